Background: an optimization exercise with open tools, aiming at small area, a short achievable clock period and few clock cycles per item. Do not read the settings as production practice.
RTL that was checked went through simulation tests only; none was proved equivalent to the original.
Runs are listed by start time; runs that overlapped did not see each other's results, and the first one shown may already differ from the original design.
The series may have gaps, and a smaller design here may also do less where the tests do not look.
No functional check of the RTL was part of runs 2 to 4.
Power and IR drop assume default switching activity.

==> flow/design.v <==
module reg_file_array #(
    parameter int                DATA_W   = 32,
    parameter int                IDX_W    = 6,
    parameter int                DEPTH    = 64,
    parameter logic [DATA_W-1:0] ID_VALUE = 32'hACC0_0001
) (
    input  logic                  clk,
    input  logic                  reset,
    input  logic                  we,
    input  logic [IDX_W-1:0]      waddr,
    input  logic [DATA_W-1:0]     wdata,
    input  logic [DATA_W/8-1:0]   wstrb,
    input  logic                  re,
    input  logic [IDX_W-1:0]      raddr,
    output logic [DATA_W-1:0]     rdata
);
    localparam int NB = DATA_W / 8;
    logic [DEPTH-1:1][DATA_W-1:0] mem;
    logic [DATA_W-1:0]            din;
    logic [NB-1:0]                strb_eff;
    assign din      = reset ? wdata : '0;
    assign strb_eff = reset ? wstrb : '1;
    for (genvar i = 1; i < DEPTH; i++) begin : g_row
        logic row_en;
        assign row_en = !reset || (we && waddr == IDX_W'(i));
        for (genvar b = 0; b < NB; b++) begin : g_byte
            always_ff @(posedge clk) begin
                if (row_en && strb_eff[b])
                    mem[i][b*8 +: 8] <= din[b*8 +: 8];
            end
        end
    end
    always_comb begin
        rdata = (re && raddr == '0) ? ID_VALUE : '0;
        for (int i = 1; i < DEPTH; i++)
            if (re && raddr == IDX_W'(i))
                rdata = rdata | mem[i];
    end
endmodule
module reg_file_ctrl #(
    parameter int                DATA_W   = 32,
    parameter int                ADDR_W   = 8,
    parameter int                DEPTH    = 64,
    parameter int                RO_COUNT = 1,
    parameter logic [DATA_W-1:0] ID_VALUE = 32'hACC0_0001
) (
    input  logic                  clk,
    input  logic                  reset,
    input  logic                  req_valid,
    output logic                  req_ready,
    input  logic [1:0]            req_op,
    input  logic [ADDR_W-1:0]     req_addr,
    input  logic [DATA_W-1:0]     req_wdata,
    input  logic [DATA_W/8-1:0]   req_wstrb,
    output logic                  rsp_valid,
    input  logic                  rsp_ready,
    output logic [DATA_W-1:0]     rsp_rdata,
    output logic [3:0]            rsp_error,
    output logic [7:0]            err_count
);
    localparam logic [1:0] OP_NOP   = 2'b00;
    localparam logic [1:0] OP_WRITE = 2'b01;
    localparam logic [1:0] OP_READ  = 2'b10;
    localparam logic [1:0] OP_RSVD  = 2'b11;
    localparam logic [1:0] ERR_OK     = 2'd0;
    localparam logic [1:0] ERR_ADDR   = 2'd1;
    localparam logic [1:0] ERR_OPCODE = 2'd2;
    localparam logic [1:0] ERR_RO     = 2'd3;
    localparam int IDX_W = 6;   
    logic             addr_ok;
    logic             addr_ro;
    logic [1:0]       req_err;
    logic             req_rd;
    logic             req_wr;
    assign addr_ok = 32'(req_addr) < DEPTH;
    assign addr_ro = 32'(req_addr) < RO_COUNT;
    always_comb begin
        if (req_op == OP_RSVD)
            req_err = ERR_OPCODE;
        else if (!addr_ok)
            req_err = ERR_ADDR;
        else if (req_op == OP_WRITE && addr_ro)
            req_err = ERR_RO;
        else
            req_err = ERR_OK;
    end
    assign req_rd = (req_op == OP_READ) && addr_ok;
    assign req_wr = (req_op == OP_WRITE) && addr_ok && !addr_ro;
    logic             v0;           
    logic [IDX_W-1:0] p0_addr;
    logic             p0_rd;
    logic [1:0]       p0_err;
    logic             v1;           
    logic [DATA_W-1:0] rsp_data_q;
    logic [1:0]       rsp_err_q;
    logic             ld1;          
    logic             ld0;          
    logic             accept;
    logic             rsp_hs;
    logic [DATA_W-1:0] arr_rdata;
    assign ld1       = !v1 || rsp_ready;
    assign ld0       = !v0 || ld1;
    assign req_ready = reset && ld0;
    assign accept    = req_valid && req_ready;
    assign rsp_hs    = v1 && rsp_ready;
    always_ff @(posedge clk) begin
        if (!reset)
            v0 <= 1'b0;
        else if (ld0)
            v0 <= req_valid;
    end
    always_ff @(posedge clk) begin
        if (ld0) begin
            p0_addr <= req_addr[IDX_W-1:0];
            p0_rd   <= req_rd;
            p0_err  <= req_err;
        end
    end
    always_ff @(posedge clk) begin
        if (!reset)
            v1 <= 1'b0;
        else if (ld1)
            v1 <= v0;
    end
    always_ff @(posedge clk) begin
        if (ld1) begin
            rsp_data_q <= arr_rdata;
            rsp_err_q  <= p0_err;
        end
    end
    assign rsp_valid = v1;
    assign rsp_rdata = rsp_data_q;
    assign rsp_error = {2'b00, rsp_err_q};
    always_ff @(posedge clk) begin
        if (!reset)
            err_count <= 8'd0;
        else if (rsp_hs && rsp_err_q != ERR_OK && err_count != 8'hFF)
            err_count <= err_count + 8'd1;
    end
    reg_file_array #(
        .DATA_W   (DATA_W),
        .IDX_W    (IDX_W),
        .DEPTH    (DEPTH),
        .ID_VALUE (ID_VALUE)
    ) u_array (
        .clk   (clk),
        .reset (reset),
        .we    (accept && req_wr),
        .waddr (req_addr[IDX_W-1:0]),
        .wdata (req_wdata),
        .wstrb (req_wstrb),
        .re    (p0_rd),
        .raddr (p0_addr),
        .rdata (arr_rdata)
    );
endmodule
==> flow/run.sh <==
#!/bin/bash
# synth_recipe.tcl (not shown) runs the flow's synth.tcl, then flattens the netlist and writes it again
# the make line also repeats each setting of config.mk as NAME=value (left out here)
make -C /OpenROAD-flow-scripts/flow DESIGN_CONFIG=/design/flow/config.mk WORK_HOME=/design/flow/orfs CLKGATE_MAP_FILE= SYNTH_SCRIPT=/design/flow/synth_recipe.tcl finish
==> flow/config.mk <==
export PLATFORM = sky130hd
export DESIGN_NAME = reg_file_ctrl
export DESIGN_NICKNAME = reg_file_ctrl
export VERILOG_FILES = /design/flow/design.v
export SDC_FILE = /design/flow/constraint.sdc
export NUM_CORES = 4
export LEC_CHECK = 0
export CAP_MARGIN = 20
export CORE_MARGIN = 2
export CORE_UTILIZATION = 30
export PLACE_DENSITY = 0.35
export SLEW_MARGIN = 20
==> flow/constraint.sdc <==
create_clock -name core_clock -period 8.0 [get_ports {clk}]
set_input_delay 1.6000 -clock core_clock [delete_from_list [all_inputs] [get_ports {clk}]]
set_output_delay 1.6000 -clock core_clock [all_outputs]
set_load 0.01 [all_outputs]
==> insert_results.sql, run 1 <==
INSERT INTO impl_metrics (metric_group, metric, value, unit) VALUES
('clocking', 'clkTransAtPathRegs', '0.06', 'ns'),
('route', 'avgViaCountPerCell', '6.37', ''),
('power', 'vdd_drop_max', '0.224', 'mV'),
('clocking', 'tritoncts', 'built', ''),
('worst_hold_path', 'min-delay-path-class', 'register to register', ''),
('die', 'design.core.area', '256000', 'sq um'),
('clocking', 'clock_path_buffers', '3', ''),
('layout', 'finalNetCount', '4798', ''),
('route', 'ant_nets', '0', ''),
('critical_path', 'type_of_origin_of_the_critical_path', 'input port', ''),
('logic_synthesis', 'netlist_cell_types', '71', ''),
('critical_path', 'crit_path_cell_trace', 'clkdlybuf4s50_1 > nor2b_1 > nand2_1 > buf_4 > and2_1 > clkdlybuf4s50_1', ''),
('route', 'drc_errors', '0', ''),
('critical_path', 'reg2regPathDepth', '9', ''),
('grt', 'grt_pass1_wl', '565000', 'microns'),
('route', 'first_pass_iters', '9', ''),
('critical_path', 'worst_ep_required_time', '6.40', 'ns'),
('route', 'drt-initial-drc-count', '10100', ''),
('layout', 'post_route_cells_drive_above_1_share', '15.4', '%'),
('critical_path', 'crit_end_category', 'output port', ''),
('logic_synthesis', 'synth_seq_area_share', '80.3', '%'),
('placed_design', 'finalWeightedCongestion', '0.949', ''),
('logic_synthesis', 'async_reset_ff_share', '0', '%'),
('outcome', 'outcome', 'timing/DRC/antenna clean', ''),
('clocking', 'cts_hold_buffers', '0', ''),
('logic_synthesis', 'synthCells', '4459', ''),
('critical_path', 'worstReg2RegStart', 'p0_addr[2]', ''),
('die', 'floorplan.die.width', '512', 'microns'),
('route', 'wire_per_inst', '54.0', 'microns'),
('sta', 'worst_pin_slew', '1.30', 'ns'),
('placed_design', 'placement.io_buffers', '93', ''),
('sta', 'final.setup.worst_slack', '2.72', 'ns'),
('power', 'power_report.internal_total', '19200', 'uW'),
('worst_hold_path', 'min_delay_path_depth', '0', ''),
('critical_path', 'crit_top_cell', 'sky130_fd_sc_hd__clkdlybuf4s50_1', ''),
('grt', 'grt_pass1_vias', '49300', ''),
('layout', 'flow.area_growth_from_synthesis', '18.3', '%'),
('clocking', 'clock_sink_count', '2069', ''),
('logic_synthesis', 'avgSynthCellArea', '17.3', 'sq um'),
('die', 'ios', '96', ''),
('clocking', 'postCtsSetupBuffers', '0', ''),
('sta', 'final.period_utilization', '66.0', '%'),
('sta', 'post_route_setup_tns', '0', 'ns'),
('worst_hold_path', 'worst_hold_path_startpoint', 'p0_err[1]', ''),
('clocking', 'clock_tree.htree_level_count', '4', ''),
('sta', 'maxSlewHeadroom', '13.1', '%'),
('power', 'p_switching', '6110', 'uW'),
('layout', 'nFillCells', '24200', ''),
('power', 'clockPowerShare', '42.0', '%'),
('critical_path', 'crit_path_top_delay_cell', 'sky130_fd_sc_hd__clkdlybuf4s50_1', ''),
('die', 'initial_utilization', '30.1', '%'),
('logic_synthesis', 'predominant_post_synthesis_flop_cell', 'sky130_fd_sc_hd__edfxtp_1', ''),
('grt', 'globalRouteTotalUtil', '33.6', '%'),
('sta', 'fin_crit', '5.28', 'ns'),
('power', 'pwr-share-seq', '53.0', '%'),
('clocking', 'clock_insertion_delay_worst_skew', '0.90', 'ns'),
('die', 'chipHeight', '512', 'microns'),
('logic_synthesis', 'synth-edff-count', '2059', ''),
('logic_synthesis', 'post_synthesis_instance_area', '77300', 'sq um'),
('route', 'routed_wirelength', '451000', 'microns'),
('sta', 'finalClockSkew', '0.0457', 'ns'),
('power', 'swShare', '24.1', '%'),
('placed_design', 'dpl_worst_slack', '2.09', 'ns'),
('power', 'power.share.combinational', '5.0', '%'),
('placed_design', 'dp_hpwl', '300000', 'microns'),
('sta', 'slew_violations', '0', ''),
('grt', 'grt_antenna_before_repair', '59', ''),
('power', 'p_leak', '0.0292', 'uW'),
('sta', 'total_of_endpoints_with_negative_setup_slack_in_the_final_report', '0', ''),
('logic_synthesis', 'synth-seq-cells', '2069', ''),
('sta', 'maxClockFrequency', '0.189', 'GHz');
## placed cells by master, fill, tap and decap left out, types with 62 or more instances in the layout
cell type and instances:
sky130_fd_sc_hd__nand4_1 116, sky130_fd_sc_hd__buf_4 258, sky130_fd_sc_hd__clkbuf_16 231, sky130_fd_sc_hd__nand2_1 138, sky130_fd_sc_hd__nor2_4 64, sky130_fd_sc_hd__clkdlybuf4s50_1 92
sky130_fd_sc_hd__edfxtp_1 2059, sky130_fd_sc_hd__o21ai_1 169, sky130_fd_sc_hd__a22o_1 119, sky130_fd_sc_hd__nor2_1 86, sky130_fd_sc_hd__a21oi_1 62, sky130_fd_sc_hd__clkinv_1 68
sky130_fd_sc_hd__a22oi_1 665
## cell type report
cell class / count / area (sq um) / area share, %
Sequential cell: 2069 / 62000 / 67.9
Multi-Input combinational cell: 2087 / 14700 / 16.1
Clock buffer: 274 / 5990 / 6.55
Tap cell: 3384 / 4230 / 4.63
Timing Repair Buffer: 360 / 3030 / 3.32
Clock inverter: 147 / 1330 / 1.46
Antenna cell: 27 / 67.6 / 0.0739
Inverter: 3 / 12.5 / 0.0137
## stage by stage
stage	power, uW	hold slack (ns)	utilization, %	std cells	area, sq um
floorplan	13800	0.400	-	4460	77300
global placement	14900	0.431	32.7	7898	83900
detailed placement	14900	0.425	32.8	7902	84000
CTS	25400	0.439	35.6	8323	91300
global route	25800	0.453	35.6	8328	91400
finish	25400	0.433	35.6	8351	91400
## state kept, by name, summed over array words and instances, names as in the netlist
name / count
err_count: 8
p0_addr: 6
p0_err: 2
p0_rd: 1
rsp_data_q: 32
rsp_err_q: 2
u_array.mem: 2016
v0: 1
v1: 1
## worst max path at each step
stage	start	to	slack, ns	cells past startpoint
floorplan	rsp_ready	req_ready	4.12	3
global placement	req_addr[7]	u_array.mem[723]	2.07	8
detailed placement	req_addr[7]	u_array.mem[723]	2.09	8
CTS	rsp_ready	req_ready	2.76	6
global route	rsp_ready	req_ready	2.65	6
finish	rsp_ready	req_ready	2.72	6
## cell families (layout without fill, tap and decap cells)
kind of cell    count (synthesis)  count (layout)  share of synthesized area, %
flops                        2069            2069                          80.3
compound gates               1297            1297                          12.1
simple gates                  717             717                          4.98
buf+inv                       304             784                          1.69
mux                            65              65                         0.881
xor+xnor                        5               5                        0.0567
fa+ha+maj                       1               1                        0.0162
other cells                     1              29                       0.00485
## cell usage after synthesis, types with 6 or more instances
library cell                instances  area share (%)
sky130_fd_sc_hd__nand2_1          140            0.68
sky130_fd_sc_hd__mux2i_1           41            0.53
sky130_fd_sc_hd__a2111oi_0         11            0.12
sky130_fd_sc_hd__a32oi_1           20            0.23
sky130_fd_sc_hd__a22o_1           119             1.3
sky130_fd_sc_hd__edfxtp_1        2059              80
sky130_fd_sc_hd__and3_1            32            0.26
sky130_fd_sc_hd__o21ai_0          217             1.4
sky130_fd_sc_hd__and4_1             9            0.10
sky130_fd_sc_hd__a221oi_1          46            0.52
sky130_fd_sc_hd__nor2b_1           19            0.15
sky130_fd_sc_hd__mux2_2            24            0.35
sky130_fd_sc_hd__nor4bb_1           6           0.078
sky130_fd_sc_hd__dfxtp_1           10            0.26
sky130_fd_sc_hd__a21oi_1           62            0.40
sky130_fd_sc_hd__a22oi_1          665             6.5
sky130_fd_sc_hd__a31oi_1           21            0.17
sky130_fd_sc_hd__nor2_1           148            0.72
sky130_fd_sc_hd__clkbuf_1         198            0.96
sky130_fd_sc_hd__nand4_1          116            0.94
sky130_fd_sc_hd__o22ai_1           33            0.27
sky130_fd_sc_hd__o21a_1            16            0.16
sky130_fd_sc_hd__buf_1             14           0.068
sky130_fd_sc_hd__nand3_1           57            0.37
sky130_fd_sc_hd__buf_4              7           0.068
sky130_fd_sc_hd__nor3_1            44            0.28
sky130_fd_sc_hd__and2_1            43            0.35
sky130_fd_sc_hd__a222oi_1          44            0.57
sky130_fd_sc_hd__nor4_1            52            0.42
sky130_fd_sc_hd__o211ai_1          13            0.13
sky130_fd_sc_hd__buf_2             77            0.50
## layer usage
metal,up-vias,global-route usage [%],part of all wire [%]
met5,-,0,0.016
met4,10,17.8,6.0
met3,884,7.54,10
li1,19300,-,-
met2,4314,50.2,44
met1,28700,45.4,40
## worst max-delay path, delay by kind of cell
family,cells,cell delay [ns]
buf+inv,3,1.28
simple gates,3,0.80
## power by group through the flow
stage	Clock [uW]	Combinational [uW]	Sequential (uW)
floorplan	0	471	13300
global placement	0	1230	13700
detailed placement	0	1240	13600
CTS	10700	1240	13400
global route	11100	1280	13500
finish	10600	1270	13400
Testbench counts, summed over its fixed seeds: cycles 16,016, items 16,000.
==> run 2: changes to the inputs <==
--- a/flow/design.v
+++ b/flow/design.v
@@ -93,6 +93,7 @@
     logic             v1;           
     logic [DATA_W-1:0] rsp_data_q;
     logic [1:0]       rsp_err_q;
+    logic             full_q;       
     logic             ld1;          
     logic             ld0;          
     logic             accept;
@@ -100,7 +101,7 @@
     logic [DATA_W-1:0] arr_rdata;
     assign ld1       = !v1 || rsp_ready;
     assign ld0       = !v0 || ld1;
-    assign req_ready = reset && ld0;
+    assign req_ready = reset && (rsp_ready || !full_q);
     assign accept    = req_valid && req_ready;
     assign rsp_hs    = v1 && rsp_ready;
     always_ff @(posedge clk) begin
@@ -121,6 +122,12 @@
             v1 <= 1'b0;
         else if (ld1)
             v1 <= v0;
+    end
+    always_ff @(posedge clk) begin
+        if (!reset)
+            full_q <= 1'b0;
+        else
+            full_q <= (ld0 ? req_valid : v0) && (ld1 ? v0 : v1);
     end
     always_ff @(posedge clk) begin
         if (ld1) begin
--- a/flow/config.mk
+++ b/flow/config.mk
@@ -9,4 +9,5 @@
 export CORE_MARGIN = 2
 export CORE_UTILIZATION = 30
 export PLACE_DENSITY = 0.35
+export SETUP_SLACK_MARGIN = 4.3
 export SLEW_MARGIN = 20
==> run 2 against run 1 <==
  * Sequential share of layout area is 5.2 points lower
  * Die area is 0.13% higher
  * Cell count is 3.7% higher
  * Combinational power is 21% higher
  * Cell area is 8.3% higher
  * Sequential power hardly changed
  * Global-route usage is 0.90 points higher
  * First-iteration DRC count is 4.8% higher
  * Highest routed layer unchanged
==> insert_results.sql, run 2 <==
INSERT INTO impl_metrics (metric_group, metric, value, unit) VALUES
('logic_synthesis', 'yosysWarningCount', '2', ''),
('layout', 'top_regs', 'u_array.mem: 2016 flops, rsp_data_q: 32 flops, err_count: 8 flops', ''),
('die', 'floorplan.die.width', '512', 'microns'),
('sta', 'slew_violations', '0', ''),
('route', 'routed_wirelength', '464000', 'microns'),
('critical_path', 'crit_path_cell_trace', 'buf_6 > nand3_4 > buf_6 > nor2_4 > buf_12 > a22oi_1 > nand2_1 > nor4_4 > nand4_1', ''),
('sta', 'finalClockSkew', '0.0391', 'ns'),
('die', 'design.core.area', '257000', 'sq um'),
('sta', 'total_of_endpoints_with_negative_setup_slack_in_the_final_report', '0', ''),
('route', 'routed-via-count', '55300', ''),
('grt', 'globalRouteTotalUtil', '34.5', '%'),
('layout', 'post_route_cells_drive_above_1_share', '26.6', '%'),
('logic_synthesis', 'synth_largest_type_area_fraction', '79.9', '%'),
('die', 'chipHeight', '512', 'microns'),
('outcome', 'outcome', 'timing/DRC/antenna clean', ''),
('clocking', 'tritoncts', 'built', ''),
('placed_design', 'finalWeightedCongestion', '0.952', ''),
('die', 'fp.dieArea', '262000', 'sq um'),
('critical_path', 'cp.arrival', '4.49', 'ns'),
('power', 'vdd_drop_max', '0.225', 'mV'),
('grt', 'global_route.usage.met2', '50.8', '%'),
('clocking', 'cts_made_buffers', '233', ''),
('sta', 'worst_pin_slew', '1.40', 'ns'),
('sta', 'final.period_utilization', '49.4', '%'),
('critical_path', 'crit_end_category', 'register', ''),
('route', 'wire_per_inst', '53.5', 'microns'),
('grt', 'grt_antenna_before_repair', '49', ''),
('route', 'ant_nets', '0', ''),
('layout', 'register_bank_with_the_most_flops', 'u_array.mem', ''),
('logic_synthesis', 'synth-seq-cells', '2070', ''),
('worst_hold_path', 'min-delay-path-class', 'register to register', ''),
('layout', 'nFillCells', '23600', ''),
('grt', 'gr-usage-met3', '8.03', '%'),
('layout', 'layout.area.seq', '62000', 'sq um'),
('grt', 'grt_pass1_vias', '51100', ''),
('layout', 'multi_input_comb_area', '17900', 'sq um'),
('logic_synthesis', 'avgSynthCellArea', '17.4', 'sq um'),
('placed_design', 'placement.io_buffers', '93', ''),
('logic_synthesis', 'synth-edff-count', '2059', ''),
('critical_path', 'type_of_origin_of_the_critical_path', 'register', ''),
('critical_path', 'path_max_fanout', '23', ''),
('critical_path', 'crit_path_top_delay_cell', 'sky130_fd_sc_hd__a22oi_1', ''),
('job', 'max-cap-violations', '0', ''),
('clocking', 'clock_insertion_delay_worst_skew', '0.91', 'ns'),
('logic_synthesis', 'synth_seq_area_share', '80.2', '%'),
('critical_path', 'crit_top_cell', 'sky130_fd_sc_hd__buf_6', ''),
('critical_path', 'reg2regPathDepth', '9', ''),
('critical_path', 'worst_path_largest_cell_delay', '0.63', 'ns'),
('grt', 'grt_remaining_overflow', '0', ''),
('logic_synthesis', 'predominant_post_synthesis_flop_cell', 'sky130_fd_sc_hd__edfxtp_1', ''),
('logic_synthesis', 'synth_top_cell_by_area', 'sky130_fd_sc_hd__edfxtp_1', ''),
('sta', 'final_hold_viol_count', '0', ''),
('die', 'placementRows', '186', ''),
('placed_design', 'dp_hpwl', '303000', 'microns'),
('worst_hold_path', 'min_delay_path_depth', '0', ''),
('route', 'first_pass_iters', '7', ''),
('die', 'ios', '96', ''),
('critical_path', 'timing_worst_setup_path_type', 'register to register', ''),
('grt', 'grt_max_degree', '67', ''),
('logic_synthesis', 'synth.top_cells.by_area', 'sky130_fd_sc_hd__edfxtp_1 (80%), sky130_fd_sc_hd__a22oi_1 (6.4%), sky130_fd_sc_hd__o21ai_0 (1.7%)', ''),
('logic_synthesis', 'netlist_cell_types', '82', ''),
('logic_synthesis', 'post_synthesis_instance_area', '77400', 'sq um'),
('power', 'power-per-cell-area', '259', 'nW/um^2'),
('sta', 'post_route_setup_tns', '0', 'ns'),
('sta', 'maxSlewHeadroom', '6.13', '%'),
('critical_path', 'path_depth', '9', ''),
('power', 'p_leak', '0.0325', 'uW'),
('layout', 'finalNetCount', '5110', ''),
('sta', 'rsz0062_at_grt', 'yes', ''),
('clocking', 'clock_path_buffers', '3', ''),
('route', 'drc_errors', '0', ''),
('grt', 'gr-usage-met1', '47.3', '%'),
('layout', 'flow.area_growth_from_synthesis', '28.0', '%'),
('logic_synthesis', 'async_reset_ff_share', '0', '%'),
('die', 'initial_utilization', '30.1', '%'),
('route', 'drt-initial-drc-count', '10600', ''),
('sta', 'maxClockFrequency', '0.253', 'GHz'),
('critical_path', 'worst_ep_required_time', '8.54', 'ns'),
('clocking', 'clock_tree.htree_level_count', '4', ''),
('critical_path', 'cp.buffers_inverters', '3', ''),
('route', 'avgViaCountPerCell', '6.38', ''),
('logic_synthesis', 'commonest_cells_in_the_synthesized_netlist', 'sky130_fd_sc_hd__edfxtp_1 (2,059), sky130_fd_sc_hd__a22oi_1 (662), sky130_fd_sc_hd__o21ai_0 (267)', ''),
('layout', 'final_cell_mix', 'sky130_fd_sc_hd__edfxtp_1 (2,059), sky130_fd_sc_hd__a22oi_1 (640), sky130_fd_sc_hd__buf_4 (405)', ''),
('clocking', 'clock_sink_count', '2070', ''),
('sta', 'fin_crit', '3.95', 'ns'),
('critical_path', 'crit_family', 'simple AND/OR/NAND/NOR gates', ''),
('logic_synthesis', 'synth_most_common_cell', 'sky130_fd_sc_hd__edfxtp_1', ''),
('layout', 'mostFrequentLayoutCell', 'sky130_fd_sc_hd__edfxtp_1', ''),
('grt', 'grt_pass1_wl', '582000', 'microns'),
('logic_synthesis', 'synthCells', '4449', ''),
('clocking', 'cts_root_buffer', 'sky130_fd_sc_hd__clkbuf_16', ''),
('grt', 'global_route.peak_usage_layer', 'met2', ''),
('layout', 'largest_reg_flops', '2016', ''),
('clocking', 'clkTransAtPathRegs', '0.06', 'ns'),
('power', 'total_power', '25700', 'uW');
==> run 2: changes by cell type after synthesis, moves of 6 or more <==
cell,delta
sky130_fd_sc_hd__a21oi_1,-6
sky130_fd_sc_hd__a22o_1,-12
sky130_fd_sc_hd__a31oi_1,-8
sky130_fd_sc_hd__buf_2,+7
sky130_fd_sc_hd__buf_6,+6
sky130_fd_sc_hd__clkbuf_1,-17
sky130_fd_sc_hd__nand2_1,-10
sky130_fd_sc_hd__nand3_1,+9
sky130_fd_sc_hd__nand4_1,-11
sky130_fd_sc_hd__nor2_1,-62
sky130_fd_sc_hd__nor3_1,+15
sky130_fd_sc_hd__o21a_1,-16
sky130_fd_sc_hd__o21ai_0,+50
sky130_fd_sc_hd__o22ai_1,+13
==> run 2: layout make-up <==
class	count	area share (%)
repair buffers	676	7.42
multi-input cells	2070	18.1
well taps	3384	4.28
diodes	22	0.0556
clock inverters	138	1.21
clock buffers	296	6.27
flip-flops and latches	2070	62.7
inverters	8	0.0316
==> run 2: routing by layer <==
layer	part of all wire [%]	vias to the layer above
li1	-	19900
met1	40	29700
met3	10	1018
met2	43	4625
met5	0.019	-
met4	6.2	14
==> run 2: what timing repair did <==
action / CTS / global route
setup endpoints to repair: 2174 / 1677
pin swaps: 151 / 47
cloned: 10 / 5
hold buffers: 0 / 0
resized for setup: 373 / 85
setup buffers: 250 / 41
==> run 2: worst paths after layout <==
kind,startpoint,to,slack [ns]
min reg2reg,p0_err[0],rsp_err_q[0],0.42
max reg2reg,p0_rd,rsp_data_q[3],4.05
min,p0_err[0],rsp_err_q[0],0.42
max,p0_rd,rsp_data_q[3],4.05
==> run 2: per-stage QoR <==
stage / util (%) / cells / setup slack, ns / cell area (sq um) / hold slack [ns]
final: 38.6 / 8664 / 4.05 / 99000 / 0.421
after global routing: 38.6 / 8643 / 4.23 / 99000 / 0.429
after CTS: 38.2 / 8596 / 4.22 / 97900 / 0.420
after detailed placement: 33.3 / 7902 / 1.45 / 85400 / 0.406
after global placement: 33.2 / 7900 / 0.725 / 85300 / 0.407
after floorplan: - / 4450 / 4.05 / 78600 / 0.400
==> run 2: cell families (layout without fill, tap and decap cells) <==
logic type	count (synthesis)	count (layout)	synth area share, %
mux	64	64	0.860
flops	2070	2070	80.2
compound gates	1329	1329	12.3
other cells	1	24	0.00485
simple gates	662	667	4.73
xor+xnor	7	7	0.0792
fa+ha+maj	1	1	0.0162
buf+inv	315	1118	1.83
==> run 2: worst register-to-register path, cell delays in order (launching register included) <==
cell and delay [ns]:
sky130_fd_sc_hd__edfxtp_1 0.55, sky130_fd_sc_hd__buf_6 0.30, sky130_fd_sc_hd__nand3_4 0.30, sky130_fd_sc_hd__buf_6 0.37, sky130_fd_sc_hd__nor2_4 0.12, sky130_fd_sc_hd__buf_12 0.16
sky130_fd_sc_hd__a22oi_1 0.65, sky130_fd_sc_hd__nand2_1 0.38, sky130_fd_sc_hd__nor4_4 0.47, sky130_fd_sc_hd__nand4_1 0.31
==> run 2: report_power, final <==
group / internal [uW] / switching (uW)
sequential: 12900 / 494
combinational: 420 / 1120
clock: 6110 / 4630
==> run 3: changes to the inputs <==
--- a/flow/design.v
+++ b/flow/design.v
@@ -1,18 +1,17 @@
 module reg_file_array #(
     parameter int                DATA_W   = 32,
-    parameter int                IDX_W    = 6,
     parameter int                DEPTH    = 64,
+    parameter int                LO_N     = 8,
     parameter logic [DATA_W-1:0] ID_VALUE = 32'hACC0_0001
 ) (
-    input  logic                  clk,
-    input  logic                  reset,
-    input  logic                  we,
-    input  logic [IDX_W-1:0]      waddr,
-    input  logic [DATA_W-1:0]     wdata,
-    input  logic [DATA_W/8-1:0]   wstrb,
-    input  logic                  re,
-    input  logic [IDX_W-1:0]      raddr,
-    output logic [DATA_W-1:0]     rdata
+    input  logic                     clk,
+    input  logic                     reset,
+    input  logic [LO_N-1:0]          lo,
+    input  logic [DEPTH/LO_N-1:0]    whi,
+    input  logic [DATA_W-1:0]        wdata,
+    input  logic [DATA_W/8-1:0]      wstrb,
+    input  logic [DEPTH/LO_N-1:0]    rhi,
+    output logic [DATA_W-1:0]        rdata
 );
     localparam int NB = DATA_W / 8;
     logic [DEPTH-1:1][DATA_W-1:0] mem;
@@ -22,7 +21,7 @@
     assign strb_eff = reset ? wstrb : '1;
     for (genvar i = 1; i < DEPTH; i++) begin : g_row
         logic row_en;
-        assign row_en = !reset || (we && waddr == IDX_W'(i));
+        assign row_en = !reset || (whi[i / LO_N] && lo[i % LO_N]);
         for (genvar b = 0; b < NB; b++) begin : g_byte
             always_ff @(posedge clk) begin
                 if (row_en && strb_eff[b])
@@ -31,9 +30,9 @@
         end
     end
     always_comb begin
-        rdata = (re && raddr == '0) ? ID_VALUE : '0;
+        rdata = (rhi[0] && lo[0]) ? ID_VALUE : '0;
         for (int i = 1; i < DEPTH; i++)
-            if (re && raddr == IDX_W'(i))
+            if (rhi[i / LO_N] && lo[i % LO_N])
                 rdata = rdata | mem[i];
     end
 endmodule
@@ -66,7 +65,8 @@
     localparam logic [1:0] ERR_ADDR   = 2'd1;
     localparam logic [1:0] ERR_OPCODE = 2'd2;
     localparam logic [1:0] ERR_RO     = 2'd3;
-    localparam int IDX_W = 6;   
+    localparam int LO_N = 8;             
+    localparam int HI_N = DEPTH / LO_N;
     logic             addr_ok;
     logic             addr_ro;
     logic [1:0]       req_err;
@@ -86,23 +86,24 @@
     end
     assign req_rd = (req_op == OP_READ) && addr_ok;
     assign req_wr = (req_op == OP_WRITE) && addr_ok && !addr_ro;
-    logic             v0;           
-    logic [IDX_W-1:0] p0_addr;
-    logic             p0_rd;
-    logic [1:0]       p0_err;
-    logic             v1;           
+    logic              v0;           
+    logic [LO_N-1:0]   p0_lo;        
+    logic [HI_N-1:0]   p0_rhi;       
+    logic [HI_N-1:0]   p0_whi;       
+    logic [1:0]        p0_err;
+    logic [DATA_W-1:0] p0_wdata;
+    logic [DATA_W/8-1:0] p0_wstrb;
+    logic              v1;           
     logic [DATA_W-1:0] rsp_data_q;
-    logic [1:0]       rsp_err_q;
-    logic             full_q;       
-    logic             ld1;          
-    logic             ld0;          
-    logic             accept;
-    logic             rsp_hs;
+    logic [1:0]        rsp_err_q;
+    logic              full_q;       
+    logic              ld1;          
+    logic              ld0;          
+    logic              rsp_hs;
     logic [DATA_W-1:0] arr_rdata;
     assign ld1       = !v1 || rsp_ready;
     assign ld0       = !v0 || ld1;
     assign req_ready = reset && (rsp_ready || !full_q);
-    assign accept    = req_valid && req_ready;
     assign rsp_hs    = v1 && rsp_ready;
     always_ff @(posedge clk) begin
         if (!reset)
@@ -112,9 +113,15 @@
     end
     always_ff @(posedge clk) begin
         if (ld0) begin
-            p0_addr <= req_addr[IDX_W-1:0];
-            p0_rd   <= req_rd;
-            p0_err  <= req_err;
+            for (int k = 0; k < LO_N; k++)
+                p0_lo[k] <= req_addr[2:0] == 3'(k);
+            for (int k = 0; k < HI_N; k++) begin
+                p0_rhi[k] <= req_rd && req_addr[5:3] == 3'(k);
+                p0_whi[k] <= req_wr && req_addr[5:3] == 3'(k);
+            end
+            p0_err   <= req_err;
+            p0_wdata <= req_wdata;
+            p0_wstrb <= req_wstrb;
         end
     end
     always_ff @(posedge clk) begin
@@ -146,18 +153,17 @@
     end
     reg_file_array #(
         .DATA_W   (DATA_W),
-        .IDX_W    (IDX_W),
         .DEPTH    (DEPTH),
+        .LO_N     (LO_N),
         .ID_VALUE (ID_VALUE)
     ) u_array (
         .clk   (clk),
         .reset (reset),
-        .we    (accept && req_wr),
-        .waddr (req_addr[IDX_W-1:0]),
-        .wdata (req_wdata),
-        .wstrb (req_wstrb),
-        .re    (p0_rd),
-        .raddr (p0_addr),
+        .lo    (p0_lo),
+        .whi   (v0 ? p0_whi : '0),
+        .wdata (p0_wdata),
+        .wstrb (p0_wstrb),
+        .rhi   (p0_rhi),
         .rdata (arr_rdata)
     );
 endmodule
--- a/flow/config.mk
+++ b/flow/config.mk
@@ -9,5 +9,5 @@
 export CORE_MARGIN = 2
 export CORE_UTILIZATION = 30
 export PLACE_DENSITY = 0.35
-export SETUP_SLACK_MARGIN = 4.3
+export SETUP_SLACK_MARGIN = 4.0
 export SLEW_MARGIN = 20
==> run 3 against run 2 <==
  * Die area grew 1.7%
  * Non-clock buffer count decreased by 359
  * Still clean
  * Global-route usage fell by 4.2 points
  * Combinational power about the same
  * Hold slack lost 0.0016 ns
  * Core utilization fell by 3.2 points
  * Critical path depth is 4 lower
==> insert_results.sql, run 3 <==
INSERT INTO impl_metrics (metric_group, metric, value, unit) VALUES
('sta', 'maxSlewHeadroom', '12.4', '%'),
('sta', 'finalClockSkew', '0.0363', 'ns'),
('power', 'power_report.internal_total', '19500', 'uW'),
('route', 'drc_errors', '0', ''),
('critical_path', 'timing_worst_setup_path_type', 'register to register', ''),
('logic_synthesis', 'yosysWarningCount', '2', ''),
('power', 'p_switching', '6360', 'uW'),
('clocking', 'clock_tree.htree_level_count', '4', ''),
('critical_path', 'crit_path_cell_trace', 'and2_1 > a222oi_1 > o221ai_1 > nor4_1 > nand4_1', ''),
('power', 'swShare', '24.6', '%'),
('die', 'design.core.area', '262000', 'sq um'),
('placed_design', 'dp_hpwl', '272000', 'microns'),
('logic_synthesis', 'synth_largest_type_area_fraction', '80.6', '%'),
('job', 'max-cap-violations', '0', ''),
('logic_synthesis', 'netlist_cell_types', '56', ''),
('layout', 'finalNetCount', '4765', ''),
('route', 'ant_nets', '0', ''),
('clocking', 'clkTransAtPathRegs', '0.06', 'ns'),
('critical_path', 'worstReg2RegEnd', 'rsp_data_q[11]', ''),
('critical_path', 'crit_path_top_delay_cell', 'sky130_fd_sc_hd__a222oi_1', ''),
('grt', 'grt_pass1_wl', '524000', 'microns'),
('power', 'total_power', '25900', 'uW'),
('clocking', 'ctsResizeCount', '7', ''),
('power', 'clockPowerShare', '42.3', '%'),
('clocking', 'clock_insertion_delay_worst_skew', '0.91', 'ns'),
('sta', 'maxClockFrequency', '0.238', 'GHz'),
('route', 'first_pass_iters', '9', ''),
('power', 'vdd_drop_max', '0.254', 'mV'),
('grt', 'grt_antenna_before_repair', '38', ''),
('sta', 'worst_pin_slew', '1.31', 'ns'),
('logic_synthesis', 'avgSynthCellArea', '17.5', 'sq um'),
('clocking', 'postCtsSetupBuffers', '0', ''),
('critical_path', 'crit_end_category', 'register', ''),
('clocking', 'cts_made_buffers', '234', ''),
('logic_synthesis', 'synth-edff-count', '2112', ''),
('critical_path', 'type_of_origin_of_the_critical_path', 'register', ''),
('grt', 'grt_pass1_vias', '48600', ''),
('critical_path', 'worst_path_largest_cell_delay', '1.21', 'ns'),
('power', 'p_leak', '0.0299', 'uW'),
('worst_hold_path', 'min-delay-path-class', 'register to register', ''),
('logic_synthesis', 'async_reset_ff_share', '0', '%'),
('die', 'ios', '96', ''),
('critical_path', 'crit_family', 'simple AND/OR/NAND/NOR gates', ''),
('clocking', 'tritoncts', 'built', ''),
('layout', 'mostFrequentLayoutCell', 'sky130_fd_sc_hd__edfxtp_1', ''),
('logic_synthesis', 'predominant_post_synthesis_flop_cell', 'sky130_fd_sc_hd__edfxtp_1', ''),
('sta', 'post_route_setup_tns', '0', 'ns'),
('placed_design', 'finalWeightedCongestion', '0.918', ''),
('die', 'chipHeight', '516', 'microns'),
('route', 'avgViaCountPerCell', '6.07', ''),
('logic_synthesis', 'synth.top_cells.by_area', 'sky130_fd_sc_hd__edfxtp_1 (81%), sky130_fd_sc_hd__a22oi_1 (5.3%), sky130_fd_sc_hd__a222oi_1 (1.9%)', ''),
('power', 'power-per-cell-area', '280', 'nW/um^2'),
('critical_path', 'cp.buffers_inverters', '0', ''),
('sta', 'final.period_utilization', '52.5', '%'),
('critical_path', 'ff2ff_setup_slack', '3.80', 'ns'),
('logic_synthesis', 'synth_seq_area_share', '80.8', '%'),
('logic_synthesis', 'synth_most_common_cell', 'sky130_fd_sc_hd__edfxtp_1', ''),
('clocking', 'cts_root_buffer', 'sky130_fd_sc_hd__clkbuf_16', ''),
('critical_path', 'worstReg2RegStart', 'p0_lo[0]', ''),
('sta', 'rsz0062_at_grt', 'no', ''),
('route', 'routed-via-count', '51300', ''),
('die', 'initial_utilization', '30.1', '%'),
('logic_synthesis', 'post_synthesis_instance_area', '78700', 'sq um'),
('grt', 'globalRouteTotalUtil', '30.2', '%'),
('power', 'pwr-share-seq', '51.9', '%'),
('route', 'routed_wirelength', '410000', 'microns'),
('grt', 'grt_max_degree', '76', ''),
('die', 'floorplan.die.width', '516', 'microns'),
('logic_synthesis', 'synthCells', '4510', ''),
('layout', 'register_bank_with_the_most_flops', 'u_array.mem', ''),
('layout', 'top_regs', 'u_array.mem: 2016 flops, p0_wdata: 32 flops, rsp_data_q: 32 flops', ''),
('sta', 'slew_violations', '0', ''),
('critical_path', 'reg2regPathDepth', '5', ''),
('layout', 'final_cell_mix', 'sky130_fd_sc_hd__edfxtp_1 (2,112), sky130_fd_sc_hd__a22oi_1 (551), sky130_fd_sc_hd__nor2_1 (316)', ''),
('critical_path', 'termination_of_the_worst_setup_path', 'rsp_data_q[11]', ''),
('logic_synthesis', 'synth_top_cell_by_area', 'sky130_fd_sc_hd__edfxtp_1', ''),
('die', 'fp.dieArea', '267000', 'sq um'),
('critical_path', 'startpoint', 'p0_lo[0]', ''),
('critical_path', 'path_max_fanout', '5', ''),
('layout', 'post_route_cells_drive_above_1_share', '13.7', '%'),
('sta', 'final_hold_viol_count', '0', ''),
('clocking', 'clock_sink_count', '2123', ''),
('logic_synthesis', 'commonest_cells_in_the_synthesized_netlist', 'sky130_fd_sc_hd__edfxtp_1 (2,112), sky130_fd_sc_hd__a22oi_1 (551), sky130_fd_sc_hd__nor2_1 (323)', ''),
('route', 'wire_per_inst', '48.6', 'microns'),
('layout', 'final_util', '35.4', '%'),
('sta', 'fin_crit', '4.20', 'ns'),
('grt', 'grt_remaining_overflow', '0', ''),
('critical_path', 'cp.arrival', '4.72', 'ns'),
('clocking', 'clock_path_buffers', '3', ''),
('die', 'placementRows', '188', ''),
('clocking', 'cts_hold_buffers', '0', ''),
('layout', 'largest_reg_flops', '2016', ''),
('outcome', 'outcome', 'timing/DRC/antenna clean', ''),
('power', 'power.share.combinational', '5.8', '%'),
('logic_synthesis', 'synth-seq-cells', '2123', ''),
('sta', 'total_of_endpoints_with_negative_setup_slack_in_the_final_report', '0', ''),
('critical_path', 'path_depth', '5', ''),
('route', 'drt-initial-drc-count', '9512', ''),
('placed_design', 'placement.io_buffers', '93', ''),
('critical_path', 'worst_ep_required_time', '8.52', 'ns'),
('layout', 'flow.area_growth_from_synthesis', '17.5', '%');
==> run 3: cell types whose count changed after synthesis, sizes merged, moves of 44 or more <==
cell and delta:
a21oi +65, o22ai +78, a222oi +107, a21boi +66, o21ai -259, edfxtp +53, nand4 -61, mux2i -44
nor2 +229, a32oi +51, a22oi -111, nand2 -75
==> run 3: final cells by class <==
class	count	area, sq um
Fill cell	24900	169000
Sequential cell	2123	63600
Multi-Input combinational cell	2019	13900
Clock buffer	281	6140
Tap cell	3515	4400
Timing Repair Buffer	317	2820
Clock inverter	161	1510
Inverter	19	73.8
Antenna cell	16	40.0
==> run 3: logic make-up (layout without fill, tap and decap cells) <==
family	Yosys count	in the layout	share of synthesized area [%]
other	1	18	0.00476
AND/OR/NAND/NOR	697	697	4.32
adder cells (fa/ha/maj)	1	1	0.0159
flip-flops	2123	2123	80.8
XOR/XNOR	6	6	0.0668
AO/OA/AOI/OAI	1313	1313	12.8
buffers and inverters	369	778	1.90
==> run 3: how the worst min path moves through the flow <==
stage | cells past startpoint | from | endpoint
3_3_place_gp | 0 | p0_err[0] | rsp_err_q[0]
4_1_cts | 0 | p0_err[1] | rsp_err_q[1]
2_1_floorplan | 0 | p0_err[0] | rsp_err_q[0]
6_report | 0 | p0_err[0] | rsp_err_q[0]
3_5_place_dp | 0 | p0_err[1] | rsp_err_q[1]
5_1_grt | 0 | p0_err[1] | rsp_err_q[1]
==> run 3: power groups by stage <==
| stage | Sequential [uW] | Combinational (uW) | Clock [uW] |
|---|---|---|---|
| after floorplan | 13400 | 582 | 0 |
| after global placement | 13700 | 1480 | 0 |
| after detailed placement | 13600 | 1490 | 0 |
| after CTS | 13400 | 1500 | 11100 |
| after global routing | 13500 | 1540 | 11500 |
| final | 13400 | 1510 | 11000 |
==> run 3: metrics by stage <==
stage | cell area (sq um) | std cells | setup slack (ns) | hold slack [ns]
finish | 92500 | 8451 | 3.80 | 0.419
detailed placement | 84800 | 7992 | 2.95 | 0.408
global route | 92500 | 8440 | 4.00 | 0.425
floorplan | 78700 | 4511 | 4.06 | 0.400
global placement | 84700 | 7987 | 2.12 | 0.404
CTS | 92400 | 8434 | 4.00 | 0.422
==> run 3: worst register-to-register path: cells and delay by family (launching register included) <==
family / cells / cell delay (ns)
simple gates: 3 / 1.62
flops: 1 / 0.65
compound gates: 2 / 1.54
==> run 3: per-layer routing <==
layer  share of wire [%]  up-vias  track usage (%)
met4                 5.7       18             15.4
met3                 8.6      702             5.63
met1                  41    27900             41.8
met5               0.030        -                0
li1                    -    19300                -
met2                  44     3420             45.3
==> run 4: changes to the inputs <==
--- a/flow/config.mk
+++ b/flow/config.mk
@@ -9,5 +9,5 @@
 export CORE_MARGIN = 2
 export CORE_UTILIZATION = 30
 export PLACE_DENSITY = 0.35
-export SETUP_SLACK_MARGIN = 4.0
+export SETUP_SLACK_MARGIN = 4.3
 export SLEW_MARGIN = 20
==> run 4 against run 3 <==
  * Non-clock buffer count up 19
  * Critical path depth up 3
  * Hold slack got worse by 0.011 ns
  * Global-route usage down 0.99 points
==> insert_results.sql, run 4 <==
INSERT INTO impl_metrics (metric_group, metric, value, unit) VALUES
('outcome', 'outcome', 'timing/DRC/antenna clean', ''),
('worst_hold_path', 'min-delay-path-class', 'register to register', ''),
('route', 'routed_wirelength', '397000', 'microns'),
('route', 'top_layer_used', 'met5', ''),
('critical_path', 'worstReg2RegEnd', 'rsp_data_q[18]', ''),
('worst_hold_path', 'min_delay_path_depth', '0', ''),
('critical_path', 'timing_worst_setup_path_type', 'register to register', ''),
('power', 'p_leak', '0.0300', 'uW'),
('clocking', 'tritoncts', 'built', ''),
('logic_synthesis', 'predominant_post_synthesis_flop_cell', 'sky130_fd_sc_hd__edfxtp_1', ''),
('logic_synthesis', 'synth_seq_area_share', '80.8', '%'),
('die', 'fp.dieArea', '267000', 'sq um'),
('die', 'chipHeight', '516', 'microns'),
('clocking', 'clock_path_buffers', '3', ''),
('placed_design', 'placement.io_buffers', '93', ''),
('clocking', 'cts_root_buffer', 'sky130_fd_sc_hd__clkbuf_16', ''),
('grt', 'grt_remaining_overflow', '0', ''),
('die', 'ios', '96', ''),
('logic_synthesis', 'commonest_cells_in_the_synthesized_netlist', 'sky130_fd_sc_hd__edfxtp_1 (2,112), sky130_fd_sc_hd__a22oi_1 (551), sky130_fd_sc_hd__nor2_1 (323)', ''),
('layout', 'stdcell_count', '8460', ''),
('sta', 'final.setup.worst_slack', '4.18', 'ns'),
('layout', 'register_bank_with_the_most_flops', 'u_array.mem', ''),
('route', 'routed-via-count', '50700', ''),
('sta', 'finalClockSkew', '0.0413', 'ns'),
('sta', 'final_hold_viol_count', '0', ''),
('route', 'met3_length', '32100', 'microns'),
('route', 'wire_per_inst', '46.9', 'microns'),
('critical_path', 'cp.arrival', '4.43', 'ns'),
('logic_synthesis', 'synth_largest_type_area_fraction', '80.6', '%'),
('logic_synthesis', 'avgSynthCellArea', '17.5', 'sq um'),
('power', 'power-per-cell-area', '276', 'nW/um^2'),
('die', 'placementRows', '188', ''),
('grt', 'grt_pass1_wl', '510000', 'microns'),
('critical_path', 'reg2regPathDepth', '8', ''),
('clocking', 'clkTransAtPathRegs', '0.06', 'ns'),
('logic_synthesis', 'synthCells', '4510', ''),
('clocking', 'clock_insertion_delay_worst_skew', '0.93', 'ns'),
('grt', 'grt_antenna_before_repair', '26', ''),
('grt', 'grt_pass1_vias', '48400', ''),
('critical_path', 'worstReg2RegStart', 'p0_lo[5]', ''),
('layout', 'largest_reg_flops', '2016', ''),
('sta', 'maxSlewHeadroom', '17.0', '%'),
('layout', 'mostFrequentLayoutCell', 'sky130_fd_sc_hd__edfxtp_1', ''),
('logic_synthesis', 'synth.top_cells.by_area', 'sky130_fd_sc_hd__edfxtp_1 (81%), sky130_fd_sc_hd__a22oi_1 (5.3%), sky130_fd_sc_hd__a222oi_1 (1.9%)', ''),
('placed_design', 'placed_cells', '8005', ''),
('worst_hold_path', 'whs_endpoint', 'rsp_err_q[1]', ''),
('layout', 'finalNetCount', '4785', ''),
('grt', 'globalRouteTotalUtil', '29.2', '%'),
('power', 'vdd_drop_max', '0.237', 'mV'),
('logic_synthesis', 'synth-edff-count', '2112', ''),
('layout', 'final_cell_mix', 'sky130_fd_sc_hd__edfxtp_1 (2,112), sky130_fd_sc_hd__a22oi_1 (551), sky130_fd_sc_hd__nor2_1 (265)', ''),
('sta', 'worst_pin_slew', '1.24', 'ns'),
('die', 'design.core.area', '262000', 'sq um'),
('logic_synthesis', 'synth_top_cell_by_area', 'sky130_fd_sc_hd__edfxtp_1', ''),
('route', 'drt-met1-wl', '165000', 'microns'),
('layout', 'post_route_cells_drive_above_1_share', '14.7', '%'),
('route', 'avgViaCountPerCell', '5.99', ''),
('critical_path', 'type_of_origin_of_the_critical_path', 'register', ''),
('sta', 'final.period_utilization', '47.7', '%'),
('sta', 'post_route_setup_tns', '0', 'ns'),
('sta', 'slew_violations', '0', ''),
('placed_design', 'dpl_worst_slack', '3.05', 'ns'),
('route', 'drc_errors', '0', ''),
('sta', 'worst_hold_slack', '0.408', 'ns'),
('job', 'max-cap-violations', '0', ''),
('clocking', 'cts_made_buffers', '235', ''),
('logic_synthesis', 'synth-seq-cells', '2123', ''),
('layout', 'flow.area_growth_from_synthesis', '17.7', '%'),
('placed_design', 'finalWeightedCongestion', '0.892', ''),
('critical_path', 'crit_end_category', 'register', ''),
('logic_synthesis', 'async_reset_ff_share', '0', '%'),
('clocking', 'clock_tree.htree_level_count', '4', ''),
('route', 'first_pass_iters', '10', ''),
('grt', 'grt_max_degree', '74', ''),
('logic_synthesis', 'netlist_cell_types', '56', ''),
('die', 'initial_utilization', '30.1', '%'),
('route', 'drt-initial-drc-count', '8801', ''),
('worst_hold_path', 'worst_hold_path_startpoint', 'p0_err[1]', ''),
('critical_path', 'ff2ff_setup_slack', '4.18', 'ns'),
('route', 'ant_nets', '0', ''),
('die', 'floorplan.die.width', '516', 'microns'),
('sta', 'rsz0062_at_grt', 'yes', ''),
('sta', 'maxClockFrequency', '0.262', 'GHz'),
('route', 'met2RoutedLength', '182000', 'microns'),
('power', 'total_power', '25600', 'uW'),
('critical_path', 'path_max_fanout', '57', ''),
('critical_path', 'worst_ep_required_time', '8.61', 'ns'),
('clocking', 'clock_sink_count', '2123', ''),
('logic_synthesis', 'yosysWarningCount', '2', ''),
('sta', 'fin_crit', '3.82', 'ns'),
('logic_synthesis', 'synth_most_common_cell', 'sky130_fd_sc_hd__edfxtp_1', ''),
('logic_synthesis', 'post_synthesis_instance_area', '78700', 'sq um'),
('sta', 'total_of_endpoints_with_negative_setup_slack_in_the_final_report', '0', ''),
('layout', 'top_regs', 'u_array.mem: 2016 flops, p0_wdata: 32 flops, rsp_data_q: 32 flops', ''),
('placed_design', 'dp_hpwl', '257000', 'microns');
[run 4: cell counts after synthesis]
No cell type changed its count.
[run 4: how the worst max path moves through the flow]
stage	startpoint	endpoint	slack [ns]	cells after the start
2_1_floorplan	reset	req_ready	4.24	4
3_3_place_gp	reset	u_array.mem[1665]	2.56	5
3_5_place_dp	reset	u_array.mem[1937]	3.05	5
4_1_cts	reset	req_ready	4.13	3
5_1_grt	p0_lo[5]	rsp_data_q[18]	4.09	8
6_report	p0_lo[5]	rsp_data_q[18]	4.18	8
[run 4: critical path, cell delays in order, from the launching register on]
cell and delay (ns):
sky130_fd_sc_hd__edfxtp_1 0.41, sky130_fd_sc_hd__buf_12 0.21, sky130_fd_sc_hd__buf_4 0.42, sky130_fd_sc_hd__and2_1 0.21, sky130_fd_sc_hd__buf_4 0.24, sky130_fd_sc_hd__a222oi_1 0.72
sky130_fd_sc_hd__nor4b_2 0.31, sky130_fd_sc_hd__o2111ai_1 0.13, sky130_fd_sc_hd__or4_1 0.66
[run 4: stage by stage]
stage | cell area (sq um) | util [%]
finish | 92700 | 35.4
global route | 92700 | 35.4
CTS | 92600 | 35.4
detailed placement | 85100 | 32.5
global placement | 84800 | 32.4
floorplan | 78800 | -
[run 4: area by class of cell]
type / count / area (sq um)
antenna: 10 / 25.0
multi-input combinational: 2019 / 14100
sequential: 2123 / 63600
clock inverter: 148 / 1220
timing repair buffer: 336 / 3060
fill: 24800 / 169000
clock buffer: 290 / 6150
inverter: 19 / 95.1
tap: 3515 / 4400
[run 4: routing by layer]
layer,vias up,track usage [%]
li1,19300,-
met1,27600,40.6
met2,3246,46.0
met3,539,4.61
met4,2,11.0
met5,-,0
[run 4: where the power goes]
group / internal (uW) / leakage, uW / total [uW] / switching, uW
Sequential: 13100 / 0.0212 / 13400 / 317
Clock: 5970 / 0.00363 / 10700 / 4680
Combinational: 283 / 0.00513 / 1550 / 1270
Total: 19300 / 0.0300 / 25600 / 6270
[run 4: cells by family (layout without fill, tap and decap cells)]
logic type / Yosys count / in the layout / share of synthesized area, %
fa+ha+maj: 1 / 1 / 0.0159
other cells: 1 / 12 / 0.00476
buf+inv: 369 / 793 / 1.90
xor+xnor: 6 / 6 / 0.0668
flops: 2123 / 2123 / 80.8
compound gates: 1313 / 1313 / 12.8
simple gates: 697 / 697 / 4.32
[run 4: what timing repair did]
action / 4_1_cts / 5_1_grt
pin swaps: 1 / 2
hold buffers: 0 / 0
endpoints found under the setup margin: 496 / 153
resized for setup: 31 / 12
gates cloned: 0 / 0
setup buffers: 6 / 0
==> run 5: changes to the inputs <==
--- a/flow/design.v
+++ b/flow/design.v
@@ -5,11 +5,12 @@
     parameter logic [DATA_W-1:0] ID_VALUE = 32'hACC0_0001
 ) (
     input  logic                     clk,
-    input  logic                     reset,
-    input  logic [LO_N-1:0]          lo,
+    input  logic                     clr,
+    input  logic [LO_N-1:0]          wlo,
     input  logic [DEPTH/LO_N-1:0]    whi,
     input  logic [DATA_W-1:0]        wdata,
     input  logic [DATA_W/8-1:0]      wstrb,
+    input  logic [LO_N-1:0]          rlo,
     input  logic [DEPTH/LO_N-1:0]    rhi,
     output logic [DATA_W-1:0]        rdata
 );
@@ -17,11 +18,11 @@
     logic [DEPTH-1:1][DATA_W-1:0] mem;
     logic [DATA_W-1:0]            din;
     logic [NB-1:0]                strb_eff;
-    assign din      = reset ? wdata : '0;
-    assign strb_eff = reset ? wstrb : '1;
+    assign din      = clr ? '0 : wdata;
+    assign strb_eff = clr ? '1 : wstrb;
     for (genvar i = 1; i < DEPTH; i++) begin : g_row
         logic row_en;
-        assign row_en = !reset || (whi[i / LO_N] && lo[i % LO_N]);
+        assign row_en = clr || (whi[i / LO_N] && wlo[i % LO_N]);
         for (genvar b = 0; b < NB; b++) begin : g_byte
             always_ff @(posedge clk) begin
                 if (row_en && strb_eff[b])
@@ -30,9 +31,9 @@
         end
     end
     always_comb begin
-        rdata = (rhi[0] && lo[0]) ? ID_VALUE : '0;
+        rdata = (rhi[0] && rlo[0]) ? ID_VALUE : '0;
         for (int i = 1; i < DEPTH; i++)
-            if (rhi[i / LO_N] && lo[i % LO_N])
+            if (rhi[i / LO_N] && rlo[i % LO_N])
                 rdata = rdata | mem[i];
     end
 endmodule
@@ -87,7 +88,8 @@
     assign req_rd = (req_op == OP_READ) && addr_ok;
     assign req_wr = (req_op == OP_WRITE) && addr_ok && !addr_ro;
     logic              v0;           
-    logic [LO_N-1:0]   p0_lo;        
+    logic [LO_N-1:0]   p0_rlo;       
+    logic [LO_N-1:0]   p0_wlo;       
     logic [HI_N-1:0]   p0_rhi;       
     logic [HI_N-1:0]   p0_whi;       
     logic [1:0]        p0_err;
@@ -96,6 +98,7 @@
     logic              v1;           
     logic [DATA_W-1:0] rsp_data_q;
     logic [1:0]        rsp_err_q;
+    logic              clr_q;        
     logic              full_q;       
     logic              ld1;          
     logic              ld0;          
@@ -114,7 +117,9 @@
     always_ff @(posedge clk) begin
         if (ld0) begin
             for (int k = 0; k < LO_N; k++)
-                p0_lo[k] <= req_addr[2:0] == 3'(k);
+                p0_rlo[k] <= req_addr[2:0] == 3'(k);
+            for (int k = 0; k < LO_N; k++)
+                p0_wlo[k] <= req_addr[2:0] == 3'(k);
             for (int k = 0; k < HI_N; k++) begin
                 p0_rhi[k] <= req_rd && req_addr[5:3] == 3'(k);
                 p0_whi[k] <= req_wr && req_addr[5:3] == 3'(k);
@@ -136,6 +141,8 @@
         else
             full_q <= (ld0 ? req_valid : v0) && (ld1 ? v0 : v1);
     end
+    always_ff @(posedge clk)
+        clr_q <= !reset;
     always_ff @(posedge clk) begin
         if (ld1) begin
             rsp_data_q <= arr_rdata;
@@ -158,11 +165,12 @@
         .ID_VALUE (ID_VALUE)
     ) u_array (
         .clk   (clk),
-        .reset (reset),
-        .lo    (p0_lo),
+        .clr   (clr_q),
+        .wlo   (p0_wlo),
         .whi   (v0 ? p0_whi : '0),
         .wdata (p0_wdata),
         .wstrb (p0_wstrb),
+        .rlo   (p0_rlo),
         .rhi   (p0_rhi),
         .rdata (arr_rdata)
     );
--- a/flow/config.mk
+++ b/flow/config.mk
@@ -8,6 +8,8 @@
 export CAP_MARGIN = 20
 export CORE_MARGIN = 2
 export CORE_UTILIZATION = 30
+export CTS_CLUSTER_DIAMETER = 80
+export CTS_CLUSTER_SIZE = 24
 export PLACE_DENSITY = 0.35
-export SETUP_SLACK_MARGIN = 4.3
+export SETUP_SLACK_MARGIN = 4.5
 export SLEW_MARGIN = 20
==> run 5 against run 4 <==
  * Via count fell by 3.9%
  * Critical endpoint is now rsp_data_q[28]
  * Die area about the same
  * Largest power group unchanged
  * Synthesized cell count rose by 0.80%
  * First-iteration DRC count down 13%
  * Clock power decreased by 26%
  * Cell count is 1.5% lower
  * Global-route usage fell by 2.1 points
  * Cell area down 2.2%
  * Routed wire length decreased by 7.4%
  * Sequential share of layout area up 1.6 points
  * Highest routed layer unchanged
==> insert_results.sql, run 5 <==
INSERT INTO impl_metrics (metric_group, metric, value, unit) VALUES
('logic_synthesis', 'synthCells', '4546', ''),
('sta', 'rsz0062_at_grt', 'yes', ''),
('sta', 'maxSlewHeadroom', '11.0', '%'),
('die', 'floorplan.die.width', '516', 'microns'),
('route', 'drc_errors', '0', ''),
('clocking', 'clock_tree.htree_level_count', '4', ''),
('route', 'routed-via-count', '48700', ''),
('grt', 'global_route.usage.met2', '43.5', '%'),
('clocking', 'clock_insertion_delay_worst_skew', '0.85', 'ns'),
('critical_path', 'timing_worst_setup_path_type', 'register to register', ''),
('die', 'placementRows', '187', ''),
('critical_path', 'path_max_fanout', '69', ''),
('clocking', 'cts_made_buffers', '135', ''),
('sta', 'final.setup.worst_slack', '4.36', 'ns'),
('route', 'ant_nets', '0', ''),
('sta', 'finalClockSkew', '0.0318', 'ns'),
('critical_path', 'worstReg2RegStart', 'p0_rhi[2]', ''),
('critical_path', 'cp.arrival', '4.23', 'ns'),
('die', 'ios', '96', ''),
('placed_design', 'dp_hpwl', '224000', 'microns'),
('route', 'avgViaCountPerCell', '5.85', ''),
('logic_synthesis', 'synth-edff-count', '2112', ''),
('grt', 'global_route.peak_usage_layer', 'met2', ''),
('logic_synthesis', 'yosysWarningCount', '2', ''),
('grt', 'grt_remaining_overflow', '0', ''),
('grt', 'grt_antenna_before_repair', '21', ''),
('critical_path', 'worst_ep_required_time', '8.59', 'ns'),
('worst_hold_path', 'min_delay_path_depth', '0', ''),
('worst_hold_path', 'min-delay-path-class', 'register to register', ''),
('critical_path', 'startpoint', 'p0_rhi[2]', ''),
('logic_synthesis', 'synth.top_cells.by_area', 'sky130_fd_sc_hd__edfxtp_1 (81%), sky130_fd_sc_hd__a22oi_1 (5.4%), sky130_fd_sc_hd__a222oi_1 (1.8%)', ''),
('layout', 'top_regs', 'u_array.mem: 2016 flops, p0_wdata: 32 flops, rsp_data_q: 32 flops', ''),
('grt', 'grt_pass1_wl', '478000', 'microns'),
('sta', 'maxClockFrequency', '0.275', 'GHz'),
('sta', 'worst_hold_slack', '0.428', 'ns'),
('logic_synthesis', 'predominant_post_synthesis_flop_cell', 'sky130_fd_sc_hd__edfxtp_1', ''),
('placed_design', 'finalWeightedCongestion', '0.856', ''),
('route', 'drt-initial-drc-count', '7631', ''),
('sta', 'final_hold_viol_count', '0', ''),
('worst_hold_path', 'worst_hold_path_startpoint', 'p0_err[1]', ''),
('die', 'design.core.area', '260000', 'sq um'),
('layout', 'nFillCells', '24800', ''),
('die', 'chipHeight', '516', 'microns'),
('power', 'power-per-cell-area', '253', 'nW/um^2'),
('critical_path', 'ff2ff_setup_slack', '4.36', 'ns'),
('sta', 'total_of_endpoints_with_negative_setup_slack_in_the_final_report', '0', ''),
('sta', 'post_route_setup_tns', '0', 'ns'),
('layout', 'final_cell_mix', 'sky130_fd_sc_hd__edfxtp_1 (2,112), sky130_fd_sc_hd__a22oi_1 (568), sky130_fd_sc_hd__buf_4 (259)', ''),
('clocking', 'cts_root_buffer', 'sky130_fd_sc_hd__clkbuf_16', ''),
('die', 'initial_utilization', '30.2', '%'),
('logic_synthesis', 'async_reset_ff_share', '0', '%'),
('critical_path', 'worstReg2RegEnd', 'rsp_data_q[28]', ''),
('placed_design', 'dpl_worst_slack', '3.38', 'ns'),
('route', 'wire_per_inst', '44.0', 'microns'),
('layout', 'mostFrequentLayoutCell', 'sky130_fd_sc_hd__edfxtp_1', ''),
('sta', 'fin_crit', '3.64', 'ns'),
('logic_synthesis', 'post_synthesis_instance_area', '78700', 'sq um'),
('logic_synthesis', 'synth-seq-cells', '2124', ''),
('logic_synthesis', 'synth_most_common_cell', 'sky130_fd_sc_hd__edfxtp_1', ''),
('clocking', 'tritoncts', 'built', ''),
('clocking', 'clock_sink_count', '2124', ''),
('route', 'routed_wirelength', '367000', 'microns'),
('sta', 'final.period_utilization', '45.5', '%'),
('critical_path', 'reg2regPathDepth', '8', ''),
('layout', 'flow.area_growth_from_synthesis', '15.2', '%'),
('grt', 'grt_max_degree', '76', ''),
('layout', 'finalNetCount', '4777', ''),
('layout', 'post_route_cells_drive_above_1_share', '16.2', '%'),
('critical_path', 'type_of_origin_of_the_critical_path', 'register', ''),
('grt', 'gr-usage-met3', '3.62', '%'),
('power', 'vdd_drop_max', '0.242', 'mV'),
('layout', 'stdcell_count', '8334', ''),
('grt', 'gr-usage-met1', '39.4', '%'),
('die', 'fp.dieArea', '266000', 'sq um'),
('worst_hold_path', 'whs_endpoint', 'rsp_err_q[1]', ''),
('logic_synthesis', 'avgSynthCellArea', '17.3', 'sq um'),
('clocking', 'clock_path_buffers', '3', ''),
('outcome', 'outcome', 'timing/DRC/antenna clean', ''),
('layout', 'register_bank_with_the_most_flops', 'u_array.mem', ''),
('placed_design', 'placed_cells', '8080', ''),
('logic_synthesis', 'synth_seq_area_share', '80.9', '%'),
('clocking', 'clkTransAtPathRegs', '0.10', 'ns'),
('logic_synthesis', 'synth_top_cell_by_area', 'sky130_fd_sc_hd__edfxtp_1', ''),
('logic_synthesis', 'netlist_cell_types', '57', ''),
('layout', 'largest_reg_flops', '2016', ''),
('sta', 'worst_pin_slew', '1.33', 'ns'),
('logic_synthesis', 'commonest_cells_in_the_synthesized_netlist', 'sky130_fd_sc_hd__edfxtp_1 (2,112), sky130_fd_sc_hd__a22oi_1 (568), sky130_fd_sc_hd__nor2_1 (351)', ''),
('route', 'first_pass_iters', '6', ''),
('placed_design', 'placement.io_buffers', '93', ''),
('clocking', 'cts_hold_buffers', '0', ''),
('grt', 'globalRouteTotalUtil', '27.1', '%'),
('sta', 'slew_violations', '0', ''),
('critical_path', 'crit_end_category', 'register', ''),
('power', 'p_leak', '0.0286', 'uW'),
('grt', 'grt_pass1_vias', '46600', ''),
('job', 'max-cap-violations', '0', ''),
('logic_synthesis', 'synth_largest_type_area_fraction', '80.6', '%');
run 5: cell types whose count changed after synthesis, sizes merged, moves of 12 or more:
cell,before,now
a222oi,153,140
and2,86,41
o22ai,124,136
a21boi,66,1
nor2,323,351
a21oi,121,207
nand3,37,51
a22oi,551,570
nand2,55,35
nor2b,10,36
a22o,73,59
run 5: routing by layer:
| layer | routed length, microns | vias up |
|---|---|---|
| met1 | 165000 | 27000 |
| met5 | 41 | - |
| met2 | 171000 | 2185 |
| met3 | 23900 | 331 |
| met4 | 7850 | 6 |
| li1 | - | 19200 |
run 5: power breakdown:
group          switching, uW  total [uW]  internal, uW
sequential               220       13300         13100
combinational           1400        1720           314
clock                   4200        7880          3680
total                   5820       22900         17100
run 5: through the flow:
| step | util [%] | area, sq um | power (uW) |
|---|---|---|---|
| 5_1_grt | 34.8 | 90600 | 23400 |
| 3_5_place_dp | 33.0 | 85800 | 15300 |
| 6_report | 34.8 | 90600 | 22900 |
| 2_1_floorplan | - | 78700 | 14100 |
| 4_1_cts | 34.8 | 90600 | 23000 |
| 3_3_place_gp | 32.9 | 85600 | 15200 |
run 5: cell type report:
cell class / instances / area [sq um] / area share (%)
sequential: 2124 / 63700 / 70.3
multi-input combinational: 2053 / 14400 / 15.9
inverter: 20 / 93.8 / 0.104
clock buffer: 149 / 3570 / 3.94
tap: 3496 / 4370 / 4.83
antenna: 8 / 20.0 / 0.0221
timing repair buffer: 392 / 3500 / 3.86
clock inverter: 92 / 990 / 1.09
run 5: repair_timing:
action                     in CTS  in global routing
pin swaps                       4                  5
resized for setup              93                 18
gates cloned                    0                  0
setup endpoints to repair     893                  9
setup buffers                   5                  0
run 5: logic make-up after synthesis:
| family | after synthesis | synth area share (%) |
|---|---|---|
| buf+inv | 370 | 1.90 |
| simple gates | 710 | 4.39 |
| compound gates | 1334 | 12.7 |
| other cells | 1 | 0.00477 |
| flops | 2124 | 80.9 |
| xor+xnor | 6 | 0.0668 |
| fa+ha+maj | 1 | 0.0159 |
run 5: how the worst max path moves through the flow:
| stage | to | cells after the start |
|---|---|---|
| floorplan | req_ready | 3 |
| global placement | req_ready | 4 |
| CTS | req_ready | 4 |
| detailed placement | req_ready | 4 |
| finish | rsp_data_q[28] | 8 |
| global route | req_ready | 4 |
run 5: critical path, stage by stage (launching register included):
cell and delay (ns):
sky130_fd_sc_hd__edfxtp_1 0.38, sky130_fd_sc_hd__buf_4 0.19, sky130_fd_sc_hd__buf_12 0.17, sky130_fd_sc_hd__inv_4 0.40, sky130_fd_sc_hd__buf_6 0.30, sky130_fd_sc_hd__a21oi_1 0.07, sky130_fd_sc_hd__or4_1 0.51, sky130_fd_sc_hd__or4_1 0.54
sky130_fd_sc_hd__or4_1 0.47
Testbench counts for the RTL of run 5, summed over its fixed seeds: cycles 16,016, items 16,000.
==> run 6: changes to the inputs <==
==> flow/config.mk (replaced) <==
export PLATFORM = sky130hd
export DESIGN_NAME = reg_file_ctrl
export DESIGN_NICKNAME = reg_file_ctrl
export VERILOG_FILES = /design/flow/design.v
export SDC_FILE = /design/flow/constraint.sdc
export NUM_CORES = 4
export LEC_CHECK = 0
export CAP_MARGIN = 10
export CORE_MARGIN = 2
export CORE_UTILIZATION = 50
export PLACE_DENSITY = 0.6
export SETUP_SLACK_MARGIN = 4.5
export SLEW_MARGIN = 10
==> run 6 against run 5 <==
  * Routed wire length shrank 19%
  * Critical path depth is 1 lower
  * Combinational power is 8% lower
  * Synthesized area did not move
  * Critical path type unchanged
  * Clock-buffer cell count grew 100
  * Sequential power about the same
  * The layout now fails its checks (capacitance limit, slew limit)
  * Sequential cell count unchanged
  * Die area down 40%
  * Largest power group unchanged
==> insert_results.sql, run 6 <==
INSERT INTO impl_metrics (metric_group, metric, value, unit) VALUES
('clocking', 'clock_tree.htree_level_count', '4', ''),
('critical_path', 'reg2regPathDepth', '7', ''),
('sta', 'slew_violations', '5', ''),
('logic_synthesis', 'netlist_cell_types', '57', ''),
('critical_path', 'timing_worst_setup_path_type', 'register to register', ''),
('critical_path', 'crit_end_category', 'register', ''),
('clocking', 'tritoncts', 'built', ''),
('logic_synthesis', 'commonest_cells_in_the_synthesized_netlist', 'sky130_fd_sc_hd__edfxtp_1 (2,112), sky130_fd_sc_hd__a22oi_1 (568), sky130_fd_sc_hd__nor2_1 (351)', ''),
('sta', 'final.period_utilization', '46.1', '%'),
('layout', 'layout.area.seq', '63700', 'sq um'),
('critical_path', 'worstReg2RegStart', 'p0_rhi[7]', ''),
('critical_path', 'ff2ff_setup_slack', '4.32', 'ns'),
('job', 'max-cap-violations', '2', ''),
('layout', 'post_route_cells_drive_above_1_share', '14.9', '%'),
('power', 'clockPowerShare', '39.1', '%'),
('logic_synthesis', 'yosysWarningCount', '2', ''),
('layout', 'largest_reg_flops', '2016', ''),
('layout', 'flow.area_growth_from_synthesis', '14.8', '%'),
('logic_synthesis', 'predominant_post_synthesis_flop_cell', 'sky130_fd_sc_hd__edfxtp_1', ''),
('route', 'avgViaCountPerCell', '7.29', ''),
('sta', 'maxSlewHeadroom', '-5.07', '%'),
('clocking', 'cts_root_buffer', 'sky130_fd_sc_hd__clkbuf_16', ''),
('worst_hold_path', 'worst_hold_path_startpoint', 'p0_err[0]', ''),
('layout', 'finalNetCount', '4824', ''),
('sta', 'maxClockFrequency', '0.271', 'GHz'),
('sta', 'final.setup.worst_slack', '4.32', 'ns'),
('sta', 'post_route_setup_tns', '0', 'ns'),
('logic_synthesis', 'async_reset_ff_share', '0', '%'),
('logic_synthesis', 'synth-edff-count', '2112', ''),
('layout', 'stdcell_count', '7019', ''),
('placed_design', 'dp_hpwl', '172000', 'microns'),
('route', 'first_pass_iters', '9', ''),
('layout', 'top_regs', 'u_array.mem: 2016 flops, p0_wdata: 32 flops, rsp_data_q: 32 flops', ''),
('logic_synthesis', 'post_synthesis_instance_area', '78700', 'sq um'),
('sta', 'worst_pin_slew', '1.58', 'ns'),
('layout', 'multi_input_comb_area', '14200', 'sq um'),
('critical_path', 'cp.buffers_inverters', '2', ''),
('placed_design', 'dpl_worst_slack', '3.43', 'ns'),
('grt', 'grt_pass1_vias', '47200', ''),
('critical_path', 'path_max_fanout', '86', ''),
('power', 'pwr-share-seq', '54.4', '%'),
('worst_hold_path', 'min-delay-path-class', 'register to register', ''),
('die', 'placementRows', '145', ''),
('die', 'floorplan.die.width', '401', 'microns'),
('logic_synthesis', 'synth-seq-cells', '2124', ''),
('critical_path', 'cp.arrival', '4.22', 'ns'),
('power', 'power_report.internal_total', '18700', 'uW'),
('grt', 'globalRouteTotalUtil', '36.2', '%'),
('die', 'ios', '96', ''),
('die', 'fp.dieArea', '161000', 'sq um'),
('clocking', 'clkTransAtPathRegs', '0.06', 'ns'),
('clocking', 'cts_made_buffers', '208', ''),
('critical_path', 'crit_path_cell_trace', 'buf_12 > and2_1 > buf_4 > a221oi_1 > o21ai_0 > nor3_1 > nand4_1', ''),
('critical_path', 'worst_path_largest_cell_delay', '0.70', 'ns'),
('layout', 'register_bank_with_the_most_flops', 'u_array.mem', ''),
('layout', 'finalInstanceArea', '90300', 'sq um'),
('power', 'swShare', '23.4', '%'),
('logic_synthesis', 'avgSynthCellArea', '17.3', 'sq um'),
('sta', 'finalClockSkew', '0.0237', 'ns'),
('logic_synthesis', 'synth_largest_type_area_fraction', '80.6', '%'),
('placed_design', 'finalWeightedCongestion', '0.982', ''),
('clocking', 'clock_sink_count', '2124', ''),
('power', 'p_leak', '0.0294', 'uW'),
('grt', 'grt_remaining_overflow', '0', ''),
('power', 'power-per-cell-area', '271', 'nW/um^2'),
('logic_synthesis', 'synth_most_common_cell', 'sky130_fd_sc_hd__edfxtp_1', ''),
('logic_synthesis', 'synth_top_cell_by_area', 'sky130_fd_sc_hd__edfxtp_1', ''),
('clocking', 'clock_insertion_delay_worst_skew', '0.86', 'ns'),
('logic_synthesis', 'synthCells', '4546', ''),
('critical_path', 'worst_ep_required_time', '8.53', 'ns'),
('power', 'power.share.combinational', '6.5', '%'),
('layout', 'nFillCells', '11800', ''),
('route', 'wire_per_inst', '42.4', 'microns'),
('logic_synthesis', 'synth.top_cells.by_area', 'sky130_fd_sc_hd__edfxtp_1 (81%), sky130_fd_sc_hd__a22oi_1 (5.4%), sky130_fd_sc_hd__a222oi_1 (1.8%)', ''),
('route', 'ant_nets', '0', ''),
('sta', 'rsz0062_at_grt', 'yes', ''),
('route', 'routed_wirelength', '298000', 'microns'),
('clocking', 'clock_path_buffers', '3', ''),
('sta', 'total_of_endpoints_with_negative_setup_slack_in_the_final_report', '0', ''),
('layout', 'final_cell_mix', 'sky130_fd_sc_hd__edfxtp_1 (2,112), sky130_fd_sc_hd__a22oi_1 (568), sky130_fd_sc_hd__buf_4 (255)', ''),
('die', 'initial_utilization', '50.4', '%'),
('logic_synthesis', 'synth_seq_area_share', '80.9', '%'),
('critical_path', 'worstReg2RegEnd', 'rsp_data_q[15]', ''),
('route', 'drc_errors', '0', ''),
('worst_hold_path', 'whs_endpoint', 'rsp_err_q[0]', ''),
('placed_design', 'placed_area', '83300', 'sq um'),
('clocking', 'cts_hold_buffers', '0', ''),
('route', 'drt-initial-drc-count', '11300', ''),
('power', 'p_switching', '5710', 'uW'),
('outcome', 'outcome', 'failed layout checks', ''),
('critical_path', 'type_of_origin_of_the_critical_path', 'register', ''),
('placed_design', 'placed_cells', '6613', ''),
('route', 'routed-via-count', '51200', ''),
('outcome', 'so.violations', 'capacitance limit, slew limit', ''),
('sta', 'final_hold_viol_count', '0', ''),
('worst_hold_path', 'min_delay_path_depth', '0', ''),
('die', 'chipHeight', '401', 'microns'),
('placed_design', 'placement.io_buffers', '93', ''),
('critical_path', 'crit_family', 'simple AND/OR/NAND/NOR gates', ''),
('critical_path', 'crit_path_top_delay_cell', 'sky130_fd_sc_hd__a221oi_1', ''),
('grt', 'grt_pass1_wl', '397000', 'microns'),
('grt', 'grt_max_degree', '111', ''),
('grt', 'grt_antenna_before_repair', '10', ''),
('layout', 'mostFrequentLayoutCell', 'sky130_fd_sc_hd__edfxtp_1', ''),
('sta', 'fin_crit', '3.68', 'ns'),
('power', 'vdd_drop_max', '0.215', 'mV'),
('die', 'design.core.area', '156000', 'sq um');
## run 6: cell counts after synthesis
No cell type changed its count.
## run 6: kinds of logic (layout without fill, tap and decap cells)
logic type	Yosys count	after routing	synth area share [%]
other	1	11	0.00477
adder cells (fa/ha/maj)	1	1	0.0159
XOR/XNOR	6	6	0.0668
buffers and inverters	370	775	1.90
flip-flops	2124	2124	80.9
AO/OA/AOI/OAI	1334	1334	12.7
AND/OR/NAND/NOR	710	710	4.39
## run 6: what timing repair did
action	CTS	global route
setup buffers	1	6
gates resized for setup	57	41
endpoints found under the setup margin	874	233
gates cloned	0	1
## run 6: how the worst max path moves through the flow
stage	from	end	slack, ns	depth (start not counted)
finish	p0_rhi[7]	rsp_data_q[15]	4.32	7
global route	reset	req_ready	4.39	4
CTS	reset	req_ready	4.21	4
detailed placement	reset	req_ready	3.43	4
global placement	reset	req_ready	3.40	4
floorplan	reset	req_ready	4.48	3
## run 6: stage by stage
stage / hold WS (ns) / util (%) / total power [uW]
finish: 0.420 / 57.8 / 24400
global route: 0.427 / 57.8 / 24900
CTS: 0.426 / 57.6 / 24400
detailed placement: 0.435 / 53.4 / 15000
global placement: 0.433 / 53.4 / 15000
floorplan: 0.400 / - / 14100
## run 6: power groups by stage
| stage | combinational [uW] | sequential, uW | clock (uW) |
|---|---|---|---|
| after global routing | 1570 | 13400 | 9960 |
| final | 1580 | 13300 | 9560 |
| after floorplan | 594 | 13500 | 0 |
| after CTS | 1500 | 13300 | 9570 |
| after global placement | 1480 | 13500 | 0 |
| after detailed placement | 1490 | 13500 | 0 |
## run 6: layout make-up
cell class | count | area share [%]
repair buffers | 366 | 3.53
multi-input cells | 2053 | 15.7
well taps | 2058 | 2.85
clock inverters | 140 | 1.28
flip-flops and latches | 2124 | 70.5
inverters | 20 | 0.105
clock buffers | 249 | 5.96
diodes | 9 | 0.0250
## run 6: worst reg2reg max path, stage by stage (launching register included)
cell	delay, ns
sky130_fd_sc_hd__edfxtp_1	0.43
sky130_fd_sc_hd__buf_12	0.22
sky130_fd_sc_hd__and2_1	0.84
sky130_fd_sc_hd__buf_4	0.29
sky130_fd_sc_hd__a221oi_1	0.72
sky130_fd_sc_hd__o21ai_0	0.18
sky130_fd_sc_hd__nor3_1	0.43
sky130_fd_sc_hd__nand4_1	0.25
## run 6: layer usage
| layer | GRT usage [%] | part of all wire [%] | up-vias |
|---|---|---|---|
| met5 | 0.446 | 0.045 | - |
| li1 | - | - | 19400 |
| met4 | 18.5 | 6.0 | 8 |
| met1 | 49.7 | 35 | 25900 |
| met2 | 52.6 | 44 | 4970 |
| met3 | 10.8 | 15 | 884 |
==> run 7: changes to the inputs <==
==> flow/config.mk (replaced) <==
export PLATFORM = sky130hd
export DESIGN_NAME = reg_file_ctrl
export DESIGN_NICKNAME = reg_file_ctrl
export VERILOG_FILES = /design/flow/design.v
export SDC_FILE = /design/flow/constraint.sdc
export NUM_CORES = 4
export LEC_CHECK = 0
export CAP_MARGIN = 20
export CORE_MARGIN = 2
export CORE_UTILIZATION = 30
export CTS_BUF_LIST = sky130_fd_sc_hd__clkbuf_8
export CTS_CLUSTER_DIAMETER = 60
export CTS_CLUSTER_SIZE = 16
export PLACE_DENSITY = 0.35
export SETUP_SLACK_MARGIN = 4.8
export SLEW_MARGIN = 20
==> run 7 against run 6 <==
  * The run now finishes clean
  * Total power down 8.5%
  * Die area up 66%
  * Global-route usage down 8.4 points
  * Core utilization down 23 points
  * Routed wire length up 27%
  * Hold slack worse by 0.0078 ns
  * Non-clock buffer count up 69
  * Via count down 2.5%
  * Critical endpoint is now req_ready
==> insert_results.sql, run 7 <==
INSERT INTO impl_metrics (metric_group, metric, value, unit) VALUES
('outcome', 'outcome', 'timing/DRC/antenna clean', ''),
('route', 'ant_nets', '0', ''),
('route', 'first_pass_iters', '7', ''),
('sta', 'total_of_endpoints_with_negative_setup_slack_in_the_final_report', '0', ''),
('critical_path', 'crit_path_cell_trace', 'buf_8 > clkinvlp_4 > a21oi_4 > buf_6', ''),
('route', 'wire_per_inst', '44.7', 'microns'),
('route', 'routed_wirelength', '379000', 'microns'),
('critical_path', 'worst_path_largest_cell_delay', '0.12', 'ns'),
('logic_synthesis', 'synth_largest_type_area_fraction', '80.6', '%'),
('critical_path', 'ff2ff_setup_slack', '4.62', 'ns'),
('route', 'drt-initial-drc-count', '7887', ''),
('power', 'total_power', '22400', 'uW'),
('clocking', 'clock_sink_count', '2124', ''),
('logic_synthesis', 'synth_most_common_cell', 'sky130_fd_sc_hd__edfxtp_1', ''),
('layout', 'stdcell_count', '8469', ''),
('placed_design', 'finalWeightedCongestion', '0.856', ''),
('grt', 'grt_pass1_wl', '488000', 'microns'),
('layout', 'top_regs', 'u_array.mem: 2016 flops, p0_wdata: 32 flops, rsp_data_q: 32 flops', ''),
('clocking', 'cts_made_buffers', '189', ''),
('logic_synthesis', 'netlist_cell_types', '57', ''),
('logic_synthesis', 'synth-seq-cells', '2124', ''),
('critical_path', 'crit_path_top_delay_cell', 'sky130_fd_sc_hd__a21oi_4', ''),
('worst_hold_path', 'min-delay-path-class', 'register to register', ''),
('sta', 'maxSlewHeadroom', '15.8', '%'),
('logic_synthesis', 'async_reset_ff_share', '0', '%'),
('layout', 'post_route_cells_drive_above_1_share', '20.1', '%'),
('grt', 'grt_pass1_vias', '47300', ''),
('logic_synthesis', 'post_synthesis_instance_area', '78700', 'sq um'),
('sta', 'fin_crit', '3.59', 'ns'),
('job', 'max-cap-violations', '0', ''),
('logic_synthesis', 'predominant_post_synthesis_flop_cell', 'sky130_fd_sc_hd__edfxtp_1', ''),
('sta', 'worst_pin_slew', '1.26', 'ns'),
('sta', 'final_hold_viol_count', '0', ''),
('sta', 'rsz0062_at_grt', 'yes', ''),
('layout', 'mostFrequentLayoutCell', 'sky130_fd_sc_hd__edfxtp_1', ''),
('die', 'initial_utilization', '30.2', '%'),
('logic_synthesis', 'yosys.area_share.simple', '4.39', '%'),
('die', 'fp.dieArea', '266000', 'sq um'),
('critical_path', 'startpoint', 'reset', ''),
('logic_synthesis', 'synth.top_cells.by_area', 'sky130_fd_sc_hd__edfxtp_1 (81%), sky130_fd_sc_hd__a22oi_1 (5.4%), sky130_fd_sc_hd__a222oi_1 (1.8%)', ''),
('route', 'drt-met1-wl', '168000', 'microns'),
('sta', 'worst_hold_slack', '0.412', 'ns'),
('layout', 'final_cell_mix', 'sky130_fd_sc_hd__edfxtp_1 (2,112), sky130_fd_sc_hd__a22oi_1 (564), sky130_fd_sc_hd__buf_4 (262)', ''),
('critical_path', 'worst_ep_required_time', '6.40', 'ns'),
('critical_path', 'path_depth', '4', ''),
('logic_synthesis', 'commonest_cells_in_the_synthesized_netlist', 'sky130_fd_sc_hd__edfxtp_1 (2,112), sky130_fd_sc_hd__a22oi_1 (568), sky130_fd_sc_hd__nor2_1 (351)', ''),
('critical_path', 'type_of_origin_of_the_critical_path', 'input port', ''),
('sta', 'final.setup.worst_slack', '4.41', 'ns'),
('power', 'power-per-cell-area', '244', 'nW/um^2'),
('placed_design', 'dp_hpwl', '224000', 'microns'),
('logic_synthesis', 'synth.mux.area_fraction', '0', '%'),
('route', 'drc_errors', '0', ''),
('sta', 'maxClockFrequency', '0.279', 'GHz'),
('layout', 'finalNetCount', '4874', ''),
('critical_path', 'cp.buffers_inverters', '3', ''),
('sta', 'finalClockSkew', '0.0582', 'ns'),
('route', 'met3_length', '27100', 'microns'),
('power', 'p_leak', '0.0290', 'uW'),
('route', 'top_layer_used', 'met5', ''),
('die', 'ios', '96', ''),
('layout', 'nFillCells', '24800', ''),
('clocking', 'tritoncts', 'built', ''),
('critical_path', 'cp.arrival', '1.99', 'ns'),
('critical_path', 'timing_worst_setup_path_type', 'input port to output port', ''),
('grt', 'grt_antenna_before_repair', '27', ''),
('placed_design', 'placement.io_buffers', '93', ''),
('clocking', 'clkTransAtPathRegs', '0.10', 'ns'),
('critical_path', 'worstReg2RegEnd', 'rsp_data_q[27]', ''),
('route', 'routed-via-count', '49900', ''),
('critical_path', 'crit_end_category', 'output port', ''),
('power', 'vdd_drop_max', '0.139', 'mV'),
('placed_design', 'placed_cells', '8080', ''),
('logic_synthesis', 'synth_seq_area_share', '80.9', '%'),
('layout', 'flow.area_growth_from_synthesis', '16.6', '%'),
('sta', 'slew_violations', '0', ''),
('logic_synthesis', 'avgSynthCellArea', '17.3', 'sq um'),
('clocking', 'clock_tree.htree_level_count', '4', ''),
('logic_synthesis', 'synth-adder-area-share', '0.0159', '%'),
('clocking', 'cts_root_buffer', 'sky130_fd_sc_hd__clkbuf_8', ''),
('die', 'floorplan.die.width', '516', 'microns'),
('worst_hold_path', 'worst_hold_path_startpoint', 'p0_err[1]', ''),
('sta', 'final.period_utilization', '44.9', '%'),
('logic_synthesis', 'compound_gate_fraction_of_synth_area', '12.7', '%'),
('route', 'met2RoutedLength', '174000', 'microns'),
('critical_path', 'reg2regPathDepth', '7', ''),
('route', 'avgViaCountPerCell', '5.89', ''),
('logic_synthesis', 'area_share_of_xor_xnor_cells_in_the_synthesized_design', '0.0668', '%'),
('critical_path', 'termination_of_the_worst_setup_path', 'req_ready', ''),
('grt', 'globalRouteTotalUtil', '27.8', '%'),
('layout', 'register_bank_with_the_most_flops', 'u_array.mem', ''),
('grt', 'grt_max_degree', '76', ''),
('logic_synthesis', 'synth_top_cell_by_area', 'sky130_fd_sc_hd__edfxtp_1', ''),
('critical_path', 'worstReg2RegStart', 'p0_wlo[7]', ''),
('grt', 'grt_remaining_overflow', '0', ''),
('logic_synthesis', 'dominant_combinational_cell_family_by_area_after_synthesis', 'compound AO/OA/AOI/OAI gates', ''),
('clocking', 'clock_path_buffers', '3', ''),
('logic_synthesis', 'yosysWarningCount', '2', ''),
('critical_path', 'path_max_fanout', '2', ''),
('layout', 'largest_reg_flops', '2016', ''),
('die', 'design.core.area', '260000', 'sq um'),
('logic_synthesis', 'synth-edff-count', '2112', ''),
('placed_design', 'dpl_worst_slack', '3.38', 'ns'),
('logic_synthesis', 'synthCells', '4546', ''),
('clocking', 'cts_hold_buffers', '0', ''),
('sta', 'post_route_setup_tns', '0', 'ns'),
('clocking', 'clock_insertion_delay_worst_skew', '1.06', 'ns'),
('critical_path', 'crit_family', 'buffers and inverters', ''),
('die', 'placementRows', '187', ''),
('die', 'chipHeight', '516', 'microns');
==> run 7: cell counts after synthesis <==
Identical to the previous run, type by type.
==> run 7: cell type report <==
type	count	area, sq um	area share, %
Tap cell	3496	4370	4.77
Multi-Input combinational cell	2053	15100	16.4
Timing Repair Buffer	435	4310	4.70
Inverter	20	131	0.143
Sequential cell	2124	63700	69.4
Clock inverter	140	1490	1.62
Clock buffer	191	2630	2.87
Antenna cell	10	25.0	0.0273
==> run 7: what timing repair did <==
item	in CTS	in global routing
setup buffers	22	13
pin swaps	7	6
resized for setup	453	41
setup endpoints to repair	1347	49
cloned	8	4
==> run 7: metal layers <==
layer	global-route usage, %	vias to the layer above
met5	0.252	-
met4	6.37	6
met3	4.15	428
met2	43.8	2509
met1	40.4	27500
li1	-	19400
==> run 7: power by group <==
group	internal (uW)	switching [uW]	leakage (uW)
clock	3010	4260	0.00205
sequential	13100	227	0.0210
combinational	353	1450	0.00600
total	16400	5940	0.0290
==> run 7: how the worst min path moves through the flow <==
stage | end | slack, ns | depth (start not counted)
after CTS | rsp_err_q[1] | 0.41 | 0
after detailed placement | rsp_err_q[0] | 0.42 | 0
final | rsp_err_q[1] | 0.41 | 0
after global placement | rsp_err_q[1] | 0.41 | 0
after global routing | rsp_err_q[1] | 0.40 | 0
after floorplan | rsp_err_q[0] | 0.40 | 0
==> run 7: cell families after synthesis <==
group / after synthesis
other cells: 1
xor+xnor: 6
fa+ha+maj: 1
simple gates: 710
buf+inv: 370
compound gates: 1334
flops: 2124
==> run 7: metrics by stage <==
| step | util, % | area, sq um |
|---|---|---|
| 6_report | 35.3 | 91700 |
| 5_1_grt | 35.2 | 91700 |
| 4_1_cts | 35.1 | 91200 |
| 3_5_place_dp | 33.0 | 85800 |
| 3_3_place_gp | 32.9 | 85600 |
| 2_1_floorplan | - | 78700 |
==> run 8: changes to the inputs <==
==> flow/config.mk (replaced) <==
export PLATFORM = sky130hd
export DESIGN_NAME = reg_file_ctrl
export DESIGN_NICKNAME = reg_file_ctrl
export VERILOG_FILES = /design/flow/design.v
export SDC_FILE = /design/flow/constraint.sdc
export NUM_CORES = 4
export LEC_CHECK = 0
export CAP_MARGIN = 20
export CORE_MARGIN = 2
export CORE_UTILIZATION = 40
export CTS_CLUSTER_DIAMETER = 80
export CTS_CLUSTER_SIZE = 24
export PLACE_DENSITY = 0.45
export SETUP_SLACK_MARGIN = 4.8
export SLEW_MARGIN = 20
==> run 8 against run 7 <==
  * Sequential power barely moved
  * Core utilization is 11 points higher
  * Fmax decreased by 0.96%
  * Combinational power down 8%
  * Largest power group unchanged
  * Sequential cell count is the same
  * Cell area fell by 2.6%
  * Hold slack improved by 0.035 ns
  * Synthesized cell count did not move
  * Global-route usage up 4.8 points
==> insert_results.sql, run 8 <==
INSERT INTO impl_metrics (metric_group, metric, value, unit) VALUES
('outcome', 'outcome', 'timing/DRC/antenna clean', ''),
('sta', 'finalClockSkew', '0.0297', 'ns'),
('logic_synthesis', 'synth_seq_area_share', '80.9', '%'),
('critical_path', 'cp.arrival', '2.02', 'ns'),
('logic_synthesis', 'synthCells', '4546', ''),
('critical_path', 'startpoint', 'reset', ''),
('logic_synthesis', 'synth-edff-count', '2112', ''),
('job', 'max-cap-violations', '0', ''),
('critical_path', 'worst_path_largest_cell_delay', '0.13', 'ns'),
('logic_synthesis', 'netlist_cell_types', '57', ''),
('grt', 'grt_max_degree', '82', ''),
('sta', 'total_of_endpoints_with_negative_setup_slack_in_the_final_report', '0', ''),
('clocking', 'cts_hold_buffers', '0', ''),
('logic_synthesis', 'predominant_post_synthesis_flop_cell', 'sky130_fd_sc_hd__edfxtp_1', ''),
('clocking', 'clock_insertion_delay_worst_skew', '0.84', 'ns'),
('sta', 'maxSlewHeadroom', '8.21', '%'),
('power', 'p_leak', '0.0286', 'uW'),
('placed_design', 'finalWeightedCongestion', '0.920', ''),
('clocking', 'cts_root_buffer', 'sky130_fd_sc_hd__clkbuf_16', ''),
('critical_path', 'cp.buffers_inverters', '3', ''),
('layout', 'post_route_cells_drive_above_1_share', '16.0', '%'),
('die', 'chipHeight', '447', 'microns'),
('critical_path', 'path_depth', '4', ''),
('clocking', 'clkTransAtPathRegs', '0.08', 'ns'),
('sta', 'slew_violations', '0', ''),
('critical_path', 'ff2ff_setup_slack', '4.69', 'ns'),
('power', 'power-per-cell-area', '252', 'nW/um^2'),
('sta', 'worst_hold_slack', '0.447', 'ns'),
('route', 'avgViaCountPerCell', '6.67', ''),
('clocking', 'cts_made_buffers', '133', ''),
('sta', 'worst_pin_slew', '1.38', 'ns'),
('logic_synthesis', 'commonest_cells_in_the_synthesized_netlist', 'sky130_fd_sc_hd__edfxtp_1 (2,112), sky130_fd_sc_hd__a22oi_1 (568), sky130_fd_sc_hd__nor2_1 (351)', ''),
('critical_path', 'path_max_fanout', '2', ''),
('placed_design', 'dp_hpwl', '198000', 'microns'),
('placed_design', 'placement.io_buffers', '93', ''),
('logic_synthesis', 'async_reset_ff_share', '0', '%'),
('sta', 'final_hold_viol_count', '0', ''),
('layout', 'stdcell_count', '7439', ''),
('layout', 'register_bank_with_the_most_flops', 'u_array.mem', ''),
('critical_path', 'reg2regPathDepth', '7', ''),
('sta', 'final.period_utilization', '45.3', '%'),
('clocking', 'clock_tree.htree_level_count', '4', ''),
('route', 'first_pass_iters', '6', ''),
('critical_path', 'worst_ep_required_time', '6.40', 'ns'),
('critical_path', 'termination_of_the_worst_setup_path', 'req_ready', ''),
('critical_path', 'crit_end_category', 'output port', ''),
('critical_path', 'crit_path_top_delay_cell', 'sky130_fd_sc_hd__a21oi_4', ''),
('critical_path', 'type_of_origin_of_the_critical_path', 'input port', ''),
('power', 'power_report.internal_total', '17000', 'uW'),
('layout', 'mostFrequentLayoutCell', 'sky130_fd_sc_hd__edfxtp_1', ''),
('layout', 'nFillCells', '17000', ''),
('critical_path', 'crit_family', 'buffers and inverters', ''),
('layout', 'finalNetCount', '4764', ''),
('layout', 'flow.area_growth_from_synthesis', '13.6', '%'),
('layout', 'layout.area.seq', '63700', 'sq um'),
('power', 'clockPowerShare', '33.8', '%'),
('logic_synthesis', 'synth-seq-cells', '2124', ''),
('route', 'drc_errors', '0', ''),
('placed_design', 'placed_cells', '7191', ''),
('critical_path', 'worstReg2RegEnd', 'rsp_data_q[2]', ''),
('sta', 'post_route_setup_tns', '0', 'ns'),
('power', 'vdd_drop_max', '0.193', 'mV'),
('die', 'design.core.area', '195000', 'sq um'),
('power', 'pwr-share-seq', '58.9', '%'),
('worst_hold_path', 'worst_hold_path_startpoint', 'p0_err[1]', ''),
('route', 'routed-via-count', '49600', ''),
('sta', 'maxClockFrequency', '0.276', 'GHz'),
('grt', 'grt_pass1_vias', '46000', ''),
('logic_synthesis', 'post_synthesis_instance_area', '78700', 'sq um'),
('layout', 'final_cell_mix', 'sky130_fd_sc_hd__edfxtp_1 (2,112), sky130_fd_sc_hd__a22oi_1 (567), sky130_fd_sc_hd__buf_4 (247)', ''),
('layout', 'top_regs', 'u_array.mem: 2016 flops, p0_wdata: 32 flops, rsp_data_q: 32 flops', ''),
('clocking', 'clock_sink_count', '2124', ''),
('worst_hold_path', 'min-delay-path-class', 'register to register', ''),
('route', 'drt-initial-drc-count', '9297', ''),
('route', 'routed_wirelength', '332000', 'microns'),
('power', 'power.share.combinational', '7.3', '%'),
('grt', 'grt_pass1_wl', '435000', 'microns'),
('logic_synthesis', 'avgSynthCellArea', '17.3', 'sq um'),
('logic_synthesis', 'synth_most_common_cell', 'sky130_fd_sc_hd__edfxtp_1', ''),
('clocking', 'tritoncts', 'built', ''),
('die', 'ios', '96', ''),
('die', 'fp.dieArea', '200000', 'sq um'),
('power', 'p_switching', '5560', 'uW'),
('logic_synthesis', 'synth.top_cells.by_area', 'sky130_fd_sc_hd__edfxtp_1 (81%), sky130_fd_sc_hd__a22oi_1 (5.4%), sky130_fd_sc_hd__a222oi_1 (1.8%)', ''),
('critical_path', 'crit_path_cell_trace', 'buf_8 > clkinvlp_4 > a21oi_4 > buf_6', ''),
('critical_path', 'timing_worst_setup_path_type', 'input port to output port', ''),
('logic_synthesis', 'synth_top_cell_by_area', 'sky130_fd_sc_hd__edfxtp_1', ''),
('die', 'placementRows', '162', ''),
('route', 'ant_nets', '0', ''),
('route', 'wire_per_inst', '44.6', 'microns'),
('logic_synthesis', 'synth_largest_type_area_fraction', '80.6', '%'),
('grt', 'grt_remaining_overflow', '0', ''),
('clocking', 'clock_path_buffers', '3', ''),
('die', 'initial_utilization', '40.3', '%'),
('critical_path', 'worstReg2RegStart', 'p0_rhi[5]', ''),
('logic_synthesis', 'yosysWarningCount', '2', ''),
('layout', 'multi_input_comb_area', '14600', 'sq um'),
('grt', 'grt_antenna_before_repair', '16', ''),
('die', 'floorplan.die.width', '447', 'microns'),
('power', 'swShare', '24.7', '%'),
('layout', 'largest_reg_flops', '2016', ''),
('sta', 'rsz0062_at_grt', 'yes', ''),
('grt', 'globalRouteTotalUtil', '32.6', '%'),
('sta', 'fin_crit', '3.62', 'ns');
## run 8: cell counts after synthesis
No cell type changed its count.
## run 8: logic make-up after synthesis
kind of cell	Yosys count	share of synthesized area, %
fa+ha+maj	1	0.0159
other cells	1	0.00477
xor+xnor	6	0.0668
flops	2124	80.9
compound gates	1334	12.7
buf+inv	370	1.90
simple gates	710	4.39
## run 8: cell type report
class | instances | share of cell area [%]
Inverter | 20 | 0.111
Tap cell | 2624 | 3.67
Clock buffer | 142 | 3.81
Clock inverter | 90 | 1.11
Antenna cell | 5 | 0.0140
Sequential cell | 2124 | 71.2
Multi-Input combinational cell | 2053 | 16.3
Timing Repair Buffer | 381 | 3.73
## run 8: what timing repair did
action / 4_1_cts / 5_1_grt
setup endpoints to repair: 973 / 139
cloned: 1 / 1
pin swaps: 3 / 8
setup buffers: 7 / 1
resized for setup: 223 / 48
## run 8: through the flow
step                      setup WS, ns  power (uW)  util [%]  area (sq um)
after floorplan                   4.48       14100         -         78700
after global placement            3.38       15100      43.1         84200
after detailed placement          3.41       15100      43.2         84300
after CTS                         4.36       22500      45.6         89100
after global routing              4.33       23000      45.8         89400
final                             4.38       22500      45.8         89400
## run 8: worst min path at each step
stage                         to  slack [ns]  depth (start not counted)
CTS                 rsp_err_q[1]        0.45                          0
floorplan           rsp_err_q[0]        0.40                          0
finish              rsp_err_q[1]        0.45                          0
global placement    rsp_err_q[1]        0.41                          0
global route        rsp_err_q[1]        0.48                          0
detailed placement  rsp_err_q[1]        0.43                          0
## run 8: routing by layer
layer / GRT usage [%] / up-vias / part of all wire, %
met5: 0 / - / 0.0042
met4: 10.1 / 4 / 3.6
met3: 5.76 / 487 / 9.8
met2: 50.3 / 3188 / 46
met1: 47.1 / 26700 / 41
li1: - / 19200 / -
## run 8: power by group through the flow
stage / Clock (uW) / Combinational (uW) / Sequential, uW
6_report: 7610 / 1650 / 13300
4_1_cts: 7650 / 1610 / 13300
5_1_grt: 8040 / 1660 / 13300
2_1_floorplan: 0 / 594 / 13500
3_3_place_gp: 0 / 1580 / 13500
3_5_place_dp: 0 / 1590 / 13500
==> run 9: changes to the inputs <==
==> flow/flow/run.sh (new file) <==
#!/bin/bash
set -euo pipefail
cd "$(dirname "$0")/.."
export CTS_ARGS="-sink_clustering_enable -repair_clock_nets -sink_clustering_size 24 -sink_clustering_max_diameter 80 -dont_use_dummy_load"
export BUFFER_PORTS_ARGS="-buffer_cell sky130_fd_sc_hd__buf_1"
bash standard.sh finish > standard.log 2>&1
test -f out/final.def
==> flow/standard.sh (new file) <==
#!/bin/bash
# synth_recipe.tcl (not shown) runs the flow's synth.tcl, then flattens the netlist and writes it again
# the make line also repeats each setting of config.mk as NAME=value (left out here)
make -C /OpenROAD-flow-scripts/flow DESIGN_CONFIG=/design/flow/config.mk WORK_HOME=/design/flow/orfs CLKGATE_MAP_FILE= SYNTH_SCRIPT=/design/flow/synth_recipe.tcl "${@:-finish}"
removed: flow/run.sh
==> run 9 against run 8 <==
  * Die area is the same
  * First-iteration DRC count is essentially flat
  * Cell area shrank 1.8%
  * Cell count shrank 1.4%
  * Fmax grew 2.8%
  * Highest routed layer unchanged
  * Largest cell class unchanged
  * Core utilization shrank 0.84 points
  * Sequential power is essentially flat
  * Setup slack gained 0.098 ns
  * Critical path depth is the same
  * Combinational power is essentially flat
  * Via count shrank 0.40%
  * Critical endpoint unchanged
  * Largest power group unchanged
  * Hold slack lost 0.021 ns
==> insert_results.sql, run 9 <==
INSERT INTO impl_metrics (metric_group, metric, value, unit) VALUES
('power', 'p_leak', '0.0277', 'uW'),
('clocking', 'clock_insertion_delay_worst_skew', '0.83', 'ns'),
('route', 'routed_wirelength', '336000', 'microns'),
('layout', 'nFillCells', '17100', ''),
('logic_synthesis', 'yosysWarningCount', '2', ''),
('placed_design', 'finalWeightedCongestion', '0.934', ''),
('clocking', 'tritoncts', 'built', ''),
('sta', 'final.period_utilization', '44.1', '%'),
('clocking', 'clock_tree.htree_level_count', '3', ''),
('layout', 'final_util', '44.9', '%'),
('critical_path', 'crit_path_top_delay_cell', 'sky130_fd_sc_hd__buf_6', ''),
('die', 'fp.dieArea', '200000', 'sq um'),
('die', 'floorplan.die.width', '447', 'microns'),
('logic_synthesis', 'synth-edff-count', '2112', ''),
('layout', 'stdcell_count', '7338', ''),
('route', 'avgViaCountPerCell', '6.74', ''),
('route', 'wire_per_inst', '45.7', 'microns'),
('job', 'max-cap-violations', '0', ''),
('clocking', 'clock_sink_count', '2124', ''),
('sta', 'total_of_endpoints_with_negative_setup_slack_in_the_final_report', '0', ''),
('sta', 'slew_violations', '0', ''),
('grt', 'grt_antenna_before_repair', '8', ''),
('logic_synthesis', 'synth-seq-cells', '2124', ''),
('route', 'drc_errors', '0', ''),
('critical_path', 'cp.arrival', '1.93', 'ns'),
('worst_hold_path', 'min_delay_path_depth', '0', ''),
('layout', 'top_regs', 'u_array.mem: 2016 flops, p0_wdata: 32 flops, rsp_data_q: 32 flops', ''),
('grt', 'grt_pass1_vias', '45900', ''),
('grt', 'grt_remaining_overflow', '0', ''),
('route', 'routed-via-count', '49400', ''),
('critical_path', 'crit_end_category', 'output port', ''),
('critical_path', 'worstReg2RegEnd', 'rsp_data_q[9]', ''),
('grt', 'globalRouteTotalUtil', '32.8', '%'),
('clocking', 'cts_root_buffer', 'sky130_fd_sc_hd__clkbuf_16', ''),
('logic_synthesis', 'avgSynthCellArea', '17.3', 'sq um'),
('die', 'placementRows', '162', ''),
('route', 'first_pass_iters', '7', ''),
('clocking', 'clkTransAtPathRegs', '0.07', 'ns'),
('critical_path', 'path_max_fanout', '2', ''),
('logic_synthesis', 'netlist_cell_types', '57', ''),
('logic_synthesis', 'synth_top_cell_by_area', 'sky130_fd_sc_hd__edfxtp_1', ''),
('logic_synthesis', 'synth_largest_type_area_fraction', '80.6', '%'),
('die', 'chipHeight', '447', 'microns'),
('grt', 'grt_pass1_wl', '439000', 'microns'),
('placed_design', 'dpl_worst_slack', '3.83', 'ns'),
('worst_hold_path', 'min-delay-path-class', 'register to register', ''),
('placed_design', 'placed_cells', '7197', ''),
('die', 'design.core.area', '195000', 'sq um'),
('logic_synthesis', 'predominant_post_synthesis_flop_cell', 'sky130_fd_sc_hd__edfxtp_1', ''),
('logic_synthesis', 'synth_most_common_cell', 'sky130_fd_sc_hd__edfxtp_1', ''),
('clocking', 'cts_made_buffers', '121', ''),
('sta', 'maxClockFrequency', '0.284', 'GHz'),
('clocking', 'clock_path_buffers', '3', ''),
('critical_path', 'type_of_origin_of_the_critical_path', 'input port', ''),
('sta', 'final_hold_viol_count', '0', ''),
('die', 'ios', '96', ''),
('critical_path', 'worst_ep_required_time', '6.40', 'ns'),
('layout', 'largest_reg_flops', '2016', ''),
('sta', 'rsz0062_at_grt', 'yes', ''),
('layout', 'register_bank_with_the_most_flops', 'u_array.mem', ''),
('sta', 'worst_pin_slew', '1.33', 'ns'),
('worst_hold_path', 'worst_hold_path_startpoint', 'p0_err[1]', ''),
('layout', 'flow.area_growth_from_synthesis', '11.5', '%'),
('critical_path', 'crit_path_cell_trace', 'buf_8 > inv_8 > a21oi_4 > buf_6', ''),
('critical_path', 'ff2ff_setup_slack', '4.67', 'ns'),
('worst_hold_path', 'whs_endpoint', 'rsp_err_q[1]', ''),
('sta', 'fin_crit', '3.53', 'ns'),
('critical_path', 'worstReg2RegStart', 'p0_rhi[3]', ''),
('logic_synthesis', 'synthCells', '4546', ''),
('sta', 'post_route_setup_tns', '0', 'ns'),
('die', 'initial_utilization', '40.3', '%'),
('layout', 'mostFrequentLayoutCell', 'sky130_fd_sc_hd__edfxtp_1', ''),
('logic_synthesis', 'post_synthesis_instance_area', '78700', 'sq um'),
('grt', 'grt_max_degree', '84', ''),
('layout', 'post_route_cells_drive_above_1_share', '13.8', '%'),
('logic_synthesis', 'synth_seq_area_share', '80.9', '%'),
('sta', 'maxSlewHeadroom', '11.5', '%'),
('critical_path', 'reg2regPathDepth', '6', ''),
('logic_synthesis', 'synth.top_cells.by_area', 'sky130_fd_sc_hd__edfxtp_1 (81%), sky130_fd_sc_hd__a22oi_1 (5.4%), sky130_fd_sc_hd__a222oi_1 (1.8%)', ''),
('layout', 'final_cell_mix', 'sky130_fd_sc_hd__edfxtp_1 (2,112), sky130_fd_sc_hd__a22oi_1 (567), sky130_fd_sc_hd__buf_4 (247)', ''),
('sta', 'worst_hold_slack', '0.427', 'ns'),
('critical_path', 'timing_worst_setup_path_type', 'input port to output port', ''),
('outcome', 'outcome', 'timing/DRC/antenna clean', ''),
('placed_design', 'placement.io_buffers', '93', ''),
('clocking', 'cts_hold_buffers', '0', ''),
('critical_path', 'worst_path_largest_cell_delay', '0.11', 'ns'),
('route', 'ant_nets', '0', ''),
('placed_design', 'dp_hpwl', '203000', 'microns'),
('power', 'vdd_drop_max', '0.182', 'mV'),
('sta', 'finalClockSkew', '0.0868', 'ns'),
('logic_synthesis', 'async_reset_ff_share', '0', '%'),
('sta', 'final.setup.worst_slack', '4.47', 'ns'),
('power', 'power-per-cell-area', '241', 'nW/um^2'),
('route', 'drt-initial-drc-count', '9295', ''),
('logic_synthesis', 'commonest_cells_in_the_synthesized_netlist', 'sky130_fd_sc_hd__edfxtp_1 (2,112), sky130_fd_sc_hd__a22oi_1 (568), sky130_fd_sc_hd__nor2_1 (351)', ''),
('layout', 'finalNetCount', '4764', '');
-- run 9: cell counts after synthesis --
No cell type changed its count.
-- run 9: worst max path at each step --
stage / cells past startpoint / endpoint / start / slack, ns
after floorplan: 3 / req_ready / reset / 4.48
after global placement: 6 / rsp_data_q[1] / p0_wlo[0] / 3.83
after detailed placement: 6 / rsp_data_q[1] / p0_wlo[0] / 3.83
after CTS: 4 / req_ready / reset / 4.46
after global routing: 4 / req_ready / reset / 4.45
final: 4 / req_ready / reset / 4.47
-- run 9: report_power, final --
group	internal, uW	switching, uW	leakage, uW
sequential	13100	222	0.0210
clock	2670	3570	0.00149
combinational	292	1350	0.00523
total	16000	5150	0.0277
-- run 9: what timing repair did --
item / 4_1_cts / 5_1_grt
setup endpoints to repair: 943 / 17
pin swaps: 6 / 3
cloned: 0 / 3
hold endpoints to repair: 0 / 0
setup buffers: 6 / 6
resized for setup: 152 / 37
-- run 9: per-layer routing --
layer,share of wire [%],global-route usage (%),wire length [microns]
met4,3.9,10.8,13100
met5,0.0077,0,26
met1,40,47.4,136000
met2,45,50.6,152000
met3,10,5.67,34300
-- run 9: cell type report --
type / instances / area, sq um / share of cell area [%]
Sequential cell: 2124 / 63700 / 72.6
Tap cell: 2624 / 3280 / 3.74
Antenna cell: 3 / 7.51 / 0.00856
Inverter: 20 / 146 / 0.167
Timing Repair Buffer: 393 / 3050 / 3.48
Multi-Input combinational cell: 2053 / 14500 / 16.6
Clock buffer: 121 / 3030 / 3.45
-- run 9: cell families after synthesis --
| logic type | share of synthesized area, % |
|---|---|
| AO/OA/AOI/OAI | 12.7 |
| other | 0.00477 |
| XOR/XNOR | 0.0668 |
| AND/OR/NAND/NOR | 4.39 |
| adder cells (fa/ha/maj) | 0.0159 |
| flip-flops | 80.9 |
| buffers and inverters | 1.90 |
-- run 9: through the flow --
stage | power, uW | area [sq um]
detailed placement | 15100 | 83800
global route | 21600 | 87700
finish | 21200 | 87700
floorplan | 14100 | 78700
global placement | 15100 | 83700
CTS | 21100 | 87400
-- run 9: critical path, delay by kind of cell --
family	cells	cell delay, ns
buf+inv	3	0.23
compound gates	1	0.10
==> run 10: changes to the inputs <==
--- a/flow/design.v
+++ b/flow/design.v
@@ -30,11 +30,18 @@
             end
         end
     end
+    logic [DEPTH/LO_N-1:0][DATA_W-1:0] grp;
     always_comb begin
-        rdata = (rhi[0] && rlo[0]) ? ID_VALUE : '0;
-        for (int i = 1; i < DEPTH; i++)
-            if (rhi[i / LO_N] && rlo[i % LO_N])
-                rdata = rdata | mem[i];
+        for (int g = 0; g < DEPTH / LO_N; g++) begin
+            grp[g] = (g == 0 && rlo[0]) ? ID_VALUE : '0;
+            for (int k = 0; k < LO_N; k++)
+                if (g * LO_N + k > 0 && rlo[k])
+                    grp[g] = grp[g] | mem[g * LO_N + k];
+        end
+        rdata = '0;
+        for (int g = 0; g < DEPTH / LO_N; g++)
+            if (rhi[g])
+                rdata = rdata | grp[g];
     end
 endmodule
 module reg_file_ctrl #(
@@ -117,12 +124,12 @@
     always_ff @(posedge clk) begin
         if (ld0) begin
             for (int k = 0; k < LO_N; k++)
-                p0_rlo[k] <= req_addr[2:0] == 3'(k);
+                p0_rlo[k] <= req_addr[5:0] % LO_N == k;
             for (int k = 0; k < LO_N; k++)
-                p0_wlo[k] <= req_addr[2:0] == 3'(k);
+                p0_wlo[k] <= req_addr[5:0] % LO_N == k;
             for (int k = 0; k < HI_N; k++) begin
-                p0_rhi[k] <= req_rd && req_addr[5:3] == 3'(k);
-                p0_whi[k] <= req_wr && req_addr[5:3] == 3'(k);
+                p0_rhi[k] <= req_rd && req_addr[5:0] / LO_N == k;
+                p0_whi[k] <= req_wr && req_addr[5:0] / LO_N == k;
             end
             p0_err   <= req_err;
             p0_wdata <= req_wdata;
==> run 10 against run 9 <==
  * Critical path type unchanged
  * Sequential share of layout area grew 2.4 points
  * Sequential cell count stayed put
  * Clock power increased by 3%
  * Still clean
  * Cell area decreased by 3.1%
  * Largest power group unchanged
==> insert_results.sql, run 10 <==
INSERT INTO impl_metrics (metric_group, metric, value, unit) VALUES
('outcome', 'outcome', 'timing/DRC/antenna clean', ''),
('logic_synthesis', 'netlist_cell_types', '43', ''),
('grt', 'grt_antenna_before_repair', '6', ''),
('layout', 'mostFrequentLayoutCell', 'sky130_fd_sc_hd__edfxtp_1', ''),
('logic_synthesis', 'synth-seq-cells', '2124', ''),
('clocking', 'clock_insertion_delay_worst_skew', '0.80', 'ns'),
('power', 'power-per-cell-area', '250', 'nW/um^2'),
('grt', 'gr-usage-met3', '4.37', '%'),
('layout', 'largest_reg_flops', '2016', ''),
('placed_design', 'dp_hpwl', '147000', 'microns'),
('worst_hold_path', 'min-delay-path-class', 'register to register', ''),
('critical_path', 'termination_of_the_worst_setup_path', 'req_ready', ''),
('critical_path', 'path_max_fanout', '3', ''),
('route', 'drc_errors', '0', ''),
('route', 'wire_per_inst', '36.4', 'microns'),
('sta', 'maxClockFrequency', '0.276', 'GHz'),
('logic_synthesis', 'avgSynthCellArea', '18.0', 'sq um'),
('clocking', 'clock_sink_count', '2124', ''),
('job', 'max-cap-violations', '0', ''),
('route', 'routed-via-count', '42400', ''),
('clocking', 'clock_path_buffers', '3', ''),
('critical_path', 'reg2regPathDepth', '4', ''),
('grt', 'grt_pass1_wl', '345000', 'microns'),
('logic_synthesis', 'post_synthesis_instance_area', '77300', 'sq um'),
('die', 'ios', '96', ''),
('logic_synthesis', 'synth_top_cell_by_area', 'sky130_fd_sc_hd__edfxtp_1', ''),
('sta', 'worst_pin_slew', '1.28', 'ns'),
('critical_path', 'cp.arrival', '2.02', 'ns'),
('logic_synthesis', 'synth_most_common_cell', 'sky130_fd_sc_hd__edfxtp_1', ''),
('die', 'design.core.area', '192000', 'sq um'),
('layout', 'post_route_cells_drive_above_1_share', '12.9', '%'),
('sta', 'maxSlewHeadroom', '14.5', '%'),
('grt', 'global_route.usage.met2', '39.3', '%'),
('grt', 'global_route.peak_usage_layer', 'met2', ''),
('layout', 'register_bank_with_the_most_flops', 'u_array.mem', ''),
('critical_path', 'ff2ff_setup_slack', '4.78', 'ns'),
('layout', 'final_util', '44.2', '%'),
('die', 'initial_utilization', '40.2', '%'),
('route', 'drt-initial-drc-count', '4642', ''),
('critical_path', 'worst_ep_required_time', '6.40', 'ns'),
('grt', 'grt_pass1_vias', '42200', ''),
('clocking', 'clkTransAtPathRegs', '0.07', 'ns'),
('layout', 'flow.area_growth_from_synthesis', '9.88', '%'),
('logic_synthesis', 'async_reset_ff_share', '0', '%'),
('critical_path', 'worstReg2RegStart', 'clr_q', ''),
('die', 'placementRows', '161', ''),
('placed_design', 'placement.io_buffers', '93', ''),
('critical_path', 'type_of_origin_of_the_critical_path', 'input port', ''),
('logic_synthesis', 'synthCells', '4296', ''),
('route', 'routed_wirelength', '250000', 'microns'),
('sta', 'rsz0062_at_grt', 'yes', ''),
('grt', 'globalRouteTotalUtil', '25.0', '%'),
('critical_path', 'crit_end_category', 'output port', ''),
('layout', 'finalNetCount', '4397', ''),
('sta', 'slew_violations', '0', ''),
('critical_path', 'worstReg2RegEnd', 'u_array.mem[836]', ''),
('critical_path', 'startpoint', 'rsp_ready', ''),
('logic_synthesis', 'synth_largest_type_area_fraction', '82.0', '%'),
('logic_synthesis', 'synth-edff-count', '2112', ''),
('sta', 'post_route_setup_tns', '0', 'ns'),
('die', 'chipHeight', '444', 'microns'),
('die', 'floorplan.die.width', '444', 'microns'),
('logic_synthesis', 'synth.top_cells.by_area', 'sky130_fd_sc_hd__edfxtp_1 (82%), sky130_fd_sc_hd__a22oi_1 (9.7%), sky130_fd_sc_hd__nor2_1 (1.3%)', ''),
('clocking', 'tritoncts', 'built', ''),
('route', 'ant_nets', '0', ''),
('power', 'p_leak', '0.0266', 'uW'),
('clocking', 'cts_made_buffers', '130', ''),
('power', 'vdd_drop_max', '0.136', 'mV'),
('clocking', 'cts_root_buffer', 'sky130_fd_sc_hd__clkbuf_16', ''),
('sta', 'final.period_utilization', '45.3', '%'),
('route', 'avgViaCountPerCell', '6.17', ''),
('logic_synthesis', 'yosysWarningCount', '3', ''),
('layout', 'final_cell_mix', 'sky130_fd_sc_hd__edfxtp_1 (2,112), sky130_fd_sc_hd__a22oi_1 (1,000), sky130_fd_sc_hd__nor2_2 (196)', ''),
('grt', 'grt_max_degree', '122', ''),
('logic_synthesis', 'predominant_post_synthesis_flop_cell', 'sky130_fd_sc_hd__edfxtp_1', ''),
('layout', 'top_regs', 'u_array.mem: 2016 flops, p0_wdata: 32 flops, rsp_data_q: 32 flops', ''),
('logic_synthesis', 'commonest_cells_in_the_synthesized_netlist', 'sky130_fd_sc_hd__edfxtp_1 (2,112), sky130_fd_sc_hd__a22oi_1 (1,000), sky130_fd_sc_hd__nor2_1 (275)', ''),
('sta', 'finalClockSkew', '0.0607', 'ns'),
('die', 'fp.dieArea', '197000', 'sq um'),
('grt', 'gr-usage-met1', '35.8', '%'),
('critical_path', 'timing_worst_setup_path_type', 'input port to output port', ''),
('sta', 'fin_crit', '3.62', 'ns'),
('placed_design', 'finalWeightedCongestion', '0.797', ''),
('grt', 'grt_remaining_overflow', '0', ''),
('route', 'first_pass_iters', '7', ''),
('logic_synthesis', 'synth_seq_area_share', '82.3', '%'),
('clocking', 'clock_tree.htree_level_count', '4', ''),
('sta', 'final_hold_viol_count', '0', ''),
('sta', 'total_of_endpoints_with_negative_setup_slack_in_the_final_report', '0', '');
## run 10: cell type report
type / count / area (sq um)
well taps: 2526 / 3160
flip-flops and latches: 2124 / 63700
repair buffers: 219 / 1520
fillers: 16700 / 107000
inverters: 8 / 33.8
diodes: 2 / 5.00
multi-input cells: 1863 / 13300
clock buffers: 130 / 3250
## run 10: power breakdown
part / internal, uW / leakage, uW / total [uW] / switching [uW]
sequential: 13100 / 0.0210 / 13300 / 235
combinational: 312 / 0.00403 / 1540 / 1230
clock: 2890 / 0.00160 / 6400 / 3500
total: 16300 / 0.0266 / 21200 / 4970
## run 10: how the worst min path moves through the flow
| stage | from | end | depth (start not counted) |
|---|---|---|---|
| 2_1_floorplan | p0_err[0] | rsp_err_q[0] | 0 |
| 3_3_place_gp | p0_err[1] | rsp_err_q[1] | 0 |
| 3_5_place_dp | p0_err[1] | rsp_err_q[1] | 0 |
| 4_1_cts | p0_err[1] | rsp_err_q[1] | 0 |
| 5_1_grt | p0_err[1] | rsp_err_q[1] | 0 |
| 6_report | p0_err[1] | rsp_err_q[1] | 0 |
## run 10: metal layers
metal  vias up  part of all wire [%]
met2      1425                    47
met1     22800                    44
met4         0                   2.7
met3       252                   6.0
met5         -                     0
li1      17900                     -
## run 10: cell families (layout without fill, tap and decap cells)
| kind of cell | after synthesis | in the layout | share of synthesized area [%] |
|---|---|---|---|
| fa+ha+maj | 1 | 1 | 0.0162 |
| xor+xnor | 1 | 1 | 0.0113 |
| mux | 1 | 1 | 0.0129 |
| simple gates | 561 | 561 | 3.54 |
| buf+inv | 310 | 357 | 1.72 |
| other cells | 1 | 4 | 0.00485 |
| compound gates | 1297 | 1297 | 12.4 |
| flops | 2124 | 2124 | 82.3 |
## run 10: per-stage QoR
stage                     instance area, sq um  std cells  hold slack [ns]  total power, uW  setup WS (ns)
final                                    85000       6872            0.431            21200           4.38
after global routing                     85000       6871            0.443            21900           4.36
after CTS                                84800       6870            0.434            21400           4.36
after detailed placement                 81100       6737            0.409            15100           4.08
after global placement                   81100       6737            0.413            15100           4.07
after floorplan                          77400       4297            0.400            14200           4.47
## run 10: timing repair
| action | 4_1_cts | 5_1_grt |
|---|---|---|
| resized for setup | 184 | 42 |
| hold endpoints to repair | 0 | 0 |
| hold buffers | 0 | 0 |
| pin swaps | 1 | 0 |
| setup buffers | 3 | 0 |
| setup endpoints to repair | 1579 | 319 |
## run 10: critical path, stage by stage
cell	delay, ns
sky130_fd_sc_hd__buf_2	0.11
sky130_fd_sc_hd__inv_1	0.06
sky130_fd_sc_hd__a21oi_4	0.13
sky130_fd_sc_hd__buf_6	0.12
Testbench counts for the RTL of run 10, summed over its fixed seeds: cycles 16,016, items 16,000.
==> run 11: changes to the inputs <==
==> flow/flow/run.sh (replaced) <==
#!/bin/bash
set -euo pipefail
cd "$(dirname "$0")/.."
export CTS_ARGS="-sink_clustering_enable -repair_clock_nets -sink_clustering_size 28 -sink_clustering_max_diameter 85 -dont_use_dummy_load"
export BUFFER_PORTS_ARGS="-buffer_cell sky130_fd_sc_hd__buf_1"
bash standard.sh finish > standard.log 2>&1
test -f out/final.def
--- a/flow/config.mk
+++ b/flow/config.mk
@@ -8,8 +8,8 @@
 export CAP_MARGIN = 20
 export CORE_MARGIN = 2
 export CORE_UTILIZATION = 40
-export CTS_CLUSTER_DIAMETER = 80
-export CTS_CLUSTER_SIZE = 24
+export CTS_CLUSTER_DIAMETER = 85
+export CTS_CLUSTER_SIZE = 28
 export PLACE_DENSITY = 0.45
 export SETUP_SLACK_MARGIN = 4.8
 export SLEW_MARGIN = 20
==> run 11 against run 10 <==
  * Still clean
  * Clock skew rose by 0.031 ns
  * Total power is 1.9% lower
  * Fmax hardly changed
  * Largest cell class unchanged
  * Setup slack better by 0.0016 ns
  * Synthesized area unchanged
  * Largest power group unchanged
  * Critical path depth unchanged
  * Clock power shrank 6.4%
  * Sequential cell count unchanged
  * Cell count hardly changed
  * Synthesized cell count is the same
  * Register-to-register slack is essentially flat
==> insert_results.sql, run 11 <==
INSERT INTO impl_metrics (metric_group, metric, value, unit) VALUES
('logic_synthesis', 'synth_largest_type_area_fraction', '82.0', '%'),
('logic_synthesis', 'synthCells', '4296', ''),
('route', 'routed-via-count', '42400', ''),
('logic_synthesis', 'synth-seq-cells', '2124', ''),
('clocking', 'clock_tree.htree_level_count', '3', ''),
('logic_synthesis', 'commonest_cells_in_the_synthesized_netlist', 'sky130_fd_sc_hd__edfxtp_1 (2,112), sky130_fd_sc_hd__a22oi_1 (1,000), sky130_fd_sc_hd__nor2_1 (275)', ''),
('sta', 'rsz0062_at_grt', 'yes', ''),
('placed_design', 'placement.io_buffers', '93', ''),
('critical_path', 'type_of_origin_of_the_critical_path', 'input port', ''),
('grt', 'gr-usage-met3', '4.03', '%'),
('grt', 'grt_remaining_overflow', '0', ''),
('placed_design', 'finalWeightedCongestion', '0.797', ''),
('logic_synthesis', 'synth_most_common_cell', 'sky130_fd_sc_hd__edfxtp_1', ''),
('route', 'ant_nets', '0', ''),
('route', 'avgViaCountPerCell', '6.17', ''),
('logic_synthesis', 'avgSynthCellArea', '18.0', 'sq um'),
('outcome', 'outcome', 'timing/DRC/antenna clean', ''),
('sta', 'slew_violations', '0', ''),
('grt', 'global_route.usage.met2', '39.6', '%'),
('critical_path', 'timing_worst_setup_path_type', 'input port to output port', ''),
('clocking', 'tritoncts', 'built', ''),
('layout', 'mostFrequentLayoutCell', 'sky130_fd_sc_hd__edfxtp_1', ''),
('grt', 'grt_antenna_before_repair', '10', ''),
('critical_path', 'worst_path_largest_cell_delay', '0.13', 'ns'),
('power', 'power-per-cell-area', '247', 'nW/um^2'),
('critical_path', 'crit_family', 'buffers and inverters', ''),
('critical_path', 'cp.buffers_inverters', '3', ''),
('sta', 'fin_crit', '3.62', 'ns'),
('clocking', 'clock_insertion_delay_worst_skew', '0.82', 'ns'),
('logic_synthesis', 'post_synthesis_instance_area', '77300', 'sq um'),
('layout', 'stdcell_count', '6867', ''),
('grt', 'grt_pass1_wl', '345000', 'microns'),
('sta', 'final_hold_viol_count', '0', ''),
('die', 'chipHeight', '444', 'microns'),
('die', 'placementRows', '161', ''),
('grt', 'gr-usage-met1', '35.9', '%'),
('route', 'routed_wirelength', '250000', 'microns'),
('clocking', 'clock_sink_count', '2124', ''),
('critical_path', 'ff2ff_setup_slack', '4.79', 'ns'),
('job', 'max-cap-violations', '0', ''),
('logic_synthesis', 'netlist_cell_types', '43', ''),
('die', 'fp.dieArea', '197000', 'sq um'),
('layout', 'register_bank_with_the_most_flops', 'u_array.mem', ''),
('critical_path', 'crit_path_cell_trace', 'buf_2 > inv_1 > a21oi_4 > buf_6', ''),
('sta', 'maxSlewHeadroom', '12.4', '%'),
('logic_synthesis', 'synth_seq_area_share', '82.3', '%'),
('critical_path', 'crit_path_top_delay_cell', 'sky130_fd_sc_hd__a21oi_4', ''),
('layout', 'final_util', '43.9', '%'),
('layout', 'final_cell_mix', 'sky130_fd_sc_hd__edfxtp_1 (2,112), sky130_fd_sc_hd__a22oi_1 (1,000), sky130_fd_sc_hd__nand4_1 (161)', ''),
('placed_design', 'dp_hpwl', '147000', 'microns'),
('grt', 'grt_pass1_vias', '42000', ''),
('layout', 'flow.area_growth_from_synthesis', '9.30', '%'),
('critical_path', 'crit_end_category', 'output port', ''),
('die', 'floorplan.die.width', '444', 'microns'),
('route', 'drt-initial-drc-count', '4805', ''),
('layout', 'largest_reg_flops', '2016', ''),
('sta', 'post_route_setup_tns', '0', 'ns'),
('die', 'initial_utilization', '40.2', '%'),
('route', 'first_pass_iters', '5', ''),
('die', 'design.core.area', '192000', 'sq um'),
('logic_synthesis', 'predominant_post_synthesis_flop_cell', 'sky130_fd_sc_hd__edfxtp_1', ''),
('clocking', 'cts_made_buffers', '115', ''),
('layout', 'post_route_cells_drive_above_1_share', '11.4', '%'),
('power', 'vdd_drop_max', '0.173', 'mV'),
('clocking', 'cts_hold_buffers', '0', ''),
('sta', 'maxClockFrequency', '0.276', 'GHz'),
('grt', 'global_route.peak_usage_layer', 'met2', ''),
('layout', 'top_regs', 'u_array.mem: 2016 flops, p0_wdata: 32 flops, rsp_data_q: 32 flops', ''),
('grt', 'grt_max_degree', '122', ''),
('die', 'ios', '96', ''),
('worst_hold_path', 'min-delay-path-class', 'register to register', ''),
('power', 'p_leak', '0.0265', 'uW'),
('logic_synthesis', 'synth-edff-count', '2112', ''),
('critical_path', 'path_max_fanout', '3', ''),
('sta', 'finalClockSkew', '0.0913', 'ns'),
('sta', 'total_of_endpoints_with_negative_setup_slack_in_the_final_report', '0', ''),
('route', 'wire_per_inst', '36.5', 'microns'),
('logic_synthesis', 'synth_top_cell_by_area', 'sky130_fd_sc_hd__edfxtp_1', ''),
('clocking', 'clock_path_buffers', '3', ''),
('clocking', 'cts_root_buffer', 'sky130_fd_sc_hd__clkbuf_16', ''),
('critical_path', 'cp.arrival', '2.02', 'ns'),
('sta', 'worst_pin_slew', '1.31', 'ns'),
('grt', 'globalRouteTotalUtil', '24.9', '%'),
('placed_design', 'placed_cells', '6737', ''),
('logic_synthesis', 'async_reset_ff_share', '0', '%'),
('route', 'drc_errors', '0', ''),
('layout', 'finalNetCount', '4388', ''),
('logic_synthesis', 'synth.top_cells.by_area', 'sky130_fd_sc_hd__edfxtp_1 (82%), sky130_fd_sc_hd__a22oi_1 (9.7%), sky130_fd_sc_hd__nor2_1 (1.3%)', ''),
('logic_synthesis', 'yosysWarningCount', '3', ''),
('sta', 'final.period_utilization', '45.3', '%'),
('clocking', 'clkTransAtPathRegs', '0.08', 'ns'),
('critical_path', 'worst_ep_required_time', '6.40', 'ns');
## run 11: cells by family (layout without fill, tap and decap cells)
family                   count (synthesis)  count (layout)  share of synthesized area (%)
other                                    1               8                        0.00485
flip-flops                            2124            2124                           82.3
buffers and inverters                  310             348                           1.72
XOR/XNOR                                 1               1                         0.0113
AO/OA/AOI/OAI                         1297            1297                           12.4
adder cells (fa/ha/maj)                  1               1                         0.0162
multiplexers                             1               1                         0.0129
AND/OR/NAND/NOR                        561             561                           3.54
## run 11: power by group
group          internal [uW]  switching (uW)  total [uW]  leakage, uW
Clock                   2540            3450        5990      0.00142
Combinational            312            1230        1540      0.00406
Sequential             13100             232       13300       0.0210
## run 11: final cells by class
class,count,area [sq um]
fillers,16800,108000
flip-flops and latches,2124,63700
multi-input cells,1863,13200
well taps,2526,3160
clock buffers,115,2880
repair buffers,225,1590
inverters,8,33.8
diodes,6,15.0
## run 11: metrics by stage
step                setup slack, ns  hold slack (ns)  instance area (sq um)  total power [uW]
global route                   4.36            0.443                  84500             21500
detailed placement             4.08            0.409                  81100             15100
CTS                            4.36            0.434                  84300             21000
floorplan                      4.47            0.400                  77400             14200
global placement               4.07            0.413                  81100             15100
finish                         4.38            0.432                  84500             20800
## run 11: metal layers
layer  share of wire, %  up-vias
met1                 44    22800
met5              0.022        -
met2                 47     1428
met4                2.3        8
met3                6.2      240
li1                   -    17900
## run 11: path summary, 6_finish.rpt
| path | start | to | cells after the start |
|---|---|---|---|
| min | p0_err[1] | rsp_err_q[1] | 0 |
| max | rsp_ready | req_ready | 4 |
| min reg2reg | p0_err[1] | rsp_err_q[1] | 0 |
| max reg2reg | v0 | u_array.mem[883] | 3 |
## run 11: timing repair
action | 4_1_cts | 5_1_grt
setup endpoints to repair | 1600 | 757
endpoints found under the hold margin | 0 | 0
resized for setup | 102 | 68
setup buffers | 4 | 4
pin swaps | 1 | 0
## run 11: worst register-to-register path: stages (launching register included)
cell and delay [ns]:
sky130_fd_sc_hd__dfxtp_1 0.58, sky130_fd_sc_hd__and2_1 0.77, sky130_fd_sc_hd__a21oi_2 0.46, sky130_fd_sc_hd__nor2_1 0.97
==> run 12: changes to the inputs <==
==> flow/flow/run.sh (replaced) <==
#!/bin/bash
set -euo pipefail
cd "$(dirname "$0")/.."
export CTS_ARGS="-sink_clustering_enable -repair_clock_nets -sink_clustering_size 24 -sink_clustering_max_diameter 80 -dont_use_dummy_load"
export BUFFER_PORTS_ARGS="-buffer_cell sky130_fd_sc_hd__buf_1"
bash standard.sh finish > standard.log 2>&1
test -f out/final.def
--- a/flow/config.mk
+++ b/flow/config.mk
@@ -7,9 +7,9 @@
 export LEC_CHECK = 0
 export CAP_MARGIN = 20
 export CORE_MARGIN = 2
-export CORE_UTILIZATION = 40
-export CTS_CLUSTER_DIAMETER = 85
-export CTS_CLUSTER_SIZE = 28
-export PLACE_DENSITY = 0.45
+export CORE_UTILIZATION = 50
+export CTS_CLUSTER_DIAMETER = 80
+export CTS_CLUSTER_SIZE = 24
+export PLACE_DENSITY = 0.55
 export SETUP_SLACK_MARGIN = 4.8
 export SLEW_MARGIN = 20
==> run 12 against run 11 <==
  * Still clean on timing, DRC and antenna
  * Cell count shrank 7.3%
  * Largest cell class unchanged
  * Sequential power is essentially flat
  * Setup slack gained 0.079 ns
  * Fmax grew 2.2%
  * Highest routed layer unchanged
  * Non-clock buffer count shrank 11
  * Critical path depth is the same
  * Clock skew shrank 0.036 ns
  * Critical endpoint unchanged
  * Routed wire length shrank 6.5%
  * Sequential cell count is the same
==> insert_results.sql, run 12 <==
INSERT INTO impl_metrics (metric_group, metric, value, unit) VALUES
('layout', 'finalNetCount', '4374', ''),
('die', 'design.core.area', '154000', 'sq um'),
('route', 'routed-via-count', '43100', ''),
('layout', 'largest_reg_flops', '2016', ''),
('die', 'floorplan.die.width', '397', 'microns'),
('sta', 'worst_pin_slew', '1.32', 'ns'),
('layout', 'multi_input_comb_area', '13500', 'sq um'),
('critical_path', 'cp.arrival', '1.94', 'ns'),
('placed_design', 'dpl_worst_slack', '4.15', 'ns'),
('logic_synthesis', 'predominant_post_synthesis_flop_cell', 'sky130_fd_sc_hd__edfxtp_1', ''),
('logic_synthesis', 'synth_top_cell_by_area', 'sky130_fd_sc_hd__edfxtp_1', ''),
('placed_design', 'dp_hpwl', '138000', 'microns'),
('sta', 'post_route_setup_tns', '0', 'ns'),
('placed_design', 'finalWeightedCongestion', '0.868', ''),
('sta', 'final.setup.worst_slack', '4.46', 'ns'),
('sta', 'slew_violations', '0', ''),
('die', 'placementRows', '144', ''),
('critical_path', 'timing_worst_setup_path_type', 'input port to output port', ''),
('clocking', 'tritoncts', 'built', ''),
('critical_path', 'path_max_fanout', '3', ''),
('logic_synthesis', 'synth-seq-cells', '2124', ''),
('power', 'power-per-cell-area', '246', 'nW/um^2'),
('grt', 'globalRouteTotalUtil', '29.2', '%'),
('sta', 'maxClockFrequency', '0.282', 'GHz'),
('clocking', 'clock_sink_count', '2124', ''),
('critical_path', 'ff2ff_setup_slack', '4.72', 'ns'),
('layout', 'top_regs', 'u_array.mem: 2016 flops, p0_wdata: 32 flops, rsp_data_q: 32 flops', ''),
('clocking', 'clock_insertion_delay_worst_skew', '0.77', 'ns'),
('critical_path', 'worst_ep_required_time', '6.40', 'ns'),
('power', 'clockPowerShare', '28.2', '%'),
('grt', 'grt_pass1_wl', '323000', 'microns'),
('layout', 'stdcell_count', '6368', ''),
('logic_synthesis', 'post_synthesis_instance_area', '77300', 'sq um'),
('sta', 'rsz0062_at_grt', 'yes', ''),
('power', 'vdd_drop_max', '0.204', 'mV'),
('clocking', 'clock_tree.htree_level_count', '3', ''),
('placed_design', 'placement.io_buffers', '93', ''),
('die', 'fp.dieArea', '158000', 'sq um'),
('sta', 'worst_hold_slack', '0.405', 'ns'),
('logic_synthesis', 'synth-edff-count', '2112', ''),
('clocking', 'cts_root_buffer', 'sky130_fd_sc_hd__clkbuf_16', ''),
('logic_synthesis', 'async_reset_ff_share', '0', '%'),
('route', 'drc_errors', '0', ''),
('placed_design', 'placed_cells', '6249', ''),
('grt', 'grt_max_degree', '114', ''),
('layout', 'flow.area_growth_from_synthesis', '8.61', '%'),
('power', 'p_switching', '4760', 'uW'),
('logic_synthesis', 'avgSynthCellArea', '18.0', 'sq um'),
('die', 'initial_utilization', '50.3', '%'),
('route', 'drt-initial-drc-count', '6346', ''),
('critical_path', 'type_of_origin_of_the_critical_path', 'input port', ''),
('logic_synthesis', 'synth_seq_area_share', '82.3', '%'),
('layout', 'register_bank_with_the_most_flops', 'u_array.mem', ''),
('clocking', 'cts_hold_buffers', '0', ''),
('power', 'power_report.internal_total', '15900', 'uW'),
('logic_synthesis', 'yosysWarningCount', '3', ''),
('route', 'ant_nets', '0', ''),
('layout', 'final_cell_mix', 'sky130_fd_sc_hd__edfxtp_1 (2,112), sky130_fd_sc_hd__a22oi_1 (1,000), sky130_fd_sc_hd__nor2_2 (236)', ''),
('sta', 'final_hold_viol_count', '0', ''),
('clocking', 'cts_made_buffers', '112', ''),
('layout', 'post_route_cells_drive_above_1_share', '13.3', '%'),
('clocking', 'clkTransAtPathRegs', '0.08', 'ns'),
('layout', 'mostFrequentLayoutCell', 'sky130_fd_sc_hd__edfxtp_1', ''),
('layout', 'layout.area.seq', '63700', 'sq um'),
('route', 'routed_wirelength', '234000', 'microns'),
('critical_path', 'crit_end_category', 'output port', ''),
('grt', 'grt_pass1_vias', '41100', ''),
('layout', 'finalInstanceArea', '84000', 'sq um'),
('power', 'swShare', '23.1', '%'),
('logic_synthesis', 'synthCells', '4296', ''),
('sta', 'finalClockSkew', '0.0550', 'ns'),
('grt', 'grt_antenna_before_repair', '5', ''),
('route', 'first_pass_iters', '6', ''),
('logic_synthesis', 'synth.top_cells.by_area', 'sky130_fd_sc_hd__edfxtp_1 (82%), sky130_fd_sc_hd__a22oi_1 (9.7%), sky130_fd_sc_hd__nor2_1 (1.3%)', ''),
('sta', 'final.period_utilization', '44.3', '%'),
('die', 'ios', '96', ''),
('logic_synthesis', 'netlist_cell_types', '43', ''),
('sta', 'total_of_endpoints_with_negative_setup_slack_in_the_final_report', '0', ''),
('grt', 'grt_remaining_overflow', '0', ''),
('worst_hold_path', 'min-delay-path-class', 'register to register', ''),
('die', 'chipHeight', '397', 'microns'),
('logic_synthesis', 'commonest_cells_in_the_synthesized_netlist', 'sky130_fd_sc_hd__edfxtp_1 (2,112), sky130_fd_sc_hd__a22oi_1 (1,000), sky130_fd_sc_hd__nor2_1 (275)', ''),
('route', 'wire_per_inst', '36.8', 'microns'),
('layout', 'nFillCells', '12100', ''),
('placed_design', 'placed_area', '80400', 'sq um'),
('outcome', 'outcome', 'timing/DRC/antenna clean', ''),
('sta', 'fin_crit', '3.54', 'ns'),
('logic_synthesis', 'synth_largest_type_area_fraction', '82.0', '%'),
('clocking', 'clock_path_buffers', '3', ''),
('logic_synthesis', 'synth_most_common_cell', 'sky130_fd_sc_hd__edfxtp_1', ''),
('sta', 'maxSlewHeadroom', '12.2', '%'),
('power', 'power.share.combinational', '7.3', '%'),
('power', 'p_leak', '0.0264', 'uW'),
('route', 'avgViaCountPerCell', '6.76', ''),
('job', 'max-cap-violations', '0', ''),
('power', 'pwr-share-seq', '64.5', '%');
## run 12: cell counts after synthesis
No cell type changed its count.
## run 12: what timing repair did
item / 4_1_cts / 5_1_grt
resized for setup: 82 / 188
setup buffers: 1 / 2
cloned: 0 / 1
setup endpoints to repair: 1405 / 1453
pin swaps: 2 / 1
## run 12: power by group through the flow
stage | clock network, uW | logic [uW] | registers (uW)
3_5_place_dp | 0 | 1450 | 13600
5_1_grt | 6220 | 1580 | 13400
4_1_cts | 5880 | 1470 | 13300
6_report | 5820 | 1500 | 13300
2_1_floorplan | 0 | 752 | 13500
3_3_place_gp | 0 | 1440 | 13500
## run 12: final timing paths
path	end	startpoint	cells past startpoint
setup / recovery	req_ready	rsp_ready	4
hold / removal	rsp_err_q[1]	p0_err[1]	0
setup reg to reg	rsp_data_q[2]	p0_wlo[2]	6
hold reg to reg	rsp_err_q[1]	p0_err[1]	0
## run 12: logic make-up (layout without fill, tap and decap cells)
family / after synthesis / in the layout / share of synthesized area, %
flops: 2124 / 2124 / 82.3
compound gates: 1297 / 1297 / 12.4
simple gates: 561 / 561 / 3.54
buf+inv: 310 / 334 / 1.72
fa+ha+maj: 1 / 1 / 0.0162
other cells: 1 / 5 / 0.00485
xor+xnor: 1 / 1 / 0.0113
mux: 1 / 1 / 0.0129
## run 12: layout make-up
| class | instances | area share [%] |
|---|---|---|
| antenna | 3 | 0.00894 |
| clock buffer | 112 | 3.34 |
| inverter | 8 | 0.0477 |
| multi-input combinational | 1863 | 16.0 |
| sequential | 2124 | 75.8 |
| tap | 2044 | 3.04 |
| timing repair buffer | 214 | 1.74 |
## run 12: worst max-delay path, cell delays in order
cell	delay, ns
sky130_fd_sc_hd__buf_8	0.08
sky130_fd_sc_hd__inv_4	0.03
sky130_fd_sc_hd__a21oi_4	0.11
sky130_fd_sc_hd__buf_6	0.11
## run 12: per-stage QoR
stage	util (%)	total power, uW
2_1_floorplan	-	14200
3_3_place_gp	52.3	15000
3_5_place_dp	52.3	15000
4_1_cts	54.2	20700
5_1_grt	54.6	21200
6_report	54.6	20600
## run 12: metal layers
metal	vias up	wire length (microns)	GRT usage, %	part of all wire (%)
met1	22700	97700	44.0	42
li1	17800	-	-	-
met3	304	22100	5.14	9.5
met5	-	26	0	0.011
met4	4	7820	9.05	3.3
met2	2287	106000	43.9	45
==> run 13: changes to the inputs <==
==> flow/flow/run.sh (replaced) <==
#!/bin/bash
set -euo pipefail
cd "$(dirname "$0")/.."
export CTS_ARGS="-sink_clustering_enable -repair_clock_nets -sink_clustering_size 28 -sink_clustering_max_diameter 85 -dont_use_dummy_load"
export BUFFER_PORTS_ARGS="-buffer_cell sky130_fd_sc_hd__buf_1"
bash standard.sh finish > standard.log 2>&1
test -f out/final.def
--- a/flow/config.mk
+++ b/flow/config.mk
@@ -8,8 +8,8 @@
 export CAP_MARGIN = 20
 export CORE_MARGIN = 2
 export CORE_UTILIZATION = 50
-export CTS_CLUSTER_DIAMETER = 80
-export CTS_CLUSTER_SIZE = 24
+export CTS_CLUSTER_DIAMETER = 85
+export CTS_CLUSTER_SIZE = 28
 export PLACE_DENSITY = 0.55
 export SETUP_SLACK_MARGIN = 4.8
 export SLEW_MARGIN = 20
==> run 13 against run 12 <==
  * Highest routed layer unchanged
  * Synthesized cell count is the same
  * Synthesized area stayed put
  * Clock-buffer cell count fell by 18
  * Routed wire length down 0.23%
  * Cell count decreased by 0.31%
  * Largest power group unchanged
  * Clock power decreased by 8.1%
  * Setup slack worse by 0.00062 ns
  * Sequential share of layout area rose by 0.45 points
  * Combinational power hardly changed
  * Critical path depth unchanged
  * Cell area fell by 0.58%
  * Largest cell class unchanged
  * Register-to-register slack is essentially flat
==> insert_results.sql, run 13 <==
INSERT INTO impl_metrics (metric_group, metric, value, unit) VALUES
('clocking', 'clock_insertion_delay_worst_skew', '0.75', 'ns'),
('grt', 'global_route.usage.met2', '43.6', '%'),
('job', 'max-cap-violations', '0', ''),
('clocking', 'tritoncts', 'built', ''),
('critical_path', 'worst_path_largest_cell_delay', '0.12', 'ns'),
('clocking', 'clock_sink_count', '2124', ''),
('logic_synthesis', 'synth.top_cells.by_area', 'sky130_fd_sc_hd__edfxtp_1 (82%), sky130_fd_sc_hd__a22oi_1 (9.7%), sky130_fd_sc_hd__nor2_1 (1.3%)', ''),
('critical_path', 'crit_path_top_delay_cell', 'sky130_fd_sc_hd__a21oi_4', ''),
('logic_synthesis', 'synthCells', '4296', ''),
('sta', 'final.period_utilization', '44.3', '%'),
('critical_path', 'path_max_fanout', '3', ''),
('logic_synthesis', 'synth_most_common_cell', 'sky130_fd_sc_hd__edfxtp_1', ''),
('layout', 'top_regs', 'u_array.mem: 2016 flops, p0_wdata: 32 flops, rsp_data_q: 32 flops', ''),
('layout', 'mostFrequentLayoutCell', 'sky130_fd_sc_hd__edfxtp_1', ''),
('critical_path', 'type_of_origin_of_the_critical_path', 'input port', ''),
('die', 'initial_utilization', '50.3', '%'),
('sta', 'final.setup.worst_slack', '4.46', 'ns'),
('route', 'first_pass_iters', '6', ''),
('grt', 'globalRouteTotalUtil', '29.1', '%'),
('route', 'drc_errors', '0', ''),
('sta', 'finalClockSkew', '0.0499', 'ns'),
('logic_synthesis', 'synth_top_cell_by_area', 'sky130_fd_sc_hd__edfxtp_1', ''),
('clocking', 'cts_root_buffer', 'sky130_fd_sc_hd__clkbuf_16', ''),
('critical_path', 'ff2ff_setup_slack', '4.72', 'ns'),
('route', 'avgViaCountPerCell', '6.78', ''),
('route', 'wire_per_inst', '36.8', 'microns'),
('sta', 'worst_hold_slack', '0.428', 'ns'),
('outcome', 'outcome', 'timing/DRC/antenna clean', ''),
('clocking', 'clkTransAtPathRegs', '0.08', 'ns'),
('critical_path', 'cp.buffers_inverters', '3', ''),
('sta', 'fin_crit', '3.54', 'ns'),
('critical_path', 'worst_ep_required_time', '6.40', 'ns'),
('die', 'chipHeight', '397', 'microns'),
('sta', 'total_of_endpoints_with_negative_setup_slack_in_the_final_report', '0', ''),
('logic_synthesis', 'synth_seq_area_share', '82.3', '%'),
('die', 'floorplan.die.width', '397', 'microns'),
('logic_synthesis', 'async_reset_ff_share', '0', '%'),
('sta', 'maxClockFrequency', '0.282', 'GHz'),
('critical_path', 'crit_path_cell_trace', 'buf_8 > inv_4 > a21oi_4 > buf_6', ''),
('layout', 'register_bank_with_the_most_flops', 'u_array.mem', ''),
('sta', 'final_hold_viol_count', '0', ''),
('clocking', 'clock_tree.htree_level_count', '3', ''),
('layout', 'flow.area_growth_from_synthesis', '7.98', '%'),
('layout', 'largest_reg_flops', '2016', ''),
('logic_synthesis', 'synth-edff-count', '2112', ''),
('power', 'p_leak', '0.0261', 'uW'),
('placed_design', 'dpl_worst_slack', '4.15', 'ns'),
('placed_design', 'dp_hpwl', '138000', 'microns'),
('route', 'ant_nets', '0', ''),
('sta', 'maxSlewHeadroom', '12.0', '%'),
('grt', 'global_route.peak_usage_layer', 'met1', ''),
('logic_synthesis', 'commonest_cells_in_the_synthesized_netlist', 'sky130_fd_sc_hd__edfxtp_1 (2,112), sky130_fd_sc_hd__a22oi_1 (1,000), sky130_fd_sc_hd__nor2_1 (275)', ''),
('worst_hold_path', 'min-delay-path-class', 'register to register', ''),
('critical_path', 'timing_worst_setup_path_type', 'input port to output port', ''),
('placed_design', 'finalWeightedCongestion', '0.868', ''),
('die', 'placementRows', '144', ''),
('logic_synthesis', 'post_synthesis_instance_area', '77300', 'sq um'),
('grt', 'gr-usage-met3', '4.66', '%'),
('route', 'drt-initial-drc-count', '6736', ''),
('layout', 'antenna_cells', '0', ''),
('die', 'fp.dieArea', '158000', 'sq um'),
('placed_design', 'placement.io_buffers', '93', ''),
('grt', 'grt_max_degree', '114', ''),
('critical_path', 'crit_end_category', 'output port', ''),
('critical_path', 'cp.arrival', '1.94', 'ns'),
('die', 'design.core.area', '154000', 'sq um'),
('clocking', 'clock_path_buffers', '3', ''),
('logic_synthesis', 'predominant_post_synthesis_flop_cell', 'sky130_fd_sc_hd__edfxtp_1', ''),
('grt', 'gr-usage-met1', '44.0', '%'),
('sta', 'slew_violations', '0', ''),
('logic_synthesis', 'avgSynthCellArea', '18.0', 'sq um'),
('layout', 'final_cell_mix', 'sky130_fd_sc_hd__edfxtp_1 (2,112), sky130_fd_sc_hd__a22oi_1 (1,000), sky130_fd_sc_hd__nor2_2 (218)', ''),
('clocking', 'cts_made_buffers', '94', ''),
('power', 'total_power', '20200', 'uW'),
('power', 'vdd_drop_max', '0.171', 'mV'),
('route', 'routed-via-count', '43000', ''),
('logic_synthesis', 'synth-seq-cells', '2124', ''),
('layout', 'finalNetCount', '4357', ''),
('grt', 'grt_pass1_wl', '323000', 'microns'),
('layout', 'post_route_cells_drive_above_1_share', '12.5', '%'),
('die', 'ios', '96', ''),
('logic_synthesis', 'netlist_cell_types', '43', ''),
('sta', 'post_route_setup_tns', '0', 'ns'),
('logic_synthesis', 'yosysWarningCount', '3', ''),
('grt', 'grt_antenna_before_repair', '3', ''),
('sta', 'rsz0062_at_grt', 'yes', ''),
('grt', 'grt_remaining_overflow', '0', ''),
('sta', 'worst_pin_slew', '1.32', 'ns'),
('logic_synthesis', 'synth_largest_type_area_fraction', '82.0', '%'),
('critical_path', 'crit_family', 'buffers and inverters', ''),
('grt', 'grt_pass1_vias', '40900', ''),
('route', 'routed_wirelength', '234000', 'microns'),
('power', 'power-per-cell-area', '241', 'nW/um^2');
run 13: cell count changes in the layout (fill, tap and decap cells not counted), moves of 3 or more:
cell	before	now
sky130_fd_sc_hd__diode_2	3	0
sky130_fd_sc_hd__nor2_1	33	52
sky130_fd_sc_hd__clkbuf_16	113	95
sky130_fd_sc_hd__nor2_2	236	218
run 13: report_power, final:
group,switching (uW),internal [uW],total [uW]
Combinational,1190,309,1500
Clock,3240,2110,5350
Sequential,232,13100,13300
run 13: cell type report:
type | count | area [sq um]
clock buffer | 94 | 2350
sequential | 2124 | 63700
inverter | 8 | 40.0
tap | 2044 | 2560
multi-input combinational | 1863 | 13400
fill | 12100 | 70400
timing repair buffer | 215 | 1480
run 13: repair_timing:
item | 4_1_cts | 5_1_grt
setup buffers | 1 | 3
endpoints found under the setup margin | 1542 | 1423
gates cloned | 0 | 1
gates resized for setup | 105 | 144
hold buffers | 0 | 0
pin swaps | 1 | 1
run 13: kinds of logic after synthesis:
family | count (synthesis) | share of synthesized area [%]
other | 1 | 0.00485
xor gates and xnor gates | 1 | 0.0113
and+or+nand+nor | 561 | 3.54
buffers and inverters | 310 | 1.72
muxes | 1 | 0.0129
DFF | 2124 | 82.3
adders and majority gates | 1 | 0.0162
AOI/OAI and AO/OA | 1297 | 12.4
run 13: path summary, 6_finish.rpt:
path              from            end  cells past startpoint
max reg2reg  p0_wlo[5]  rsp_data_q[5]                      6
max          rsp_ready      req_ready                      4
min reg2reg  p0_err[1]   rsp_err_q[1]                      0
min          p0_err[1]   rsp_err_q[1]                      0
run 13: routing by layer:
layer	routed length (microns)	part of all wire, %	up-vias
met1	97500	42	22600
met5	173	0.074	-
li1	-	-	17800
met4	7670	3.3	4
met3	21900	9.4	261
met2	106000	46	2366
run 13: through the flow:
step                      utilization (%)  area [sq um]  std cells
final                                54.3         83500       6348
after CTS                            54.0         83100       6344
after global placement               52.3         80400       6249
after detailed placement             52.3         80400       6249
after floorplan                         -         77400       4297
after global routing                 54.3         83500       6348
==> run 14: changes to the inputs <==
==> flow/flow/run.sh (replaced) <==
#!/bin/bash
set -euo pipefail
cd "$(dirname "$0")/.."
export CTS_ARGS="-sink_clustering_enable -repair_clock_nets -sink_clustering_size 24 -sink_clustering_max_diameter 80 -dont_use_dummy_load"
export BUFFER_PORTS_ARGS="-buffer_cell sky130_fd_sc_hd__buf_1"
bash standard.sh finish > standard.log 2>&1
test -f out/final.def
--- a/flow/config.mk
+++ b/flow/config.mk
@@ -7,9 +7,9 @@
 export LEC_CHECK = 0
 export CAP_MARGIN = 20
 export CORE_MARGIN = 2
-export CORE_UTILIZATION = 50
-export CTS_CLUSTER_DIAMETER = 85
-export CTS_CLUSTER_SIZE = 28
-export PLACE_DENSITY = 0.55
+export CORE_UTILIZATION = 60
+export CTS_CLUSTER_DIAMETER = 80
+export CTS_CLUSTER_SIZE = 24
+export PLACE_DENSITY = 0.65
 export SETUP_SLACK_MARGIN = 4.8
 export SLEW_MARGIN = 20
==> run 14 against run 13 <==
  * Hold slack improved by 0.0015 ns
  * Synthesized cell count unchanged
  * Sequential share of layout area up 0.53 points
  * Largest power group unchanged
  * Global-route usage is 3.7 points higher
  * Cell count decreased by 5.9%
  * Cell area decreased by 0.69%
  * Die area down 17%
  * Clock skew up 0.0057 ns
  * Non-clock buffer count fell by 7
  * Total power up 0.33%
  * Critical path depth stayed put
  * Still clean on timing, DRC and antenna
  * Register-to-register slack improved by 0.11 ns
==> insert_results.sql, run 14 <==
INSERT INTO impl_metrics (metric_group, metric, value, unit) VALUES
('outcome', 'outcome', 'timing/DRC/antenna clean', ''),
('layout', 'flow.area_growth_from_synthesis', '7.23', '%'),
('placed_design', 'dp_hpwl', '123000', 'microns'),
('layout', 'post_route_cells_drive_above_1_share', '9.53', '%'),
('logic_synthesis', 'async_reset_ff_share', '0', '%'),
('layout', 'largest_reg_flops', '2016', ''),
('clocking', 'cts_root_buffer', 'sky130_fd_sc_hd__clkbuf_16', ''),
('clocking', 'clock_insertion_delay_worst_skew', '0.73', 'ns'),
('route', 'first_pass_iters', '7', ''),
('placed_design', 'finalWeightedCongestion', '0.848', ''),
('layout', 'mostFrequentLayoutCell', 'sky130_fd_sc_hd__edfxtp_1', ''),
('grt', 'grt_max_degree', '133', ''),
('die', 'ios', '96', ''),
('critical_path', 'startpoint', 'reset', ''),
('sta', 'total_of_endpoints_with_negative_setup_slack_in_the_final_report', '0', ''),
('sta', 'final_hold_viol_count', '0', ''),
('die', 'initial_utilization', '60.6', '%'),
('clocking', 'cts_made_buffers', '100', ''),
('critical_path', 'type_of_origin_of_the_critical_path', 'input port', ''),
('logic_synthesis', 'commonest_cells_in_the_synthesized_netlist', 'sky130_fd_sc_hd__edfxtp_1 (2,112), sky130_fd_sc_hd__a22oi_1 (1,000), sky130_fd_sc_hd__nor2_1 (275)', ''),
('die', 'design.core.area', '128000', 'sq um'),
('power', 'p_leak', '0.0262', 'uW'),
('grt', 'grt_pass1_vias', '40700', ''),
('grt', 'globalRouteTotalUtil', '32.9', '%'),
('grt', 'grt_antenna_before_repair', '11', ''),
('logic_synthesis', 'synth-edff-count', '2112', ''),
('clocking', 'clock_sink_count', '2124', ''),
('layout', 'layout.area.seq', '63700', 'sq um'),
('critical_path', 'worst_ep_required_time', '6.40', 'ns'),
('critical_path', 'ff2ff_setup_slack', '4.83', 'ns'),
('critical_path', 'termination_of_the_worst_setup_path', 'req_ready', ''),
('logic_synthesis', 'synth-seq-cells', '2124', ''),
('worst_hold_path', 'min_delay_path_depth', '0', ''),
('placed_design', 'placement.io_buffers', '93', ''),
('worst_hold_path', 'min-delay-path-class', 'register to register', ''),
('die', 'fp.dieArea', '132000', 'sq um'),
('logic_synthesis', 'post_synthesis_instance_area', '77300', 'sq um'),
('sta', 'finalClockSkew', '0.0555', 'ns'),
('grt', 'grt_pass1_wl', '305000', 'microns'),
('route', 'ant_nets', '0', ''),
('layout', 'multi_input_comb_area', '13200', 'sq um'),
('sta', 'fin_crit', '3.61', 'ns'),
('layout', 'final_cell_mix', 'sky130_fd_sc_hd__edfxtp_1 (2,112), sky130_fd_sc_hd__a22oi_1 (1,000), sky130_fd_sc_hd__nor2_1 (170)', ''),
('critical_path', 'crit_end_category', 'output port', ''),
('route', 'wire_per_inst', '36.5', 'microns'),
('critical_path', 'timing_worst_setup_path_type', 'input port to output port', ''),
('power', 'power-per-cell-area', '244', 'nW/um^2'),
('clocking', 'tritoncts', 'built', ''),
('route', 'drt-initial-drc-count', '6974', ''),
('logic_synthesis', 'yosysWarningCount', '3', ''),
('sta', 'maxClockFrequency', '0.277', 'GHz'),
('logic_synthesis', 'avgSynthCellArea', '18.0', 'sq um'),
('route', 'routed_wirelength', '218000', 'microns'),
('route', 'routed-via-count', '43100', ''),
('critical_path', 'cp.arrival', '2.01', 'ns'),
('logic_synthesis', 'synth_seq_area_share', '82.3', '%'),
('logic_synthesis', 'predominant_post_synthesis_flop_cell', 'sky130_fd_sc_hd__edfxtp_1', ''),
('layout', 'finalInstanceArea', '82900', 'sq um'),
('clocking', 'cts_hold_buffers', '0', ''),
('logic_synthesis', 'synth_largest_type_area_fraction', '82.0', '%'),
('sta', 'slew_violations', '0', ''),
('grt', 'grt_remaining_overflow', '0', ''),
('route', 'drc_errors', '0', ''),
('layout', 'top_regs', 'u_array.mem: 2016 flops, p0_wdata: 32 flops, rsp_data_q: 32 flops', ''),
('layout', 'nFillCells', '8729', ''),
('route', 'avgViaCountPerCell', '7.22', ''),
('die', 'chipHeight', '363', 'microns'),
('clocking', 'clock_path_buffers', '3', ''),
('die', 'floorplan.die.width', '363', 'microns'),
('sta', 'rsz0062_at_grt', 'yes', ''),
('logic_synthesis', 'synth_top_cell_by_area', 'sky130_fd_sc_hd__edfxtp_1', ''),
('power', 'total_power', '20200', 'uW'),
('sta', 'worst_pin_slew', '1.32', 'ns'),
('logic_synthesis', 'synthCells', '4296', ''),
('clocking', 'clock_tree.htree_level_count', '3', ''),
('layout', 'register_bank_with_the_most_flops', 'u_array.mem', ''),
('critical_path', 'worstReg2RegStart', 'p0_wlo[2]', ''),
('critical_path', 'reg2regPathDepth', '6', ''),
('logic_synthesis', 'netlist_cell_types', '43', ''),
('power', 'vdd_drop_max', '0.172', 'mV'),
('critical_path', 'worstReg2RegEnd', 'rsp_data_q[1]', ''),
('critical_path', 'path_max_fanout', '2', ''),
('die', 'placementRows', '131', ''),
('logic_synthesis', 'synth_most_common_cell', 'sky130_fd_sc_hd__edfxtp_1', ''),
('job', 'max-cap-violations', '0', ''),
('layout', 'finalNetCount', '4356', ''),
('sta', 'maxSlewHeadroom', '11.7', '%'),
('sta', 'post_route_setup_tns', '0', 'ns'),
('placed_design', 'placed_area', '79800', 'sq um'),
('clocking', 'clkTransAtPathRegs', '0.09', 'ns'),
('sta', 'final.period_utilization', '45.1', '%'),
('logic_synthesis', 'synth.top_cells.by_area', 'sky130_fd_sc_hd__edfxtp_1 (82%), sky130_fd_sc_hd__a22oi_1 (9.7%), sky130_fd_sc_hd__nor2_1 (1.3%)', '');
-- run 14: changes by cell type in the layout (fill, tap and decap cells not counted), moves of 3 or more --
cell / previous run / this run
sky130_fd_sc_hd__a21oi_1: 106 / 113
sky130_fd_sc_hd__a21oi_2: 40 / 25
sky130_fd_sc_hd__a21oi_4: 6 / 14
sky130_fd_sc_hd__buf_12: 9 / 6
sky130_fd_sc_hd__buf_16: 1 / 4
sky130_fd_sc_hd__buf_4: 105 / 96
sky130_fd_sc_hd__clkbuf_16: 95 / 100
sky130_fd_sc_hd__diode_2: 0 / 8
sky130_fd_sc_hd__nor2_1: 52 / 170
sky130_fd_sc_hd__nor2_2: 218 / 91
sky130_fd_sc_hd__nor2_4: 5 / 14
-- run 14: how the worst min path moves through the flow --
stage / start / slack [ns] / end
2_1_floorplan: p0_err[0] / 0.40 / rsp_err_q[0]
3_3_place_gp: p0_err[0] / 0.41 / rsp_err_q[0]
3_5_place_dp: p0_err[0] / 0.42 / rsp_err_q[0]
4_1_cts: p0_err[0] / 0.43 / rsp_err_q[0]
5_1_grt: p0_err[0] / 0.44 / rsp_err_q[0]
6_report: p0_err[0] / 0.43 / rsp_err_q[0]
-- run 14: timing repair --
action,in CTS,in global routing
resized for setup,88,40
setup endpoints to repair,1487,367
cloned,1,0
setup buffers,2,1
-- run 14: cell type report --
type | instances | share of cell area (%)
Tap cell | 1662 | 2.51
Clock buffer | 100 | 3.02
Multi-Input combinational cell | 1863 | 15.9
Sequential cell | 2124 | 76.8
Timing Repair Buffer | 208 | 1.75
Inverter | 8 | 0.0407
Antenna cell | 8 | 0.0241
-- run 14: where the power goes --
part | switching (uW) | internal, uW | total (uW)
sequential | 229 | 13100 | 13300
clock | 3220 | 2230 | 5450
combinational | 1170 | 301 | 1470
total | 4620 | 15600 | 20200
-- run 14: per-layer routing --
| layer | vias up | GRT usage, % | wire length (microns) |
|---|---|---|---|
| met5 | - | 0.399 | 194 |
| met4 | 18 | 11.1 | 7460 |
| met3 | 343 | 9.23 | 27600 |
| met2 | 2791 | 48.1 | 98200 |
| met1 | 22200 | 48.2 | 84400 |
| li1 | 17800 | - | - |
-- run 14: kinds of logic after synthesis --
family	Yosys count	share of synthesized area, %
AO/OA/AOI/OAI	1297	12.4
AND/OR/NAND/NOR	561	3.54
buffers and inverters	310	1.72
flip-flops	2124	82.3
multiplexers	1	0.0129
adder cells (fa/ha/maj)	1	0.0162
other	1	0.00485
XOR/XNOR	1	0.0113
-- run 14: worst max-delay path: stages --
cell,delay (ns)
sky130_fd_sc_hd__buf_8,0.08
sky130_fd_sc_hd__clkinvlp_4,0.09
sky130_fd_sc_hd__a21oi_4,0.11
sky130_fd_sc_hd__buf_2,0.13
-- run 14: per-stage QoR --
stage          worst slack (ns)  instances  hold slack, ns  util [%]
5_1_grt                    4.36       5965           0.442      64.9
3_3_place_gp               4.18       5857           0.407      62.5
3_5_place_dp               4.18       5859           0.417      62.5
4_1_cts                    4.39       5962           0.430      64.7
2_1_floorplan              4.47       4297           0.400         -
6_report                   4.39       5973           0.430      64.9
==> run 15: changes to the inputs <==
==> flow/flow/run.sh (replaced) <==
#!/bin/bash
set -euo pipefail
cd "$(dirname "$0")/.."
export CTS_ARGS="-sink_clustering_enable -repair_clock_nets -sink_clustering_size 28 -sink_clustering_max_diameter 85 -dont_use_dummy_load"
export BUFFER_PORTS_ARGS="-buffer_cell sky130_fd_sc_hd__buf_1"
bash standard.sh finish > standard.log 2>&1
test -f out/final.def
--- a/flow/config.mk
+++ b/flow/config.mk
@@ -8,8 +8,8 @@
 export CAP_MARGIN = 20
 export CORE_MARGIN = 2
 export CORE_UTILIZATION = 60
-export CTS_CLUSTER_DIAMETER = 80
-export CTS_CLUSTER_SIZE = 24
+export CTS_CLUSTER_DIAMETER = 85
+export CTS_CLUSTER_SIZE = 28
 export PLACE_DENSITY = 0.65
 export SETUP_SLACK_MARGIN = 4.8
 export SLEW_MARGIN = 20
==> run 15 against run 14 <==
  * Core utilization down 0.27 points
  * Sequential cell count unchanged
  * Clock power down 7.3%
  * Highest routed layer unchanged
  * Hold slack better by 0.0025 ns
  * Still clean
==> insert_results.sql, run 15 <==
INSERT INTO impl_metrics (metric_group, metric, value, unit) VALUES
('logic_synthesis', 'dominant_combinational_cell_family_by_area_after_synthesis', 'compound AO/OA/AOI/OAI gates', ''),
('route', 'avgViaCountPerCell', '7.21', ''),
('sta', 'post_route_setup_tns', '0', 'ns'),
('sta', 'maxClockFrequency', '0.283', 'GHz'),
('logic_synthesis', 'synth-seq-cells', '2124', ''),
('clocking', 'clock_insertion_delay_worst_skew', '0.74', 'ns'),
('clocking', 'clock_sink_count', '2124', ''),
('logic_synthesis', 'compound_gate_fraction_of_synth_area', '12.4', '%'),
('layout', 'finalInstanceArea', '82600', 'sq um'),
('die', 'ios', '96', ''),
('sta', 'final.period_utilization', '44.2', '%'),
('logic_synthesis', 'synth_top_cell_by_area', 'sky130_fd_sc_hd__edfxtp_1', ''),
('critical_path', 'crit_end_category', 'output port', ''),
('grt', 'grt_pass1_wl', '304000', 'microns'),
('route', 'first_pass_iters', '7', ''),
('die', 'initial_utilization', '60.6', '%'),
('sta', 'maxSlewHeadroom', '8.00', '%'),
('layout', 'finalNetCount', '4343', ''),
('grt', 'grt_remaining_overflow', '0', ''),
('clocking', 'cts_hold_buffers', '0', ''),
('sta', 'fin_crit', '3.54', 'ns'),
('sta', 'rsz0062_at_grt', 'yes', ''),
('logic_synthesis', 'yosysWarningCount', '3', ''),
('layout', 'final_cell_mix', 'sky130_fd_sc_hd__edfxtp_1 (2,112), sky130_fd_sc_hd__a22oi_1 (1,000), sky130_fd_sc_hd__nor2_1 (162)', ''),
('logic_synthesis', 'yosys.area_share.simple', '3.54', '%'),
('layout', 'register_bank_with_the_most_flops', 'u_array.mem', ''),
('logic_synthesis', 'synthCells', '4296', ''),
('logic_synthesis', 'netlist_cell_types', '43', ''),
('placed_design', 'dpl_worst_slack', '4.18', 'ns'),
('power', 'p_leak', '0.0260', 'uW'),
('logic_synthesis', 'avgSynthCellArea', '18.0', 'sq um'),
('critical_path', 'startpoint', 'reset', ''),
('logic_synthesis', 'synth.mux.area_fraction', '0.0129', '%'),
('die', 'chipHeight', '363', 'microns'),
('route', 'routed-via-count', '42900', ''),
('sta', 'slew_violations', '0', ''),
('clocking', 'cts_made_buffers', '85', ''),
('logic_synthesis', 'synth_most_common_cell', 'sky130_fd_sc_hd__edfxtp_1', ''),
('grt', 'grt_pass1_vias', '40700', ''),
('layout', 'top_regs', 'u_array.mem: 2016 flops, p0_wdata: 32 flops, rsp_data_q: 32 flops', ''),
('critical_path', 'timing_worst_setup_path_type', 'input port to output port', ''),
('critical_path', 'worst_ep_required_time', '6.40', 'ns'),
('grt', 'grt_max_degree', '133', ''),
('route', 'routed_wirelength', '217000', 'microns'),
('logic_synthesis', 'synth_seq_area_share', '82.3', '%'),
('placed_design', 'dp_hpwl', '123000', 'microns'),
('power', 'power-per-cell-area', '240', 'nW/um^2'),
('sta', 'finalClockSkew', '0.0470', 'ns'),
('worst_hold_path', 'min-delay-path-class', 'register to register', ''),
('sta', 'final.setup.worst_slack', '4.46', 'ns'),
('sta', 'worst_pin_slew', '1.38', 'ns'),
('placed_design', 'placed_area', '79800', 'sq um'),
('outcome', 'outcome', 'timing/DRC/antenna clean', ''),
('route', 'wire_per_inst', '36.4', 'microns'),
('critical_path', 'cp.arrival', '1.94', 'ns'),
('sta', 'worst_hold_slack', '0.432', 'ns'),
('die', 'placementRows', '131', ''),
('logic_synthesis', 'synth_largest_type_area_fraction', '82.0', '%'),
('layout', 'largest_reg_flops', '2016', ''),
('die', 'fp.dieArea', '132000', 'sq um'),
('logic_synthesis', 'area_share_of_xor_xnor_cells_in_the_synthesized_design', '0.0113', '%'),
('logic_synthesis', 'post_synthesis_instance_area', '77300', 'sq um'),
('layout', 'nFillCells', '8751', ''),
('logic_synthesis', 'predominant_post_synthesis_flop_cell', 'sky130_fd_sc_hd__edfxtp_1', ''),
('die', 'floorplan.die.width', '363', 'microns'),
('clocking', 'clock_tree.htree_level_count', '3', ''),
('layout', 'mostFrequentLayoutCell', 'sky130_fd_sc_hd__edfxtp_1', ''),
('layout', 'post_route_cells_drive_above_1_share', '9.42', '%'),
('clocking', 'tritoncts', 'built', ''),
('power', 'vdd_drop_max', '0.165', 'mV'),
('route', 'drt-initial-drc-count', '7073', ''),
('clocking', 'cts_root_buffer', 'sky130_fd_sc_hd__clkbuf_16', ''),
('clocking', 'clkTransAtPathRegs', '0.10', 'ns'),
('critical_path', 'worstReg2RegStart', 'p0_wlo[1]', ''),
('route', 'drc_errors', '0', ''),
('die', 'design.core.area', '128000', 'sq um'),
('logic_synthesis', 'synth-adder-area-share', '0.0162', '%'),
('grt', 'grt_antenna_before_repair', '14', ''),
('logic_synthesis', 'synth.top_cells.by_area', 'sky130_fd_sc_hd__edfxtp_1 (82%), sky130_fd_sc_hd__a22oi_1 (9.7%), sky130_fd_sc_hd__nor2_1 (1.3%)', ''),
('logic_synthesis', 'synth-edff-count', '2112', ''),
('layout', 'flow.area_growth_from_synthesis', '6.79', '%'),
('logic_synthesis', 'async_reset_ff_share', '0', '%'),
('sta', 'total_of_endpoints_with_negative_setup_slack_in_the_final_report', '0', ''),
('clocking', 'clock_path_buffers', '3', ''),
('critical_path', 'path_max_fanout', '2', ''),
('worst_hold_path', 'worst_hold_path_startpoint', 'p0_err[0]', ''),
('logic_synthesis', 'commonest_cells_in_the_synthesized_netlist', 'sky130_fd_sc_hd__edfxtp_1 (2,112), sky130_fd_sc_hd__a22oi_1 (1,000), sky130_fd_sc_hd__nor2_1 (275)', ''),
('layout', 'final_util', '64.7', '%'),
('placed_design', 'finalWeightedCongestion', '0.848', ''),
('critical_path', 'type_of_origin_of_the_critical_path', 'input port', ''),
('job', 'max-cap-violations', '0', ''),
('placed_design', 'placement.io_buffers', '93', ''),
('grt', 'globalRouteTotalUtil', '32.7', '%'),
('sta', 'final_hold_viol_count', '0', ''),
('route', 'ant_nets', '0', '');
run 15: cell types whose count changed in the layout (fill, tap and decap cells not counted), sizes merged:
cell,delta
diode,-5
buf,+2
clkbuf,-15
clkinvlp,-1
inv,+1
run 15: final cells by class:
cell class	instances	area (sq um)	share of cell area, %
clock buffer	85	2130	2.58
sequential	2124	63700	77.1
antenna	3	7.51	0.00909
inverter	8	40.0	0.0485
timing repair buffer	210	1470	1.78
multi-input combinational	1863	13200	16.0
tap	1662	2080	2.52
run 15: power breakdown:
group	internal, uW	switching [uW]	leakage (uW)
Sequential	13100	229	0.0210
Combinational	303	1170	0.00400
Clock	1920	3130	0.00105
run 15: cells by family after synthesis:
family,count (synthesis)
flip-flops,2124
adder cells (fa/ha/maj),1
multiplexers,1
AND/OR/NAND/NOR,561
buffers and inverters,310
AO/OA/AOI/OAI,1297
other,1
XOR/XNOR,1
run 15: metrics by stage:
step	total power, uW	instances
floorplan	14200	4297
global placement	14900	5857
finish	19800	5955
global route	20300	5952
CTS	19800	5948
detailed placement	15000	5859
run 15: what timing repair did:
item,4_1_cts,5_1_grt
gates cloned,1,0
pin swaps,1,0
setup buffers,3,2
setup endpoints to repair,1428,452
endpoints found under the hold margin,0,0
gates resized for setup,90,50
run 15: worst max-delay path, cell delays in order:
cell and delay, ns:
sky130_fd_sc_hd__buf_8 0.09, sky130_fd_sc_hd__inv_8 0.03, sky130_fd_sc_hd__a21oi_4 0.09, sky130_fd_sc_hd__buf_2 0.13
run 15: final timing paths:
path	to	slack, ns	cells after the start
setup / recovery	req_ready	4.46	4
hold / removal	rsp_err_q[0]	0.43	0
setup reg to reg	u_array.mem[287]	4.78	5
hold reg to reg	rsp_err_q[0]	0.43	0
run 15: per-layer routing:
| layer | track usage [%] | wire (microns) | up-vias |
|---|---|---|---|
| li1 | - | - | 17700 |
| met1 | 47.9 | 84200 | 22100 |
| met2 | 47.7 | 97400 | 2689 |
| met3 | 9.48 | 26800 | 343 |
| met4 | 11.4 | 7800 | 28 |
| met5 | 0.399 | 507 | - |

what the ideal ports hide:
Ports are ideal in the flow. The routed layouts listed here were re-timed in OpenROAD.
Step 1, drivers: a clkbuf_16 drives clk and a buf_2 each remaining input, both assumed.
Step 2 also shifts input and output timing later by t, the mid clock arrival at the registers, as if the neighbouring blocks saw the same clock.
Three values: ideal ports, drivers, drivers and shift; two values: the first two.
| run | t, ns | setup WS [ns] | worst setup path after step 2 | pins driven straight from the clock port |
|---|---|---|---|---|
| run 1 | 0.973 | 2.722 / 2.694 / 2.162 | input to register | 1 |
| run 2 | 0.985 | 4.046 / 4.046 / 3.233 | input to register | 1 |
| run 3 | 1.000 | 3.799 / 3.799 / 3.271 | input to register | 1 |
| run 4 | 0.996 | 4.184 / 4.184 / 3.436 | input to register | 1 |
| run 5 | 0.941 | 4.362 / 4.360 / 4.238 | input to register | 1 |
| run 6 | 0.930 | 4.316 / 4.316 / 4.316 | register to register | 1 |
| run 7 | 1.119 | 4.410 / 4.360 / 4.232 | input to register | 1 |
| run 8 | 0.906 | 4.376 / 4.325 / 4.258 | input to register | 1 |
| run 9 | 0.881 | 4.474 / 4.404 / 4.083 | input to register | 1 |
| run 10 | 0.855 | 4.375 / 4.329 / 4.329 | input to output | 1 |
| run 11 | 0.856 | 4.377 / 4.330 / 4.330 | input to output | 1 |
| run 12 | 0.832 | 4.456 / 4.394 / 4.394 | input to output | 1 |
| run 13 | 0.809 | 4.455 / 4.391 / 4.391 | input to output | 1 |
| run 14 | 0.782 | 4.391 / 4.338 / 4.338 | input to output | 1 |
| run 15 | 0.789 | 4.465 / 4.403 / 4.403 | input to output | 1 |
The setup slack of run 2, which loses most, moves by 0.000 ns with the drivers and by -0.813 ns with both steps.
